From an optimization exercise on the open Yosys and OpenROAD flow, aimed at small area; shortcuts taken in it are not production practice.
RTL that was checked went through simulation tests only; none was proved equivalent to the original.
The runs stand in the order in which they began. Some may have run side by side, so a run need not build on the results above it, and the first need not be the original design.
The series may have gaps, and a smaller design here may also do less where the tests do not look.
Function not checked in runs 1, 2, 9, 10, 16 and 17: the RTL went through the layout flow alone.
Power and IR drop assume default switching activity.

==> flow/design.v <==
module video_box_overlay #(
  parameter int N_BOX   = 8,
  parameter int W_PIX   = 24,
  parameter int W_COORD = 12,
  parameter int W_THK   = 4,
  localparam int W_IDX  = (N_BOX > 1) ? $clog2(N_BOX) : 1
) (
  input  logic               clk,
  input  logic               rstn,
  input  logic               vsync,
  input  logic               hsync,
  input  logic               de,
  input  logic [W_PIX-1:0]   data,
  input  logic               cfg_we,
  input  logic [W_IDX-1:0]   cfg_idx,
  input  logic               cfg_en,
  input  logic               cfg_blend,
  input  logic [W_COORD-1:0] cfg_x,
  input  logic [W_COORD-1:0] cfg_y,
  input  logic [W_COORD-1:0] cfg_w,
  input  logic [W_COORD-1:0] cfg_h,
  input  logic [W_THK-1:0]   cfg_thick,
  input  logic [W_PIX-1:0]   cfg_color,
  output logic               vsync_o,
  output logic               hsync_o,
  output logic               de_o,
  output logic [W_PIX-1:0]   data_o,
  output logic               cfg_commit
);
  localparam int CW     = W_COORD + 1;
  localparam int N_LANE = W_PIX / 8;
  localparam logic [W_COORD-1:0] COORD_MAX = {W_COORD{1'b1}};
  function automatic logic box_hit(
    input logic [W_COORD-1:0] px, input logic [W_COORD-1:0] py,
    input logic [W_COORD-1:0] bx, input logic [W_COORD-1:0] by,
    input logic [W_COORD-1:0] bw, input logic [W_COORD-1:0] bh,
    input logic [W_THK-1:0]   t
  );
    logic [CW-1:0] xe, ye, x0, y0, x1, y1, te, t2;
    logic          outer, inner_ok, inner;
    xe       = {1'b0, px};
    ye       = {1'b0, py};
    x0       = {1'b0, bx};
    y0       = {1'b0, by};
    x1       = x0 + {1'b0, bw};
    y1       = y0 + {1'b0, bh};
    te       = {{(CW-W_THK){1'b0}}, t};
    t2       = {te[CW-2:0], 1'b0};
    outer    = (xe >= x0) && (xe < x1) && (ye >= y0) && (ye < y1);
    inner_ok = (t != {W_THK{1'b0}}) && (t2 < {1'b0, bw}) && (t2 < {1'b0, bh});
    inner    = (xe >= x0 + te) && (xe < x1 - te) && (ye >= y0 + te) && (ye < y1 - te);
    box_hit = outer && !(inner_ok && inner);
  endfunction
  function automatic logic [7:0] lane_avg(input logic [7:0] a, input logic [7:0] b);
    logic [8:0] sum;
    sum = {1'b0, a} + {1'b0, b};
    lane_avg = sum[8:1];
  endfunction
  logic               vsync_prev_r, de_prev_r;
  logic [W_COORD-1:0] x_cnt_r, y_cnt_r;
  logic               vsync_rise_s, de_fall_s;
  logic               pend_en_r    [N_BOX];
  logic               pend_blend_r [N_BOX];
  logic [W_COORD-1:0] pend_x_r     [N_BOX];
  logic [W_COORD-1:0] pend_y_r     [N_BOX];
  logic [W_COORD-1:0] pend_w_r     [N_BOX];
  logic [W_COORD-1:0] pend_h_r     [N_BOX];
  logic [W_THK-1:0]   pend_thick_r [N_BOX];
  logic [W_PIX-1:0]   pend_color_r [N_BOX];
  logic               act_en_r     [N_BOX];
  logic               act_blend_r  [N_BOX];
  logic [W_COORD-1:0] act_x_r      [N_BOX];
  logic [W_COORD-1:0] act_y_r      [N_BOX];
  logic [W_COORD-1:0] act_w_r      [N_BOX];
  logic [W_COORD-1:0] act_h_r      [N_BOX];
  logic [W_THK-1:0]   act_thick_r  [N_BOX];
  logic [W_PIX-1:0]   act_color_r  [N_BOX];
  logic               s1_vs_r, s1_hs_r, s1_de_r;
  logic [W_PIX-1:0]   s1_data_r;
  logic [W_COORD-1:0] s1_x_r, s1_y_r;
  logic               s2_vs_r, s2_hs_r, s2_de_r;
  logic [W_PIX-1:0]   s2_data_r;
  logic [N_BOX-1:0]   s2_hit_r;
  logic               s3_vs_r, s3_hs_r, s3_de_r, s3_hit_r, s3_blend_r;
  logic [W_PIX-1:0]   s3_data_r, s3_color_r;
  logic [N_BOX-1:0]   hit_s;
  logic               sel_hit_s, sel_blend_s;
  logic [W_PIX-1:0]   sel_color_s, blend_s, mix_s;
  assign vsync_rise_s = vsync & ~vsync_prev_r;
  assign de_fall_s    = ~de & de_prev_r;
  always_ff @(posedge clk or negedge rstn) begin
    if (!rstn) begin
      vsync_prev_r <= 1'b0;
      de_prev_r    <= 1'b0;
      x_cnt_r      <= {W_COORD{1'b0}};
      y_cnt_r      <= {W_COORD{1'b0}};
    end else begin
      vsync_prev_r <= vsync;
      de_prev_r    <= de;
      if (de_fall_s)
        x_cnt_r <= {W_COORD{1'b0}};
      else if (de && (x_cnt_r != COORD_MAX))
        x_cnt_r <= x_cnt_r + {{(W_COORD-1){1'b0}}, 1'b1};
      if (vsync_rise_s)
        y_cnt_r <= {W_COORD{1'b0}};
      else if (de_fall_s && (y_cnt_r != COORD_MAX))
        y_cnt_r <= y_cnt_r + {{(W_COORD-1){1'b0}}, 1'b1};
    end
  end
  always_ff @(posedge clk or negedge rstn) begin
    if (!rstn) begin
      for (int i = 0; i < N_BOX; i++) begin
        pend_en_r[i]    <= 1'b0;
        pend_blend_r[i] <= 1'b0;
        pend_x_r[i]     <= {W_COORD{1'b0}};
        pend_y_r[i]     <= {W_COORD{1'b0}};
        pend_w_r[i]     <= {W_COORD{1'b0}};
        pend_h_r[i]     <= {W_COORD{1'b0}};
        pend_thick_r[i] <= {W_THK{1'b0}};
        pend_color_r[i] <= {W_PIX{1'b0}};
        act_en_r[i]     <= 1'b0;
        act_blend_r[i]  <= 1'b0;
        act_x_r[i]      <= {W_COORD{1'b0}};
        act_y_r[i]      <= {W_COORD{1'b0}};
        act_w_r[i]      <= {W_COORD{1'b0}};
        act_h_r[i]      <= {W_COORD{1'b0}};
        act_thick_r[i]  <= {W_THK{1'b0}};
        act_color_r[i]  <= {W_PIX{1'b0}};
      end
      cfg_commit <= 1'b0;
    end else begin
      for (int i = 0; i < N_BOX; i++) begin
        if (cfg_we && (32'(cfg_idx) == i)) begin
          pend_en_r[i]    <= cfg_en;
          pend_blend_r[i] <= cfg_blend;
          pend_x_r[i]     <= cfg_x;
          pend_y_r[i]     <= cfg_y;
          pend_w_r[i]     <= cfg_w;
          pend_h_r[i]     <= cfg_h;
          pend_thick_r[i] <= cfg_thick;
          pend_color_r[i] <= cfg_color;
        end
        if (vsync_rise_s) begin
          act_en_r[i]    <= pend_en_r[i];
          act_blend_r[i] <= pend_blend_r[i];
          act_x_r[i]     <= pend_x_r[i];
          act_y_r[i]     <= pend_y_r[i];
          act_w_r[i]     <= pend_w_r[i];
          act_h_r[i]     <= pend_h_r[i];
          act_thick_r[i] <= pend_thick_r[i];
          act_color_r[i] <= pend_color_r[i];
        end
      end
      cfg_commit <= vsync_rise_s;
    end
  end
  always_comb begin
    hit_s = {N_BOX{1'b0}};
    for (int i = 0; i < N_BOX; i++)
      hit_s[i] = act_en_r[i] & s1_de_r &
                 box_hit(s1_x_r, s1_y_r, act_x_r[i], act_y_r[i],
                         act_w_r[i], act_h_r[i], act_thick_r[i]);
  end
  always_comb begin
    sel_hit_s   = 1'b0;
    sel_blend_s = 1'b0;
    sel_color_s = {W_PIX{1'b0}};
    for (int i = N_BOX - 1; i >= 0; i--) begin
      sel_color_s = s2_hit_r[i] ? act_color_r[i] : sel_color_s;
      sel_blend_s = s2_hit_r[i] ? act_blend_r[i] : sel_blend_s;
      sel_hit_s   = s2_hit_r[i] | sel_hit_s;
    end
  end
  always_comb begin
    blend_s = {W_PIX{1'b0}};
    mix_s   = s3_data_r;
    for (int l = 0; l < N_LANE; l++)
      blend_s[l*8 +: 8] = lane_avg(s3_data_r[l*8 +: 8], s3_color_r[l*8 +: 8]);
    if (!s3_hit_r)
      mix_s = s3_data_r;
    else if (s3_blend_r)
      mix_s = blend_s;
    else
      mix_s = s3_color_r;
  end
  always_ff @(posedge clk or negedge rstn) begin
    if (!rstn) begin
      s1_vs_r    <= 1'b0;
      s1_hs_r    <= 1'b0;
      s1_de_r    <= 1'b0;
      s1_data_r  <= {W_PIX{1'b0}};
      s1_x_r     <= {W_COORD{1'b0}};
      s1_y_r     <= {W_COORD{1'b0}};
      s2_vs_r    <= 1'b0;
      s2_hs_r    <= 1'b0;
      s2_de_r    <= 1'b0;
      s2_data_r  <= {W_PIX{1'b0}};
      s2_hit_r   <= {N_BOX{1'b0}};
      s3_vs_r    <= 1'b0;
      s3_hs_r    <= 1'b0;
      s3_de_r    <= 1'b0;
      s3_data_r  <= {W_PIX{1'b0}};
      s3_hit_r   <= 1'b0;
      s3_blend_r <= 1'b0;
      s3_color_r <= {W_PIX{1'b0}};
      vsync_o    <= 1'b0;
      hsync_o    <= 1'b0;
      de_o       <= 1'b0;
      data_o     <= {W_PIX{1'b0}};
    end else begin
      s1_vs_r    <= vsync;
      s1_hs_r    <= hsync;
      s1_de_r    <= de;
      s1_data_r  <= data;
      s1_x_r     <= x_cnt_r;
      s1_y_r     <= y_cnt_r;
      s2_vs_r    <= s1_vs_r;
      s2_hs_r    <= s1_hs_r;
      s2_de_r    <= s1_de_r;
      s2_data_r  <= s1_data_r;
      s2_hit_r   <= hit_s;
      s3_vs_r    <= s2_vs_r;
      s3_hs_r    <= s2_hs_r;
      s3_de_r    <= s2_de_r;
      s3_data_r  <= s2_data_r;
      s3_hit_r   <= sel_hit_s;
      s3_blend_r <= sel_blend_s;
      s3_color_r <= sel_color_s;
      vsync_o    <= s3_vs_r;
      hsync_o    <= s3_hs_r;
      de_o       <= s3_de_r;
      data_o     <= mix_s;
    end
  end
endmodule
==> flow/run.sh <==
#!/bin/bash
# synth_recipe.tcl (not shown) runs the flow's synth.tcl, then flattens the netlist and writes it again
# the make line also repeats each setting of config.mk as NAME=value (left out here)
make -C /OpenROAD-flow-scripts/flow DESIGN_CONFIG=/design/flow/config.mk WORK_HOME=/design/flow/orfs CLKGATE_MAP_FILE= SYNTH_SCRIPT=/design/flow/synth_recipe.tcl finish
==> flow/config.mk <==
export PLATFORM = sky130hd
export DESIGN_NAME = video_box_overlay
export DESIGN_NICKNAME = video_box_overlay
export VERILOG_FILES = /design/flow/design.v
export SDC_FILE = /design/flow/constraint.sdc
export NUM_CORES = 4
export LEC_CHECK = 0
export CAP_MARGIN = 20
export CORE_MARGIN = 2
export CORE_UTILIZATION = 40
export SLEW_MARGIN = 20
export SYNTH_HIERARCHICAL = 0
==> flow/constraint.sdc <==
create_clock -name core_clock -period 6.0 [get_ports {clk}]
set_input_delay 1.2000 -clock core_clock [delete_from_list [all_inputs] [get_ports {clk}]]
set_output_delay 1.2000 -clock core_clock [all_outputs]
set_load 0.01 [all_outputs]
==> results of run 1 <==
-- area by class of cell --
type,count,area [µm²]
clock buffers,208,4487
multi-input cells,5936,48970
diodes,12,30.03
clock inverters,79,1071
fillers,20120,118700
repair buffers,260,2665
inverters,498,1869
well taps,2854,3571
flip-flops and latches,1439,36030
-- sequential cells by signal, summed over array words and instances (netlist names), 96 cells and up --
register,cells
act_y_r,96
act_x_r,96
act_color_r,192
pend_h_r,96
pend_w_r,96
pend_color_r,192
pend_y_r,96
act_h_r,96
pend_x_r,96
act_w_r,96
-- worst min-delay path by stage --
stage / from / slack (ns) / endpoint
4_1_cts: s2_data_r[11] / 0.33 / s3_data_r[11]
3_3_place_gp: s1_data_r[12] / 0.33 / s2_data_r[12]
3_5_place_dp: s1_data_r[17] / 0.33 / s2_data_r[17]
2_1_floorplan: s3_de_r / 0.33 / de_o
6_report: s2_data_r[11] / 0.33 / s3_data_r[11]
5_1_grt: s2_data_r[11] / 0.34 / s3_data_r[11]
-- through the flow --
| step | util | instance area (µm²) | std cells | power, mW |
|---|---|---|---|---|
| after floorplan | - | 87630 | 8092 | 25.89 |
| after global placement | 0.4283 | 93110 | 10990 | 29.84 |
| after detailed placement | 0.4283 | 93110 | 10990 | 30.46 |
| after CTS | 0.4539 | 98670 | 11270 | 41.02 |
| after global routing | 0.4539 | 98670 | 11280 | 44.00 |
| final | 0.4540 | 98700 | 11290 | 40.75 |
-- power breakdown --
group / switching, mW / total [mW] / leakage (nW) / internal (mW)
combinational: 9.06 / 16.9 / 25.0 / 7.82
sequential: 1.70 / 13.5 / 17.5 / 11.8
clock: 4.28 / 10.3 / 2.71 / 6.06
total: 15.0 / 40.8 / 45.2 / 25.7
-- per-layer routing --
metal | GRT usage | share of wire | routed length [µm]
met1 | 0.2996 | 0.44 | 112100
met2 | 0.3748 | 0.47 | 118600
met3 | 0.02942 | 0.046 | 11630
met4 | 0.09644 | 0.042 | 10740
met5 | 0 | 0.000095 | 24
-- cell usage in the layout, fill, tap and decap left out, drive strengths merged, types with 51 or more instances in the layout --
master,instances
clkdlybuf4s50,133
nor2b,145
buf,127
o21a,100
o21ai,632
nand2b,121
mux2,987
a211oi,68
xnor2,368
nand3,93
a21o,176
nand2,515
dfrtp,1439
nor3,133
a21oi,429
ha,1127
fa,51
inv,509
nor4,54
clkbuf,208
nor2,268
xor2,134
-- cells by family after synthesis --
family	Yosys count
flops	1439
simple gates	1494
mux	1034
xor+xnor	502
compound gates	1719
fa+ha+maj	1187
buf+inv	717
==> results.py, run 1 <==
metrics = {
    "outcome": {
        "status": "complete, no violations",
    },
    "worst_setup_path": {
        "critical_path_class": "register to register",
        "path_common_cell": "o21ai_0",
        "worstPathCellList": "ha_1, a21o_1, a21oi_1, nor2b_1, o21ai_0, nor2_1, nand4_1, xnor2_1, ha_1, o21ai_0, a2111oi_0, o41ai_1, a31oi_1, o21ai_0, a2111oi_2, a211oi_1",
        "endpoint": "s2_hit_r[2]",
        "cp.required_ns": 6.66,
        "end_kind": "register",
        "critPathMaxStageDelay_ns": 0.71,
        "cp_slowest_cell": "a2111oi_2",
        "regToRegStartpoint": "act_thick_r[2][1]",
        "crit_buf_inv": 0,
        "crit_arrival_ns": 5.92,
        "crit_start": "act_thick_r[2][1]",
        "rrSetupSlack_ns": 0.74,
        "r2r_cells": 16,
        "critPathMaxFanout": 10,
        "worstReg2RegEnd": "s2_hit_r[2]",
        "path_depth": 16,
        "critical-path-top-delay-family": "compound AO/OA/AOI/OAI gates",
        "critPathLaunchType": "register",
    },
    "logic_synthesis": {
        "synth-seq-area-share": 0.4109,
        "yosysTopAreaCell": "dfrtp_1",
        "syn_area_um2": 87630,
        "synthAdderAreaFrac": 0.1736,
        "yosysWarnings": 17,
        "ys_ff_latch": 1439,
        "avgSynthCellArea_um2": 10.83,
        "synth-compound-area-share": 0.1196,
        "synth_comb_area_leader": "adder cells",
        "netlist_top_cells_count": "dfrtp_1 (1439), ha_1 (1127), mux2_2 (987), o21ai_0 (630), nand2_1 (515)",
        "synth-main-ff-cell": "dfrtp_1",
        "synthMuxAreaShare": 0.1322,
        "synth-simple-area-share": 0.08256,
        "syn_inst": 8092,
        "post-synth-top-count-cell": "dfrtp_1",
        "synth.area.top_cells": "dfrtp_1 (41%), ha_1 (16%), mux2_2 (13%), xnor2_1 (3.7%), o21ai_0 (3.6%)",
        "synth.net_count": 9381,
        "synth_cell_types": 79,
        "postSynth.asyncResetShare": 1.000,
        "synthXorXnorAreaFrac": 0.05039,
        "synth-edff-count": 0,
        "yosysTopAreaCellShare": 0.4109,
    },
    "power_and_ir_drop": {
        "leakagePower_nw": 45.23,
        "p_per_area_nw_per_um2": 412.9,
        "ir_worst_vdd_uv": 319.5,
    },
    "sta": {
        "finalCritPeriodShare": 0.8771,
        "tightest_slew_ns": 1.144,
        "finalWorstSetupSlack_ns": 0.7374,
        "final-setup-viol-count": 0,
        "fin_crit_ns": 5.263,
        "max-slew-margin-rel": 0.2349,
        "fin_skew_ns": 0.03508,
        "hold_viol_final": 0,
        "finalSetupTns_ns": 0,
        "slew_violations": 0,
        "hold_slack_ns": 0.3324,
        "fmax_ghz": 0.1900,
        "rsz0062_at_grt": "no",
    },
    "grt": {
        "grt_max_degree": 152,
        "antenna_found_initial": 54,
        "first_global_vias": 64240,
        "grt_overflow": 0,
        "track_usage": 0.2271,
        "grt_pass1_wl_um": 389400,
    },
    "cts": {
        "clockBufferDepth": 3,
        "clkSlewWorstSetupHoldPaths_ns": 0.06,
        "cts_root_buffer": "clkbuf_16",
        "cts_tree": "done",
        "cts.htree.levels": 4,
        "clock_latency_ns": 0.83,
        "postCtsSetupBuffers": 0,
        "ctsResizeCount": 0,
        "cts_buffers": 162,
        "hold_buffers": 0,
        "cts_sinks": 1439,
    },
    "place": {
        "dpl_worst_slack_ns": 0.7294,
        "hpwl_um": 178600,
        "gp_congestion": 0.9115,
        "portBuffers": 138,
    },
    "routing": {
        "vias": 62340,
        "avgRoutedWirePerCell_um": 22.42,
        "drt-vias-per-instance": 5.523,
        "dr.pass1.iters": 5,
        "wl_um": 253100,
        "drtIter0Drc": 4208,
        "drcViolationCount": 0,
        "antenna_left": 0,
    },
    "die": {
        "placeableCoreArea_um2": 217400,
        "ios": 139,
        "fp.dieW_um": 472.1,
        "die_height_um": 472.1,
        "placementRows": 171,
        "die_area_um2": 222800,
        "start_util": 0.4031,
    },
    "worst_hold_path": {
        "hold_depth": 0,
        "hold_class": "register to register",
    },
    "finish": {
        "area_growth_pct": 12.63,
        "drive_gt1_frac": 0.1723,
        "nets": 9586,
    },
    "job": {
        "drv_cap": 0,
    },
}
==> inputs of run 2 (changes only) <==
==> flow/design.v (replaced) <==
module video_box_overlay #(
  parameter int N_BOX   = 8,
  parameter int W_PIX   = 24,
  parameter int W_COORD = 12,
  parameter int W_THK   = 4,
  localparam int W_IDX  = (N_BOX > 1) ? $clog2(N_BOX) : 1
) (
  input  logic               clk,
  input  logic               rstn,
  input  logic               vsync,
  input  logic               hsync,
  input  logic               de,
  input  logic [W_PIX-1:0]   data,
  input  logic               cfg_we,
  input  logic [W_IDX-1:0]   cfg_idx,
  input  logic               cfg_en,
  input  logic               cfg_blend,
  input  logic [W_COORD-1:0] cfg_x,
  input  logic [W_COORD-1:0] cfg_y,
  input  logic [W_COORD-1:0] cfg_w,
  input  logic [W_COORD-1:0] cfg_h,
  input  logic [W_THK-1:0]   cfg_thick,
  input  logic [W_PIX-1:0]   cfg_color,
  output logic               vsync_o,
  output logic               hsync_o,
  output logic               de_o,
  output logic [W_PIX-1:0]   data_o,
  output logic               cfg_commit
);
  localparam int N_LANE = W_PIX / 8;
  localparam logic [W_COORD-1:0] COORD_MAX = {W_COORD{1'b1}};
  function automatic logic [W_COORD:0] add_r(input logic [W_COORD-1:0] a,
                                             input logic [W_COORD-1:0] b, input logic ci);
    logic c;
    c = ci;
    for (int k = 0; k < W_COORD; k++) begin
      add_r[k] = a[k] ^ b[k] ^ c;
      c        = (a[k] & b[k]) | (a[k] & c) | (b[k] & c);
    end
    add_r[W_COORD] = c;
  endfunction
  function automatic logic ge_t(input logic [W_THK-1:0] a, input logic [W_THK-1:0] b);
    logic c;
    c = 1'b1;
    for (int k = 0; k < W_THK; k++)
      c = (a[k] & ~b[k]) | (a[k] & c) | (~b[k] & c);
    ge_t = c;
  endfunction
  function automatic logic [1:0] axis_test(
    input logic [W_COORD-1:0] np, input logic [W_COORD-1:0] lo,
    input logic [W_COORD-1:0] sm, input logic [W_THK-1:0] t
  );
    logic [W_COORD:0] nd, g;
    logic [W_COORD-1:0] d;
    nd = add_r(lo, np, 1'b0);
    g  = add_r(sm, nd[W_COORD-1:0], 1'b1);
    d  = ~nd[W_COORD-1:0];
    axis_test[0] = ~nd[W_COORD] & g[W_COORD];
    axis_test[1] = ((|d[W_COORD-1:W_THK]) | ge_t(d[W_THK-1:0], t)) &
                   ((|g[W_COORD-1:W_THK]) | ge_t(g[W_THK-1:0], t));
  endfunction
  function automatic logic [7:0] lane_avg(input logic [7:0] a, input logic [7:0] b);
    logic c;
    c = 1'b0;
    for (int k = 0; k < 8; k++) begin
      if (k > 0) lane_avg[k-1] = a[k] ^ b[k] ^ c;
      c = (a[k] & b[k]) | (a[k] & c) | (b[k] & c);
    end
    lane_avg[7] = c;
  endfunction
  logic               vsync_prev_r, de_prev_r;
  logic [W_COORD-1:0] x_cnt_r, y_cnt_r;
  logic               vsync_rise_s, de_fall_s;
  logic               wr_en_s;
  logic [W_THK-1:0]   wr_thick_s;
  logic [W_COORD-1:0] wr_wm_s, wr_hm_s;
  logic [W_COORD:0]   wr_t2_s;
  logic               pend_en_r    [N_BOX];
  logic               pend_blend_r [N_BOX];
  logic [W_COORD-1:0] pend_x_r     [N_BOX];
  logic [W_COORD-1:0] pend_y_r     [N_BOX];
  logic [W_COORD-1:0] pend_wm_r    [N_BOX];
  logic [W_COORD-1:0] pend_hm_r    [N_BOX];
  logic [W_THK-1:0]   pend_thick_r [N_BOX];
  logic [W_PIX-1:0]   pend_color_r [N_BOX];
  logic               act_en_r     [N_BOX];
  logic               act_blend_r  [N_BOX];
  logic [W_COORD-1:0] act_x_r      [N_BOX];
  logic [W_COORD-1:0] act_y_r      [N_BOX];
  logic [W_COORD-1:0] act_wm_r     [N_BOX];
  logic [W_COORD-1:0] act_hm_r     [N_BOX];
  logic [W_THK-1:0]   act_thick_r  [N_BOX];
  logic [W_PIX-1:0]   act_color_r  [N_BOX];
  logic               v1_r, v2_r, v3_r;
  logic               s1_vs_r, s1_hs_r, s1_de_r;
  logic [W_PIX-1:0]   s1_data_r;
  logic [N_BOX-1:0]   s1_sel_r;
  logic               s2_vs_r, s2_hs_r, s2_de_r;
  logic [W_PIX-1:0]   s2_data_r;
  logic               s3_vs_r, s3_hs_r, s3_de_r;
  logic [W_PIX-1:0]   s3_data_r;
  logic [W_COORD-1:0] nx_s, ny_s;
  logic [N_BOX-1:0]   hit_s, sel_s;
  logic               sel_hit_s, sel_blend_s;
  logic [W_PIX-1:0]   sel_color_s, blend_s, mix_s;
  assign vsync_rise_s = vsync & ~vsync_prev_r;
  assign de_fall_s    = ~de & de_prev_r;
  always_ff @(posedge clk or negedge rstn) begin
    if (!rstn) begin
      vsync_prev_r <= 1'b0;
      de_prev_r    <= 1'b0;
      x_cnt_r      <= {W_COORD{1'b0}};
      y_cnt_r      <= {W_COORD{1'b0}};
    end else begin
      vsync_prev_r <= vsync;
      de_prev_r    <= de;
      if (de_fall_s)
        x_cnt_r <= {W_COORD{1'b0}};
      else if (de && (x_cnt_r != COORD_MAX))
        x_cnt_r <= x_cnt_r + {{(W_COORD-1){1'b0}}, 1'b1};
      if (vsync_rise_s)
        y_cnt_r <= {W_COORD{1'b0}};
      else if (de_fall_s && (y_cnt_r != COORD_MAX))
        y_cnt_r <= y_cnt_r + {{(W_COORD-1){1'b0}}, 1'b1};
    end
  end
  assign wr_t2_s    = {{(W_COORD-W_THK){1'b0}}, cfg_thick, 1'b0};
  assign wr_en_s    = cfg_en && (cfg_w != {W_COORD{1'b0}}) && (cfg_h != {W_COORD{1'b0}});
  assign wr_thick_s = ((wr_t2_s < {1'b0, cfg_w}) && (wr_t2_s < {1'b0, cfg_h})) ?
                      cfg_thick : {W_THK{1'b0}};
  assign wr_wm_s    = cfg_w - {{(W_COORD-1){1'b0}}, 1'b1};
  assign wr_hm_s    = cfg_h - {{(W_COORD-1){1'b0}}, 1'b1};
  always_ff @(posedge clk or negedge rstn) begin
    if (!rstn) begin
      for (int i = 0; i < N_BOX; i++) begin
        pend_en_r[i] <= 1'b0;
        act_en_r[i]  <= 1'b0;
      end
      cfg_commit <= 1'b0;
    end else begin
      for (int i = 0; i < N_BOX; i++) begin
        if (cfg_we && (cfg_idx == i[W_IDX-1:0]))
          pend_en_r[i] <= wr_en_s;
        if (vsync_rise_s)
          act_en_r[i] <= pend_en_r[i];
      end
      cfg_commit <= vsync_rise_s;
    end
  end
  always_ff @(posedge clk) begin
    for (int i = 0; i < N_BOX; i++) begin
      if (cfg_we && (cfg_idx == i[W_IDX-1:0])) begin
        pend_blend_r[i] <= cfg_blend;
        pend_x_r[i]     <= cfg_x;
        pend_y_r[i]     <= cfg_y;
        pend_wm_r[i]    <= wr_wm_s;
        pend_hm_r[i]    <= wr_hm_s;
        pend_thick_r[i] <= wr_thick_s;
        pend_color_r[i] <= cfg_color;
      end
      if (vsync_rise_s) begin
        act_blend_r[i] <= pend_blend_r[i];
        act_x_r[i]     <= pend_x_r[i];
        act_y_r[i]     <= pend_y_r[i];
        act_wm_r[i]    <= pend_wm_r[i];
        act_hm_r[i]    <= pend_hm_r[i];
        act_thick_r[i] <= pend_thick_r[i];
        act_color_r[i] <= pend_color_r[i];
      end
    end
  end
  assign nx_s = ~x_cnt_r;
  assign ny_s = ~y_cnt_r;
  always_comb begin
    logic [1:0] ax, ay;
    logic       any;
    hit_s = {N_BOX{1'b0}};
    for (int i = 0; i < N_BOX; i++) begin
      ax = axis_test(nx_s, act_x_r[i], act_wm_r[i], act_thick_r[i]);
      ay = axis_test(ny_s, act_y_r[i], act_hm_r[i], act_thick_r[i]);
      hit_s[i] = act_en_r[i] & ax[0] & ay[0] &
                 !((act_thick_r[i] != {W_THK{1'b0}}) & ax[1] & ay[1]);
    end
    any = 1'b0;
    for (int i = 0; i < N_BOX; i++) begin
      sel_s[i] = de & hit_s[i] & !any;
      any      = any | hit_s[i];
    end
  end
  always_comb begin
    sel_hit_s   = |s1_sel_r;
    sel_blend_s = 1'b0;
    sel_color_s = {W_PIX{1'b0}};
    for (int i = 0; i < N_BOX; i++) begin
      sel_color_s = sel_color_s | ({W_PIX{s1_sel_r[i]}} & act_color_r[i]);
      sel_blend_s = sel_blend_s | (s1_sel_r[i] & act_blend_r[i]);
    end
  end
  always_comb begin
    for (int l = 0; l < N_LANE; l++)
      blend_s[l*8 +: 8] = lane_avg(s1_data_r[l*8 +: 8], sel_color_s[l*8 +: 8]);
    if (!sel_hit_s)
      mix_s = s1_data_r;
    else if (sel_blend_s)
      mix_s = blend_s;
    else
      mix_s = sel_color_s;
  end
  always_ff @(posedge clk or negedge rstn) begin
    if (!rstn) begin
      v1_r    <= 1'b0;
      v2_r    <= 1'b0;
      v3_r    <= 1'b0;
      vsync_o <= 1'b0;
      hsync_o <= 1'b0;
      de_o    <= 1'b0;
      data_o  <= {W_PIX{1'b0}};
    end else begin
      v1_r    <= 1'b1;
      v2_r    <= v1_r;
      v3_r    <= v2_r;
      vsync_o <= v3_r & s3_vs_r;
      hsync_o <= v3_r & s3_hs_r;
      de_o    <= v3_r & s3_de_r;
      data_o  <= v3_r ? s3_data_r : {W_PIX{1'b0}};
    end
  end
  always_ff @(posedge clk) begin
    s1_vs_r   <= vsync;
    s1_hs_r   <= hsync;
    s1_de_r   <= de;
    s1_data_r <= data;
    s1_sel_r  <= sel_s;
    s2_vs_r   <= s1_vs_r;
    s2_hs_r   <= s1_hs_r;
    s2_de_r   <= s1_de_r;
    s2_data_r <= mix_s;
    s3_vs_r   <= s2_vs_r;
    s3_hs_r   <= s2_hs_r;
    s3_de_r   <= s2_de_r;
    s3_data_r <= s2_data_r;
  end
endmodule
==> results.py, run 2 <==
metrics = {
    "grt": {
        "grt_pass1_wl_um": 195400,
        "grt_max_degree": 174,
        "track_usage": 0.1946,
        "antenna_found_initial": 5,
        "first_global_vias": 28020,
        "grt_overflow": 0,
    },
    "routing": {
        "antenna_left": 0,
        "dr.pass1.iters": 5,
        "vias": 27360,
        "drtIter0Drc": 2830,
        "drcViolationCount": 0,
        "avgRoutedWirePerCell_um": 24.88,
        "drt-vias-per-instance": 5.012,
        "wl_um": 135800,
    },
    "worst_setup_path": {
        "critPathLaunchType": "register",
        "rrSetupSlack_ns": -1.33,
        "endpoint": "s1_sel_r[5]",
        "cp_slowest_cell": "or4_4",
        "worstReg2RegEnd": "s1_sel_r[5]",
        "r2r_cells": 26,
        "critPathMaxFanout": 4,
        "critical_path_class": "register to register",
        "crit_arrival_ns": 8.01,
        "crit_start": "y_cnt_r[0]",
        "regToRegStartpoint": "y_cnt_r[0]",
        "end_kind": "register",
        "cp.required_ns": 6.68,
        "critPathMaxStageDelay_ns": 0.60,
        "path_common_cell": "fa_2",
    },
    "sta": {
        "fin_crit_ns": 7.328,
        "hold_viol_final": 0,
        "tightest_slew_ns": 1.111,
        "final-setup-viol-count": 8,
        "finalSetupTns_ns": -9.494,
        "finalWorstSetupSlack_ns": -1.328,
        "fin_skew_ns": 0.03035,
        "rsz0062_at_grt": "yes",
        "max-slew-margin-rel": 0.2569,
        "finalCritPeriodShare": 1.221,
        "slew_violations": 0,
        "fmax_ghz": 0.1365,
    },
    "die": {
        "fp.dieW_um": 376.3,
        "ios": 139,
        "die_area_um2": 141600,
        "placeableCoreArea_um2": 137500,
        "die_height_um": 376.3,
        "start_util": 0.4032,
        "placementRows": 136,
    },
    "finish": {
        "final_common_cell": "edfxtp_1",
        "nets": 4074,
        "area_growth_pct": 20.33,
        "final_cell_mix": "edfxtp_1 (1232), inv_1 (411), fa_1 (296), buf_4 (262), clkbuf_16 (149)",
        "fillCellCount": 11360,
        "fin_area_um2": 66710,
        "stdcell_count": 5458,
        "top_regs": "act_color_r: 192 flops, pend_color_r: 192 flops",
        "drive_gt1_frac": 0.1895,
        "fin_util": 0.4852,
    },
    "outcome": {
        "so.violations": "negative setup slack",
        "status": "complete, but fails checks",
    },
    "cts": {
        "cts_sinks": 1394,
        "clkSlewWorstSetupHoldPaths_ns": 0.06,
        "cts_buffers": 145,
        "clock_latency_ns": 0.79,
        "clockBufferDepth": 3,
        "cts_root_buffer": "clkbuf_16",
        "cts_tree": "done",
        "hold_buffers": 0,
        "cts.htree.levels": 4,
    },
    "logic_synthesis": {
        "synth-edff-count": 1232,
        "syn_area_um2": 55430,
        "synth.area.top_cells": "edfxtp_1 (67%), fa_1 (13%), dfrtp_1 (3.3%), dfxtp_1 (3.2%), inv_1 (2.9%)",
        "yosysTopAreaCellShare": 0.6674,
        "post-synth-top-count-cell": "edfxtp_1",
        "netlist_top_cells_count": "edfxtp_1 (1232), inv_1 (431), fa_1 (373), a22oi_1 (103), dfxtp_1 (89)",
        "ys_ff_latch": 1394,
        "synth.net_count": 3541,
        "syn_inst": 3012,
        "synth-main-ff-cell": "edfxtp_1",
        "synth_cell_types": 81,
        "avgSynthCellArea_um2": 18.40,
        "synth-seq-area-share": 0.7325,
        "yosysTopAreaCell": "edfxtp_1",
        "postSynth.asyncResetShare": 0.05237,
        "yosysWarnings": 17,
    },
    "power_and_ir_drop": {
        "ir_worst_vdd_uv": 271.3,
        "p_per_area_nw_per_um2": 340.3,
        "leakagePower_nw": 23.80,
        "totalPowerFinal_mw": 22.70,
    },
    "worst_hold_path": {
        "hold_class": "register to register",
        "worstHoldStart": "s2_data_r[18]",
    },
    "place": {
        "portBuffers": 138,
        "hpwl_um": 94830,
        "dp.cells": 5180,
        "place_area_um2": 61590,
        "gp_congestion": 0.8489,
    },
    "job": {
        "drv_cap": 0,
    },
}
run 2: cell families after synthesis:
kind of cell,count (synthesis),synth area share
adder cells (fa/ha/maj),459,0.1524
AO/OA/AOI/OAI,245,0.03248
multiplexers,32,0.006162
other,1,0.00006765
flip-flops,1394,0.7325
XOR/XNOR,34,0.005372
buffers and inverters,472,0.03232
AND/OR/NAND/NOR,375,0.03871
run 2: per-layer routing:
metal,global-route usage,vias up,routed length (µm)
met5,0,-,29
met4,0.05653,6,3190
met3,0.03327,163,8241
met2,0.3062,843,64540
met1,0.2797,14390,59810
li1,-,11960,-
run 2: worst min-delay path by stage:
stage                    end  slack [ns]  cells after the start
2_1_floorplan        s2_de_r        0.31                      0
3_3_place_gp         s2_hs_r        0.31                      0
3_5_place_dp    s3_data_r[2]        0.31                      0
4_1_cts            data_o[6]        0.29                      1
5_1_grt            data_o[1]        0.33                      1
6_report       s3_data_r[18]        0.32                      0
run 2: critical path: cells and delay by family (launching register included):
kind                     cells  cell delay (ns)
AND/OR/NAND/NOR              4             1.12
buffers and inverters        5             0.36
adder cells (fa/ha/maj)     13             4.64
flip-flops                   1             0.36
AO/OA/AOI/OAI                4             0.76
run 2: report_power, final:
| group | internal [mW] | leakage [nW] | switching (mW) |
|---|---|---|---|
| Clock | 5.18 | 2.31 | 3.73 |
| Sequential | 11.0 | 13.1 | 0.152 |
| Combinational | 1.19 | 8.43 | 1.50 |
run 2: layout make-up:
| type | instances | area (µm²) | area share |
|---|---|---|---|
| Tap cell | 1794 | 2245 | 0.03365 |
| Clock buffer | 183 | 3918 | 0.05873 |
| Antenna cell | 1 | 2.502 | 0.00003751 |
| Timing Repair Buffer | 427 | 3822 | 0.05730 |
| Inverter | 431 | 1620 | 0.02429 |
| Sequential cell | 1394 | 40610 | 0.6087 |
| Multi-Input combinational cell | 1146 | 13660 | 0.2048 |
| Clock inverter | 82 | 832.0 | 0.01247 |
run 2: through the flow:
step	setup slack (ns)	hold slack, ns
5_1_grt	-1.507	0.3275
6_report	-1.328	0.3248
2_1_floorplan	-0.6902	0.3096
3_5_place_dp	-1.557	0.3121
4_1_cts	-1.313	0.2904
3_3_place_gp	-1.450	0.3096
run 2: what timing repair did:
action                                  4_1_cts  5_1_grt
pin swaps                                    14       36
setup buffers                                 6        6
gates resized for setup                      41       28
gates cloned                                  0        0
endpoints found under the setup margin        8        8
==> inputs of run 3 (changes only) <==
--- a/flow/design.v
+++ b/flow/design.v
@@ -29,14 +29,26 @@
 );
   localparam int N_LANE = W_PIX / 8;
+  localparam int SPLIT  = 6;
   localparam logic [W_COORD-1:0] COORD_MAX = {W_COORD{1'b1}};
-  function automatic logic [W_COORD:0] add_r(input logic [W_COORD-1:0] a,
-                                             input logic [W_COORD-1:0] b, input logic ci);
+  function automatic logic [SPLIT:0] add_lo(input logic [SPLIT-1:0] a,
+                                            input logic [SPLIT-1:0] b, input logic ci);
     logic c;
     c = ci;
-    for (int k = 0; k < W_COORD; k++) begin
-      add_r[k] = a[k] ^ b[k] ^ c;
-      c        = (a[k] & b[k]) | (a[k] & c) | (b[k] & c);
-    end
-    add_r[W_COORD] = c;
+    for (int k = 0; k < SPLIT; k++) begin
+      add_lo[k] = a[k] ^ b[k] ^ c;
+      c         = (a[k] & b[k]) | (a[k] & c) | (b[k] & c);
+    end
+    add_lo[SPLIT] = c;
+  endfunction
+  function automatic logic [W_COORD-SPLIT:0] add_hi(input logic [W_COORD-SPLIT-1:0] a,
+                                                    input logic [W_COORD-SPLIT-1:0] b,
+                                                    input logic ci);
+    logic c;
+    c = ci;
+    for (int k = 0; k < W_COORD - SPLIT; k++) begin
+      add_hi[k] = a[k] ^ b[k] ^ c;
+      c         = (a[k] & b[k]) | (a[k] & c) | (b[k] & c);
+    end
+    add_hi[W_COORD-SPLIT] = c;
   endfunction
   function automatic logic ge_t(input logic [W_THK-1:0] a, input logic [W_THK-1:0] b);
@@ -47,16 +59,27 @@
     ge_t = c;
   endfunction
-  function automatic logic [1:0] axis_test(
-    input logic [W_COORD-1:0] np, input logic [W_COORD-1:0] lo,
-    input logic [W_COORD-1:0] sm, input logic [W_THK-1:0] t
+  function automatic logic [3:0] axis_lo(
+    input logic [SPLIT-1:0] np, input logic [SPLIT-1:0] lo,
+    input logic [SPLIT-1:0] sm, input logic [W_THK-1:0] t
   );
-    logic [W_COORD:0] nd, g;
-    logic [W_COORD-1:0] d;
-    nd = add_r(lo, np, 1'b0);
-    g  = add_r(sm, nd[W_COORD-1:0], 1'b1);
-    d  = ~nd[W_COORD-1:0];
-    axis_test[0] = ~nd[W_COORD] & g[W_COORD];
-    axis_test[1] = ((|d[W_COORD-1:W_THK]) | ge_t(d[W_THK-1:0], t)) &
-                   ((|g[W_COORD-1:W_THK]) | ge_t(g[W_THK-1:0], t));
+    logic [SPLIT:0] nd, g;
+    logic [SPLIT-1:0] d;
+    nd = add_lo(lo, np, 1'b0);
+    g  = add_lo(sm, nd[SPLIT-1:0], 1'b1);
+    d  = ~nd[SPLIT-1:0];
+    axis_lo = {nd[SPLIT], g[SPLIT],
+               (|d[SPLIT-1:W_THK]) | ge_t(d[W_THK-1:0], t),
+               (|g[SPLIT-1:W_THK]) | ge_t(g[W_THK-1:0], t)};
+  endfunction
+  function automatic logic [1:0] axis_hi(
+    input logic [W_COORD-SPLIT-1:0] np, input logic [W_COORD-SPLIT-1:0] lo,
+    input logic [W_COORD-SPLIT-1:0] sm, input logic [3:0] part
+  );
+    logic [W_COORD-SPLIT:0] nd, g;
+    nd = add_hi(lo, np, part[3]);
+    g  = add_hi(sm, nd[W_COORD-SPLIT-1:0], part[2]);
+    axis_hi = {~nd[W_COORD-SPLIT] & g[W_COORD-SPLIT],
+               (part[1] | ~(&nd[W_COORD-SPLIT-1:0])) &
+               (part[0] | (|g[W_COORD-SPLIT-1:0]))};
   endfunction
   function automatic logic [7:0] lane_avg(input logic [7:0] a, input logic [7:0] b);
@@ -95,10 +118,14 @@
   logic               s1_vs_r, s1_hs_r, s1_de_r;
   logic [W_PIX-1:0]   s1_data_r;
-  logic [N_BOX-1:0]   s1_sel_r;
+  logic [3:0]         s1_px_r      [N_BOX];
+  logic [3:0]         s1_py_r      [N_BOX];
+  logic [W_COORD-SPLIT-1:0] s1_xh_r;
   logic               s2_vs_r, s2_hs_r, s2_de_r;
   logic [W_PIX-1:0]   s2_data_r;
+  logic [N_BOX-1:0]   s2_sel_r;
   logic               s3_vs_r, s3_hs_r, s3_de_r;
   logic [W_PIX-1:0]   s3_data_r;
-  logic [W_COORD-1:0] nx_s, ny_s;
+  logic [3:0]         px_s         [N_BOX];
+  logic [3:0]         py_s         [N_BOX];
   logic [N_BOX-1:0]   hit_s, sel_s;
   logic               sel_hit_s, sel_blend_s;
@@ -170,6 +197,12 @@
     end
   end
-  assign nx_s = ~x_cnt_r;
-  assign ny_s = ~y_cnt_r;
+  always_comb begin
+    for (int i = 0; i < N_BOX; i++) begin
+      px_s[i] = axis_lo(~x_cnt_r[SPLIT-1:0], act_x_r[i][SPLIT-1:0],
+                        act_wm_r[i][SPLIT-1:0], act_thick_r[i]);
+      py_s[i] = axis_lo(~y_cnt_r[SPLIT-1:0], act_y_r[i][SPLIT-1:0],
+                        act_hm_r[i][SPLIT-1:0], act_thick_r[i]);
+    end
+  end
   always_comb begin
     logic [1:0] ax, ay;
@@ -177,29 +210,31 @@
     hit_s = {N_BOX{1'b0}};
     for (int i = 0; i < N_BOX; i++) begin
-      ax = axis_test(nx_s, act_x_r[i], act_wm_r[i], act_thick_r[i]);
-      ay = axis_test(ny_s, act_y_r[i], act_hm_r[i], act_thick_r[i]);
-      hit_s[i] = act_en_r[i] & ax[0] & ay[0] &
-                 !((act_thick_r[i] != {W_THK{1'b0}}) & ax[1] & ay[1]);
+      ax = axis_hi(~s1_xh_r, act_x_r[i][W_COORD-1:SPLIT], act_wm_r[i][W_COORD-1:SPLIT],
+                   s1_px_r[i]);
+      ay = axis_hi(~y_cnt_r[W_COORD-1:SPLIT], act_y_r[i][W_COORD-1:SPLIT],
+                   act_hm_r[i][W_COORD-1:SPLIT], s1_py_r[i]);
+      hit_s[i] = act_en_r[i] & ax[1] & ay[1] &
+                 !((act_thick_r[i] != {W_THK{1'b0}}) & ax[0] & ay[0]);
     end
     any = 1'b0;
     for (int i = 0; i < N_BOX; i++) begin
-      sel_s[i] = de & hit_s[i] & !any;
+      sel_s[i] = s1_de_r & hit_s[i] & !any;
       any      = any | hit_s[i];
     end
   end
   always_comb begin
-    sel_hit_s   = |s1_sel_r;
+    sel_hit_s   = |s2_sel_r;
     sel_blend_s = 1'b0;
     sel_color_s = {W_PIX{1'b0}};
     for (int i = 0; i < N_BOX; i++) begin
-      sel_color_s = sel_color_s | ({W_PIX{s1_sel_r[i]}} & act_color_r[i]);
-      sel_blend_s = sel_blend_s | (s1_sel_r[i] & act_blend_r[i]);
+      sel_color_s = sel_color_s | ({W_PIX{s2_sel_r[i]}} & act_color_r[i]);
+      sel_blend_s = sel_blend_s | (s2_sel_r[i] & act_blend_r[i]);
     end
   end
   always_comb begin
     for (int l = 0; l < N_LANE; l++)
-      blend_s[l*8 +: 8] = lane_avg(s1_data_r[l*8 +: 8], sel_color_s[l*8 +: 8]);
+      blend_s[l*8 +: 8] = lane_avg(s2_data_r[l*8 +: 8], sel_color_s[l*8 +: 8]);
     if (!sel_hit_s)
-      mix_s = s1_data_r;
+      mix_s = s2_data_r;
     else if (sel_blend_s)
       mix_s = blend_s;
@@ -231,13 +266,18 @@
     s1_de_r   <= de;
     s1_data_r <= data;
-    s1_sel_r  <= sel_s;
+    for (int i = 0; i < N_BOX; i++) begin
+      s1_px_r[i] <= px_s[i];
+      s1_py_r[i] <= py_s[i];
+    end
+    s1_xh_r   <= x_cnt_r[W_COORD-1:SPLIT];
     s2_vs_r   <= s1_vs_r;
     s2_hs_r   <= s1_hs_r;
     s2_de_r   <= s1_de_r;
-    s2_data_r <= mix_s;
+    s2_data_r <= s1_data_r;
+    s2_sel_r  <= sel_s;
     s3_vs_r   <= s2_vs_r;
     s3_hs_r   <= s2_hs_r;
     s3_de_r   <= s2_de_r;
-    s3_data_r <= s2_data_r;
+    s3_data_r <= mix_s;
   end
 endmodule
==> results.py, run 3 <==
metrics = {
    "outcome": {
        "status": "complete, no violations",
    },
    "worst_setup_path": {
        "crit_start": "s1_xh_r[0]",
        "critical_path_class": "register to register",
        "r2r_cells": 14,
        "crit_buf_inv": 2,
        "rrSetupSlack_ns": 0.67,
        "cp.required_ns": 6.68,
        "critPathMaxStageDelay_ns": 0.64,
        "critPathMaxFanout": 6,
        "critPathLaunchType": "register",
        "crit_arrival_ns": 6.01,
        "worstReg2RegEnd": "s2_sel_r[5]",
        "cp_slowest_cell": "dfxtp_1",
        "worstPathCellList": "fa_1, inv_1, fa_1, inv_1, fa_1, fa_1, fa_1, fa_1, fa_1, nand4_1, nor4b_1, nor4_1, or3_1, nor4b_1",
        "critical-path-top-delay-family": "adder cells",
        "path_common_cell": "fa_1",
        "end_kind": "register",
        "regToRegStartpoint": "s1_xh_r[0]",
    },
    "logic_synthesis": {
        "synth-main-ff-cell": "edfxtp_1",
        "synth-edff-count": 1232,
        "synth_cell_types": 53,
        "netlist_top_cells_count": "edfxtp_1 (1232), inv_1 (573), fa_1 (373), dfxtp_1 (159), a22oi_1 (100)",
        "post-synth-top-count-cell": "edfxtp_1",
        "yosysTopAreaCellShare": 0.6462,
        "syn_inst": 3194,
        "yosysWarnings": 21,
        "avgSynthCellArea_um2": 17.92,
        "synth.net_count": 3723,
        "syn_area_um2": 57250,
        "synth-seq-area-share": 0.7338,
        "postSynth.asyncResetShare": 0.04986,
        "synth.area.top_cells": "edfxtp_1 (65%), fa_1 (13%), dfxtp_1 (5.6%), inv_1 (3.8%), dfrtp_1 (3.2%)",
        "yosysTopAreaCell": "edfxtp_1",
        "ys_ff_latch": 1464,
    },
    "cts": {
        "cts_sinks": 1464,
        "clockBufferDepth": 3,
        "cts_buffers": 147,
        "cts_root_buffer": "clkbuf_16",
        "clock_latency_ns": 0.78,
        "cts.htree.levels": 4,
        "ctsResizeCount": 0,
        "postCtsSetupBuffers": 0,
        "clkSlewWorstSetupHoldPaths_ns": 0.07,
        "cts_tree": "done",
        "hold_buffers": 0,
    },
    "grt": {
        "antenna_found_initial": 14,
        "first_global_vias": 27970,
        "track_usage": 0.1834,
        "grt_pass1_wl_um": 191000,
        "grt_overflow": 0,
        "grt_max_degree": 105,
    },
    "place": {
        "gp_congestion": 0.8491,
        "dpl_worst_slack_ns": 0.6462,
        "portBuffers": 138,
        "place_area_um2": 61830,
        "hpwl_um": 90890,
    },
    "power_and_ir_drop": {
        "leakagePower_nw": 24.39,
        "ir_worst_vdd_uv": 211.5,
        "pwr-share-comb": 0.099,
        "swShare": 0.2340,
        "p_per_area_nw_per_um2": 348.7,
        "totalPowerFinal_mw": 23.27,
        "internal_power_mw": 17.83,
        "seqPwrFrac": 0.507,
        "p_sw_mw": 5.446,
        "clockPowerShare": 0.394,
    },
    "die": {
        "placeableCoreArea_um2": 141800,
        "fp.dieW_um": 382.3,
        "placementRows": 138,
        "die_area_um2": 146200,
        "start_util": 0.4038,
        "die_height_um": 382.3,
        "ios": 139,
    },
    "sta": {
        "slew_violations": 0,
        "fin_crit_ns": 5.328,
        "hold_viol_final": 0,
        "rsz0062_at_grt": "no",
        "finalWorstSetupSlack_ns": 0.6717,
        "finalCritPeriodShare": 0.8881,
        "hold_slack_ns": 0.2738,
        "tightest_slew_ns": 1.147,
        "fmax_ghz": 0.1877,
        "finalSetupTns_ns": 0,
        "final-setup-viol-count": 0,
        "fin_skew_ns": 0.02606,
        "max-slew-margin-rel": 0.2330,
    },
    "routing": {
        "dr.pass1.iters": 6,
        "antenna_left": 0,
        "avgRoutedWirePerCell_um": 23.70,
        "vias": 26940,
        "wl_um": 131400,
        "drtIter0Drc": 2676,
        "drcViolationCount": 0,
        "drt-vias-per-instance": 4.858,
    },
    "job": {
        "drv_cap": 0,
    },
    "finish": {
        "area_growth_pct": 16.56,
        "top_regs": "act_color_r: 192 flops, pend_color_r: 192 flops",
        "final_common_cell": "edfxtp_1",
        "fin_area_um2": 66730,
        "final_cell_mix": "edfxtp_1 (1232), inv_1 (573), fa_1 (373), dfxtp_1 (159), clkbuf_16 (153)",
        "drive_gt1_frac": 0.1103,
        "nets": 4059,
    },
    "worst_hold_path": {
        "hold_class": "input port to asynchronous set/reset pin",
    },
}
-- run 3: cell types whose count changed after synthesis, sizes merged, moves of 13 or more --
cell    delta
inv      +142
dfxtp     +70
maj3      +37
a21oi     -20
or3b      +15
nand4b    -13
-- run 3: stage by stage --
step	instances	utilization
final	5546	0.4707
after global routing	5545	0.4707
after CTS	5545	0.4706
after detailed placement	5271	0.4361
after global placement	5268	0.4358
after floorplan	3194	-
-- run 3: area by class of cell --
type | count | area, µm²
inverters | 573 | 2151
flip-flops and latches | 1464 | 42010
multi-input cells | 1123 | 13140
clock inverters | 74 | 719.4
well taps | 1890 | 2365
repair buffers | 221 | 2185
diodes | 1 | 2.502
clock buffers | 200 | 4160
fillers | 11840 | 75030
-- run 3: power by group through the flow --
stage | registers [mW] | logic, mW | clock network, mW
finish | 11.8 | 2.31 | 9.17
global route | 11.8 | 2.60 | 9.75
CTS | 11.8 | 2.34 | 9.38
detailed placement | 12.0 | 2.33 | 0
global placement | 12.0 | 2.27 | 0
floorplan | 11.9 | 1.40 | 0
-- run 3: worst max path at each step --
stage / depth (start not counted) / to / slack, ns
final: 14 / s2_sel_r[5] / 0.67
after global routing: 14 / s2_sel_r[5] / 0.36
after CTS: 14 / s2_sel_r[5] / 0.63
after detailed placement: 14 / s2_sel_r[5] / 0.65
after global placement: 14 / s2_sel_r[5] / 0.72
after floorplan: 3 / pend_en_r[3] / 0.66
-- run 3: layer usage --
metal	vias up	track usage	part of all wire
li1	11910	-	-
met1	14100	0.2621	0.45
met2	738	0.2862	0.47
met3	178	0.03933	0.064
met4	20	0.04783	0.021
met5	-	0	0.00088
-- run 3: logic make-up (layout without fill, tap and decap cells) --
family,Yosys count,in the layout,synth area share
XOR/XNOR,32,32,0.004896
multiplexers,31,31,0.005792
other,1,2,0.00006551
adder cells (fa/ha/maj),496,496,0.1550
AO/OA/AOI/OAI,189,189,0.02391
AND/OR/NAND/NOR,374,374,0.03676
buffers and inverters,607,1068,0.03987
flip-flops,1464,1464,0.7337
==> inputs of run 4 (changes only) <==
--- a/flow/config.mk
+++ b/flow/config.mk
@@ -8,5 +8,5 @@
 export CAP_MARGIN = 20
 export CORE_MARGIN = 2
-export CORE_UTILIZATION = 40
+export CORE_UTILIZATION = 70
 export SLEW_MARGIN = 20
 export SYNTH_HIERARCHICAL = 0
==> results.py, run 4 <==
metrics = {
    "routing": {
        "drt-vias-per-instance": 5.974,
        "dr.pass1.iters": 5,
        "antenna_left": 0,
        "drcViolationCount": 0,
        "avgRoutedWirePerCell_um": 27.85,
        "wl_um": 130200,
        "drtIter0Drc": 3152,
        "vias": 27930,
    },
    "logic_synthesis": {
        "yosysWarnings": 21,
        "ys_ff_latch": 1464,
        "synth.net_count": 3723,
        "post-synth-top-count-cell": "edfxtp_1",
        "synth.area.top_cells": "edfxtp_1 (65%), fa_1 (13%), dfxtp_1 (5.6%), inv_1 (3.8%), dfrtp_1 (3.2%)",
        "avgSynthCellArea_um2": 17.92,
        "syn_area_um2": 57250,
        "synth-seq-area-share": 0.7338,
        "synth_cell_types": 53,
        "yosysTopAreaCell": "edfxtp_1",
        "yosysTopAreaCellShare": 0.6462,
        "synth-edff-count": 1232,
        "postSynth.asyncResetShare": 0.04986,
        "syn_inst": 3194,
        "netlist_top_cells_count": "edfxtp_1 (1232), inv_1 (573), fa_1 (373), dfxtp_1 (159), a22oi_1 (100)",
        "synth-main-ff-cell": "edfxtp_1",
    },
    "worst_setup_path": {
        "critical-path-top-delay-family": "adder cells",
        "r2r_cells": 15,
        "end_kind": "register",
        "critical_path_class": "register to register",
        "crit_arrival_ns": 6.05,
        "crit_buf_inv": 2,
        "worstReg2RegEnd": "s2_sel_r[7]",
        "rrSetupSlack_ns": 0.57,
        "cp.required_ns": 6.62,
        "cp_slowest_cell": "dfxtp_1",
        "critPathMaxFanout": 7,
        "critPathMaxStageDelay_ns": 0.73,
        "critPathLaunchType": "register",
        "worstPathCellList": "fa_1, inv_1, fa_1, inv_1, fa_1, fa_1, fa_1, fa_1, fa_1, nand4_1, nor4b_1, nor3_1, a211oi_1, or2_2, nor4_1",
        "regToRegStartpoint": "s1_xh_r[0]",
        "path_common_cell": "fa_1",
    },
    "sta": {
        "finalCritPeriodShare": 0.9058,
        "fmax_ghz": 0.1840,
        "finalSetupTns_ns": 0,
        "slew_violations": 0,
        "fin_skew_ns": 0.03391,
        "rsz0062_at_grt": "no",
        "fin_crit_ns": 5.435,
        "max-slew-margin-rel": 0.1819,
        "hold_viol_final": 0,
        "final-setup-viol-count": 0,
        "tightest_slew_ns": 1.216,
    },
    "power_and_ir_drop": {
        "leakagePower_nw": 24.14,
        "ir_worst_vdd_uv": 343.3,
        "p_per_area_nw_per_um2": 354.3,
    },
    "cts": {
        "cts_root_buffer": "clkbuf_16",
        "hold_buffers": 0,
        "clock_latency_ns": 0.75,
        "cts_sinks": 1464,
        "ctsResizeCount": 0,
        "cts_tree": "done",
        "clkSlewWorstSetupHoldPaths_ns": 0.06,
        "clockBufferDepth": 3,
        "postCtsSetupBuffers": 0,
        "cts_buffers": 141,
        "cts.htree.levels": 4,
    },
    "finish": {
        "area_growth_pct": 14.02,
        "nets": 4024,
        "fin_area_um2": 65270,
        "drive_gt1_frac": 0.1005,
        "final_common_cell": "edfxtp_1",
        "top_regs": "act_color_r: 192 flops, pend_color_r: 192 flops",
        "final_cell_mix": "edfxtp_1 (1232), inv_1 (573), fa_1 (373), dfxtp_1 (159), clkbuf_16 (143)",
    },
    "die": {
        "die_area_um2": 84090,
        "die_height_um": 290.0,
        "start_util": 0.7084,
        "fp.dieW_um": 290.0,
        "placeableCoreArea_um2": 80810,
        "ios": 139,
        "placementRows": 104,
    },
    "place": {
        "place_area_um2": 60510,
        "portBuffers": 138,
        "hpwl_um": 88000,
        "gp_congestion": 0.9152,
    },
    "worst_hold_path": {
        "worstHoldStart": "s1_data_r[23]",
        "hold_class": "register to register",
        "hold_depth": 0,
        "hold_end": "s2_data_r[23]",
    },
    "grt": {
        "grt_max_degree": 125,
        "antenna_found_initial": 9,
        "grt_overflow": 0,
        "first_global_vias": 29640,
        "grt_pass1_wl_um": 189400,
        "track_usage": 0.3198,
    },
    "outcome": {
        "status": "complete, no violations",
    },
    "job": {
        "drv_cap": 0,
    },
}
==> run 4: cell counts after synthesis <==
Identical to the previous run, type by type.
==> run 4: power breakdown <==
group | switching (mW) | internal [mW] | total [mW]
sequential | 0.318 | 11.5 | 11.8
combinational | 1.37 | 0.961 | 2.33
clock | 3.81 | 5.15 | 8.96
total | 5.50 | 17.6 | 23.1
==> run 4: per-stage QoR <==
step | hold WS (ns) | setup WS [ns] | utilization | power [mW] | std cells
2_1_floorplan | 0.3096 | 0.6613 | - | 13.29 | 3194
3_3_place_gp | 0.3100 | 0.6441 | 0.7481 | 14.17 | 4410
3_5_place_dp | 0.3136 | 0.5442 | 0.7488 | 14.34 | 4412
4_1_cts | 0.3277 | 0.5240 | 0.8074 | 23.22 | 4672
5_1_grt | 0.3316 | 0.2943 | 0.8077 | 23.87 | 4674
6_report | 0.3275 | 0.5651 | 0.8078 | 23.13 | 4675
==> run 4: logic make-up after synthesis <==
| kind of cell | count (synthesis) | share of synthesized area |
|---|---|---|
| xor+xnor | 32 | 0.004896 |
| mux | 31 | 0.005792 |
| buf+inv | 607 | 0.03987 |
| flops | 1464 | 0.7337 |
| compound gates | 189 | 0.02391 |
| other cells | 1 | 0.00006551 |
| fa+ha+maj | 496 | 0.1550 |
| simple gates | 374 | 0.03676 |
==> run 4: layer usage <==
layer  up-vias  part of all wire  global-route usage
met3       268              0.10             0.08012
met1     14420              0.38              0.4456
met2      1409              0.48              0.4981
li1      11830                 -                   -
met5         -           0.00023                   0
met4         4             0.038              0.1270
==> run 4: layout make-up <==
cell class / count / area [µm²]
Timing Repair Buffer: 192 / 1892
Clock buffer: 185 / 3846
Inverter: 573 / 2151
Clock inverter: 75 / 890.9
Fill cell: 4039 / 15530
Sequential cell: 1464 / 42010
Multi-Input combinational cell: 1123 / 13150
Antenna cell: 3 / 7.507
Tap cell: 1060 / 1326
==> run 4: worst register-to-register path: cells and delay by family (launching register included) <==
family          cells  cell delay (ns)
flops               1             0.73
buf+inv             2             0.12
simple gates        5             0.94
fa+ha+maj           7             3.01
compound gates      1             0.52
==> run 4: how the worst max path moves through the flow <==
stage	from	to	slack (ns)	cells past startpoint
after global placement	s1_xh_r[0]	s2_sel_r[7]	0.64	14
after detailed placement	s1_xh_r[0]	s2_sel_r[7]	0.54	15
after global routing	s1_xh_r[0]	s2_sel_r[6]	0.29	15
after CTS	s1_xh_r[0]	s2_sel_r[7]	0.52	15
final	s1_xh_r[0]	s2_sel_r[7]	0.57	15
after floorplan	cfg_idx[2]	pend_en_r[3]	0.66	3
==> inputs of run 5 (changes only) <==
--- a/flow/config.mk
+++ b/flow/config.mk
@@ -9,4 +9,8 @@
 export CORE_MARGIN = 2
 export CORE_UTILIZATION = 70
+export CTS_BUF_LIST = sky130_fd_sc_hd__clkbuf_16
+export CTS_CLUSTER_DIAMETER = 80
+export CTS_CLUSTER_SIZE = 24
+export GPL_TIMING_DRIVEN = 0
 export SLEW_MARGIN = 20
 export SYNTH_HIERARCHICAL = 0
==> results.py, run 5 <==
metrics = {
    "sta": {
        "finalSetupTns_ns": 0,
        "tightest_slew_ns": 1.176,
        "hold_slack_ns": 0.3310,
        "final-setup-viol-count": 0,
        "rsz0062_at_grt": "no",
        "hold_viol_final": 0,
        "slew_violations": 0,
        "fmax_ghz": 0.1739,
        "max-slew-margin-rel": 0.2106,
        "finalWorstSetupSlack_ns": 0.2502,
        "fin_skew_ns": 0.02545,
        "finalCritPeriodShare": 0.9583,
        "fin_crit_ns": 5.750,
    },
    "place": {
        "dpl_worst_slack_ns": -0.03900,
        "gp_congestion": 0.8886,
        "portBuffers": 138,
        "hpwl_um": 88610,
    },
    "routing": {
        "dr.pass1.iters": 6,
        "vias": 27070,
        "wl_um": 124100,
        "drtIter0Drc": 3206,
        "drcViolationCount": 0,
        "drt-vias-per-instance": 5.911,
        "avgRoutedWirePerCell_um": 27.10,
        "antenna_left": 0,
    },
    "grt": {
        "antenna_found_initial": 7,
        "grt_max_degree": 170,
        "grt_pass1_wl_um": 183000,
        "first_global_vias": 28470,
        "track_usage": 0.3056,
        "grt_overflow": 0,
    },
    "finish": {
        "seq_area_um2": 42010,
        "drive_gt1_frac": 0.06964,
        "top_regs": "act_color_r: 192 flops, pend_color_r: 192 flops",
        "final_cell_mix": "edfxtp_1 (1232), inv_1 (624), fa_1 (373), dfxtp_1 (158), clkdlybuf4s50_1 (137)",
        "area_growth_pct": 10.76,
        "final_common_cell": "edfxtp_1",
        "multi_input_area_um2": 13180,
        "fin_util": 0.7846,
        "fillCellCount": 4370,
        "nets": 3987,
    },
    "cts": {
        "cts_root_buffer": "clkbuf_16",
        "clkSlewWorstSetupHoldPaths_ns": 0.10,
        "cts_tree": "done",
        "clockBufferDepth": 3,
        "cts_buffers": 72,
        "cts.htree.levels": 3,
        "clock_latency_ns": 0.66,
        "cts_sinks": 1464,
        "hold_buffers": 0,
    },
    "job": {
        "drv_cap": 0,
    },
    "worst_setup_path": {
        "critical_path_class": "register to register",
        "r2r_cells": 13,
        "critPathMaxFanout": 6,
        "worstReg2RegEnd": "s2_sel_r[7]",
        "rrSetupSlack_ns": 0.25,
        "crit_arrival_ns": 6.32,
        "regToRegStartpoint": "s1_xh_r[1]",
        "critPathLaunchType": "register",
        "end_kind": "register",
        "cp.required_ns": 6.57,
    },
    "logic_synthesis": {
        "synth-seq-area-share": 0.7338,
        "synth-edff-count": 1232,
        "yosysWarnings": 21,
        "avgSynthCellArea_um2": 17.92,
        "syn_area_um2": 57250,
        "yosysTopAreaCell": "edfxtp_1",
        "ys_ff_latch": 1464,
        "postSynth.asyncResetShare": 0.04986,
        "synth.net_count": 3723,
        "synth_cell_types": 53,
        "netlist_top_cells_count": "edfxtp_1 (1232), inv_1 (573), fa_1 (373), dfxtp_1 (159), a22oi_1 (100)",
        "yosysTopAreaCellShare": 0.6462,
        "synth.area.top_cells": "edfxtp_1 (65%), fa_1 (13%), dfxtp_1 (5.6%), inv_1 (3.8%), dfrtp_1 (3.2%)",
        "synth-main-ff-cell": "edfxtp_1",
        "post-synth-top-count-cell": "edfxtp_1",
        "syn_inst": 3194,
    },
    "die": {
        "placeableCoreArea_um2": 80810,
        "start_util": 0.7084,
        "die_height_um": 290.0,
        "fp.dieW_um": 290.0,
        "die_area_um2": 84090,
        "ios": 139,
        "placementRows": 104,
    },
    "outcome": {
        "status": "complete, no violations",
    },
    "worst_hold_path": {
        "hold_class": "register to register",
        "worstHoldStart": "s1_data_r[14]",
        "hold_end": "s2_data_r[14]",
        "hold_depth": 0,
    },
    "power_and_ir_drop": {
        "ir_worst_vdd_uv": 329.6,
        "leakagePower_nw": 23.27,
        "p_per_area_nw_per_um2": 307.9,
    },
}
## run 5: area by class of cell
| class | count | share of cell area |
|---|---|---|
| clock buffer | 73 | 0.02881 |
| timing repair buffer | 190 | 0.03787 |
| clock inverter | 61 | 0.005565 |
| sequential | 1464 | 0.6625 |
| buffer | 34 | 0.002407 |
| antenna | 1 | 0.00003947 |
| multi-input combinational | 1123 | 0.2079 |
| tap | 1060 | 0.02092 |
| inverter | 573 | 0.03392 |
## run 5: report_power, final
part / total, mW / internal, mW / switching, mW
Combinational: 2.34 / 0.979 / 1.36
Clock: 5.39 / 2.32 / 3.07
Sequential: 11.8 / 11.5 / 0.288
## run 5: worst max-delay path by stage
stage / start / depth (start not counted) / endpoint
floorplan: cfg_idx[2] / 3 / pend_en_r[3]
global placement: cfg_idx[1] / 4 / pend_en_r[3]
detailed placement: s1_xh_r[0] / 14 / s2_sel_r[7]
CTS: y_cnt_r[6] / 15 / s2_sel_r[7]
global route: s1_xh_r[1] / 13 / s2_sel_r[7]
finish: s1_xh_r[1] / 13 / s2_sel_r[7]
## run 5: worst max-delay path, stage by stage, from the launching register on
cell	delay, ns
dfxtp_1	0.45
inv_1	0.34
fa_1	0.66
inv_1	0.06
fa_1	0.41
fa_1	0.45
fa_1	0.44
fa_1	0.45
fa_1	0.55
nand4_1	0.14
nor4b_1	0.72
nor4_1	0.16
or4_1	0.62
nor4_1	0.22
## run 5: what timing repair did
item                       CTS  global route
gates resized for setup      1             1
setup endpoints to repair    2             1
setup buffers                0             0
## run 5: cell families after synthesis
| family | after synthesis | synth area share |
|---|---|---|
| buf+inv | 607 | 0.03987 |
| flops | 1464 | 0.7337 |
| compound gates | 189 | 0.02391 |
| simple gates | 374 | 0.03676 |
| other cells | 1 | 0.00006551 |
| xor+xnor | 32 | 0.004896 |
| mux | 31 | 0.005792 |
| fa+ha+maj | 496 | 0.1550 |
## run 5: per-layer routing
metal | vias to the layer above | wire length [µm] | track usage
met2 | 1084 | 59390 | 0.4832
met4 | 4 | 3287 | 0.08181
met1 | 14130 | 50550 | 0.4506
met5 | - | 29 | 0
met3 | 174 | 10830 | 0.05829
li1 | 11680 | - | -
## run 5: through the flow
stage                     power [mW]  cell area (µm²)  cells
after detailed placement       14.34            61200   4444
after global placement         14.17            59980   4392
final                          19.52            63400   4579
after global routing           20.24            63400   4579
after floorplan                13.29            57270   3194
after CTS                      19.60            63380   4578
==> inputs of run 6 (changes only) <==
--- a/flow/config.mk
+++ b/flow/config.mk
@@ -10,6 +10,6 @@
 export CORE_UTILIZATION = 70
 export CTS_BUF_LIST = sky130_fd_sc_hd__clkbuf_16
-export CTS_CLUSTER_DIAMETER = 80
-export CTS_CLUSTER_SIZE = 24
+export CTS_CLUSTER_DIAMETER = 100
+export CTS_CLUSTER_SIZE = 30
 export GPL_TIMING_DRIVEN = 0
 export SLEW_MARGIN = 20
==> results.py, run 6 <==
metrics = {
    "logic_synthesis": {
        "synth.net_count": 3723,
        "yosysTopAreaCell": "edfxtp_1",
        "synth-edff-count": 1232,
        "post-synth-top-count-cell": "edfxtp_1",
        "ys_ff_latch": 1464,
        "avgSynthCellArea_um2": 17.92,
        "synth-seq-area-share": 0.7338,
        "syn_inst": 3194,
        "synth_cell_types": 53,
        "yosysWarnings": 21,
        "yosysTopAreaCellShare": 0.6462,
        "postSynth.asyncResetShare": 0.04986,
        "netlist_top_cells_count": "edfxtp_1 (1232), inv_1 (573), fa_1 (373), dfxtp_1 (159), a22oi_1 (100)",
        "syn_area_um2": 57250,
        "synth.area.top_cells": "edfxtp_1 (65%), fa_1 (13%), dfxtp_1 (5.6%), inv_1 (3.8%), dfrtp_1 (3.2%)",
        "synth-main-ff-cell": "edfxtp_1",
    },
    "sta": {
        "finalWorstSetupSlack_ns": 0.1790,
        "fin_skew_ns": 0.02550,
        "final-setup-viol-count": 0,
        "max-slew-margin-rel": 0.1940,
        "fmax_ghz": 0.1718,
        "hold_viol_final": 0,
        "finalCritPeriodShare": 0.9702,
        "slew_violations": 0,
        "tightest_slew_ns": 1.200,
        "fin_crit_ns": 5.821,
        "rsz0062_at_grt": "no",
    },
    "die": {
        "placementRows": 104,
        "die_height_um": 290.0,
        "die_area_um2": 84090,
        "ios": 139,
        "fp.dieW_um": 290.0,
        "start_util": 0.7084,
        "placeableCoreArea_um2": 80810,
    },
    "worst_setup_path": {
        "path_common_cell": "fa_1",
        "crit_buf_inv": 2,
        "critPathMaxFanout": 8,
        "end_kind": "register",
        "crit_arrival_ns": 6.40,
        "critPathMaxStageDelay_ns": 0.81,
        "critPathLaunchType": "register",
        "crit_start": "s1_xh_r[0]",
        "cp.required_ns": 6.58,
        "worstPathCellList": "fa_1, inv_1, fa_1, inv_1, fa_1, fa_1, fa_1, fa_1, fa_1, nand4_1, nor4b_1, nor4_1, or4_1, nor4_1",
        "cp_slowest_cell": "nor4b_1",
        "endpoint": "s2_sel_r[7]",
        "regToRegStartpoint": "s1_xh_r[0]",
        "critical_path_class": "register to register",
        "rrSetupSlack_ns": 0.18,
        "critical-path-top-delay-family": "adder cells",
        "path_depth": 14,
        "worstReg2RegEnd": "s2_sel_r[7]",
        "r2r_cells": 14,
    },
    "place": {
        "gp_congestion": 0.8886,
        "dpl_worst_slack_ns": -0.03900,
        "portBuffers": 138,
        "hpwl_um": 88610,
    },
    "cts": {
        "cts.htree.levels": 2,
        "clock_latency_ns": 0.68,
        "cts_tree": "done",
        "clkSlewWorstSetupHoldPaths_ns": 0.11,
        "cts_sinks": 1464,
        "clockBufferDepth": 3,
        "cts_buffers": 54,
        "cts_root_buffer": "clkbuf_16",
        "hold_buffers": 0,
    },
    "grt": {
        "first_global_vias": 28250,
        "track_usage": 0.3004,
        "grt_pass1_wl_um": 180600,
        "antenna_found_initial": 6,
        "grt_max_degree": 170,
        "grt_overflow": 0,
    },
    "routing": {
        "vias": 26920,
        "drtIter0Drc": 2940,
        "drt-vias-per-instance": 5.921,
        "antenna_left": 0,
        "avgRoutedWirePerCell_um": 26.91,
        "dr.pass1.iters": 6,
        "wl_um": 122400,
        "drcViolationCount": 0,
    },
    "finish": {
        "drive_gt1_frac": 0.06313,
        "seq_area_um2": 42010,
        "multi_input_area_um2": 13180,
        "nets": 3969,
        "area_growth_pct": 9.706,
        "final_common_cell": "edfxtp_1",
        "top_regs": "act_color_r: 192 flops, pend_color_r: 192 flops",
        "final_cell_mix": "edfxtp_1 (1232), inv_1 (616), fa_1 (373), dfxtp_1 (158), clkdlybuf4s50_1 (137)",
        "fillCellCount": 4438,
    },
    "power_and_ir_drop": {
        "leakagePower_nw": 22.95,
        "p_per_area_nw_per_um2": 296.8,
        "ir_worst_vdd_uv": 298.9,
        "totalPowerFinal_mw": 18.64,
    },
    "worst_hold_path": {
        "hold_class": "register to register",
        "hold_depth": 0,
    },
    "outcome": {
        "status": "complete, no violations",
    },
    "job": {
        "drv_cap": 0,
    },
}
[run 6: cell types whose count changed in the layout (fill, tap and decap cells not counted), sizes merged]
cell | before | now
clkbuf | 104 | 86
diode | 1 | 2
clkinv | 4 | 2
inv | 629 | 617
bufinv | 1 | 0
[run 6: timing repair]
action	4_1_cts	5_1_grt
endpoints found under the setup margin	2	2
setup buffers	0	0
gates resized for setup	1	1
pin swaps	0	0
[run 6: power by group]
group	internal, mW	total (mW)	switching, mW
Clock	1.70	4.52	2.82
Sequential	11.5	11.8	0.287
Combinational	0.979	2.34	1.36
[run 6: how the worst min path moves through the flow]
| stage | startpoint | to |
|---|---|---|
| after CTS | s1_data_r[14] | s2_data_r[14] |
| after detailed placement | s2_de_r | s3_de_r |
| after floorplan | s1_data_r[0] | s2_data_r[0] |
| after global routing | s1_data_r[13] | s2_data_r[13] |
| after global placement | s1_data_r[21] | s2_data_r[21] |
| final | s1_data_r[14] | s2_data_r[14] |
[run 6: logic make-up (layout without fill, tap and decap cells)]
group | Yosys count | in the layout | share of synthesized area
mux | 31 | 31 | 0.005792
buf+inv | 607 | 898 | 0.03987
other cells | 1 | 3 | 0.00006551
flops | 1464 | 1464 | 0.7337
xor+xnor | 32 | 32 | 0.004896
fa+ha+maj | 496 | 496 | 0.1550
simple gates | 374 | 374 | 0.03676
compound gates | 189 | 189 | 0.02391
[run 6: per-layer routing]
metal  share of wire  vias up  track usage
met1            0.41    13980       0.4470
met3           0.088      175      0.05331
li1                -    11620            -
met5         0.00024        -            0
met4           0.027        4      0.08054
met2            0.48     1138       0.4740
[run 6: final cells by class]
cell class	count	share of cell area
clock buffer	55	0.02191
clock inverter	46	0.003188
buffer	34	0.002431
multi-input combinational	1123	0.2099
antenna	2	0.00007969
timing repair buffer	190	0.03823
tap	1060	0.02112
sequential	1464	0.6689
inverter	573	0.03425
[run 6: stage by stage]
stage	TNS, ns	instances	hold slack, ns	area, µm²	util
CTS	0	4545	0.3357	62780	0.7769
global placement	-2374.31	4392	0.3136	59980	0.7422
finish	0	4547	0.3331	62800	0.7772
global route	0	4546	0.3438	62800	0.7772
detailed placement	-0.04586	4444	0.3121	61200	0.7574
floorplan	0	3194	0.3096	57270	-
==> inputs of run 7 (changes only) <==
==> flow/flow/run.sh (new file) <==
#!/bin/bash
# Standard layout with one netlist clean-up between synthesis and floorplan:
# flow/fixinv.py re-picks the polarity of the self-dual cells (full adders,
# majority gates) in the synthesized netlist so fewer inverters are needed.
# Registers and all other cells are untouched. Each step logs to its own file.
set -euo pipefail
R="$PWD/orfs/results/$FLOW_PLATFORM/video_box_overlay/base"
bash standard.sh "$R/1_2_yosys.v" > synth.log 2>&1
cp "$R/1_2_yosys.v" "$R/1_2_yosys.orig.v"
python3 flow/fixinv.py "$R/1_2_yosys.orig.v" "$R/1_2_yosys.v" > fixinv.log 2>&1
bash standard.sh > layout.log 2>&1
==> flow/flow/fixinv.py (new file) <==
#!/usr/bin/env python3
"""Remove inverters around self-dual cells (full adders, majority gates) in a
mapped sky130hd netlist.

A full adder and a majority gate are self-dual: inverting all their inputs
inverts all their outputs. After synthesis, many inverters sit between such
cells only because of the polarity each one was extracted in. This pass picks a
polarity for every self-dual cell (greedy local search) to minimise the number
of inverters, then rewrites the netlist: every original inverter is removed and
one inverter is added per signal that some reader needs in the other polarity.
Registers and all other cells are left as they are, so the logic is unchanged.

usage: fixinv.py IN.v OUT.v
"""
import re
import sys

INV_RE = re.compile(r'^sky130_fd_sc_hd__(inv|clkinv)_\d+$')
SELF_DUAL = {  # cell-type prefix -> (input pins, output pins)
    'sky130_fd_sc_hd__fa_': (('A', 'B', 'CIN'), ('COUT', 'SUM')),
    'sky130_fd_sc_hd__maj3_': (('A', 'B', 'C'), ('X',)),
}
OUT_PINS = {'X', 'Y', 'Q', 'Q_N', 'SUM', 'COUT', 'HI', 'LO', 'GCLK'}

CELL_RE = re.compile(r'^  (sky130_fd_sc_hd__\w+) (\S+)\s+\((.*?)\n  \);\n', re.S | re.M)
PIN_RE = re.compile(r'\.(\w+)\(([^()]*)\)')


def self_dual(typ):
    for pre, pins in SELF_DUAL.items():
        if typ.startswith(pre):
            return pins
    return None


def main(src, dst):
    text = open(src).read()
    cells = []
    for m in CELL_RE.finditer(text):
        pins = [(p, n.strip()) for p, n in PIN_RE.findall(m.group(3))]
        cells.append({'typ': m.group(1), 'name': m.group(2), 'pins': pins,
                      'span': m.span()})
    ports = set()
    for m in re.finditer(r'^\s*(input|output)\s+(\[\d+:\d+\]\s+)?(\S+);', text, re.M):
        ports.add(m.group(3))

    def is_port_net(n):
        return n.split('[')[0] in ports

    inv_of = {}       # inverter output net -> input net
    for c in cells:
        if INV_RE.match(c['typ']):
            d = dict(c['pins'])
            if not is_port_net(d['Y']):
                inv_of[d['Y']] = d['A']
                c['removable'] = True

    def root(n):
        pol = 0
        seen = 0
        while n in inv_of:
            n = inv_of[n]
            pol ^= 1
            seen += 1
            assert seen < 100
        return n, pol

    # drivers of self-dual outputs
    sd_cells = [c for c in cells if self_dual(c['typ'])]
    out_owner = {}
    for i, c in enumerate(sd_cells):
        ins, outs = self_dual(c['typ'])
        for p, n in c['pins']:
            if p in outs:
                out_owner[n] = i
    flip = [0] * len(sd_cells)

    # consumers: (cell, pin) -> literal (src, pol); cnt[src] = [#pol0, #pol1]
    cnt = {}
    reads = []        # (cell, pin, src, pol, sd index or -1)
    for c in cells:
        if c.get('removable'):
            continue
        sd = self_dual(c['typ'])
        idx = sd_cells.index(c) if sd else -1
        for p, n in c['pins']:
            if p in OUT_PINS or not n or n.startswith("1'b"):
                continue
            s, pol = root(n)
            reads.append([c, p, s, pol, idx])
            cnt.setdefault(s, [0, 0])[pol] += 1
    # output ports driven through a removed inverter are not possible (kept above)
    sd_index = {id(c): i for i, c in enumerate(sd_cells)}
    for r in reads:
        r[4] = sd_index.get(id(r[0]), -1)
    reads_of_sd = [[] for _ in sd_cells]
    for r in reads:
        if r[4] >= 0:
            reads_of_sd[r[4]].append(r)
    outs_of_sd = [[n for p, n in c['pins'] if p in self_dual(c['typ'])[1]] for c in sd_cells]

    def phys(s):
        i = out_owner.get(s)
        return flip[i] if i is not None else 0

    def cost(s):
        c = cnt.get(s, [0, 0])
        return 1 if c[1 - phys(s)] > 0 else 0

    def total():
        return sum(cost(s) for s in cnt)

    before = sum(1 for c in cells if c.get('removable'))

    def try_flip(i):
        srcs = set(outs_of_sd[i]) | {r[2] for r in reads_of_sd[i]}
        old = sum(cost(s) for s in srcs)
        for r in reads_of_sd[i]:
            cnt[r[2]][r[3]] -= 1
            r[3] ^= 1
            cnt[r[2]][r[3]] += 1
        flip[i] ^= 1
        return sum(cost(s) for s in srcs) - old

    # simulated annealing over the polarity of every self-dual cell
    import math
    import random
    rnd = random.Random(1)
    cur = total()
    best, best_flip = cur, list(flip)
    n = len(sd_cells)
    steps = 400 * n
    for k in range(steps):
        temp = 2.0 * (1 - k / steps) + 0.01
        i = rnd.randrange(n)
        d = try_flip(i)
        if d <= 0 or rnd.random() < math.exp(-d / temp):
            cur += d
            if cur < best:
                best, best_flip = cur, list(flip)
        else:
            try_flip(i)
    for i in range(n):
        if flip[i] != best_flip[i]:
            try_flip(i)
    after = total()

    # rewrite
    inv_net = {}
    new_cells = []
    new_wires = []

    def inv_for(s):
        if s not in inv_net:
            k = len(inv_net)
            w = '_finv%d_' % k
            inv_net[s] = w
            new_wires.append(w)
            new_cells.append('  sky130_fd_sc_hd__inv_1 _finvc%d_ (\n    .A(%s),\n    .Y(%s)\n  );\n'
                             % (k, s if not s.startswith('\\') else s + ' ', w))
        return inv_net[s]

    conn = {}
    for c, p, s, pol, i in reads:
        need = pol ^ phys(s)
        net = s if need == 0 else inv_for(s)
        conn[(id(c), p)] = net

    def fmt(n):
        return n + ' ' if n.startswith('\\') else n

    out = []
    pos = 0
    for c in cells:
        a, b = c['span']
        out.append(text[pos:a])
        pos = b
        if c.get('removable'):
            continue
        lines = []
        for p, n in c['pins']:
            n2 = conn.get((id(c), p), n)
            lines.append('    .%s(%s)' % (p, fmt(n2)))
        out.append('  %s %s (\n%s\n  );\n' % (c['typ'], fmt(c['name']), ',\n'.join(lines)))
    out.append(text[pos:])
    res = ''.join(out)
    # declare new wires and add new cells before endmodule
    decl = ''.join('  wire %s;\n' % w for w in new_wires)
    res = res.replace(');\n', ');\n' + decl, 1) if False else res
    i = res.index('\n  wire ')
    res = res[:i + 1] + decl + res[i + 1:]
    j = res.rindex('endmodule')
    res = res[:j] + ''.join(new_cells) + res[j:]
    open(dst, 'w').write(res)
    print('self-dual cells %d, inverters %d -> %d' % (len(sd_cells), before, after))


if __name__ == '__main__':
    main(sys.argv[1], sys.argv[2])
==> flow/standard.sh (new file) <==
#!/bin/bash
# synth_recipe.tcl (not shown) runs the flow's synth.tcl, then flattens the netlist and writes it again
# the make line also repeats each setting of config.mk as NAME=value (left out here)
make -C /OpenROAD-flow-scripts/flow DESIGN_CONFIG=/design/flow/config.mk WORK_HOME=/design/flow/orfs CLKGATE_MAP_FILE= SYNTH_SCRIPT=/design/flow/synth_recipe.tcl "${@:-finish}"
removed: flow/run.sh
==> results.py, run 7 <==
metrics = {
    "routing": {
        "wl_um": 121700,
        "highest_layer": "met5",
        "drtIter0Drc": 2701,
        "m1WireLength_um": 44690,
        "drcViolationCount": 0,
        "drt-vias-per-instance": 6.093,
        "avgRoutedWirePerCell_um": 28.47,
        "met3_length_um": 8544,
        "met2_length_um": 62930,
        "dr.pass1.iters": 5,
        "vias": 26040,
        "antenna_left": 0,
    },
    "place": {
        "hpwl_um": 87650,
        "portBuffers": 138,
        "gp_congestion": 0.9144,
        "dp.cells": 4165,
    },
    "sta": {
        "fin_skew_ns": 0.03041,
        "fmax_ghz": 0.1713,
        "final-setup-viol-count": 0,
        "slew_violations": 0,
        "max-slew-margin-rel": 0.2350,
        "tightest_slew_ns": 1.144,
        "fin_crit_ns": 5.838,
        "hold_viol_final": 0,
        "finalCritPeriodShare": 0.9731,
        "finalSetupTns_ns": 0,
    },
    "worst_setup_path": {
        "crit_arrival_ns": 6.40,
        "critical_path_class": "register to register",
        "critPathMaxStageDelay_ns": 0.75,
        "end_kind": "register",
        "critPathMaxFanout": 10,
        "path_common_cell": "fa_1",
        "cp_slowest_cell": "clkdlybuf4s15_1",
        "worstPathCellList": "clkbuf_1, clkdlybuf4s15_1, a22oi_1, a41oi_1, fa_1, inv_1, fa_1, fa_1, fa_1, fa_1, fa_1, inv_1, fa_1, a221o_1",
        "critPathLaunchType": "register",
        "cp.required_ns": 6.56,
    },
    "finish": {
        "area_growth_pct": 9.690,
        "top_regs": "act_color_r: 192 flops, pend_color_r: 192 flops",
        "final_common_cell": "edfxtp_1",
        "drive_gt1_frac": 0.06739,
        "fillCellCount": 4195,
        "final_cell_mix": "edfxtp_1 (1232), fa_1 (373), inv_1 (355), dfxtp_1 (159), clkdlybuf4s50_1 (137)",
        "multi_input_area_um2": 13160,
        "stdcell_count": 4273,
        "nets": 3703,
        "seq_area_um2": 42010,
    },
    "cts": {
        "cts_buffers": 54,
        "cts_tree": "done",
        "cts_sinks": 1464,
        "clkSlewWorstSetupHoldPaths_ns": 0.11,
        "cts_root_buffer": "clkbuf_16",
        "clockBufferDepth": 3,
        "cts.htree.levels": 2,
        "clock_latency_ns": 0.68,
        "hold_buffers": 0,
    },
    "die": {
        "ios": 139,
        "placementRows": 103,
        "die_area_um2": 82670,
        "placeableCoreArea_um2": 79260,
        "die_height_um": 287.5,
        "fp.dieW_um": 287.5,
        "start_util": 0.7100,
    },
    "logic_synthesis": {
        "yosysWarnings": 21,
        "synth.net_count": 3463,
        "avgSynthCellArea_um2": 19.18,
        "syn_area_um2": 56270,
        "syn_inst": 2934,
    },
    "outcome": {
        "status": "complete, no violations",
    },
    "grt": {
        "grt_max_degree": 171,
        "antenna_found_initial": 3,
        "grt_pass1_wl_um": 175200,
        "grt_overflow": 0,
        "first_global_vias": 27130,
        "track_usage": 0.3045,
    },
    "power_and_ir_drop": {
        "p_per_area_nw_per_um2": 300.7,
        "ir_worst_vdd_uv": 385.2,
        "leakagePower_nw": 21.28,
    },
    "job": {
        "drv_cap": 0,
    },
    "worst_hold_path": {
        "hold_class": "register to register",
    },
}
[run 7: layout make-up]
class	count	share of cell area
antenna	3	0.0001216
buffer	33	0.002615
clock buffer	55	0.02230
clock inverter	47	0.003304
inverter	313	0.01910
multi-input combinational	1123	0.2133
sequential	1464	0.6805
tap	1050	0.02128
timing repair buffer	185	0.03748
[run 7: stage by stage]
stage | hold slack (ns) | setup WS, ns | utilization | power [mW] | instance area [µm²]
after global placement | 0.3098 | -3.579 | 0.7442 | 14.14 | 58990
after CTS | 0.3356 | 0.02870 | 0.7775 | 18.65 | 61620
after floorplan | 0.3096 | 0.6613 | - | 13.32 | 56290
after global routing | 0.3432 | -0.01861 | 0.7787 | 19.26 | 61720
final | 0.3391 | 0.1617 | 0.7788 | 18.56 | 61720
after detailed placement | 0.3132 | 0.06364 | 0.7576 | 14.29 | 60050
[run 7: final timing paths]
| kind | from | end | slack, ns | depth (start not counted) |
|---|---|---|---|---|
| hold reg to reg | s1_data_r[3] | s2_data_r[3] | 0.34 | 0 |
| max in group asynchronous | rstn | x_cnt_r[7] | 4.94 | 2 |
| min in group asynchronous | rstn | data_o[23] | 0.45 | 1 |
| setup reg to reg | s2_sel_r[7] | s3_data_r[22] | 0.16 | 14 |
| hold / removal | s1_data_r[3] | s2_data_r[3] | 0.34 | 0 |
| setup / recovery | s2_sel_r[7] | s3_data_r[22] | 0.16 | 14 |
[run 7: per-layer routing]
metal | vias up | GRT usage
met4 | 4 | 0.1212
met5 | - | 0
met1 | 13580 | 0.4056
li1 | 11100 | -
met3 | 221 | 0.03756
met2 | 1135 | 0.5223
[run 7: where the power goes]
part           switching [mW]  leakage, nW  internal (mW)  total [mW]
clock network            2.83        0.928           1.70        4.53
registers               0.260         13.6           11.5        11.8
logic                    1.28         6.71          0.993        2.27
[run 7: timing repair]
action	4_1_cts	5_1_grt
setup buffers	0	4
setup endpoints to repair	1	7
resized for setup	0	21
pin swaps	0	0
[run 7: worst max-delay path: cells and delay by family (launching register included)]
family	cells	cell delay, ns
flip-flops	1	0.32
buffers and inverters	4	1.40
adder cells (fa/ha/maj)	7	2.92
AO/OA/AOI/OAI	3	1.08
==> inputs of run 8 (changes only) <==
--- a/flow/flow/run.sh
+++ b/flow/flow/run.sh
@@ -5,4 +5,6 @@
 # Registers and all other cells are untouched. Each step logs to its own file.
 set -euo pipefail
+# Port buffers: the smallest buffer cell (the repair steps resize it where a port needs more drive).
+export BUFFER_PORTS_ARGS="-buffer_cell sky130_fd_sc_hd__buf_1"
 R="$PWD/orfs/results/$FLOW_PLATFORM/video_box_overlay/base"
 bash standard.sh "$R/1_2_yosys.v" > synth.log 2>&1
==> results.py, run 8 <==
metrics = {
    "outcome": {
        "status": "complete, no violations",
    },
    "power_and_ir_drop": {
        "ir_worst_vdd_uv": 385.0,
        "p_per_area_nw_per_um2": 305.0,
        "totalPowerFinal_mw": 18.58,
        "leakagePower_nw": 20.95,
    },
    "sta": {
        "fmax_ghz": 0.1743,
        "final-setup-viol-count": 0,
        "tightest_slew_ns": 1.188,
        "fin_skew_ns": 0.02935,
        "slew_violations": 0,
        "fin_crit_ns": 5.739,
        "finalCritPeriodShare": 0.9565,
        "hold_slack_ns": 0.3323,
        "max-slew-margin-rel": 0.2054,
        "rsz0062_at_grt": "no",
        "hold_viol_final": 0,
    },
    "routing": {
        "drcViolationCount": 0,
        "wl_um": 122600,
        "drtIter0Drc": 3180,
        "vias": 26100,
        "drt-vias-per-instance": 6.106,
        "antenna_left": 0,
        "dr.pass1.iters": 6,
        "avgRoutedWirePerCell_um": 28.70,
    },
    "job": {
        "drv_cap": 0,
    },
    "worst_setup_path": {
        "worstPathCellList": "inv_1, fa_1, fa_1, fa_1, fa_1, fa_1, fa_1, inv_1, fa_1, nand4_1, nor4b_1, nor4_1, or3_1, nor4b_1",
        "path_common_cell": "fa_1",
        "r2r_cells": 14,
        "end_kind": "register",
        "critical-path-top-delay-family": "adder cells",
        "cp_slowest_cell": "nor4b_1",
        "crit_buf_inv": 2,
        "critPathLaunchType": "register",
        "critPathMaxFanout": 8,
        "crit_arrival_ns": 6.32,
        "rrSetupSlack_ns": 0.26,
        "regToRegStartpoint": "s1_xh_r[0]",
        "critPathMaxStageDelay_ns": 0.74,
        "cp.required_ns": 6.58,
        "critical_path_class": "register to register",
        "worstReg2RegEnd": "s2_sel_r[5]",
    },
    "cts": {
        "clock_latency_ns": 0.67,
        "cts_buffers": 54,
        "cts_tree": "done",
        "clockBufferDepth": 3,
        "cts.htree.levels": 2,
        "clkSlewWorstSetupHoldPaths_ns": 0.12,
        "cts_sinks": 1464,
        "cts_root_buffer": "clkbuf_16",
    },
    "grt": {
        "antenna_found_initial": 4,
        "first_global_vias": 27350,
        "grt_pass1_wl_um": 176800,
        "grt_overflow": 0,
        "grt_max_degree": 171,
        "track_usage": 0.3060,
    },
    "finish": {
        "area_growth_pct": 8.247,
        "drive_gt1_frac": 0.06826,
        "fin_util": 0.7685,
        "final_cell_mix": "edfxtp_1 (1232), fa_1 (373), inv_1 (356), dfxtp_1 (159), buf_1 (137)",
        "final_common_cell": "edfxtp_1",
        "fin_area_um2": 60910,
        "nets": 3706,
        "top_regs": "act_color_r: 192 flops, pend_color_r: 192 flops",
    },
    "die": {
        "placementRows": 103,
        "placeableCoreArea_um2": 79260,
        "fp.dieW_um": 287.5,
        "ios": 139,
        "die_area_um2": 82670,
        "die_height_um": 287.5,
        "start_util": 0.7100,
    },
    "worst_hold_path": {
        "hold_end": "s2_data_r[20]",
        "hold_depth": 0,
        "hold_class": "register to register",
        "worstHoldStart": "s1_data_r[20]",
    },
    "place": {
        "hpwl_um": 88550,
        "place_area_um2": 59250,
        "gp_congestion": 0.8762,
        "portBuffers": 138,
    },
    "logic_synthesis": {
        "syn_area_um2": 56270,
        "syn_inst": 2934,
        "synth.net_count": 3463,
        "avgSynthCellArea_um2": 19.18,
        "yosysWarnings": 21,
    },
}
[run 8: area by class of cell]
| cell class | count | area (µm²) |
|---|---|---|
| Buffer | 34 | 162.7 |
| Clock buffer | 57 | 1426 |
| Sequential cell | 1464 | 42010 |
| Multi-Input combinational cell | 1123 | 13160 |
| Tap cell | 1050 | 1314 |
| Timing Repair Buffer | 187 | 1494 |
| Fill cell | 4390 | 18350 |
| Antenna cell | 1 | 2.502 |
| Clock inverter | 45 | 171.4 |
| Inverter | 313 | 1179 |
[run 8: per-layer routing]
layer  routed length, µm  share of wire  track usage  vias to the layer above
met5                  39        0.00032            0                        -
met4                5102          0.042       0.1152                        6
met3                8433          0.069      0.03526                      207
met2               63250           0.52       0.5240                     1129
met1               45820           0.37       0.4134                    13650
li1                    -              -            -                    11100
[run 8: worst max path at each step]
stage | startpoint | end | slack [ns] | depth (start not counted)
detailed placement | s2_sel_r[4] | s3_data_r[22] | 0.002 | 14
CTS | s2_sel_r[3] | s3_data_r[22] | 0.01 | 14
floorplan | cfg_idx[2] | pend_en_r[3] | 0.66 | 3
global placement | cfg_idx[1] | pend_en_r[1] | -3.22 | 4
finish | s1_xh_r[0] | s2_sel_r[5] | 0.26 | 14
global route | s1_xh_r[0] | s2_sel_r[7] | 0.07 | 15
[run 8: report_power, final]
group	total [mW]	internal, mW	leakage [nW]	switching [mW]
clock	4.59	1.75	0.941	2.85
sequential	11.8	11.5	13.6	0.256
combinational	2.23	0.936	6.37	1.29
total	18.6	14.2	21.0	4.40
[run 8: metrics by stage]
stage	setup TNS, ns	worst slack (ns)	std cells
detailed placement	0	0.001932	4169
global route	0	0.07263	4274
floorplan	0	0.6613	2934
global placement	-1686.47	-3.218	4122
CTS	0	0.01488	4271
finish	0	0.2611	4274
[run 8: what timing repair did]
action / in CTS / in global routing
cloned: 0 / 0
gates resized for setup: 4 / 14
endpoints found under the setup margin: 1 / 7
setup buffers: 0 / 2
hold buffers: 0 / 0
==> inputs of run 9 (changes only) <==
--- a/flow/design.v
+++ b/flow/design.v
@@ -105,5 +105,5 @@
   logic [W_COORD-1:0] pend_wm_r    [N_BOX];
   logic [W_COORD-1:0] pend_hm_r    [N_BOX];
-  logic [W_THK-1:0]   pend_thick_r [N_BOX];
+  logic [W_THK-1:0]   pend_nthk_r [N_BOX];
   logic [W_PIX-1:0]   pend_color_r [N_BOX];
   logic               act_en_r     [N_BOX];
@@ -113,19 +113,20 @@
   logic [W_COORD-1:0] act_wm_r     [N_BOX];
   logic [W_COORD-1:0] act_hm_r     [N_BOX];
-  logic [W_THK-1:0]   act_thick_r  [N_BOX];
+  logic [W_THK-1:0]   act_nthk_r  [N_BOX];
   logic [W_PIX-1:0]   act_color_r  [N_BOX];
   logic               v1_r, v2_r, v3_r;
   logic               s1_vs_r, s1_hs_r, s1_de_r;
   logic [W_PIX-1:0]   s1_data_r;
-  logic [3:0]         s1_px_r      [N_BOX];
-  logic [3:0]         s1_py_r      [N_BOX];
-  logic [W_COORD-SPLIT-1:0] s1_xh_r;
+  logic [W_COORD-1:0] s1_x_r;
   logic               s2_vs_r, s2_hs_r, s2_de_r;
   logic [W_PIX-1:0]   s2_data_r;
-  logic [N_BOX-1:0]   s2_sel_r;
-  logic               s3_vs_r, s3_hs_r, s3_de_r;
-  logic [W_PIX-1:0]   s3_data_r;
-  logic [3:0]         px_s         [N_BOX];
-  logic [3:0]         py_s         [N_BOX];
+  logic [3:0]         s2_part_r    [N_BOX];
+  logic [W_COORD-SPLIT-1:0] s2_ph_r;
+  logic [1:0]         yflag_r      [N_BOX];
+  logic               s3_vs_r, s3_hs_r, s3_de_r, s3_hit_r, s3_blend_r;
+  logic [W_PIX-1:0]   s3_data_r, s3_color_r;
+  logic [W_COORD-1:0] p1_s;
+  logic [3:0]         part_s       [N_BOX];
+  logic [1:0]         ax_s         [N_BOX];
   logic [N_BOX-1:0]   hit_s, sel_s;
   logic               sel_hit_s, sel_blend_s;
@@ -183,5 +184,5 @@
         pend_wm_r[i]    <= wr_wm_s;
         pend_hm_r[i]    <= wr_hm_s;
-        pend_thick_r[i] <= wr_thick_s;
+        pend_nthk_r[i]  <= ~wr_thick_s;
         pend_color_r[i] <= cfg_color;
       end
@@ -192,53 +193,49 @@
         act_wm_r[i]    <= pend_wm_r[i];
         act_hm_r[i]    <= pend_hm_r[i];
-        act_thick_r[i] <= pend_thick_r[i];
+        act_nthk_r[i] <= pend_nthk_r[i];
         act_color_r[i] <= pend_color_r[i];
       end
     end
   end
+  assign p1_s = s1_de_r ? s1_x_r : y_cnt_r;
   always_comb begin
-    for (int i = 0; i < N_BOX; i++) begin
-      px_s[i] = axis_lo(~x_cnt_r[SPLIT-1:0], act_x_r[i][SPLIT-1:0],
-                        act_wm_r[i][SPLIT-1:0], act_thick_r[i]);
-      py_s[i] = axis_lo(~y_cnt_r[SPLIT-1:0], act_y_r[i][SPLIT-1:0],
-                        act_hm_r[i][SPLIT-1:0], act_thick_r[i]);
-    end
+    for (int i = 0; i < N_BOX; i++)
+      part_s[i] = axis_lo(~p1_s[SPLIT-1:0],
+                          s1_de_r ? act_x_r[i][SPLIT-1:0] : act_y_r[i][SPLIT-1:0],
+                          s1_de_r ? act_wm_r[i][SPLIT-1:0] : act_hm_r[i][SPLIT-1:0],
+                          ~act_nthk_r[i]);
   end
   always_comb begin
-    logic [1:0] ax, ay;
-    logic       any;
-    hit_s = {N_BOX{1'b0}};
-    for (int i = 0; i < N_BOX; i++) begin
-      ax = axis_hi(~s1_xh_r, act_x_r[i][W_COORD-1:SPLIT], act_wm_r[i][W_COORD-1:SPLIT],
-                   s1_px_r[i]);
-      ay = axis_hi(~y_cnt_r[W_COORD-1:SPLIT], act_y_r[i][W_COORD-1:SPLIT],
-                   act_hm_r[i][W_COORD-1:SPLIT], s1_py_r[i]);
-      hit_s[i] = act_en_r[i] & ax[1] & ay[1] &
-                 !((act_thick_r[i] != {W_THK{1'b0}}) & ax[0] & ay[0]);
+    logic any;
+    for (int i = 0; i < N_BOX; i++) begin
+      ax_s[i] = axis_hi(~s2_ph_r,
+                        s2_de_r ? act_x_r[i][W_COORD-1:SPLIT] : act_y_r[i][W_COORD-1:SPLIT],
+                        s2_de_r ? act_wm_r[i][W_COORD-1:SPLIT] : act_hm_r[i][W_COORD-1:SPLIT],
+                        s2_part_r[i]);
+      hit_s[i] = act_en_r[i] & ax_s[i][1] & yflag_r[i][1] &
+                 !((act_nthk_r[i] != {W_THK{1'b1}}) & ax_s[i][0] & yflag_r[i][0]);
     end
     any = 1'b0;
     for (int i = 0; i < N_BOX; i++) begin
-      sel_s[i] = s1_de_r & hit_s[i] & !any;
+      sel_s[i] = s2_de_r & hit_s[i] & !any;
       any      = any | hit_s[i];
     end
-  end
-  always_comb begin
-    sel_hit_s   = |s2_sel_r;
+    sel_hit_s   = |sel_s;
     sel_blend_s = 1'b0;
     sel_color_s = {W_PIX{1'b0}};
     for (int i = 0; i < N_BOX; i++) begin
-      sel_color_s = sel_color_s | ({W_PIX{s2_sel_r[i]}} & act_color_r[i]);
-      sel_blend_s = sel_blend_s | (s2_sel_r[i] & act_blend_r[i]);
+      sel_color_s = sel_color_s | ({W_PIX{sel_s[i]}} & act_color_r[i]);
+      sel_blend_s = sel_blend_s | (sel_s[i] & act_blend_r[i]);
     end
   end
   always_comb begin
     for (int l = 0; l < N_LANE; l++)
-      blend_s[l*8 +: 8] = lane_avg(s2_data_r[l*8 +: 8], sel_color_s[l*8 +: 8]);
-    if (!sel_hit_s)
-      mix_s = s2_data_r;
-    else if (sel_blend_s)
+      blend_s[l*8 +: 8] = lane_avg(s3_data_r[l*8 +: 8], s3_color_r[l*8 +: 8]);
+    if (!s3_hit_r)
+      mix_s = s3_data_r;
+    else if (s3_blend_r)
       mix_s = blend_s;
     else
-      mix_s = sel_color_s;
+      mix_s = s3_color_r;
   end
   always_ff @(posedge clk or negedge rstn) begin
@@ -258,26 +255,30 @@
       hsync_o <= v3_r & s3_hs_r;
       de_o    <= v3_r & s3_de_r;
-      data_o  <= v3_r ? s3_data_r : {W_PIX{1'b0}};
+      data_o  <= v3_r ? mix_s : {W_PIX{1'b0}};
     end
   end
   always_ff @(posedge clk) begin
-    s1_vs_r   <= vsync;
-    s1_hs_r   <= hsync;
-    s1_de_r   <= de;
-    s1_data_r <= data;
-    for (int i = 0; i < N_BOX; i++) begin
-      s1_px_r[i] <= px_s[i];
-      s1_py_r[i] <= py_s[i];
-    end
-    s1_xh_r   <= x_cnt_r[W_COORD-1:SPLIT];
-    s2_vs_r   <= s1_vs_r;
-    s2_hs_r   <= s1_hs_r;
-    s2_de_r   <= s1_de_r;
-    s2_data_r <= s1_data_r;
-    s2_sel_r  <= sel_s;
-    s3_vs_r   <= s2_vs_r;
-    s3_hs_r   <= s2_hs_r;
-    s3_de_r   <= s2_de_r;
-    s3_data_r <= mix_s;
+    s1_vs_r    <= vsync;
+    s1_hs_r    <= hsync;
+    s1_de_r    <= de;
+    s1_data_r  <= data;
+    s1_x_r     <= x_cnt_r;
+    s2_vs_r    <= s1_vs_r;
+    s2_hs_r    <= s1_hs_r;
+    s2_de_r    <= s1_de_r;
+    s2_data_r  <= s1_data_r;
+    for (int i = 0; i < N_BOX; i++)
+      s2_part_r[i] <= part_s[i];
+    s2_ph_r    <= p1_s[W_COORD-1:SPLIT];
+    for (int i = 0; i < N_BOX; i++)
+      if (!s2_de_r)
+        yflag_r[i] <= ax_s[i];
+    s3_vs_r    <= s2_vs_r;
+    s3_hs_r    <= s2_hs_r;
+    s3_de_r    <= s2_de_r;
+    s3_data_r  <= s2_data_r;
+    s3_hit_r   <= sel_hit_s;
+    s3_blend_r <= sel_blend_s;
+    s3_color_r <= sel_color_s;
   end
 endmodule
==> results.py, run 9 <==
metrics = {
    "routing": {
        "antenna_left": 0,
        "avgRoutedWirePerCell_um": 28.33,
        "drtIter0Drc": 3357,
        "drt-vias-per-instance": 6.193,
        "wl_um": 118800,
        "dr.pass1.iters": 6,
        "vias": 25970,
        "drcViolationCount": 0,
    },
    "finish": {
        "nets": 3445,
        "diodes": 0,
        "drive_gt1_frac": 0.1633,
        "area_growth_pct": 10.67,
        "final_cell_mix": "edfxtp_1 (1248), inv_1 (226), dfxtp_1 (156), fa_1 (152), buf_1 (140)",
        "final_common_cell": "edfxtp_1",
        "fillCellCount": 4123,
        "seq_area_um2": 42450,
        "top_regs": "act_color_r: 192 flops, pend_color_r: 192 flops",
        "multi_input_area_um2": 12010,
    },
    "logic_synthesis": {
        "avgSynthCellArea_um2": 19.33,
        "syn_area_um2": 54730,
        "syn_inst": 2832,
        "synth.net_count": 3168,
        "yosysWarnings": 21,
    },
    "sta": {
        "slew_violations": 0,
        "finalCritPeriodShare": 1.003,
        "finalWorstSetupSlack_ns": -0.01583,
        "rsz0062_at_grt": "yes",
        "fin_skew_ns": 0.02620,
        "final-setup-viol-count": 1,
        "tightest_slew_ns": 1.182,
        "hold_viol_final": 0,
        "fin_crit_ns": 6.016,
        "max-slew-margin-rel": 0.2090,
        "fmax_ghz": 0.1662,
    },
    "cts": {
        "cts_sinks": 1478,
        "cts_root_buffer": "clkbuf_16",
        "clockBufferDepth": 3,
        "cts_buffers": 55,
        "clock_latency_ns": 0.66,
        "clkSlewWorstSetupHoldPaths_ns": 0.11,
        "cts_tree": "done",
        "cts.htree.levels": 2,
        "hold_buffers": 0,
    },
    "worst_setup_path": {
        "critPathLaunchType": "register",
        "critical_path_class": "register to register",
        "critPathMaxFanout": 10,
        "crit_arrival_ns": 6.53,
        "cp.required_ns": 6.51,
        "r2r_cells": 21,
        "worstReg2RegEnd": "s3_color_r[19]",
        "regToRegStartpoint": "s2_de_r",
        "end_kind": "register",
        "crit_start": "s2_de_r",
        "rrSetupSlack_ns": -0.02,
    },
    "job": {
        "drv_cap": 0,
    },
    "place": {
        "gp_congestion": 0.9328,
        "dpl_worst_slack_ns": -2.083,
        "portBuffers": 138,
        "hpwl_um": 82310,
    },
    "grt": {
        "track_usage": 0.3018,
        "antenna_found_initial": 3,
        "first_global_vias": 26730,
        "grt_pass1_wl_um": 173700,
        "grt_max_degree": 167,
        "grt_overflow": 0,
    },
    "outcome": {
        "status": "complete, but fails checks",
        "so.violations": "negative setup slack",
    },
    "die": {
        "die_area_um2": 80440,
        "placeableCoreArea_um2": 77470,
        "ios": 139,
        "fp.dieW_um": 283.6,
        "placementRows": 102,
        "die_height_um": 283.6,
        "start_util": 0.7065,
    },
    "power_and_ir_drop": {
        "totalPowerFinal_mw": 18.27,
        "leakagePower_nw": 21.54,
        "ir_worst_vdd_uv": 351.4,
        "p_per_area_nw_per_um2": 301.6,
    },
    "worst_hold_path": {
        "hold_depth": 0,
        "worstHoldStart": "s1_data_r[1]",
        "hold_class": "register to register",
        "hold_end": "s2_data_r[1]",
    },
}
## run 9: per-layer routing
| metal | global-route usage | vias up | part of all wire |
|---|---|---|---|
| met5 | 0 | - | 0.000067 |
| li1 | - | 11200 | - |
| met1 | 0.4380 | 13560 | 0.40 |
| met4 | 0.08942 | 2 | 0.029 |
| met3 | 0.04502 | 132 | 0.075 |
| met2 | 0.4888 | 1075 | 0.49 |
## run 9: worst max path at each step
stage                      to  slack [ns]  cells after the start
5_1_grt        s3_color_r[22]       -0.13                     21
6_report       s3_color_r[19]       -0.02                     21
4_1_cts        s3_color_r[19]       -0.02                     19
2_1_floorplan  s3_color_r[10]        0.02                     22
3_5_place_dp   s3_color_r[20]       -2.08                     20
3_3_place_gp     pend_en_r[2]       -2.85                      4
## run 9: repair_timing
| item | CTS | global route |
|---|---|---|
| resized for setup | 195 | 67 |
| pin swaps | 39 | 25 |
| endpoints found under the setup margin | 44 | 30 |
| endpoints found under the hold margin | 0 | 0 |
| gates cloned | 1 | 0 |
| setup buffers | 31 | 5 |
## run 9: final cells by class
class / count / share of cell area
clock buffers: 57 / 0.02355
repair buffers: 223 / 0.02977
multi-input cells: 1086 / 0.1983
well taps: 1040 / 0.02148
plain buffers: 79 / 0.01142
flip-flops and latches: 1478 / 0.7008
inverters: 186 / 0.01159
clock inverters: 45 / 0.003057
## run 9: stage by stage
| step | TNS [ns] | utilization | hold WS (ns) | instances | area (µm²) |
|---|---|---|---|---|---|
| finish | -0.01583 | 0.7819 | 0.3377 | 4194 | 60570 |
| global route | -1.914 | 0.7819 | 0.3424 | 4194 | 60570 |
| CTS | -0.02386 | 0.7778 | 0.3376 | 4189 | 60260 |
| detailed placement | -57.05 | 0.7445 | 0.3121 | 4058 | 57670 |
| global placement | -1701.46 | 0.7303 | 0.3127 | 4010 | 56570 |
| floorplan | 0 | - | 0.3096 | 2832 | 54750 |
## run 9: power breakdown
group | total (mW) | switching, mW | internal [mW]
combinational | 1.89 | 1.14 | 0.753
clock | 4.59 | 2.83 | 1.75
sequential | 11.8 | 0.209 | 11.6
total | 18.3 | 4.18 | 14.1
## run 9: worst max-delay path, stage by stage (launching register included)
cell and delay, ns:
dfxtp_2 0.35, buf_12 0.15, buf_12 0.16, clkbuf_16 0.17, mux2i_1 0.14, fa_2 0.58, inv_1 0.07, fa_2 0.38
fa_2 0.41, fa_2 0.42, fa_2 0.41, fa_1 0.42, inv_1 0.09, fa_1 0.39, or4b_4 0.22, nor4_4 0.04
buf_4 0.14, o31ai_4 0.29, nor2_4 0.15, buf_6 0.19, a222oi_1 0.45, nand3_2 0.22
==> inputs of run 10 (changes only) <==
--- a/flow/design.v
+++ b/flow/design.v
@@ -60,10 +60,10 @@
   endfunction
   function automatic logic [3:0] axis_lo(
-    input logic [SPLIT-1:0] np, input logic [SPLIT-1:0] lo,
+    input logic [SPLIT-1:0] np, input logic ci, input logic [SPLIT-1:0] lo,
     input logic [SPLIT-1:0] sm, input logic [W_THK-1:0] t
   );
     logic [SPLIT:0] nd, g;
     logic [SPLIT-1:0] d;
-    nd = add_lo(lo, np, 1'b0);
+    nd = add_lo(lo, np, ci);
     g  = add_lo(sm, nd[SPLIT-1:0], 1'b1);
     d  = ~nd[SPLIT-1:0];
@@ -118,5 +118,5 @@
   logic               s1_vs_r, s1_hs_r, s1_de_r;
   logic [W_PIX-1:0]   s1_data_r;
-  logic [W_COORD-1:0] s1_x_r;
+  logic               s1_xsat_r;
   logic               s2_vs_r, s2_hs_r, s2_de_r;
   logic [W_PIX-1:0]   s2_data_r;
@@ -198,8 +198,8 @@
     end
   end
-  assign p1_s = s1_de_r ? s1_x_r : y_cnt_r;
+  assign p1_s = s1_de_r ? x_cnt_r : y_cnt_r;
   always_comb begin
     for (int i = 0; i < N_BOX; i++)
-      part_s[i] = axis_lo(~p1_s[SPLIT-1:0],
+      part_s[i] = axis_lo(~p1_s[SPLIT-1:0], s1_de_r & ~s1_xsat_r,
                           s1_de_r ? act_x_r[i][SPLIT-1:0] : act_y_r[i][SPLIT-1:0],
                           s1_de_r ? act_wm_r[i][SPLIT-1:0] : act_hm_r[i][SPLIT-1:0],
@@ -263,5 +263,5 @@
     s1_de_r    <= de;
     s1_data_r  <= data;
-    s1_x_r     <= x_cnt_r;
+    s1_xsat_r  <= &x_cnt_r;
     s2_vs_r    <= s1_vs_r;
     s2_hs_r    <= s1_hs_r;
==> results.py, run 10 <==
metrics = {
    "outcome": {
        "status": "complete, but fails checks",
        "so.violations": "negative setup slack",
    },
    "grt": {
        "grt_pass1_wl_um": 163700,
        "grt_overflow": 0,
        "grt_max_degree": 171,
        "first_global_vias": 25160,
        "track_usage": 0.2940,
        "antenna_found_initial": 2,
    },
    "routing": {
        "drtIter0Drc": 2623,
        "avgRoutedWirePerCell_um": 27.79,
        "drcViolationCount": 0,
        "antenna_left": 0,
        "vias": 24980,
        "dr.pass1.iters": 6,
        "drt-vias-per-instance": 6.088,
        "wl_um": 114000,
    },
    "die": {
        "ios": 139,
        "start_util": 0.7083,
        "die_area_um2": 79210,
        "die_height_um": 281.4,
        "placeableCoreArea_um2": 76080,
        "fp.dieW_um": 281.4,
        "placementRows": 101,
    },
    "finish": {
        "fin_util": 0.7875,
        "final_cell_mix": "edfxtp_1 (1248), inv_1 (197), dfxtp_1 (145), fa_1 (141), buf_1 (139)",
        "drive_gt1_frac": 0.1654,
        "final_common_cell": "edfxtp_1",
        "top_regs": "act_color_r: 192 flops, pend_color_r: 192 flops",
        "area_growth_pct": 11.18,
        "nets": 3362,
        "fillCellCount": 4036,
        "stdcell_count": 4103,
        "fin_area_um2": 59910,
    },
    "place": {
        "place_area_um2": 57000,
        "dp.cells": 3942,
        "portBuffers": 138,
        "gp_congestion": 0.9400,
        "hpwl_um": 78160,
    },
    "cts": {
        "cts_buffers": 54,
        "clkSlewWorstSetupHoldPaths_ns": 0.12,
        "cts_root_buffer": "clkbuf_16",
        "cts.htree.levels": 2,
        "clock_latency_ns": 0.67,
        "clockBufferDepth": 3,
        "cts_tree": "done",
        "hold_buffers": 0,
        "cts_sinks": 1467,
    },
    "power_and_ir_drop": {
        "p_per_area_nw_per_um2": 301.6,
        "leakagePower_nw": 20.77,
        "totalPowerFinal_mw": 18.07,
        "ir_worst_vdd_uv": 265.2,
    },
    "worst_setup_path": {
        "critical_path_class": "register to register",
        "regToRegStartpoint": "s2_de_r",
        "end_kind": "register",
        "critPathMaxStageDelay_ns": 0.58,
        "cp_slowest_cell": "fa_2",
        "critical-path-top-delay-family": "adder cells",
        "path_common_cell": "fa_2",
        "crit_buf_inv": 7,
        "crit_start": "s2_de_r",
        "r2r_cells": 22,
        "worstPathCellList": "clkbuf_16, buf_12, buf_12, mux2i_2, inv_2, fa_2, fa_2, inv_2, fa_2, fa_2, fa_2, fa_2, fa_1, nand4_1, nor4b_4, o31ai_4, and4b_1, and3_4, buf_12, buf_12, a221o_1, a211o_1",
        "critPathLaunchType": "register",
        "critPathMaxFanout": 6,
        "cp.required_ns": 6.54,
        "crit_arrival_ns": 6.97,
        "path_depth": 22,
    },
    "sta": {
        "hold_slack_ns": 0.3323,
        "tightest_slew_ns": 1.184,
        "slew_violations": 0,
        "finalCritPeriodShare": 1.072,
        "max-slew-margin-rel": 0.2077,
        "rsz0062_at_grt": "yes",
        "finalWorstSetupSlack_ns": -0.4292,
        "fin_skew_ns": 0.02135,
        "hold_viol_final": 0,
        "fin_crit_ns": 6.429,
        "fmax_ghz": 0.1555,
        "final-setup-viol-count": 26,
    },
    "logic_synthesis": {
        "synth.net_count": 3058,
        "avgSynthCellArea_um2": 19.79,
        "syn_area_um2": 53880,
        "yosysWarnings": 21,
        "syn_inst": 2722,
    },
    "worst_hold_path": {
        "hold_depth": 0,
        "hold_class": "register to register",
        "worstHoldStart": "s2_data_r[22]",
    },
    "job": {
        "drv_cap": 0,
    },
}
run 10: final timing paths:
path / end / slack (ns)
max: s3_color_r[16] / -0.43
min: s3_data_r[22] / 0.33
max reg2reg: s3_color_r[16] / -0.43
min reg2reg: s3_data_r[22] / 0.33
max in group asynchronous: pend_en_r[5] / 4.67
min in group asynchronous: data_o[13] / 0.54
run 10: what timing repair did:
action | CTS | global route
gates resized for setup | 185 | 55
cloned | 2 | 0
pin swaps | 65 | 60
setup buffers | 44 | 20
endpoints found under the setup margin | 35 | 34
run 10: metrics by stage:
stage          worst slack (ns)   TNS, ns
2_1_floorplan          0.001057         0
3_3_place_gp             -3.136  -1844.62
3_5_place_dp             -1.647    -40.44
4_1_cts                 -0.4300    -8.465
5_1_grt                 -0.5718    -11.40
6_report                -0.4292    -7.955
run 10: power by group:
part	switching, mW	internal, mW	total [mW]	leakage [nW]
Sequential	0.178	11.5	11.7	13.7
Combinational	1.12	0.777	1.89	6.17
Clock	2.82	1.69	4.51	0.921
run 10: routing by layer:
| metal | track usage | vias to the layer above | routed length (µm) |
|---|---|---|---|
| li1 | - | 10800 | - |
| met5 | 0 | - | 0 |
| met2 | 0.4873 | 980 | 57190 |
| met4 | 0.08524 | 0 | 3613 |
| met1 | 0.4259 | 13040 | 45360 |
| met3 | 0.03207 | 161 | 7846 |
run 10: area by class of cell:
cell class | count | area [µm²] | share of cell area
Antenna cell | 2 | 5.005 | 0.00008354
Buffer | 56 | 536.8 | 0.008960
Clock buffer | 55 | 1376 | 0.02297
Clock inverter | 46 | 177.7 | 0.002966
Inverter | 167 | 629.4 | 0.01051
Multi-Input combinational cell | 1026 | 11530 | 0.1924
Sequential cell | 1467 | 42230 | 0.7049
Tap cell | 1030 | 1289 | 0.02151
Timing Repair Buffer | 254 | 2135 | 0.03563
run 10: worst register-to-register path, cell delays in order, from the launching register on:
cell and delay (ns):
dfxtp_4 0.43, clkbuf_16 0.18, buf_12 0.12, buf_12 0.11
mux2i_2 0.22, inv_2 0.10, fa_2 0.37, fa_2 0.58
inv_2 0.05, fa_2 0.39, fa_2 0.40, fa_2 0.37
fa_2 0.40, fa_1 0.51, nand4_1 0.17, nor4b_4 0.37
o31ai_4 0.15, and4b_1 0.29, and3_4 0.20, buf_12 0.14
buf_12 0.13, a221o_1 0.32, a211o_1 0.31
==> inputs of run 11 (changes only) <==
--- a/flow/design.v
+++ b/flow/design.v
@@ -29,5 +29,5 @@
 );
   localparam int N_LANE = W_PIX / 8;
-  localparam int SPLIT  = 6;
+  localparam int SPLIT  = 7;
   localparam logic [W_COORD-1:0] COORD_MAX = {W_COORD{1'b1}};
   function automatic logic [SPLIT:0] add_lo(input logic [SPLIT-1:0] a,
==> results.py, run 11 <==
metrics = {
    "worst_setup_path": {
        "cp.required_ns": 6.56,
        "critPathLaunchType": "register",
        "crit_arrival_ns": 6.46,
        "end_kind": "register",
        "cp_slowest_cell": "fa_1",
        "worstPathCellList": "clkbuf_4, clkbuf_4, mux2i_2, fa_1, inv_1, fa_1, fa_1, fa_1, fa_1, fa_1, fa_1, fa_1, or3_1",
        "critPathMaxStageDelay_ns": 0.62,
        "path_common_cell": "fa_1",
        "critical_path_class": "register to register",
        "critPathMaxFanout": 10,
    },
    "routing": {
        "avgRoutedWirePerCell_um": 27.30,
        "drtIter0Drc": 3076,
        "wl_um": 112800,
        "dr.pass1.iters": 7,
        "drcViolationCount": 0,
        "vias": 25280,
        "drt-vias-per-instance": 6.119,
        "antenna_left": 0,
    },
    "finish": {
        "nets": 3393,
        "final_cell_mix": "edfxtp_1 (1248), inv_1 (235), fa_1 (180), dfxtp_1 (143), buf_1 (142)",
        "final_common_cell": "edfxtp_1",
        "fillCellCount": 4162,
        "multi_input_area_um2": 11270,
        "fin_util": 0.7773,
        "seq_area_um2": 42210,
        "area_growth_pct": 9.662,
        "drive_gt1_frac": 0.1258,
        "top_regs": "act_color_r: 192 flops, pend_color_r: 192 flops",
    },
    "cts": {
        "clockBufferDepth": 3,
        "clock_latency_ns": 0.68,
        "cts_tree": "done",
        "clkSlewWorstSetupHoldPaths_ns": 0.11,
        "cts_sinks": 1466,
        "cts_buffers": 54,
        "cts_root_buffer": "clkbuf_16",
        "cts.htree.levels": 2,
    },
    "grt": {
        "track_usage": 0.2912,
        "grt_pass1_wl_um": 163200,
        "antenna_found_initial": 5,
        "grt_overflow": 0,
        "first_global_vias": 25340,
        "grt_max_degree": 160,
    },
    "die": {
        "die_area_um2": 79400,
        "fp.dieW_um": 281.8,
        "start_util": 0.7088,
        "die_height_um": 281.8,
        "ios": 139,
        "placementRows": 101,
        "placeableCoreArea_um2": 76200,
    },
    "logic_synthesis": {
        "yosysWarnings": 21,
        "syn_area_um2": 54010,
        "synth.net_count": 3127,
        "avgSynthCellArea_um2": 19.33,
        "syn_inst": 2795,
    },
    "place": {
        "portBuffers": 138,
        "gp_congestion": 0.8707,
        "hpwl_um": 78380,
    },
    "power_and_ir_drop": {
        "p_sw_mw": 4.183,
        "p_per_area_nw_per_um2": 307.0,
        "pwr-share-comb": 0.113,
        "internal_power_mw": 14.00,
        "leakagePower_nw": 20.35,
        "ir_worst_vdd_uv": 386.9,
        "totalPowerFinal_mw": 18.18,
        "seqPwrFrac": 0.641,
        "swShare": 0.2300,
        "clockPowerShare": 0.246,
    },
    "job": {
        "drv_cap": 0,
    },
    "sta": {
        "max-slew-margin-rel": 0.07995,
        "hold_viol_final": 0,
        "fin_skew_ns": 0.02818,
        "fin_crit_ns": 5.905,
        "tightest_slew_ns": 1.375,
        "slew_violations": 0,
        "rsz0062_at_grt": "yes",
        "final-setup-viol-count": 0,
        "finalCritPeriodShare": 0.9841,
        "fmax_ghz": 0.1694,
    },
    "outcome": {
        "status": "complete, no violations",
    },
    "worst_hold_path": {
        "hold_class": "register to register",
    },
}
==> run 11: power by group through the flow <==
stage	Clock [mW]	Sequential, mW	Combinational, mW
finish	4.48	11.6	2.06
CTS	4.55	11.6	2.07
global placement	0	11.9	1.87
floorplan	0	11.8	1.29
detailed placement	0	11.9	2.02
global route	4.85	11.7	2.28
==> run 11: routing by layer <==
layer	track usage	share of wire	vias to the layer above
met1	0.4426	0.41	13060
met2	0.4558	0.48	1118
met3	0.05104	0.089	154
met5	0	0.00024	-
li1	-	-	10940
met4	0.06451	0.021	4
==> run 11: worst max-delay path, delay by kind of cell (launching register included) <==
family        cells  cell delay [ns]
fa+ha+maj         8             3.69
simple gates      1             0.37
mux               1             0.52
buf+inv           3             0.76
flops             1             0.43
==> run 11: final cells by class <==
type / count / area share
Antenna cell: 2 / 0.00008449
Buffer: 66 / 0.008301
Clock buffer: 55 / 0.02324
Clock inverter: 39 / 0.002894
Inverter: 201 / 0.01280
Multi-Input combinational cell: 1061 / 0.1902
Sequential cell: 1466 / 0.7126
Tap cell: 1030 / 0.02176
Timing Repair Buffer: 211 / 0.02807
==> run 11: final timing paths <==
check | end | start | depth (start not counted) | slack (ns)
max in group asynchronous | data_o[5] | rstn | 3 | 4.69
max reg2reg | s2_part_r[6][0] | s1_de_r | 13 | 0.1
max | s2_part_r[6][0] | s1_de_r | 13 | 0.1
min in group asynchronous | y_cnt_r[7] | rstn | 1 | 0.47
min reg2reg | s3_data_r[12] | s2_data_r[12] | 0 | 0.33
min | s3_data_r[12] | s2_data_r[12] | 0 | 0.33
==> run 11: repair_timing <==
item                       in CTS  in global routing
gates cloned                    0                  0
setup buffers                  19                  7
setup endpoints to repair      59                 33
resized for setup             106                 29
hold buffers                    0                  0
pin swaps                      14                 19
==> run 11: stage by stage <==
step | setup TNS (ns) | setup slack (ns) | std cells | hold WS, ns | cell area (µm²)
2_1_floorplan | 0 | 0.03436 | 2795 | 0.3096 | 54050
3_3_place_gp | -1863.05 | -2.930 | 3963 | 0.3116 | 55860
3_5_place_dp | -73.07 | -2.554 | 4010 | 0.3121 | 57040
4_1_cts | 0 | 0.001668 | 4122 | 0.3350 | 59070
5_1_grt | -0.001329 | -0.001329 | 4131 | 0.3393 | 59230
6_report | 0 | 0.09516 | 4131 | 0.3312 | 59230
==> inputs of run 12 (changes only) <==
--- a/flow/flow/run.sh
+++ b/flow/flow/run.sh
@@ -1,7 +1,8 @@
 #!/bin/bash
 # Standard layout with one netlist clean-up between synthesis and floorplan:
-# flow/fixinv.py re-picks the polarity of the self-dual cells (full adders,
-# majority gates) in the synthesized netlist so fewer inverters are needed.
-# Registers and all other cells are untouched. Each step logs to its own file.
+# flow/fixinv.py re-picks the polarity of cells whose output inverts with some
+# of their inputs (full adders, majority gates, muxes, XORs) so fewer inverters
+# are needed in the synthesized netlist.
+# Registers are untouched and the logic is unchanged. Each step logs to its own file.
 set -euo pipefail
 # Port buffers: the smallest buffer cell (the repair steps resize it where a port needs more drive).
==> flow/flow/fixinv.py (replaced) <==
#!/usr/bin/env python3
"""Cut inverters out of a mapped sky130hd netlist by re-picking signal polarities.

Some cells compute a function whose output inverts when a fixed subset of their
inputs is inverted: full adders and majority gates (all inputs), 2:1 muxes (both
data inputs), XOR/XNOR gates (input A). Some cells also come in an inverting and
a non-inverting form with the same pins: mux2i/mux2, xnor2/xor2. After
synthesis, many inverters sit next to such cells only because of the polarity
each one happened to be built in. This pass chooses, for every such cell, whether
to flip its inputs and whether to switch its form, so that the area of the
inverters needed (plus any change in cell area) is smallest (simulated
annealing). It then rewrites the netlist: every original inverter is removed and
one inverter is added per signal that some reader needs in the other polarity.
Registers and all other cells keep their type and connections, so the logic is
unchanged.

usage: fixinv2.py IN.v OUT.v
"""
import math
import random
import re
import sys

INV_RE = re.compile(r'^sky130_fd_sc_hd__(inv|clkinv)_\d+$')
INV_AREA = 3.7536
# type -> (inputs whose joint inversion inverts the output, output pin,
#          other form or None, area change when switching to the other form)
FLIP = {
    'sky130_fd_sc_hd__fa_1': (('A', 'B', 'CIN'), ('COUT', 'SUM'), None, 0.0),
    'sky130_fd_sc_hd__fa_2': (('A', 'B', 'CIN'), ('COUT', 'SUM'), None, 0.0),
    'sky130_fd_sc_hd__maj3_1': (('A', 'B', 'C'), ('X',), None, 0.0),
    'sky130_fd_sc_hd__maj3_2': (('A', 'B', 'C'), ('X',), None, 0.0),
    'sky130_fd_sc_hd__mux2_1': (('A0', 'A1'), ('X',), ('sky130_fd_sc_hd__mux2i_1', 'Y'), -1.2512),
    'sky130_fd_sc_hd__mux2_2': (('A0', 'A1'), ('X',), ('sky130_fd_sc_hd__mux2i_1', 'Y'), -1.2512),
    'sky130_fd_sc_hd__mux2i_1': (('A0', 'A1'), ('Y',), ('sky130_fd_sc_hd__mux2_1', 'X'), 1.2512),
    'sky130_fd_sc_hd__xor2_1': (('A',), ('X',), ('sky130_fd_sc_hd__xnor2_1', 'Y'), 0.0),
    'sky130_fd_sc_hd__xnor2_1': (('A',), ('Y',), ('sky130_fd_sc_hd__xor2_1', 'X'), 0.0),
}
OUT_PINS = {'X', 'Y', 'Q', 'Q_N', 'SUM', 'COUT', 'HI', 'LO', 'GCLK'}

CELL_RE = re.compile(r'^  (sky130_fd_sc_hd__\w+) (\S+)\s+\((.*?)\n  \);\n', re.S | re.M)
PIN_RE = re.compile(r'\.(\w+)\(([^()]*)\)')


def fmt(n):
    return n + ' ' if n.startswith('\\') else n


def main(src, dst):
    text = open(src).read()
    cells = []
    for m in CELL_RE.finditer(text):
        pins = [(p, n.strip()) for p, n in PIN_RE.findall(m.group(3))]
        cells.append({'typ': m.group(1), 'name': m.group(2), 'pins': pins, 'span': m.span()})
    ports = set()
    for m in re.finditer(r'^\s*(input|output)\s+(\[\d+:\d+\]\s+)?(\S+);', text, re.M):
        ports.add(m.group(3))

    inv_of = {}
    for c in cells:
        if INV_RE.match(c['typ']):
            d = dict(c['pins'])
            if d['Y'].split('[')[0] not in ports:
                inv_of[d['Y']] = d['A']
                c['removable'] = True

    def root(n):
        pol = 0
        while n in inv_of:
            n = inv_of[n]
            pol ^= 1
        return n, pol

    fl = [c for c in cells if c['typ'] in FLIP]
    fidx = {id(c): i for i, c in enumerate(fl)}
    out_owner = {}
    for i, c in enumerate(fl):
        for p, n in c['pins']:
            if p in FLIP[c['typ']][1]:
                out_owner[n] = i
    flip = [0] * len(fl)     # inputs of the flip set and outputs inverted
    conv = [0] * len(fl)     # switched to the other form (outputs inverted)

    cnt = {}
    reads = []               # [cell, pin, src, pol, flip index or -1]
    for c in cells:
        if c.get('removable'):
            continue
        i = fidx.get(id(c), -1)
        fset = FLIP[c['typ']][0] if i >= 0 else ()
        for p, n in c['pins']:
            if p in OUT_PINS or not n or n.startswith("1'b"):
                continue
            s, pol = root(n)
            reads.append([c, p, s, pol, i if p in fset else -1])
            cnt.setdefault(s, [0, 0])[pol] += 1
    reads_of = [[] for _ in fl]
    for r in reads:
        if r[4] >= 0:
            reads_of[r[4]].append(r)
    outs_of = [[n for p, n in c['pins'] if p in FLIP[c['typ']][1]] for c in fl]

    def phys(s):
        i = out_owner.get(s)
        return (flip[i] ^ conv[i]) if i is not None else 0

    def cost(s):
        c = cnt.get(s, [0, 0])
        return INV_AREA if c[1 - phys(s)] > 0 else 0.0

    def conv_area(i):
        return FLIP[fl[i]['typ']][3] if conv[i] else 0.0

    def move(i, kind):
        """Apply a move; return the change in area."""
        srcs = set(outs_of[i])
        if kind == 0:
            srcs |= {r[2] for r in reads_of[i]}
        old = sum(cost(s) for s in srcs) + conv_area(i)
        if kind == 0:
            for r in reads_of[i]:
                cnt[r[2]][r[3]] -= 1
                r[3] ^= 1
                cnt[r[2]][r[3]] += 1
            flip[i] ^= 1
        else:
            conv[i] ^= 1
        return sum(cost(s) for s in srcs) + conv_area(i) - old

    before = sum(1 for c in cells if c.get('removable'))
    rnd = random.Random(1)
    n = len(fl)
    moves = [(i, 0) for i in range(n)] + [(i, 1) for i in range(n) if FLIP[fl[i]['typ']][2]]
    cur = 0.0
    best, best_state = 0.0, (list(flip), list(conv))
    steps = 400 * len(moves)
    for k in range(steps):
        temp = 4.0 * (1 - k / steps) + 0.02
        i, kind = moves[rnd.randrange(len(moves))]
        d = move(i, kind)
        if d <= 1e-9 or rnd.random() < math.exp(-d / temp):
            cur += d
            if cur < best - 1e-9:
                best, best_state = cur, (list(flip), list(conv))
        else:
            move(i, kind)
    for i in range(n):
        if flip[i] != best_state[0][i]:
            move(i, 0)
        if conv[i] != best_state[1][i]:
            move(i, 1)

    # rewrite
    inv_net, new_cells, new_wires = {}, [], []

    def inv_for(s):
        if s not in inv_net:
            k = len(inv_net)
            w = '_finv%d_' % k
            inv_net[s] = w
            new_wires.append(w)
            new_cells.append('  sky130_fd_sc_hd__inv_1 _finvc%d_ (\n    .A(%s),\n    .Y(%s)\n  );\n'
                             % (k, fmt(s), w))
        return inv_net[s]

    conn = {}
    for c, p, s, pol, i in reads:
        conn[(id(c), p)] = s if (pol ^ phys(s)) == 0 else inv_for(s)

    out, pos, nconv = [], 0, 0
    for c in cells:
        a, b = c['span']
        out.append(text[pos:a])
        pos = b
        if c.get('removable'):
            continue
        typ, outmap = c['typ'], {}
        i = fidx.get(id(c))
        if i is not None and conv[i]:
            other, opin = FLIP[typ][2]
            outmap = {FLIP[typ][1][0]: opin}
            typ = other
            nconv += 1
        lines = ['    .%s(%s)' % (outmap.get(p, p), fmt(conn.get((id(c), p), n))) for p, n in c['pins']]
        out.append('  %s %s (\n%s\n  );\n' % (typ, fmt(c['name']), ',\n'.join(lines)))
    out.append(text[pos:])
    res = ''.join(out)
    i = res.index('\n  wire ')
    res = res[:i + 1] + ''.join('  wire %s;\n' % w for w in new_wires) + res[i + 1:]
    j = res.rindex('endmodule')
    res = res[:j] + ''.join(new_cells) + res[j:]
    open(dst, 'w').write(res)
    print('flippable cells %d, inverters %d -> %d, cells switched %d, area change %.1f um2'
          % (n, before, len(inv_net), nconv, best - 0.0))


if __name__ == '__main__':
    main(sys.argv[1], sys.argv[2])
==> results.py, run 12 <==
metrics = {
    "sta": {
        "rsz0062_at_grt": "yes",
        "finalCritPeriodShare": 0.9859,
        "fin_skew_ns": 0.02753,
        "hold_viol_final": 0,
        "finalSetupTns_ns": 0,
        "fmax_ghz": 0.1691,
        "tightest_slew_ns": 1.202,
        "max-slew-margin-rel": 0.1962,
        "fin_crit_ns": 5.915,
        "final-setup-viol-count": 0,
        "slew_violations": 0,
    },
    "power_and_ir_drop": {
        "clockPowerShare": 0.249,
        "p_per_area_nw_per_um2": 311.5,
        "totalPowerFinal_mw": 18.44,
        "swShare": 0.2351,
        "pwr-share-comb": 0.119,
        "internal_power_mw": 14.10,
        "seqPwrFrac": 0.632,
        "leakagePower_nw": 20.38,
        "ir_worst_vdd_uv": 398.0,
        "p_sw_mw": 4.334,
    },
    "die": {
        "placementRows": 101,
        "fp.dieW_um": 281.5,
        "placeableCoreArea_um2": 76080,
        "die_height_um": 281.5,
        "start_util": 0.7085,
        "ios": 139,
        "die_area_um2": 79230,
    },
    "grt": {
        "first_global_vias": 25550,
        "grt_overflow": 0,
        "track_usage": 0.2948,
        "antenna_found_initial": 3,
        "grt_max_degree": 173,
        "grt_pass1_wl_um": 165600,
    },
    "finish": {
        "seq_area_um2": 42210,
        "final_common_cell": "edfxtp_1",
        "drive_gt1_frac": 0.1198,
        "multi_input_area_um2": 11310,
        "nets": 3359,
        "area_growth_pct": 9.827,
        "top_regs": "act_color_r: 192 flops, pend_color_r: 192 flops",
        "final_cell_mix": "edfxtp_1 (1248), inv_1 (215), fa_1 (182), dfxtp_1 (144), buf_1 (141)",
        "fin_area_um2": 59190,
        "stdcell_count": 4105,
        "fillCellCount": 4145,
    },
    "worst_setup_path": {
        "end_kind": "register",
        "endpoint": "s3_color_r[11]",
        "crit_buf_inv": 5,
        "worstPathCellList": "buf_12, buf_12, buf_12, mux2i_4, fa_2, fa_2, fa_2, fa_2, fa_2, fa_1, and4_4, a22oi_2, a31o_4, nand4_1, nand2b_4, nor4_4, buf_4, buf_4, a32o_1, or3_1",
        "path_depth": 20,
        "critical_path_class": "register to register",
        "cp.required_ns": 6.53,
        "worstReg2RegEnd": "s3_color_r[11]",
        "critPathLaunchType": "register",
        "crit_arrival_ns": 6.44,
        "critical-path-top-delay-family": "adder cells",
        "r2r_cells": 20,
        "crit_start": "s2_de_r",
        "cp_slowest_cell": "fa_1",
        "regToRegStartpoint": "s2_de_r",
        "path_common_cell": "fa_2",
        "rrSetupSlack_ns": 0.08,
        "critPathMaxFanout": 10,
        "critPathMaxStageDelay_ns": 0.54,
    },
    "logic_synthesis": {
        "avgSynthCellArea_um2": 19.49,
        "syn_inst": 2766,
        "syn_area_um2": 53900,
        "yosysWarnings": 21,
        "synth.net_count": 3098,
    },
    "cts": {
        "clkSlewWorstSetupHoldPaths_ns": 0.12,
        "cts.htree.levels": 2,
        "hold_buffers": 0,
        "cts_buffers": 54,
        "clock_latency_ns": 0.67,
        "clockBufferDepth": 3,
        "cts_tree": "done",
        "cts_root_buffer": "clkbuf_16",
        "cts_sinks": 1466,
    },
    "routing": {
        "dr.pass1.iters": 5,
        "drtIter0Drc": 2892,
        "antenna_left": 0,
        "met2_length_um": 56120,
        "highest_layer": "met4",
        "m1WireLength_um": 46870,
        "drt-vias-per-instance": 6.113,
        "avgRoutedWirePerCell_um": 27.79,
        "wl_um": 114100,
        "met3_length_um": 7837,
        "drcViolationCount": 0,
        "vias": 25090,
    },
    "worst_hold_path": {
        "hold_class": "register to register",
    },
    "place": {
        "place_area_um2": 56840,
        "gp_congestion": 0.8821,
        "dp.cells": 3983,
        "portBuffers": 138,
        "hpwl_um": 78640,
    },
    "job": {
        "drv_cap": 0,
    },
    "outcome": {
        "status": "complete, no violations",
    },
}
run 12: cell type report:
class,count,share of cell area
flip-flops and latches,1466,0.7131
multi-input cells,1061,0.1910
repair buffers,207,0.02767
clock buffers,58,0.02452
well taps,1030,0.02177
inverters,172,0.01091
plain buffers,65,0.008201
clock inverters,43,0.002727
diodes,3,0.0001268
run 12: how the worst min path moves through the flow:
| stage | end | cells after the start | from | slack, ns |
|---|---|---|---|---|
| global route | s2_vs_r | 0 | s1_vs_r | 0.34 |
| global placement | s2_vs_r | 0 | s1_vs_r | 0.31 |
| floorplan | s2_data_r[0] | 0 | s1_data_r[0] | 0.31 |
| finish | s3_data_r[19] | 0 | s2_data_r[19] | 0.33 |
| CTS | s2_vs_r | 0 | s1_vs_r | 0.34 |
| detailed placement | s2_data_r[7] | 0 | s1_data_r[7] | 0.31 |
run 12: power by group through the flow:
stage          Clock (mW)  Sequential [mW]  Combinational (mW)
2_1_floorplan           0             11.8                1.30
3_3_place_gp            0             11.9                1.96
3_5_place_dp            0             11.9                2.13
4_1_cts              4.65             11.6                2.19
5_1_grt              4.96             11.7                2.44
6_report             4.59             11.6                2.20
run 12: routing by layer:
layer / up-vias / GRT usage
met5: - / 0
met4: 0 / 0.08661
met1: 13090 / 0.4381
met3: 143 / 0.03803
met2: 963 / 0.4723
li1: 10890 / -
run 12: what timing repair did:
item / CTS / global route
setup endpoints to repair: 56 / 34
pin swaps: 15 / 13
setup buffers: 13 / 7
gates resized for setup: 132 / 52
run 12: stage by stage:
step,hold WS (ns),setup WS (ns),utilization
5_1_grt,0.3417,-0.07768,0.7781
4_1_cts,0.3382,0.0009908,0.7756
2_1_floorplan,0.3096,0.01501,-
3_5_place_dp,0.3128,-2.463,0.7471
3_3_place_gp,0.3102,-2.940,0.7327
6_report,0.3311,0.08482,0.7781
==> inputs of run 13 (changes only) <==
--- a/flow/config.mk
+++ b/flow/config.mk
@@ -13,4 +13,5 @@
 export CTS_CLUSTER_SIZE = 30
 export GPL_TIMING_DRIVEN = 0
+export PLACE_DENSITY = 0.7
 export SLEW_MARGIN = 20
 export SYNTH_HIERARCHICAL = 0
==> results.py, run 13 <==
metrics = {
    "outcome": {
        "status": "complete, no violations",
    },
    "grt": {
        "antenna_found_initial": 3,
        "grt_pass1_wl_um": 165600,
        "grt_overflow": 0,
        "first_global_vias": 25550,
        "track_usage": 0.2948,
        "grt_max_degree": 173,
    },
    "routing": {
        "wl_um": 114100,
        "drcViolationCount": 0,
        "antenna_left": 0,
        "avgRoutedWirePerCell_um": 27.79,
        "drt-vias-per-instance": 6.113,
        "vias": 25090,
        "dr.pass1.iters": 5,
        "drtIter0Drc": 2892,
    },
    "power_and_ir_drop": {
        "leakagePower_nw": 20.38,
        "totalPowerFinal_mw": 18.44,
        "pwr-share-comb": 0.119,
        "clockPowerShare": 0.249,
        "ir_worst_vdd_uv": 398.0,
        "seqPwrFrac": 0.632,
        "p_per_area_nw_per_um2": 311.5,
        "p_sw_mw": 4.334,
        "swShare": 0.2351,
        "internal_power_mw": 14.10,
    },
    "worst_setup_path": {
        "critical_path_class": "register to register",
        "cp.required_ns": 6.53,
        "critPathMaxStageDelay_ns": 0.54,
        "critPathLaunchType": "register",
        "critPathMaxFanout": 10,
        "cp_slowest_cell": "fa_1",
        "worstPathCellList": "buf_12, buf_12, buf_12, mux2i_4, fa_2, fa_2, fa_2, fa_2, fa_2, fa_1, and4_4, a22oi_2, a31o_4, nand4_1, nand2b_4, nor4_4, buf_4, buf_4, a32o_1, or3_1",
        "end_kind": "register",
        "crit_arrival_ns": 6.44,
        "path_common_cell": "fa_2",
    },
    "logic_synthesis": {
        "yosysWarnings": 21,
        "syn_inst": 2766,
        "synth.net_count": 3098,
        "syn_area_um2": 53900,
        "avgSynthCellArea_um2": 19.49,
    },
    "finish": {
        "top_regs": "act_color_r: 192 flops, pend_color_r: 192 flops",
        "nets": 3359,
        "final_cell_mix": "edfxtp_1 (1248), inv_1 (215), fa_1 (182), dfxtp_1 (144), buf_1 (141)",
        "fillCellCount": 4145,
        "area_growth_pct": 9.827,
        "fin_area_um2": 59190,
        "final_common_cell": "edfxtp_1",
        "drive_gt1_frac": 0.1198,
    },
    "die": {
        "ios": 139,
        "die_area_um2": 79230,
        "placementRows": 101,
        "placeableCoreArea_um2": 76080,
        "die_height_um": 281.5,
        "start_util": 0.7085,
        "fp.dieW_um": 281.5,
    },
    "job": {
        "drv_cap": 0,
    },
    "place": {
        "place_area_um2": 56840,
        "gp_congestion": 0.8821,
        "portBuffers": 138,
        "hpwl_um": 78640,
        "dpl_worst_slack_ns": -2.463,
    },
    "cts": {
        "clockBufferDepth": 3,
        "cts.htree.levels": 2,
        "cts_buffers": 54,
        "cts_root_buffer": "clkbuf_16",
        "hold_buffers": 0,
        "cts_sinks": 1466,
        "clkSlewWorstSetupHoldPaths_ns": 0.12,
        "clock_latency_ns": 0.67,
        "cts_tree": "done",
    },
    "sta": {
        "fmax_ghz": 0.1691,
        "max-slew-margin-rel": 0.1962,
        "finalWorstSetupSlack_ns": 0.08482,
        "rsz0062_at_grt": "yes",
        "fin_crit_ns": 5.915,
        "fin_skew_ns": 0.02753,
        "slew_violations": 0,
        "tightest_slew_ns": 1.202,
        "finalCritPeriodShare": 0.9859,
        "hold_viol_final": 0,
        "final-setup-viol-count": 0,
        "finalSetupTns_ns": 0,
    },
    "worst_hold_path": {
        "hold_class": "register to register",
    },
}
==> run 13: worst max-delay path, delay by kind of cell, from the launching register on <==
family,cells,cell delay [ns]
AOI/OAI and AO/OA,3,0.59
buffers and inverters,5,0.75
muxes,1,0.25
and+or+nand+nor,5,1.00
DFF,1,0.42
adders and majority gates,6,2.74
==> run 13: layout make-up <==
type	count	area, µm²	share of cell area
buffer	65	485.5	0.008201
tap	1030	1289	0.02177
multi-input combinational	1061	11310	0.1910
clock buffer	58	1451	0.02452
inverter	172	645.6	0.01091
timing repair buffer	207	1638	0.02767
antenna	3	7.507	0.0001268
clock inverter	43	161.4	0.002727
sequential	1466	42210	0.7131
==> run 13: through the flow <==
stage	hold WS [ns]	cells	utilization
final	0.3311	4105	0.7781
after global routing	0.3417	4104	0.7781
after CTS	0.3382	4096	0.7756
after detailed placement	0.3128	3983	0.7471
after global placement	0.3102	3934	0.7327
after floorplan	0.3096	2766	-
==> run 13: path summary, 6_finish.rpt <==
path | endpoint | startpoint | cells past startpoint | slack [ns]
setup / recovery | s3_color_r[11] | s2_de_r | 20 | 0.08
hold / removal | s3_data_r[19] | s2_data_r[19] | 0 | 0.33
setup reg to reg | s3_color_r[11] | s2_de_r | 20 | 0.08
hold reg to reg | s3_data_r[19] | s2_data_r[19] | 0 | 0.33
max in group asynchronous | data_o[13] | rstn | 2 | 4.78
min in group asynchronous | hsync_o | rstn | 1 | 0.60
==> run 13: repair_timing <==
item                                   in CTS  in global routing
setup endpoints to repair                  56                 34
endpoints found under the hold margin       0                  0
gates resized for setup                   132                 52
pin swaps                                  15                 13
setup buffers                              13                  7
==> run 13: routing by layer <==
layer / vias up / track usage / routed length (µm)
li1: 10890 / - / -
met1: 13090 / 0.4381 / 46870
met2: 963 / 0.4723 / 56120
met3: 143 / 0.03803 / 7837
met4: 0 / 0.08661 / 3241
met5: - / 0 / 0
==> run 13: power groups by stage <==
stage               clock network, mW  registers, mW  logic [mW]
floorplan                           0           11.8        1.30
global placement                    0           11.9        1.96
detailed placement                  0           11.9        2.13
CTS                              4.65           11.6        2.19
global route                     4.96           11.7        2.44
finish                           4.59           11.6        2.20
==> inputs of run 14 (changes only) <==
==> flow/flow/run.sh (replaced) <==
#!/bin/bash
# Standard layout with a netlist clean-up between synthesis and floorplan:
#  - flow/fixinv.py re-picks the polarity of cells whose output inverts with
#    some of their inputs (full adders, majority gates, muxes, XORs) so fewer
#    inverters are needed in the synthesized netlist;
#  - flow/absorb.py then folds remaining inverters into the gates that read
#    them where another library cell does the same with less area.
# Registers are untouched and the logic is unchanged. Port buffers use the
# smallest buffer cell (the repair steps resize it where a port needs more
# drive). Each step logs to its own file.
set -euo pipefail
export BUFFER_PORTS_ARGS="-buffer_cell sky130_fd_sc_hd__buf_1"
R="$PWD/orfs/results/$FLOW_PLATFORM/video_box_overlay/base"
LIB="$FLOW_HOME/platforms/$FLOW_PLATFORM/lib/sky130_fd_sc_hd__tt_025C_1v80.lib"
bash standard.sh "$R/1_2_yosys.v" > synth.log 2>&1
cp "$R/1_2_yosys.v" "$R/1_2_yosys.orig.v"
python3 flow/fixinv.py "$R/1_2_yosys.orig.v" "$R/1_2_yosys.fixinv.v" > fixinv.log 2>&1
python3 flow/absorb.py "$LIB" "$R/1_2_yosys.fixinv.v" "$R/1_2_yosys.v" > absorb.log 2>&1
bash standard.sh > layout.log 2>&1
==> flow/flow/absorb.py (new file) <==
#!/usr/bin/env python3
"""Fold inverters into the gates that read them, in a mapped sky130hd netlist.

A gate that reads a signal through an inverter can often read the signal itself
as another cell of the library: an inverted-input pin (A_N, B_N, ...) fed by an
inverter becomes the plain pin of the gate without that input inverted, and an
AND/OR/NAND/NOR gate whose inputs are all inverted becomes its De Morgan dual.
A rewrite is made only where the cells it removes outweigh the area it adds,
counting an inverter as removed once no reader of it is left. Registers are
untouched and the logic is unchanged.

usage: absorb.py LIB IN.v OUT.v
"""
import re
import sys

P = 'sky130_fd_sc_hd__'
CELL_RE = re.compile(r'^  (sky130_fd_sc_hd__\w+) (\S+)\s+\((.*?)\n  \);\n', re.S | re.M)
PIN_RE = re.compile(r'\.(\w+)\(([^()]*)\)')
INV_RE = re.compile(r'^sky130_fd_sc_hd__inv_\d+$')

# one inverted-input pin fed by an inverter: (type, pin) -> new type (pin renamed to new name)
UNB = {
    ('nand2b_1', 'A_N'): ('nand2_1', 'A'), ('nor2b_1', 'B_N'): ('nor2_1', 'B'),
    ('and2b_1', 'A_N'): ('and2_1', 'A'), ('or2b_1', 'B_N'): ('or2_1', 'B'),
    ('nand3b_1', 'A_N'): ('nand3_1', 'A'), ('nor3b_1', 'C_N'): ('nor3_1', 'C'),
    ('and3b_1', 'A_N'): ('and3_1', 'A'), ('or3b_1', 'C_N'): ('or3_1', 'C'),
    ('nand4b_1', 'A_N'): ('nand4_1', 'A'), ('nor4b_1', 'D_N'): ('nor4_1', 'D'),
    ('and4b_1', 'A_N'): ('and4_1', 'A'), ('or4b_1', 'D_N'): ('or4_1', 'D'),
    ('a21boi_0', 'B1_N'): ('a21oi_1', 'B1'), ('a21bo_1', 'B1_N'): ('a21o_1', 'B1'),
    ('o21bai_1', 'B1_N'): ('o21ai_0', 'B1'), ('o21ba_1', 'B1_N'): ('o21a_1', 'B1'),
}
# all inputs inverted: type -> (dual type, input pins, old out pin, new out pin)
DUAL = {}
for n, pins in ((2, ('A', 'B')), (3, ('A', 'B', 'C')), (4, ('A', 'B', 'C', 'D'))):
    DUAL['nand%d_1' % n] = ('or%d_1' % n, pins, 'Y', 'X')
    DUAL['nor%d_1' % n] = ('and%d_1' % n, pins, 'Y', 'X')
    DUAL['and%d_1' % n] = ('nor%d_1' % n, pins, 'X', 'Y')
    DUAL['or%d_1' % n] = ('nand%d_1' % n, pins, 'X', 'Y')
OUT_PINS = {'X', 'Y', 'Q', 'Q_N', 'SUM', 'COUT', 'HI', 'LO'}


def fmt(n):
    return n + ' ' if n.startswith('\\') else n


def main(lib, src, dst):
    area, cur = {}, None
    for line in open(lib):
        m = re.match(r'\s*cell\s*\(\s*"?(\w+)"?\s*\)', line)
        if m:
            cur = m.group(1)
        m = re.match(r'\s*area\s*:\s*([\d.]+)', line)
        if m and cur:
            area[cur] = float(m.group(1))
            cur = None
    text = open(src).read()
    cells = []
    for m in CELL_RE.finditer(text):
        pins = [[p, n.strip()] for p, n in PIN_RE.findall(m.group(3))]
        cells.append({'typ': m.group(1), 'name': m.group(2), 'pins': pins, 'span': m.span()})
    ports = set(m.group(3) for m in re.finditer(
        r'^\s*(input|output)\s+(\[\d+:\d+\]\s+)?(\S+);', text, re.M))
    inv_in, readers = {}, {}
    for c in cells:
        if INV_RE.match(c['typ']):
            d = dict(c['pins'])
            if d['Y'].split('[')[0] not in ports:
                inv_in[d['Y']] = (d['A'], c)
    for c in cells:
        for p, n in c['pins']:
            if p not in OUT_PINS:
                readers[n] = readers.get(n, 0) + 1

    def freed(nets):
        # inverters whose every reader is among the given pins
        k = {}
        for n in nets:
            k[n] = k.get(n, 0) + 1
        return sum(1 for n, v in k.items() if readers.get(n, 0) == v)

    saved, changed = 0.0, True
    while changed:
        changed = False
        for c in cells:
            if c.get('dead'):
                continue
            t = c['typ'][len(P):]
            d = dict(c['pins'])
            plan = None
            for (ty, pin), (nt, npin) in UNB.items():
                if ty == t and d.get(pin) in inv_in:
                    plan = ('unb', nt, [pin], {pin: npin}, {})
            if plan is None and t in DUAL:
                nt, ins, op, nop = DUAL[t]
                if all(d.get(p) in inv_in for p in ins):
                    plan = ('dual', nt, list(ins), {}, {op: nop})
            if plan is None:
                continue
            kind, nt, ins, rename, orename = plan
            nets = [d[p] for p in ins]
            delta = area[P + nt] - area[c['typ']] - area[P + 'inv_1'] * freed(nets)
            if delta >= -1e-6:
                continue
            for pr in c['pins']:
                if pr[0] in ins:
                    n = pr[1]
                    readers[n] -= 1
                    a = inv_in[n][0]
                    readers[a] = readers.get(a, 0) + 1
                    pr[1] = a
                    pr[0] = rename.get(pr[0], pr[0])
                elif pr[0] in orename:
                    pr[0] = orename[pr[0]]
            c['typ'] = P + nt
            saved -= delta
            changed = True
        for n, (a, ic) in list(inv_in.items()):
            if readers.get(n, 0) == 0 and not ic.get('dead'):
                ic['dead'] = True
                readers[a] -= 1
                del inv_in[n]
                changed = True
    out, pos, ndead = [], 0, 0
    for c in cells:
        a, b = c['span']
        out.append(text[pos:a])
        pos = b
        if c.get('dead'):
            ndead += 1
            continue
        lines = ['    .%s(%s)' % (p, fmt(n)) for p, n in c['pins']]
        out.append('  %s %s (\n%s\n  );\n' % (c['typ'], fmt(c['name']), ',\n'.join(lines)))
    out.append(text[pos:])
    open(dst, 'w').write(''.join(out))
    print('inverters removed %d, area saved %.1f um2' % (ndead, saved))


if __name__ == '__main__':
    main(sys.argv[1], sys.argv[2], sys.argv[3])
--- a/flow/config.mk
+++ b/flow/config.mk
@@ -13,5 +13,4 @@
 export CTS_CLUSTER_SIZE = 30
 export GPL_TIMING_DRIVEN = 0
-export PLACE_DENSITY = 0.7
 export SLEW_MARGIN = 20
 export SYNTH_HIERARCHICAL = 0
==> results.py, run 14 <==
metrics = {
    "outcome": {
        "status": "complete, no violations",
    },
    "cts": {
        "clock_latency_ns": 0.68,
        "cts_sinks": 1466,
        "cts.htree.levels": 2,
        "hold_buffers": 0,
        "clkSlewWorstSetupHoldPaths_ns": 0.12,
        "cts_tree": "done",
        "cts_root_buffer": "clkbuf_16",
        "cts_buffers": 54,
        "clockBufferDepth": 3,
    },
    "sta": {
        "max-slew-margin-rel": 0.2770,
        "final-setup-viol-count": 0,
        "fmax_ghz": 0.1693,
        "fin_crit_ns": 5.907,
        "fin_skew_ns": 0.03349,
        "finalSetupTns_ns": 0,
        "finalCritPeriodShare": 0.9845,
        "rsz0062_at_grt": "yes",
        "tightest_slew_ns": 1.081,
        "hold_slack_ns": 0.3311,
        "slew_violations": 0,
        "hold_viol_final": 0,
    },
    "worst_setup_path": {
        "critPathLaunchType": "register",
        "regToRegStartpoint": "s2_de_r",
        "rrSetupSlack_ns": 0.09,
        "cp.required_ns": 6.50,
        "r2r_cells": 18,
        "end_kind": "register",
        "crit_start": "s2_de_r",
        "critPathMaxFanout": 10,
        "worstReg2RegEnd": "s3_color_r[10]",
        "critical_path_class": "register to register",
        "crit_arrival_ns": 6.40,
    },
    "routing": {
        "wl_um": 112100,
        "avgRoutedWirePerCell_um": 27.52,
        "drcViolationCount": 0,
        "drt-vias-per-instance": 6.151,
        "antenna_left": 0,
        "dr.pass1.iters": 6,
        "drtIter0Drc": 2996,
        "vias": 25050,
    },
    "worst_hold_path": {
        "hold_class": "register to register",
        "hold_end": "s3_data_r[4]",
        "worstHoldStart": "s2_data_r[4]",
        "hold_depth": 0,
    },
    "die": {
        "die_area_um2": 79030,
        "placementRows": 101,
        "fp.dieW_um": 281.1,
        "start_util": 0.7078,
        "ios": 139,
        "placeableCoreArea_um2": 75950,
        "die_height_um": 281.1,
    },
    "finish": {
        "fin_util": 0.7778,
        "drive_gt1_frac": 0.1226,
        "multi_input_area_um2": 11300,
        "nets": 3329,
        "stdcell_count": 4073,
        "area_growth_pct": 9.892,
        "fillCellCount": 4053,
        "final_cell_mix": "edfxtp_1 (1248), inv_1 (184), fa_1 (183), dfxtp_1 (144), buf_1 (141)",
        "top_regs": "act_color_r: 192 flops, pend_color_r: 192 flops",
        "diodes": 0,
        "seq_area_um2": 42210,
        "final_common_cell": "edfxtp_1",
    },
    "grt": {
        "first_global_vias": 25080,
        "antenna_found_initial": 1,
        "grt_pass1_wl_um": 162900,
        "grt_max_degree": 161,
        "grt_overflow": 0,
        "track_usage": 0.2928,
    },
    "place": {
        "portBuffers": 138,
        "gp_congestion": 0.8867,
        "hpwl_um": 77820,
        "dp.cells": 3949,
    },
    "power_and_ir_drop": {
        "p_per_area_nw_per_um2": 310.1,
        "ir_worst_vdd_uv": 388.6,
        "leakagePower_nw": 20.21,
    },
    "logic_synthesis": {
        "synth.net_count": 3066,
        "avgSynthCellArea_um2": 19.66,
        "syn_inst": 2734,
        "yosysWarnings": 21,
        "syn_area_um2": 53760,
    },
    "job": {
        "drv_cap": 0,
    },
}
==> run 14: stage by stage <==
step / setup WS (ns) / area, µm² / total power [mW]
final: 0.09300 / 59080 / 18.32
after floorplan: 0.01501 / 53790 / 13.11
after global routing: -0.04552 / 59080 / 18.97
after global placement: -2.990 / 55600 / 13.83
after CTS: 0.006902 / 58840 / 18.37
after detailed placement: -2.662 / 56660 / 13.96
==> run 14: worst max path at each step <==
stage / to / cells past startpoint
after floorplan: s3_color_r[14] / 20
after detailed placement: s3_color_r[21] / 19
after global placement: pend_en_r[2] / 4
after global routing: s3_color_r[21] / 20
after CTS: s2_part_r[7][0] / 14
final: s3_color_r[10] / 18
==> run 14: where the power goes <==
group | switching, mW | internal (mW)
clock | 2.82 | 1.70
sequential | 0.160 | 11.5
combinational | 1.32 | 0.843
==> run 14: what timing repair did <==
action	4_1_cts	5_1_grt
pin swaps	20	19
setup endpoints to repair	61	32
resized for setup	135	52
setup buffers	19	4
==> run 14: critical path: stages, from the launching register on <==
cell and delay [ns]:
dfxtp_4 0.42, buf_12 0.12, buf_12 0.13, buf_12 0.16, mux2i_4 0.26, fa_1 0.48
fa_2 0.40, fa_1 0.47, fa_2 0.43, fa_2 0.40, fa_1 0.48, and4_1 0.22
a22oi_2 0.30, a31o_2 0.30, nor2_4 0.10, clkbuf_2 0.27, a221o_1 0.35, a22oi_1 0.21
o221ai_1 0.23
==> run 14: area by class of cell <==
| class | instances | area share |
|---|---|---|
| Buffer | 66 | 0.008980 |
| Clock buffer | 55 | 0.02330 |
| Clock inverter | 47 | 0.003368 |
| Inverter | 140 | 0.008895 |
| Multi-Input combinational cell | 1061 | 0.1913 |
| Sequential cell | 1466 | 0.7145 |
| Tap cell | 1030 | 0.02182 |
| Timing Repair Buffer | 208 | 0.02781 |
==> run 14: per-layer routing <==
metal / part of all wire / wire length [µm] / global-route usage
met3: 0.074 / 8322 / 0.03500
met2: 0.49 / 54920 / 0.4708
met4: 0.030 / 3326 / 0.08419
met5: 0 / 0 / 0
met1: 0.41 / 45530 / 0.4353
==> inputs of run 15 (changes only) <==
--- a/flow/design.v
+++ b/flow/design.v
@@ -61,10 +61,10 @@
   function automatic logic [3:0] axis_lo(
     input logic [SPLIT-1:0] np, input logic ci, input logic [SPLIT-1:0] lo,
-    input logic [SPLIT-1:0] sm, input logic [W_THK-1:0] t
+    input logic [SPLIT-1:0] sz, input logic [W_THK-1:0] t
   );
     logic [SPLIT:0] nd, g;
     logic [SPLIT-1:0] d;
     nd = add_lo(lo, np, ci);
-    g  = add_lo(sm, nd[SPLIT-1:0], 1'b1);
+    g  = add_lo(sz, nd[SPLIT-1:0], 1'b0);
     d  = ~nd[SPLIT-1:0];
     axis_lo = {nd[SPLIT], g[SPLIT],
@@ -74,9 +74,9 @@
   function automatic logic [1:0] axis_hi(
     input logic [W_COORD-SPLIT-1:0] np, input logic [W_COORD-SPLIT-1:0] lo,
-    input logic [W_COORD-SPLIT-1:0] sm, input logic [3:0] part
+    input logic [W_COORD-SPLIT-1:0] sz, input logic [3:0] part
   );
     logic [W_COORD-SPLIT:0] nd, g;
     nd = add_hi(lo, np, part[3]);
-    g  = add_hi(sm, nd[W_COORD-SPLIT-1:0], part[2]);
+    g  = add_hi(sz, nd[W_COORD-SPLIT-1:0], part[2]);
     axis_hi = {~nd[W_COORD-SPLIT] & g[W_COORD-SPLIT],
                (part[1] | ~(&nd[W_COORD-SPLIT-1:0])) &
@@ -97,5 +97,4 @@
   logic               wr_en_s;
   logic [W_THK-1:0]   wr_thick_s;
-  logic [W_COORD-1:0] wr_wm_s, wr_hm_s;
   logic [W_COORD:0]   wr_t2_s;
   logic               pend_en_r    [N_BOX];
@@ -103,6 +102,6 @@
   logic [W_COORD-1:0] pend_x_r     [N_BOX];
   logic [W_COORD-1:0] pend_y_r     [N_BOX];
-  logic [W_COORD-1:0] pend_wm_r    [N_BOX];
-  logic [W_COORD-1:0] pend_hm_r    [N_BOX];
+  logic [W_COORD-1:0] pend_w_r     [N_BOX];
+  logic [W_COORD-1:0] pend_h_r     [N_BOX];
   logic [W_THK-1:0]   pend_nthk_r [N_BOX];
   logic [W_PIX-1:0]   pend_color_r [N_BOX];
@@ -111,13 +110,13 @@
   logic [W_COORD-1:0] act_x_r      [N_BOX];
   logic [W_COORD-1:0] act_y_r      [N_BOX];
-  logic [W_COORD-1:0] act_wm_r     [N_BOX];
-  logic [W_COORD-1:0] act_hm_r     [N_BOX];
+  logic [W_COORD-1:0] act_w_r      [N_BOX];
+  logic [W_COORD-1:0] act_h_r      [N_BOX];
   logic [W_THK-1:0]   act_nthk_r  [N_BOX];
   logic [W_PIX-1:0]   act_color_r  [N_BOX];
   logic               v1_r, v2_r, v3_r;
-  logic               s1_vs_r, s1_hs_r, s1_de_r;
+  logic               s1_vs_r, s1_hs_r, s1_de_r, s1_bl_r;
   logic [W_PIX-1:0]   s1_data_r;
   logic               s1_xsat_r;
-  logic               s2_vs_r, s2_hs_r, s2_de_r;
+  logic               s2_vs_r, s2_hs_r, s2_de_r, s2_bl_r;
   logic [W_PIX-1:0]   s2_data_r;
   logic [3:0]         s2_part_r    [N_BOX];
@@ -157,6 +156,4 @@
   assign wr_thick_s = ((wr_t2_s < {1'b0, cfg_w}) && (wr_t2_s < {1'b0, cfg_h})) ?
                       cfg_thick : {W_THK{1'b0}};
-  assign wr_wm_s    = cfg_w - {{(W_COORD-1){1'b0}}, 1'b1};
-  assign wr_hm_s    = cfg_h - {{(W_COORD-1){1'b0}}, 1'b1};
   always_ff @(posedge clk or negedge rstn) begin
     if (!rstn) begin
@@ -182,6 +179,6 @@
         pend_x_r[i]     <= cfg_x;
         pend_y_r[i]     <= cfg_y;
-        pend_wm_r[i]    <= wr_wm_s;
-        pend_hm_r[i]    <= wr_hm_s;
+        pend_w_r[i]     <= cfg_w;
+        pend_h_r[i]     <= cfg_h;
         pend_nthk_r[i]  <= ~wr_thick_s;
         pend_color_r[i] <= cfg_color;
@@ -191,6 +188,6 @@
         act_x_r[i]     <= pend_x_r[i];
         act_y_r[i]     <= pend_y_r[i];
-        act_wm_r[i]    <= pend_wm_r[i];
-        act_hm_r[i]    <= pend_hm_r[i];
+        act_w_r[i]     <= pend_w_r[i];
+        act_h_r[i]     <= pend_h_r[i];
         act_nthk_r[i] <= pend_nthk_r[i];
         act_color_r[i] <= pend_color_r[i];
@@ -202,6 +199,8 @@
     for (int i = 0; i < N_BOX; i++)
       part_s[i] = axis_lo(~p1_s[SPLIT-1:0], s1_de_r & ~s1_xsat_r,
-                          s1_de_r ? act_x_r[i][SPLIT-1:0] : act_y_r[i][SPLIT-1:0],
-                          s1_de_r ? act_wm_r[i][SPLIT-1:0] : act_hm_r[i][SPLIT-1:0],
+                          (i < N_BOX / 2 ? s1_de_r : ~s1_bl_r) ?
+                            act_x_r[i][SPLIT-1:0] : act_y_r[i][SPLIT-1:0],
+                          (i < N_BOX / 2 ? s1_de_r : ~s1_bl_r) ?
+                            act_w_r[i][SPLIT-1:0] : act_h_r[i][SPLIT-1:0],
                           ~act_nthk_r[i]);
   end
@@ -210,6 +209,8 @@
     for (int i = 0; i < N_BOX; i++) begin
       ax_s[i] = axis_hi(~s2_ph_r,
-                        s2_de_r ? act_x_r[i][W_COORD-1:SPLIT] : act_y_r[i][W_COORD-1:SPLIT],
-                        s2_de_r ? act_wm_r[i][W_COORD-1:SPLIT] : act_hm_r[i][W_COORD-1:SPLIT],
+                        (i < N_BOX / 2 ? s2_de_r : ~s2_bl_r) ?
+                          act_x_r[i][W_COORD-1:SPLIT] : act_y_r[i][W_COORD-1:SPLIT],
+                        (i < N_BOX / 2 ? s2_de_r : ~s2_bl_r) ?
+                          act_w_r[i][W_COORD-1:SPLIT] : act_h_r[i][W_COORD-1:SPLIT],
                         s2_part_r[i]);
       hit_s[i] = act_en_r[i] & ax_s[i][1] & yflag_r[i][1] &
@@ -262,4 +263,5 @@
     s1_hs_r    <= hsync;
     s1_de_r    <= de;
+    s1_bl_r    <= ~de;
     s1_data_r  <= data;
     s1_xsat_r  <= &x_cnt_r;
@@ -267,4 +269,5 @@
     s2_hs_r    <= s1_hs_r;
     s2_de_r    <= s1_de_r;
+    s2_bl_r    <= s1_bl_r;
     s2_data_r  <= s1_data_r;
     for (int i = 0; i < N_BOX; i++)
@@ -272,5 +275,5 @@
     s2_ph_r    <= p1_s[W_COORD-1:SPLIT];
     for (int i = 0; i < N_BOX; i++)
-      if (!s2_de_r)
+      if (s2_bl_r)
         yflag_r[i] <= ax_s[i];
     s3_vs_r    <= s2_vs_r;
==> results.py, run 15 <==
metrics = {
    "logic_synthesis": {
        "synth.net_count": 3037,
        "syn_area_um2": 53530,
        "syn_inst": 2707,
        "yosysWarnings": 21,
        "avgSynthCellArea_um2": 19.78,
    },
    "worst_hold_path": {
        "hold_class": "register to register",
        "worstHoldStart": "s2_data_r[6]",
        "hold_end": "s3_data_r[6]",
        "hold_depth": 0,
    },
    "place": {
        "dp.cells": 3860,
        "portBuffers": 138,
        "hpwl_um": 77770,
        "dpl_worst_slack_ns": -2.811,
        "gp_congestion": 0.9111,
    },
    "sta": {
        "fin_skew_ns": 0.03426,
        "finalWorstSetupSlack_ns": 0.07812,
        "finalCritPeriodShare": 0.9870,
        "finalSetupTns_ns": 0,
        "max-slew-margin-rel": 0.2967,
        "hold_viol_final": 0,
        "final-setup-viol-count": 0,
        "fin_crit_ns": 5.922,
        "tightest_slew_ns": 1.055,
        "slew_violations": 0,
        "fmax_ghz": 0.1689,
    },
    "routing": {
        "drcViolationCount": 0,
        "wl_um": 113500,
        "antenna_left": 0,
        "vias": 24820,
        "drtIter0Drc": 2932,
        "drt-vias-per-instance": 6.211,
        "avgRoutedWirePerCell_um": 28.41,
        "dr.pass1.iters": 9,
    },
    "power_and_ir_drop": {
        "pwr-share-comb": 0.099,
        "swShare": 0.2272,
        "clockPowerShare": 0.252,
        "internal_power_mw": 13.87,
        "leakagePower_nw": 20.32,
        "ir_worst_vdd_uv": 321.4,
        "p_sw_mw": 4.077,
        "seqPwrFrac": 0.649,
        "p_per_area_nw_per_um2": 306.4,
    },
    "worst_setup_path": {
        "cp_slowest_cell": "fa_1",
        "critical_path_class": "register to register",
        "worstReg2RegEnd": "s3_color_r[19]",
        "rrSetupSlack_ns": 0.08,
        "critPathLaunchType": "register",
        "regToRegStartpoint": "s2_de_r",
        "crit_buf_inv": 5,
        "critPathMaxStageDelay_ns": 0.52,
        "critPathMaxFanout": 10,
        "r2r_cells": 19,
        "cp.required_ns": 6.56,
        "end_kind": "register",
        "critical-path-top-delay-family": "adder cells",
        "worstPathCellList": "buf_12, buf_12, mux2i_4, fa_1, fa_2, fa_2, fa_2, fa_1, fa_1, and4_1, a22oi_2, buf_4, a31oi_4, buf_12, nor2_4, buf_4, a221oi_1, o31a_1, o22ai_4",
        "crit_arrival_ns": 6.48,
    },
    "cts": {
        "cts.htree.levels": 2,
        "cts_sinks": 1468,
        "cts_root_buffer": "clkbuf_16",
        "clkSlewWorstSetupHoldPaths_ns": 0.12,
        "hold_buffers": 0,
        "clockBufferDepth": 3,
        "clock_latency_ns": 0.68,
        "cts_tree": "done",
        "cts_buffers": 54,
    },
    "die": {
        "placementRows": 101,
        "fp.dieW_um": 280.5,
        "start_util": 0.7060,
        "die_height_um": 280.5,
        "die_area_um2": 78710,
        "placeableCoreArea_um2": 75820,
        "ios": 139,
    },
    "finish": {
        "area_growth_pct": 9.431,
        "multi_input_area_um2": 10940,
        "nets": 3297,
        "drive_gt1_frac": 0.1079,
        "stdcell_count": 3996,
        "seq_area_um2": 42250,
        "top_regs": "act_color_r: 192 flops, pend_color_r: 192 flops",
        "final_common_cell": "edfxtp_1",
        "fin_util": 0.7726,
        "final_cell_mix": "edfxtp_1 (1248), inv_1 (194), fa_1 (178), mux2i_1 (154), dfxtp_1 (145)",
        "fillCellCount": 4093,
    },
    "grt": {
        "track_usage": 0.2939,
        "grt_pass1_wl_um": 163000,
        "first_global_vias": 25210,
        "antenna_found_initial": 8,
        "grt_max_degree": 161,
        "grt_overflow": 0,
    },
    "outcome": {
        "status": "complete, no violations",
    },
    "job": {
        "drv_cap": 0,
    },
}
-- run 15: area by class of cell --
class	count	area share
tap	978	0.02089
antenna	5	0.0002136
sequential	1468	0.7213
inverter	150	0.009611
clock buffer	55	0.02349
clock inverter	47	0.003375
buffer	64	0.008266
timing repair buffer	206	0.02614
multi-input combinational	1023	0.1868
-- run 15: worst max path at each step --
stage	start	endpoint	slack, ns	depth (start not counted)
after floorplan	s2_de_r	s3_color_r[10]	0.007	20
after global placement	s2_de_r	s3_color_r[7]	-2.90	19
after detailed placement	s2_de_r	s3_color_r[7]	-2.81	19
after CTS	s2_bl_r	s3_color_r[18]	0.006	19
after global routing	s2_de_r	s3_color_r[17]	-0.02	19
final	s2_de_r	s3_color_r[19]	0.08	19
-- run 15: power by group through the flow --
stage,logic [mW],clock network [mW],registers [mW]
floorplan,1.11,0,11.8
global placement,1.64,0,11.9
detailed placement,1.75,0,11.9
finish,1.78,4.53,11.6
global route,1.98,4.89,11.7
CTS,1.78,4.57,11.6
-- run 15: worst reg2reg max path: stages (launching register included) --
cell and delay, ns:
dfxtp_4 0.41, buf_12 0.14, buf_12 0.14, mux2i_4 0.35
fa_1 0.52, fa_2 0.39, fa_2 0.41, fa_2 0.41
fa_1 0.45, fa_1 0.48, and4_1 0.22, a22oi_2 0.20
buf_4 0.18, a31oi_4 0.09, buf_12 0.17, nor2_4 0.26
buf_4 0.28, a221oi_1 0.11, o31a_1 0.33, o22ai_4 0.26
-- run 15: per-layer routing --
layer / wire length (µm) / share of wire / vias up / global-route usage
li1: - / - / 10720 / -
met1: 44680 / 0.39 / 12880 / 0.4251
met2: 56010 / 0.49 / 1077 / 0.4784
met3: 9921 / 0.087 / 136 / 0.04763
met4: 2914 / 0.026 / 0 / 0.07857
met5: 0 / 0 / - / 0
-- run 15: what timing repair did --
item | 4_1_cts | 5_1_grt
pin swaps | 17 | 23
gates resized for setup | 129 | 60
setup endpoints to repair | 51 | 26
setup buffers | 21 | 10
-- run 15: per-stage QoR --
step | hold slack [ns] | total power [mW] | cell area (µm²)
after CTS | 0.3371 | 18.00 | 58340
after global placement | 0.3115 | 13.53 | 55300
after global routing | 0.3423 | 18.54 | 58580
after floorplan | 0.3096 | 12.93 | 53560
after detailed placement | 0.3121 | 13.63 | 56110
final | 0.3361 | 17.95 | 58580
==> inputs of run 16 (changes only) <==
--- a/flow/design.v
+++ b/flow/design.v
@@ -118,5 +118,5 @@
   logic [W_PIX-1:0]   s1_data_r;
   logic               s1_xsat_r;
-  logic               s2_vs_r, s2_hs_r, s2_de_r, s2_bl_r;
+  logic               s2_vs_r, s2_hs_r, s2_de_r, s2_bl_r, s2_de2_r, s2_bl2_r;
   logic [W_PIX-1:0]   s2_data_r;
   logic [3:0]         s2_part_r    [N_BOX];
@@ -128,5 +128,5 @@
   logic [3:0]         part_s       [N_BOX];
   logic [1:0]         ax_s         [N_BOX];
-  logic [N_BOX-1:0]   hit_s, sel_s;
+  logic [N_BOX-1:0]   hit_s, sel_s, s2_act_s;
   logic               sel_hit_s, sel_blend_s;
   logic [W_PIX-1:0]   sel_color_s, blend_s, mix_s;
@@ -195,4 +195,13 @@
     end
   end
+  always_comb begin
+    for (int i = 0; i < N_BOX; i++)
+      case (i * 4 / N_BOX)
+        0:       s2_act_s[i] = s2_de_r;
+        1:       s2_act_s[i] = ~s2_bl_r;
+        2:       s2_act_s[i] = s2_de2_r;
+        default: s2_act_s[i] = ~s2_bl2_r;
+      endcase
+  end
   assign p1_s = s1_de_r ? x_cnt_r : y_cnt_r;
   always_comb begin
@@ -209,7 +218,7 @@
     for (int i = 0; i < N_BOX; i++) begin
       ax_s[i] = axis_hi(~s2_ph_r,
-                        (i < N_BOX / 2 ? s2_de_r : ~s2_bl_r) ?
+                        s2_act_s[i] ?
                           act_x_r[i][W_COORD-1:SPLIT] : act_y_r[i][W_COORD-1:SPLIT],
-                        (i < N_BOX / 2 ? s2_de_r : ~s2_bl_r) ?
+                        s2_act_s[i] ?
                           act_w_r[i][W_COORD-1:SPLIT] : act_h_r[i][W_COORD-1:SPLIT],
                         s2_part_r[i]);
@@ -270,4 +279,6 @@
     s2_de_r    <= s1_de_r;
     s2_bl_r    <= s1_bl_r;
+    s2_de2_r   <= ~s1_bl_r;
+    s2_bl2_r   <= ~s1_de_r;
     s2_data_r  <= s1_data_r;
     for (int i = 0; i < N_BOX; i++)
==> results.py, run 16 <==
metrics = {
    "outcome": {
        "status": "complete, but fails checks",
        "so.violations": "negative setup slack",
    },
    "worst_setup_path": {
        "critical_path_class": "register to register",
        "cp_slowest_cell": "o211ai_1",
        "critical-path-top-delay-family": "adder cells",
        "path_common_cell": "fa_1",
        "worstPathCellList": "buf_8, mux2i_1, fa_1, fa_1, fa_1, fa_1, fa_1, fa_1, nand4_1, nor3_1, o31ai_4, nand4_1, nor3b_2, nand4_4, o211ai_1",
        "critPathMaxFanout": 10,
        "critPathLaunchType": "register",
        "crit_arrival_ns": 6.50,
        "crit_buf_inv": 1,
        "cp.required_ns": 6.48,
        "critPathMaxStageDelay_ns": 0.64,
        "end_kind": "register",
    },
    "sta": {
        "rsz0062_at_grt": "no",
        "finalWorstSetupSlack_ns": -0.02389,
        "fmax_ghz": 0.1660,
        "finalCritPeriodShare": 1.004,
        "hold_viol_final": 0,
        "slew_violations": 0,
        "tightest_slew_ns": 1.104,
        "fin_crit_ns": 6.024,
        "max-slew-margin-rel": 0.2637,
        "final-setup-viol-count": 1,
        "fin_skew_ns": 0.02893,
    },
    "cts": {
        "cts_sinks": 1470,
        "clockBufferDepth": 3,
        "cts_buffers": 54,
        "cts.htree.levels": 2,
        "clkSlewWorstSetupHoldPaths_ns": 0.12,
        "cts_tree": "done",
        "clock_latency_ns": 0.67,
        "cts_root_buffer": "clkbuf_16",
    },
    "finish": {
        "top_regs": "act_color_r: 192 flops, pend_color_r: 192 flops",
        "stdcell_count": 4105,
        "fillCellCount": 4209,
        "final_common_cell": "edfxtp_1",
        "fin_util": 0.7706,
        "fin_area_um2": 58720,
        "multi_input_area_um2": 11070,
        "area_growth_pct": 8.686,
        "final_cell_mix": "edfxtp_1 (1248), inv_1 (213), fa_1 (192), mux2i_1 (184), dfxtp_1 (144)",
        "nets": 3358,
        "seq_area_um2": 42290,
        "drive_gt1_frac": 0.09372,
    },
    "routing": {
        "drtIter0Drc": 3007,
        "dr.pass1.iters": 6,
        "avgRoutedWirePerCell_um": 27.47,
        "drcViolationCount": 0,
        "wl_um": 112700,
        "antenna_left": 0,
        "drt-vias-per-instance": 6.133,
        "vias": 25180,
    },
    "grt": {
        "grt_overflow": 0,
        "first_global_vias": 25390,
        "track_usage": 0.2920,
        "grt_pass1_wl_um": 163700,
        "grt_max_degree": 171,
        "antenna_found_initial": 7,
    },
    "place": {
        "dp.cells": 3993,
        "gp_congestion": 0.9107,
        "portBuffers": 138,
        "hpwl_um": 78930,
        "place_area_um2": 56740,
    },
    "die": {
        "die_height_um": 281.8,
        "start_util": 0.7090,
        "placeableCoreArea_um2": 76200,
        "die_area_um2": 79430,
        "ios": 139,
        "fp.dieW_um": 281.8,
        "placementRows": 101,
    },
    "power_and_ir_drop": {
        "leakagePower_nw": 20.91,
        "p_per_area_nw_per_um2": 304.3,
        "ir_worst_vdd_uv": 333.0,
    },
    "job": {
        "drv_cap": 0,
    },
    "logic_synthesis": {
        "syn_inst": 2786,
        "syn_area_um2": 54030,
        "yosysWarnings": 21,
        "synth.net_count": 3116,
        "avgSynthCellArea_um2": 19.39,
    },
    "worst_hold_path": {
        "hold_class": "register to register",
    },
}
run 16: final timing paths:
| path | from | end | slack, ns | depth (start not counted) |
|---|---|---|---|---|
| setup / recovery | s2_de2_r | s3_color_r[0] | -0.02 | 15 |
| hold / removal | s2_data_r[20] | s3_data_r[20] | 0.33 | 0 |
| setup reg to reg | s2_de2_r | s3_color_r[0] | -0.02 | 15 |
| hold reg to reg | s2_data_r[20] | s3_data_r[20] | 0.33 | 0 |
| max in group asynchronous | rstn | data_o[17] | 4.86 | 2 |
| min in group asynchronous | rstn | act_en_r[7] | 0.52 | 1 |
run 16: per-layer routing:
| metal | wire length [µm] | GRT usage |
|---|---|---|
| met4 | 2720 | 0.07406 |
| met5 | 13 | 0 |
| met1 | 45160 | 0.4256 |
| met3 | 9000 | 0.04035 |
| met2 | 55850 | 0.4787 |
run 16: repair_timing:
| item | 4_1_cts | 5_1_grt |
|---|---|---|
| hold buffers | 0 | 0 |
| setup buffers | 6 | 4 |
| endpoints found under the setup margin | 53 | 28 |
| resized for setup | 84 | 26 |
| pin swaps | 9 | 15 |
run 16: final cells by class:
| type | instances | area share |
|---|---|---|
| Sequential cell | 1470 | 0.7202 |
| Multi-Input combinational cell | 1076 | 0.1884 |
| Timing Repair Buffer | 187 | 0.02416 |
| Clock buffer | 54 | 0.02301 |
| Tap cell | 1030 | 0.02195 |
| Inverter | 169 | 0.01080 |
| Buffer | 70 | 0.007947 |
| Clock inverter | 47 | 0.003388 |
| Antenna cell | 2 | 0.00008523 |
run 16: power breakdown:
group          leakage [nW]  internal (mW)  switching [mW]  total [mW]
combinational          6.29          0.673            1.06        1.73
clock                 0.916           1.67            2.82        4.50
sequential             13.7           11.5           0.155        11.6
run 16: metrics by stage:
step                hold WS, ns  setup WS, ns  total power, mW  setup TNS, ns
floorplan                0.3096       0.01712            12.92              0
global placement         0.3121        -2.811            13.48       -1573.29
detailed placement       0.3121        -2.134            13.59         -68.05
CTS                      0.3371      0.007508            17.95              0
global route             0.3414       0.01035            18.48              0
finish                   0.3315      -0.02389            17.87       -0.02389
run 16: worst reg2reg max path, delay by kind of cell (launching register included):
kind	cells	cell delay, ns
adders and majority gates	6	2.91
buffers and inverters	1	0.17
muxes	1	0.35
and+or+nand+nor	5	1.01
DFF	1	0.37
AOI/OAI and AO/OA	2	1.01
==> inputs of run 17 (changes only) <==
--- a/flow/design.v
+++ b/flow/design.v
@@ -29,5 +29,5 @@
 );
   localparam int N_LANE = W_PIX / 8;
-  localparam int SPLIT  = 7;
+  localparam int SPLIT  = 8;
   localparam logic [W_COORD-1:0] COORD_MAX = {W_COORD{1'b1}};
   function automatic logic [SPLIT:0] add_lo(input logic [SPLIT-1:0] a,
@@ -118,5 +118,5 @@
   logic [W_PIX-1:0]   s1_data_r;
   logic               s1_xsat_r;
-  logic               s2_vs_r, s2_hs_r, s2_de_r, s2_bl_r, s2_de2_r, s2_bl2_r;
+  logic               s2_vs_r, s2_hs_r, s2_de_r, s2_bl_r;
   logic [W_PIX-1:0]   s2_data_r;
   logic [3:0]         s2_part_r    [N_BOX];
@@ -128,5 +128,5 @@
   logic [3:0]         part_s       [N_BOX];
   logic [1:0]         ax_s         [N_BOX];
-  logic [N_BOX-1:0]   hit_s, sel_s, s2_act_s;
+  logic [N_BOX-1:0]   hit_s, sel_s;
   logic               sel_hit_s, sel_blend_s;
   logic [W_PIX-1:0]   sel_color_s, blend_s, mix_s;
@@ -195,13 +195,4 @@
     end
   end
-  always_comb begin
-    for (int i = 0; i < N_BOX; i++)
-      case (i * 4 / N_BOX)
-        0:       s2_act_s[i] = s2_de_r;
-        1:       s2_act_s[i] = ~s2_bl_r;
-        2:       s2_act_s[i] = s2_de2_r;
-        default: s2_act_s[i] = ~s2_bl2_r;
-      endcase
-  end
   assign p1_s = s1_de_r ? x_cnt_r : y_cnt_r;
   always_comb begin
@@ -218,7 +209,7 @@
     for (int i = 0; i < N_BOX; i++) begin
       ax_s[i] = axis_hi(~s2_ph_r,
-                        s2_act_s[i] ?
+                        (i < N_BOX / 2 ? s2_de_r : ~s2_bl_r) ?
                           act_x_r[i][W_COORD-1:SPLIT] : act_y_r[i][W_COORD-1:SPLIT],
-                        s2_act_s[i] ?
+                        (i < N_BOX / 2 ? s2_de_r : ~s2_bl_r) ?
                           act_w_r[i][W_COORD-1:SPLIT] : act_h_r[i][W_COORD-1:SPLIT],
                         s2_part_r[i]);
@@ -279,6 +270,4 @@
     s2_de_r    <= s1_de_r;
     s2_bl_r    <= s1_bl_r;
-    s2_de2_r   <= ~s1_bl_r;
-    s2_bl2_r   <= ~s1_de_r;
     s2_data_r  <= s1_data_r;
     for (int i = 0; i < N_BOX; i++)
==> results.py, run 17 <==
metrics = {
    "outcome": {
        "status": "complete, no violations",
    },
    "worst_setup_path": {
        "end_kind": "register",
        "critical_path_class": "register to register",
        "crit_arrival_ns": 6.43,
        "cp.required_ns": 6.53,
        "worstPathCellList": "clkbuf_8, clkbuf_16, clkbuf_16, mux2_4, fa_2, fa_2, fa_2, fa_2, fa_1, inv_1, fa_2, fa_2, fa_1, inv_1, fa_1, or4b_2",
        "critPathLaunchType": "register",
        "critPathMaxFanout": 6,
        "cp_slowest_cell": "or4b_2",
        "path_common_cell": "fa_2",
        "critPathMaxStageDelay_ns": 0.70,
    },
    "worst_hold_path": {
        "hold_class": "register to register",
    },
    "power_and_ir_drop": {
        "p_per_area_nw_per_um2": 304.5,
        "leakagePower_nw": 20.45,
        "ir_worst_vdd_uv": 434.2,
    },
    "grt": {
        "grt_max_degree": 170,
        "grt_overflow": 0,
        "antenna_found_initial": 4,
        "first_global_vias": 25430,
        "grt_pass1_wl_um": 161600,
        "track_usage": 0.2861,
    },
    "cts": {
        "cts_buffers": 54,
        "clockBufferDepth": 3,
        "cts_sinks": 1467,
        "cts_tree": "done",
        "cts_root_buffer": "clkbuf_16",
        "clkSlewWorstSetupHoldPaths_ns": 0.11,
        "cts.htree.levels": 2,
        "clock_latency_ns": 0.67,
    },
    "die": {
        "die_area_um2": 79710,
        "fp.dieW_um": 282.3,
        "die_height_um": 282.3,
        "placeableCoreArea_um2": 77080,
        "placementRows": 102,
        "ios": 139,
        "start_util": 0.7035,
    },
    "finish": {
        "fin_util": 0.7690,
        "final_common_cell": "edfxtp_1",
        "final_cell_mix": "edfxtp_1 (1248), inv_1 (184), fa_1 (148), dfxtp_1 (142), buf_1 (141)",
        "drive_gt1_frac": 0.1411,
        "fin_area_um2": 59280,
        "nets": 3364,
        "fillCellCount": 4285,
        "top_regs": "act_color_r: 192 flops, pend_color_r: 192 flops",
        "area_growth_pct": 9.305,
    },
    "place": {
        "hpwl_um": 76990,
        "place_area_um2": 57020,
        "portBuffers": 138,
        "gp_congestion": 0.8653,
    },
    "sta": {
        "finalCritPeriodShare": 0.9835,
        "fin_crit_ns": 5.901,
        "final-setup-viol-count": 0,
        "fmax_ghz": 0.1695,
        "max-slew-margin-rel": 0.2644,
        "hold_viol_final": 0,
        "tightest_slew_ns": 1.095,
        "finalSetupTns_ns": 0,
        "slew_violations": 0,
        "fin_skew_ns": 0.02202,
    },
    "routing": {
        "vias": 24930,
        "drtIter0Drc": 2651,
        "drt-vias-per-instance": 6.048,
        "wl_um": 110000,
        "dr.pass1.iters": 5,
        "antenna_left": 0,
        "drcViolationCount": 0,
        "avgRoutedWirePerCell_um": 26.69,
    },
    "logic_synthesis": {
        "avgSynthCellArea_um2": 19.56,
        "yosysWarnings": 21,
        "syn_area_um2": 54230,
        "syn_inst": 2772,
        "synth.net_count": 3106,
    },
    "job": {
        "drv_cap": 0,
    },
}
run 17: cell count changes in the layout (fill, tap and decap cells not counted), moves of 23 or more:
cell / change
a22o_1: -25
a311oi_1: -23
fa_1: -44
fa_2: +48
inv_1: -29
mux2_2: +74
mux2i_1: -97
nand4_1: +28
nor3b_1: +27
run 17: final timing paths:
path / start / endpoint / slack, ns / cells after the start
hold reg to reg: s1_data_r[20] / s2_data_r[20] / 0.33 / 0
max in group asynchronous: rstn / pend_en_r[3] / 4.90 / 2
min in group asynchronous: rstn / cfg_commit / 0.52 / 1
setup reg to reg: s1_de_r / s2_part_r[3][0] / 0.1 / 16
hold / removal: s1_data_r[20] / s2_data_r[20] / 0.33 / 0
setup / recovery: s1_de_r / s2_part_r[3][0] / 0.1 / 16
run 17: worst max-delay path: cells and delay by family, from the launching register on:
family,cells,cell delay [ns]
DFF,1,0.34
adders and majority gates,9,3.75
and+or+nand+nor,1,0.70
muxes,1,0.33
buffers and inverters,5,0.64
run 17: per-stage QoR:
step	hold slack (ns)	power, mW	instances	setup WS, ns
6_report	0.3324	18.05	4121	0.09910
5_1_grt	0.3420	18.69	4117	-0.007296
4_1_cts	0.3368	18.10	4109	0.009346
3_5_place_dp	0.3121	13.63	3992	-1.627
3_3_place_gp	0.3125	13.52	3950	-2.738
2_1_floorplan	0.3096	12.90	2772	0.002753
run 17: layout make-up:
type                    instances  area [µm²]  area share
plain buffers                  73       576.8    0.009731
clock buffers                  57        1426     0.02406
diodes                          6       15.01   0.0002533
multi-input cells            1084       11470      0.1936
clock inverters                44       166.4    0.002807
inverters                     146       551.8    0.009309
repair buffers                204        1526     0.02575
flip-flops and latches       1467       42240      0.7126
well taps                    1040        1301     0.02195
run 17: report_power, final:
| group | leakage [nW] | switching, mW | internal, mW |
|---|---|---|---|
| clock network | 0.935 | 2.78 | 1.74 |
| logic | 5.85 | 1.16 | 0.770 |
| registers | 13.7 | 0.147 | 11.5 |
run 17: what timing repair did:
action	4_1_cts	5_1_grt
setup endpoints to repair	40	25
setup buffers	18	5
resized for setup	131	40
hold buffers	0	0
pin swaps	17	23
run 17: routing by layer:
metal,global-route usage,part of all wire
met4,0.06905,0.024
met5,0,0.00015
met2,0.4634,0.49
met3,0.03725,0.076
met1,0.4262,0.41

## re-timing with driven ports
No port has a modelled driver above. Below, the same layouts with a new extraction and two added sets of constraints.
Step 1, drivers: a clkbuf_16 drives clk and a buf_2 each remaining input, both assumed.
Step 2 times the ports against the registers' clock, not the clock port: input delays grow and output delays shrink by t, the midpoint of the rising clock arrivals with the driver on.
Three values: no drivers, after step 1, after step 2; two values: the first two.
run | t, ns | setup WS [ns] | clock arrival spread, ns
run 1 | 0.912 | 0.737 / 0.737 / 0.737 | 0.049 / 0.050
run 2 | 0.840 | -1.328 / -1.328 / -1.328 | 0.039 / 0.038
run 3 | 0.839 | 0.672 / 0.672 / 0.672 | 0.034 / 0.034
run 4 | 0.804 | 0.565 / 0.565 / 0.565 | 0.042 / 0.042
run 5 | 0.725 | 0.250 / 0.250 / 0.250 | 0.032 / 0.032
run 6 | 0.731 | 0.179 / 0.179 / 0.179 | 0.027 / 0.028
run 7 | 0.732 | 0.162 / 0.162 / 0.162 | 0.037 / 0.036
run 8 | 0.728 | 0.261 / 0.261 / 0.261 | 0.033 / 0.033
run 9 | 0.722 | -0.016 / -0.016 / -0.016 | 0.036 / 0.036
run 10 | 0.725 | -0.429 / -0.429 / -0.429 | 0.024 / 0.024
run 11 | 0.730 | 0.095 / 0.095 / 0.095 | 0.029 / 0.029
run 12 | 0.727 | 0.085 / 0.085 / 0.085 | 0.032 / 0.032
run 13 | 0.727 | 0.085 / 0.085 / 0.085 | 0.032 / 0.032
run 14 | 0.728 | 0.093 / 0.093 / 0.093 | 0.037 / 0.037
run 15 | 0.724 | 0.078 / 0.078 / 0.078 | 0.039 / 0.039
run 16 | 0.723 | -0.024 / -0.024 / -0.024 | 0.030 / 0.030
run 17 | 0.722 | 0.099 / 0.099 / 0.099 | 0.029 / 0.029
